Context: an optimization exercise on an open-source flow, tuned for small area and a short achievable clock period. The choices shown serve that exercise and are no tape-out recipe.
At most, simulation tests tie the RTL to the original design; equivalence was not proved.
The runs stand in the order in which they began. Some may have run side by side, so a run need not build on the results above it, and the first need not be the original design.
Some runs may be left out. An edit can pass the tests and still lose a function that they never use.
No functional check of the RTL was part of runs 2 to 4.
Power and IR drop assume default switching activity.

<file path="flow/config.mk">
export PLATFORM = sky130hd
export DESIGN_NAME = ex_stage_top
export DESIGN_NICKNAME = ex_stage_top
export VERILOG_FILES = /design/flow/design.v
export SDC_FILE = /design/flow/constraint.sdc
export NUM_CORES = 4
export LEC_CHECK = 0
export CAP_MARGIN = 20
export CORE_MARGIN = 2
export CORE_UTILIZATION = 40
export SETUP_SLACK_MARGIN = 0.4
export SLEW_MARGIN = 20
</file>
<file path="flow/constraint.sdc">
create_clock -name core_clock -period 9.0 [get_ports {clk}]
set_input_delay 1.8000 -clock core_clock [delete_from_list [all_inputs] [get_ports {clk}]]
set_output_delay 1.8000 -clock core_clock [all_outputs]
set_load 0.01 [all_outputs]
</file>
<file path="flow/design.v">
package rv_isa_pkg;
    typedef logic [64-1:0]   xlen_t;
    typedef logic [32-1:0] inst_t;
    typedef logic [5-1:0] reg_addr_t;
    typedef logic [64/8-1:0] byte_sel_t;
    typedef enum logic [3:0] {
        alu_add  = 4'd0,
        alu_sub  = 4'd1,
        alu_sll  = 4'd2,
        alu_slt  = 4'd3,
        alu_sltu = 4'd4,
        alu_xor  = 4'd5,
        alu_srl  = 4'd6,
        alu_sra  = 4'd7,
        alu_or   = 4'd8,
        alu_and  = 4'd9
    } alu_op_e;
    typedef enum logic [1:0] {
        src1_rs1  = 2'd0,
        src1_pc   = 2'd1,
        src1_zero = 2'd2
    } src1_sel_e;
    typedef enum logic [2:0] {
        src2_rs2   = 3'd0,
        src2_imm_i = 3'd1,
        src2_imm_u = 3'd2,
        src2_shamt = 3'd3,
        src2_four  = 3'd4,
        src2_imm_s = 3'd5
    } src2_sel_e;
    typedef enum logic [3:0] {
        br_none = 4'd0,
        br_jal  = 4'd1,
        br_jalr = 4'd2,
        br_beq  = 4'd3,
        br_bne  = 4'd4,
        br_blt  = 4'd5,
        br_bge  = 4'd6,
        br_bltu = 4'd7,
        br_bgeu = 4'd8
    } br_op_e;
    typedef enum logic [1:0] {
        mem_byte   = 2'd0,
        mem_half   = 2'd1,
        mem_word   = 2'd2,
        mem_double = 2'd3
    } mem_size_e;
endpackage
package ex_bus_pkg;
    typedef struct packed {
        logic                  valid;
        logic [3:0]            alu_op;
        logic                  alu_32;
        logic [1:0]            src1_sel;
        logic [2:0]            src2_sel;
        logic [3:0]            br_op;
        logic                  mem_en;
        logic                  mem_we;
        logic [1:0]            mem_size;
        logic                  load_unsigned;
        logic                  rf_we;
        logic [5-1:0] rf_waddr;
        logic                  sel_rf_res;
        logic [64-1:0]   pc;
        logic [32-1:0] inst;
        logic [64-1:0]   rs1_data;
        logic [64-1:0]   rs2_data;
    } id_to_ex_t;
    typedef struct packed {
        logic                  valid;
        logic [64-1:0]   pc;
        logic [64-1:0]   ex_result;
        logic                  mem_en;
        logic                  mem_we;
        logic [1:0]            mem_size;
        logic                  load_unsigned;
        logic                  rf_we;
        logic [5-1:0] rf_waddr;
        logic                  sel_rf_res;
    } ex_to_mem_t;
    typedef struct packed {
        logic                  rf_we;
        logic [5-1:0] rf_waddr;
        logic [64-1:0]   ex_result;
    } rf_bypass_t;
    typedef struct packed {
        logic              taken;
        logic [64-1:0] target;
    } br_redirect_t;
    typedef struct packed {
        logic                  en;
        logic                  we;
        logic [64-1:0]   addr;
        logic [64-1:0]   wdata;
        logic [64/8-1:0] sel;
    } dmem_req_t;
    typedef struct packed {
        logic [64-1:0] src1;
        logic [64-1:0] src2;
    } operands_t;
endpackage
`timescale 1ns/1ps
module ex_operand_sel (
    input  ex_bus_pkg::id_to_ex_t ex_i,
    output ex_bus_pkg::operands_t ops_o
);
    rv_isa_pkg::xlen_t imm_i;
    rv_isa_pkg::xlen_t imm_s;
    rv_isa_pkg::xlen_t imm_u;
    rv_isa_pkg::xlen_t shamt;
    assign imm_i = {{(64-12){ex_i.inst[31]}}, ex_i.inst[31:20]};
    assign imm_s = {{(64-12){ex_i.inst[31]}}, ex_i.inst[31:25], ex_i.inst[11:7]};
    assign imm_u = {{(64-32){ex_i.inst[31]}}, ex_i.inst[31:12], 12'b0};
    assign shamt = {{(64-6){1'b0}}, ex_i.inst[25:20]};
    always_comb begin
        case (ex_i.src1_sel)
            rv_isa_pkg::src1_rs1:  ops_o.src1 = ex_i.rs1_data;
            rv_isa_pkg::src1_pc:   ops_o.src1 = ex_i.pc;
            rv_isa_pkg::src1_zero: ops_o.src1 = '0;
            default:               ops_o.src1 = '0;
        endcase
    end
    always_comb begin
        case (ex_i.src2_sel)
            rv_isa_pkg::src2_rs2:   ops_o.src2 = ex_i.rs2_data;
            rv_isa_pkg::src2_imm_i: ops_o.src2 = imm_i;
            rv_isa_pkg::src2_imm_u: ops_o.src2 = imm_u;
            rv_isa_pkg::src2_shamt: ops_o.src2 = shamt;
            rv_isa_pkg::src2_four:  ops_o.src2 = rv_isa_pkg::xlen_t'(4);
            rv_isa_pkg::src2_imm_s: ops_o.src2 = imm_s;
            default:                ops_o.src2 = '0;
        endcase
    end
endmodule
`timescale 1ns/1ps
module ex_alu (
    input  logic [3:0]            op_i,
    input  logic                  word_i,
    input  ex_bus_pkg::operands_t ops_i,
    output rv_isa_pkg::xlen_t     result_o
);
    rv_isa_pkg::xlen_t a;
    rv_isa_pkg::xlen_t b;
    rv_isa_pkg::xlen_t raw;
    logic [5:0]        shamt;
    logic              a_sign;
    always_comb begin
        a_sign = (op_i == rv_isa_pkg::alu_srl) ? 1'b0 : ops_i.src1[31];
        if (word_i) begin
            a     = {{(64-32){a_sign}}, ops_i.src1[31:0]};
            b     = {{(64-32){ops_i.src2[31]}}, ops_i.src2[31:0]};
            shamt = {1'b0, ops_i.src2[4:0]};
        end else begin
            a     = ops_i.src1;
            b     = ops_i.src2;
            shamt = ops_i.src2[5:0];
        end
    end
    always_comb begin
        case (op_i)
            rv_isa_pkg::alu_add:  raw = a + b;
            rv_isa_pkg::alu_sub:  raw = a - b;
            rv_isa_pkg::alu_sll:  raw = a << shamt;
            rv_isa_pkg::alu_slt:  raw = rv_isa_pkg::xlen_t'($signed(a) < $signed(b));
            rv_isa_pkg::alu_sltu: raw = rv_isa_pkg::xlen_t'(a < b);
            rv_isa_pkg::alu_xor:  raw = a ^ b;
            rv_isa_pkg::alu_srl:  raw = a >> shamt;
            rv_isa_pkg::alu_sra:  raw = $signed(a) >>> shamt;
            rv_isa_pkg::alu_or:   raw = a | b;
            rv_isa_pkg::alu_and:  raw = a & b;
            default:              raw = '0;
        endcase
    end
    assign result_o = word_i ? {{(64-32){raw[31]}}, raw[31:0]} : raw;
endmodule
`timescale 1ns/1ps
module ex_branch_unit (
    input  ex_bus_pkg::id_to_ex_t    ex_i,
    output ex_bus_pkg::br_redirect_t redirect_o
);
    rv_isa_pkg::xlen_t imm_b;
    rv_isa_pkg::xlen_t imm_j;
    rv_isa_pkg::xlen_t imm_i;
    rv_isa_pkg::xlen_t target;
    logic              eq;
    logic              lt_s;
    logic              lt_u;
    logic              cond;
    assign imm_b = {{(64-13){ex_i.inst[31]}}, ex_i.inst[31], ex_i.inst[7],
                    ex_i.inst[30:25], ex_i.inst[11:8], 1'b0};
    assign imm_j = {{(64-21){ex_i.inst[31]}}, ex_i.inst[31], ex_i.inst[19:12],
                    ex_i.inst[20], ex_i.inst[30:21], 1'b0};
    assign imm_i = {{(64-12){ex_i.inst[31]}}, ex_i.inst[31:20]};
    assign eq   = (ex_i.rs1_data == ex_i.rs2_data);
    assign lt_s = ($signed(ex_i.rs1_data) < $signed(ex_i.rs2_data));
    assign lt_u = (ex_i.rs1_data < ex_i.rs2_data);
    always_comb begin
        case (ex_i.br_op)
            rv_isa_pkg::br_jal:  cond = 1'b1;
            rv_isa_pkg::br_jalr: cond = 1'b1;
            rv_isa_pkg::br_beq:  cond = eq;
            rv_isa_pkg::br_bne:  cond = !eq;
            rv_isa_pkg::br_blt:  cond = lt_s;
            rv_isa_pkg::br_bge:  cond = !lt_s;
            rv_isa_pkg::br_bltu: cond = lt_u;
            rv_isa_pkg::br_bgeu: cond = !lt_u;
            default:             cond = 1'b0;
        endcase
    end
    always_comb begin
        case (ex_i.br_op)
            rv_isa_pkg::br_jal:  target = ex_i.pc + imm_j;
            rv_isa_pkg::br_jalr: target = (ex_i.rs1_data + imm_i) & ~rv_isa_pkg::xlen_t'(1);
            default:             target = ex_i.pc + imm_b;
        endcase
    end
    assign redirect_o.taken  = ex_i.valid & cond;
    assign redirect_o.target = redirect_o.taken ? target : '0;
endmodule
`timescale 1ns/1ps
module ex_lsu_req (
    input  ex_bus_pkg::id_to_ex_t ex_i,
    input  rv_isa_pkg::xlen_t     addr_i,
    input  rv_isa_pkg::inst_t     id_inst_i,
    input  logic                  id_valid_i,
    output ex_bus_pkg::dmem_req_t dmem_req_o,
    output logic                  stall_load_o
);
    logic                  en;
    logic                  is_load;
    rv_isa_pkg::reg_addr_t id_rs1;
    rv_isa_pkg::reg_addr_t id_rs2;
    assign en = ex_i.valid & ex_i.mem_en;
    assign dmem_req_o.en   = en;
    assign dmem_req_o.we   = en & ex_i.mem_we;
    assign dmem_req_o.addr = addr_i;
    always_comb begin
        dmem_req_o.wdata = '0;
        dmem_req_o.sel   = '0;
        if (en) begin
            case (ex_i.mem_size)
                rv_isa_pkg::mem_byte: begin
                    dmem_req_o.wdata = {{(64-8){1'b0}}, ex_i.rs2_data[7:0]};
                    dmem_req_o.sel   = 8'h01;
                end
                rv_isa_pkg::mem_half: begin
                    dmem_req_o.wdata = {{(64-16){1'b0}}, ex_i.rs2_data[15:0]};
                    dmem_req_o.sel   = 8'h03;
                end
                rv_isa_pkg::mem_word: begin
                    dmem_req_o.wdata = {{(64-32){1'b0}}, ex_i.rs2_data[31:0]};
                    dmem_req_o.sel   = 8'h0f;
                end
                default: begin
                    dmem_req_o.wdata = ex_i.rs2_data;
                    dmem_req_o.sel   = 8'hff;
                end
            endcase
            if (!ex_i.mem_we) begin
                dmem_req_o.wdata = '0;
            end
        end
    end
    assign is_load = en & ~ex_i.mem_we & (ex_i.rf_waddr != '0);
    assign id_rs1  = id_inst_i[19:15];
    assign id_rs2  = id_inst_i[24:20];
    assign stall_load_o = is_load & id_valid_i &
                          ((ex_i.rf_waddr == id_rs1) | (ex_i.rf_waddr == id_rs2));
endmodule
`timescale 1ns/1ps
module ex_stage (
    input  logic                     clk,
    input  logic                     rst,
    input  logic                     stall_i,
    input  logic                     flush_i,
    input  ex_bus_pkg::id_to_ex_t    id_to_ex_i,
    output ex_bus_pkg::ex_to_mem_t   ex_to_mem_o,
    output ex_bus_pkg::rf_bypass_t   bypass_o,
    output ex_bus_pkg::br_redirect_t redirect_o,
    output ex_bus_pkg::dmem_req_t    dmem_req_o,
    output logic                     stall_load_o
);
    ex_bus_pkg::id_to_ex_t ex_q;
    ex_bus_pkg::operands_t ops;
    rv_isa_pkg::xlen_t     alu_result;
    always_ff @(posedge clk) begin
        if (rst) begin
            ex_q <= '0;
        end else if (flush_i) begin
            ex_q <= '0;
        end else if (!stall_i) begin
            ex_q <= id_to_ex_i;
        end
    end
    ex_operand_sel operand_sel_i (
        .ex_i  (ex_q),
        .ops_o (ops)
    );
    ex_alu alu_i (
        .op_i     (ex_q.alu_op),
        .word_i   (ex_q.alu_32),
        .ops_i    (ops),
        .result_o (alu_result)
    );
    ex_branch_unit branch_unit_i (
        .ex_i       (ex_q),
        .redirect_o (redirect_o)
    );
    ex_lsu_req lsu_req_i (
        .ex_i         (ex_q),
        .addr_i       (alu_result),
        .id_inst_i    (id_to_ex_i.inst),
        .id_valid_i   (id_to_ex_i.valid),
        .dmem_req_o   (dmem_req_o),
        .stall_load_o (stall_load_o)
    );
    assign ex_to_mem_o.valid         = ex_q.valid;
    assign ex_to_mem_o.pc            = ex_q.pc;
    assign ex_to_mem_o.ex_result     = alu_result;
    assign ex_to_mem_o.mem_en        = ex_q.mem_en;
    assign ex_to_mem_o.mem_we        = ex_q.mem_we;
    assign ex_to_mem_o.mem_size      = ex_q.mem_size;
    assign ex_to_mem_o.load_unsigned = ex_q.load_unsigned;
    assign ex_to_mem_o.rf_we         = ex_q.rf_we;
    assign ex_to_mem_o.rf_waddr      = ex_q.rf_waddr;
    assign ex_to_mem_o.sel_rf_res    = ex_q.sel_rf_res;
    assign bypass_o.rf_we     = ex_q.rf_we & ex_q.valid;
    assign bypass_o.rf_waddr  = ex_q.rf_waddr;
    assign bypass_o.ex_result = alu_result;
endmodule
`timescale 1ns/1ps
module ex_stage_top (
    input  logic         clk,
    input  logic         rst,
    input  logic         stall_i,
    input  logic         flush_i,
    input  logic [250:0] id_to_ex_i,
    output logic [140:0] ex_to_mem_o,
    output logic [69:0]  bypass_o,
    output logic [64:0]  redirect_o,
    output logic [137:0] dmem_req_o,
    output logic         stall_load_o
);
    ex_bus_pkg::id_to_ex_t    id_to_ex;
    ex_bus_pkg::ex_to_mem_t   ex_to_mem;
    ex_bus_pkg::rf_bypass_t   bypass;
    ex_bus_pkg::br_redirect_t redirect;
    ex_bus_pkg::dmem_req_t    dmem_req;
    assign id_to_ex = id_to_ex_i;
    ex_stage ex_stage_i (
        .clk          (clk),
        .rst          (rst),
        .stall_i      (stall_i),
        .flush_i      (flush_i),
        .id_to_ex_i   (id_to_ex),
        .ex_to_mem_o  (ex_to_mem),
        .bypass_o     (bypass),
        .redirect_o   (redirect),
        .dmem_req_o   (dmem_req),
        .stall_load_o (stall_load_o)
    );
    assign ex_to_mem_o = ex_to_mem;
    assign bypass_o    = bypass;
    assign redirect_o  = redirect;
    assign dmem_req_o  = dmem_req;
endmodule
</file>
<file path="flow/run.sh">
#!/bin/bash
# synth_recipe.tcl (not shown) runs the flow's synth.tcl, then flattens the netlist and writes it again
# the make line also repeats each setting of config.mk as NAME=value (left out here)
make -C /OpenROAD-flow-scripts/flow DESIGN_CONFIG=/design/flow/config.mk WORK_HOME=/design/flow/orfs CLKGATE_MAP_FILE= SYNTH_SCRIPT=/design/flow/synth_recipe.tcl finish
</file>
==> run_results.csv, run 1 <==
group,metric,value,unit
power_and_ir_drop,power_per_cell_area,97.06,nW/um^2
worst_setup_path,cp-end-kind,"output pin",
global_routing,grt_pass1_vias,46948,
clock_tree,cts_tree,"built",
yosys,yosysSeqAreaShare,11.56,%
drt,wl_per_cell,30.19,um
placed_design,post-place-cells,7789,
worst_setup_path,cp_max_fo,18,
sta,setup_tns,0,ns
worst_setup_path,startpoint_type,"flip-flop",
global_routing,grt_max_degree,151,
layout,largest-register,"ex_stage_i.ex_q",
global_routing,antenna_found_initial,11,
floorplan,placementRows,119,
run,maxCapViolCount,0,
floorplan,die_area,108300,sq um
floorplan,initial_utilization,40.21,%
worst_setup_path,cp.required,7.20,ns
floorplan,core_area,105100,sq um
global_routing,overflow,0,
clock_tree,cts.reportedPaths.clkPinSlew,0.06,ns
worst_setup_path,crit_chain,"inv_1, nor3_2, buf_4, a21o_1, a21oi_2, buf_4, a21oi_1, ha_2, inv_1, a21oi_1, o211ai_1, a31oi_1, nor2b_1, o31ai_1, o211ai_1, buf_4, a221o_1, a211oi_1, buf_4, o21ai_0, clkdlybuf4s50_1",
power_and_ir_drop,vdd_drop_max,124.0,uV
drt,drt_iter0_drc,7875,
drt,dr_total_vias,51285,
yosys,synthesis.area,42270,sq um
layout,final_cell_count_no_fill,7853,
layout,largest_reg_flops,244,
floorplan,die_w,329.1,um
placed_design,gp_congestion,1.103,
sta,slew_viol_final,0,
floorplan,dieHeight,329.1,um
worst_setup_path,path_common_cell,"buf_4",
drt,dr.pass1.iters,7,
worst_setup_path,critPathSlowestCell,"clkdlybuf4s50_1",
layout,areaGrowthSynthToFinish,19.05,%
layout,drive_gt1_share,7.141,%
yosys,synth.top_cell.area_share,11.56,%
yosys,syn-mean-instance-area,6.875,sq um
clock_tree,holdBufCountCts,0,
yosys,synth_common_cells,"nor2_1 (831), a21oi_1 (532), nand2_1 (468)",
drt,drc_errors,0,
placed_design,dpl.hpwl,190000,um
yosys,ys_seq_elements,244,
yosys,yosysMostFrequentCell,"nor2_1",
clock_tree,ctsRootBufferMaster,"clkbuf_16",
sta,rsz0062_at_grt,"true",
clock_tree,cts_buffer_depth,3,
layout,fin_nets,7075,
power_and_ir_drop,leakagePower,21.55,nW
sta,min_period,8.568,ns
yosys,synth_largest_area_cell,"dfxtp_1",
sta,finClkSkew,0,ns
placed_design,portBuffers,662,
yosys,postSynthCellCount,6149,
worst_setup_path,cpPeakStageDelay,0.59,ns
clock_tree,cts_inserted_buffers,30,
sta,relSlewSlack,11.77,%
worst_setup_path,path_class,"reg2out",
clock_tree,clk-insertion-delay-late,0.61,ns
floorplan,pin_count,670,
run_status,status,"finished clean",
sta,tightest_slew,1.315,ns
yosys,async_reset_ff_share,0,%
layout,reg_top3,"ex_stage_i.ex_q (244)",
worst_setup_path,crit_arrival,6.77,ns
sta,fmax,116.7,MHz
yosys,yosysWarnings,5,
min_path,hp-class,"reg2reg",
sta,finalSetupViolCount,0,
yosys,synth_cell_types,108,
global_routing,grt_pass1_wl,333700,um
drt,via_per_inst,6.531,
clock_tree,cts_htree_levels,1,
sta,fin_crit_sh,95.20,%
yosys,synth_edf_count,0,
global_routing,grt.total_usage,41.58,%
yosys,synth_area_leaders,"dfxtp_1 (12%), ha_1 (11%), mux2i_1 (10%)",
yosys,yosys_most_used_dff,"dfxtp_1",
drt,wirelength,237100,um
drt,drt.antenna.violating_nets,0,
clock_tree,clock_sinks,244,
sta,finalHoldViolCount,0,
==> area by class of cell <==
class / instances / area, sq um
diodes: 6 / 15.01
clock buffers: 40 / 848.3
clock inverters: 15 / 183.9
fillers: 11024 / 54790
inverters: 302 / 1145
multi-input cells: 4958 / 33000
flip-flops and latches: 244 / 4896
well taps: 1391 / 1740
repair buffers: 897 / 8494
==> cell families (layout without fill, tap and decap cells) <==
logic type,Yosys count,after routing,synth area share [%]
other,0,6,0
adder cells (fa/ha/maj),387,387,11.53
AO/OA/AOI/OAI,1937,1937,29.58
AND/OR/NAND/NOR,2004,2004,21.55
buffers and inverters,947,1254,10.96
multiplexers,488,488,11.88
XOR/XNOR,142,142,2.942
flip-flops,244,244,11.56
==> power by group <==
| group | total (mW) | switching, mW | internal, mW |
|---|---|---|---|
| sequential | 1.20 | 0.0825 | 1.12 |
| clock | 1.30 | 0.554 | 0.751 |
| combinational | 2.38 | 1.46 | 0.923 |
| total | 4.88 | 2.09 | 2.79 |
==> stage by stage <==
| stage | hold slack, ns | instance area [sq um] | util [%] | total power [mW] | setup WS [ns] |
|---|---|---|---|---|---|
| 2_1_floorplan | 0.4647 | 42270 | - | 2.546 | 1.016 |
| 3_3_place_gp | 0.4772 | 49090 | 46.70 | 3.481 | 0.5007 |
| 3_5_place_dp | 0.4946 | 49090 | 46.70 | 3.486 | 0.4846 |
| 4_1_cts | 0.5088 | 50180 | 47.73 | 4.804 | 0.4407 |
| 5_1_grt | 0.5527 | 50320 | 47.87 | 5.052 | 0.2366 |
| 6_report | 0.5122 | 50330 | 47.88 | 4.885 | 0.4324 |
==> path summary, 6_finish.rpt <==
path	start	to	slack (ns)	cells past startpoint
max	ex_stage_i.ex_q[241]	bypass_o[47]	0.43	21
min	ex_stage_i.ex_q[224]	ex_stage_i.ex_q[224]	0.51	2
max reg2reg	ex_stage_i.ex_q[243]	ex_stage_i.ex_q[243]	7.55	3
min reg2reg	ex_stage_i.ex_q[224]	ex_stage_i.ex_q[224]	0.51	2
==> worst max-delay path: cells and delay by family, from the launching register on <==
family	cells	cell delay [ns]
compound gates	11	2.86
flops	1	0.49
buf+inv	7	1.96
simple gates	2	0.38
fa+ha+maj	1	0.45
==> cells in the final DEF (no fill, tap or decap), drive strengths merged, types with 86 or more instances in the layout <==
| cell type | synthesis | final |
|---|---|---|
| o211ai | 103 | 103 |
| nor2 | 832 | 832 |
| buf | 388 | 236 |
| o21ai | 448 | 448 |
| a21oi | 538 | 538 |
| mux2i | 436 | 436 |
| nor3 | 95 | 95 |
| and3 | 91 | 91 |
| clkdlybuf4s50 | 0 | 661 |
| nand3 | 203 | 203 |
| a21o | 145 | 145 |
| nand2 | 471 | 471 |
| dfxtp | 244 | 244 |
| inv | 301 | 303 |
| xnor2 | 86 | 86 |
| ha | 383 | 383 |
| a211oi | 86 | 86 |
==> metal layers <==
| metal | vias up | routed length, um | GRT usage (%) |
|---|---|---|---|
| met5 | - | 66 | 0 |
| met4 | 10 | 15200 | 21.63 |
| met3 | 629 | 27890 | 9.870 |
| met2 | 3453 | 96840 | 60.90 |
| met1 | 24481 | 97110 | 56.32 |
| li1 | 22712 | - | - |
==> timing repair <==
item / in CTS / in global routing
endpoints found under the setup margin: 61 / 109
setup buffers: 2 / 1
pin swaps: 1 / 1
gates resized for setup: 10 / 39
==> run 2: changes to the inputs <==
==> flow/design.v (replaced) <==
package rv_isa_pkg;
    typedef logic [64-1:0]   xlen_t;
    typedef logic [32-1:0] inst_t;
    typedef logic [5-1:0] reg_addr_t;
    typedef logic [64/8-1:0] byte_sel_t;
    typedef enum logic [3:0] {
        alu_add  = 4'd0,
        alu_sub  = 4'd1,
        alu_sll  = 4'd2,
        alu_slt  = 4'd3,
        alu_sltu = 4'd4,
        alu_xor  = 4'd5,
        alu_srl  = 4'd6,
        alu_sra  = 4'd7,
        alu_or   = 4'd8,
        alu_and  = 4'd9
    } alu_op_e;
    typedef enum logic [1:0] {
        src1_rs1  = 2'd0,
        src1_pc   = 2'd1,
        src1_zero = 2'd2
    } src1_sel_e;
    typedef enum logic [2:0] {
        src2_rs2   = 3'd0,
        src2_imm_i = 3'd1,
        src2_imm_u = 3'd2,
        src2_shamt = 3'd3,
        src2_four  = 3'd4,
        src2_imm_s = 3'd5
    } src2_sel_e;
    typedef enum logic [3:0] {
        br_none = 4'd0,
        br_jal  = 4'd1,
        br_jalr = 4'd2,
        br_beq  = 4'd3,
        br_bne  = 4'd4,
        br_blt  = 4'd5,
        br_bge  = 4'd6,
        br_bltu = 4'd7,
        br_bgeu = 4'd8
    } br_op_e;
    typedef enum logic [1:0] {
        mem_byte   = 2'd0,
        mem_half   = 2'd1,
        mem_word   = 2'd2,
        mem_double = 2'd3
    } mem_size_e;
endpackage
package ex_bus_pkg;
    typedef struct packed {
        logic                  valid;
        logic [3:0]            alu_op;
        logic                  alu_32;
        logic [1:0]            src1_sel;
        logic [2:0]            src2_sel;
        logic [3:0]            br_op;
        logic                  mem_en;
        logic                  mem_we;
        logic [1:0]            mem_size;
        logic                  load_unsigned;
        logic                  rf_we;
        logic [5-1:0] rf_waddr;
        logic                  sel_rf_res;
        logic [64-1:0]   pc;
        logic [32-1:0] inst;
        logic [64-1:0]   rs1_data;
        logic [64-1:0]   rs2_data;
    } id_to_ex_t;
    typedef struct packed {
        logic                  valid;
        logic [64-1:0]   pc;
        logic [64-1:0]   ex_result;
        logic                  mem_en;
        logic                  mem_we;
        logic [1:0]            mem_size;
        logic                  load_unsigned;
        logic                  rf_we;
        logic [5-1:0] rf_waddr;
        logic                  sel_rf_res;
    } ex_to_mem_t;
    typedef struct packed {
        logic                  rf_we;
        logic [5-1:0] rf_waddr;
        logic [64-1:0]   ex_result;
    } rf_bypass_t;
    typedef struct packed {
        logic              taken;
        logic [64-1:0] target;
    } br_redirect_t;
    typedef struct packed {
        logic                  en;
        logic                  we;
        logic [64-1:0]   addr;
        logic [64-1:0]   wdata;
        logic [64/8-1:0] sel;
    } dmem_req_t;
    typedef struct packed {
        logic [64-1:0] src1;
        logic [64-1:0] src2;
    } operands_t;
endpackage
`timescale 1ns/1ps
module ex_prefix #(
    parameter int W    = 64,
    parameter int KIND = 0
) (
    input  logic [W-1:0] g_i,
    input  logic [W-1:0] p_i,
    input  logic         c_i,
    output logic [W-1:0] c_o,      
    output logic         co_o      
);
    localparam int L = $clog2(W + 1);
    localparam int S = (KIND == 2) ? 2 * L - 1 : L;
    logic [S:0][W:0] G, P;
    always_comb begin
        G[0] = {g_i, c_i};
        P[0] = {p_i, 1'b0};
        for (int s = 0; s < S; s++) begin
            G[s+1] = G[s];
            P[s+1] = P[s];
            for (int i = 0; i <= W; i++) begin
                int j;
                j = -1;
                if (KIND == 0) begin
                    if ((i >> s) & 1) j = ((i >> s) << s) - 1;
                end else if (KIND == 1) begin
                    if (i >= (1 << s)) j = i - (1 << s);
                end else if (s < L) begin
                    if (((i + 1) % (1 << (s + 1))) == 0) j = i - (1 << s);
                end else begin
                    int l;
                    l = 2 * L - 2 - s;
                    if (i >= (1 << (l + 1)) && ((i + 1) % (1 << (l + 1))) == (1 << l))
                        j = i - (1 << l);
                end
                if (j >= 0) begin
                    G[s+1][i] = G[s][i] | (P[s][i] & G[s][j]);
                    P[s+1][i] = P[s][i] & P[s][j];
                end
            end
        end
    end
    assign c_o  = G[S][W-1:0];
    assign co_o = G[S][W];
endmodule
`timescale 1ns/1ps
module ex_stage_top (
    input  logic         clk,
    input  logic         rst,
    input  logic         stall_i,
    input  logic         flush_i,
    input  logic [250:0] id_to_ex_i,
    output logic [140:0] ex_to_mem_o,
    output logic [69:0]  bypass_o,
    output logic [64:0]  redirect_o,
    output logic [137:0] dmem_req_o,
    output logic         stall_load_o
);
    logic        valid;
    logic [3:0]  alu_op;
    logic        word;
    logic [1:0]  src1_sel;
    logic [2:0]  src2_sel;
    logic [3:0]  br_op;
    logic        mem_en, mem_we, load_unsigned, rf_we, sel_rf_res;
    logic [1:0]  mem_size;
    logic [4:0]  rf_waddr;
    logic [63:0] pc, rs1, rs2;
    logic [31:0] inst;
    assign valid         = id_to_ex_i[250];
    assign alu_op        = id_to_ex_i[249:246];
    assign word          = id_to_ex_i[245];
    assign src1_sel      = id_to_ex_i[244:243];
    assign src2_sel      = id_to_ex_i[242:240];
    assign br_op         = id_to_ex_i[239:236];
    assign mem_en        = id_to_ex_i[235];
    assign mem_we        = id_to_ex_i[234];
    assign mem_size      = id_to_ex_i[233:232];
    assign load_unsigned = id_to_ex_i[231];
    assign rf_we         = id_to_ex_i[230];
    assign rf_waddr      = id_to_ex_i[229:225];
    assign sel_rf_res    = id_to_ex_i[224];
    assign pc            = id_to_ex_i[223:160];
    assign inst          = id_to_ex_i[159:128];
    assign rs1           = id_to_ex_i[127:64];
    assign rs2           = id_to_ex_i[63:0];
    logic [63:0] a, b;
    always_comb begin
        case (src1_sel)
            2'd0:    a = rs1;
            2'd1:    a = pc;
            default: a = '0;
        endcase
        case (src2_sel)
            3'd0:    b = rs2;
            3'd1:    b = {{52{inst[31]}}, inst[31:20]};
            3'd2:    b = {{32{inst[31]}}, inst[31:12], 12'b0};
            3'd3:    b = {58'b0, inst[25:20]};
            3'd4:    b = 64'd4;
            default: b = {{52{inst[31]}}, inst[31:25], inst[11:7]};
        endcase
    end
    logic        op_add, op_sub, op_sll, op_slt, op_sltu, op_xor, op_srl, op_sra, op_or, op_and;
    assign op_add  = alu_op == 4'd0;
    assign op_sub  = alu_op == 4'd1;
    assign op_sll  = alu_op == 4'd2;
    assign op_slt  = alu_op == 4'd3;
    assign op_sltu = alu_op == 4'd4;
    assign op_xor  = alu_op == 4'd5;
    assign op_srl  = alu_op == 4'd6;
    assign op_sra  = alu_op == 4'd7;
    assign op_or   = alu_op == 4'd8;
    assign op_and  = alu_op == 4'd9;
    logic        inv;
    logic [63:0] bb, p, g;
    logic [63:0] sum;
    logic        c32, c64;
    logic        lt, ltu;
    assign inv    = op_sub | op_slt | op_sltu;
    assign bb     = b ^ {64{inv}};
    assign p      = a ^ b;
    assign g      = a & b;
    logic [63:0] cy;
    ex_prefix #(.W(64), .KIND(0)) add_pfx (
        .g_i (a & bb), .p_i (a ^ bb), .c_i (inv), .c_o (cy), .co_o (c64));
    assign c32 = cy[32];
    assign sum = a ^ bb ^ cy;
    assign ltu    = word ? ~c32 : ~c64;
    assign lt     = word ? ((a[31] ^ b[31]) ? a[31] : sum[31])
                         : ((a[63] ^ b[63]) ? a[63] : sum[63]);
    logic        left, fill;
    logic [5:0]  sh;
    logic [63:0] x, sin, sr, srev;
    assign left = op_sll;
    assign sh   = {b[5] & ~word, b[4:0]};
    assign x    = word ? {{32{op_sra & a[31]}}, a[31:0]} : a;
    assign fill = op_sra & x[63];
    always_comb begin
        for (int i = 0; i < 64; i++) sin[i] = left ? a[63-i] : x[i];
    end
    assign sr = $signed({fill, sin}) >>> sh;
    always_comb begin
        for (int i = 0; i < 64; i++) srev[i] = sr[63-i];
    end
    logic [63:0] raw, res;
    always_comb begin
        raw = ({64{op_add | op_sub}} & sum)
            | {63'b0, (op_slt & lt) | (op_sltu & ltu)}
            | ({64{op_xor}} & p)
            | ({64{op_or}}  & (p | g))
            | ({64{op_and}} & g)
            | ({64{op_sll}} & srev)
            | ({64{op_srl | op_sra}} & sr);
    end
    assign res = word ? {{32{raw[31]}}, raw[31:0]} : raw;
    logic        eq, blt_u, blt_s, cond, taken;
    logic [63:0] tbase, timm, target;
    assign eq    = rs1 == rs2;
    assign blt_u = rs1 < rs2;
    assign blt_s = blt_u ^ rs1[63] ^ rs2[63];
    always_comb begin
        case (br_op)
            4'd1, 4'd2: cond = 1'b1;
            4'd3:       cond = eq;
            4'd4:       cond = ~eq;
            4'd5:       cond = blt_s;
            4'd6:       cond = ~blt_s;
            4'd7:       cond = blt_u;
            4'd8:       cond = ~blt_u;
            default:    cond = 1'b0;
        endcase
    end
    assign taken = valid & cond;
    assign tbase = (br_op == 4'd2) ? rs1 : pc;
    always_comb begin
        case (br_op)
            4'd1:    timm = {{44{inst[31]}}, inst[19:12], inst[20], inst[30:21], 1'b0};
            4'd2:    timm = {{52{inst[31]}}, inst[31:20]};
            default: timm = {{52{inst[31]}}, inst[7], inst[30:25], inst[11:8], 1'b0};
        endcase
    end
    assign target = tbase + timm;
    logic [63:0] wdata;
    always_comb begin
        case (mem_size)
            2'd0:    wdata = {56'b0, rs2[7:0]};
            2'd1:    wdata = {48'b0, rs2[15:0]};
            2'd2:    wdata = {32'b0, rs2[31:0]};
            default: wdata = rs2;
        endcase
        if (!(valid & mem_en & mem_we)) wdata = '0;
    end
    logic        valid_q, mem_en_q, mem_we_q, load_unsigned_q, rf_we_q, sel_rf_res_q;
    logic [1:0]  mem_size_q;
    logic [4:0]  rf_waddr_q;
    logic [63:0] pc_q, res_q, target_q, wdata_q;
    logic        taken_q;
    always_ff @(posedge clk) begin
        if (rst | flush_i) begin
            valid_q         <= 1'b0;
            mem_en_q        <= 1'b0;
            mem_we_q        <= 1'b0;
            mem_size_q      <= '0;
            load_unsigned_q <= 1'b0;
            rf_we_q         <= 1'b0;
            rf_waddr_q      <= '0;
            sel_rf_res_q    <= 1'b0;
            pc_q            <= '0;
            res_q           <= '0;
            taken_q         <= 1'b0;
            target_q        <= '0;
            wdata_q         <= '0;
        end else if (!stall_i) begin
            valid_q         <= valid;
            mem_en_q        <= mem_en;
            mem_we_q        <= mem_we;
            mem_size_q      <= mem_size;
            load_unsigned_q <= load_unsigned;
            rf_we_q         <= rf_we;
            rf_waddr_q      <= rf_waddr;
            sel_rf_res_q    <= sel_rf_res;
            pc_q            <= pc;
            res_q           <= res;
            taken_q         <= taken;
            target_q        <= taken ? {target[63:1], target[0] & (br_op != 4'd2)} : 64'd0;
            wdata_q         <= wdata;
        end
    end
    logic       en_q;
    logic [7:0] sel_q;
    assign en_q = valid_q & mem_en_q;
    always_comb begin
        case (mem_size_q)
            2'd0:    sel_q = 8'h01;
            2'd1:    sel_q = 8'h03;
            2'd2:    sel_q = 8'h0f;
            default: sel_q = 8'hff;
        endcase
        if (!en_q) sel_q = '0;
    end
    assign ex_to_mem_o = {valid_q, pc_q, res_q, mem_en_q, mem_we_q, mem_size_q,
                          load_unsigned_q, rf_we_q, rf_waddr_q, sel_rf_res_q};
    assign bypass_o    = {rf_we_q & valid_q, rf_waddr_q, res_q};
    assign redirect_o  = {taken_q, target_q};
    assign dmem_req_o  = {en_q, en_q & mem_we_q, res_q, wdata_q, sel_q};
    assign stall_load_o = en_q & ~mem_we_q & (rf_waddr_q != 5'd0) & id_to_ex_i[250] &
                          ((rf_waddr_q == id_to_ex_i[147:143]) |
                           (rf_waddr_q == id_to_ex_i[152:148]));
endmodule
==> run_results.csv, run 2 <==
group,metric,value,unit
worst_setup_path,cpPeakStageDelay,0.82,ns
layout,fin_nets,5093,
placed_design,dpl.hpwl,135000,um
layout,layout_common_cells,"clkdlybuf4s50_1 (658), nor2_1 (482), mux2i_1 (350)",
power_and_ir_drop,leakagePower,16.21,nW
yosys,yosysSeqAreaShare,17.21,%
placed_design,portBuffers,662,
yosys,ys_seq_elements,270,
yosys,synth.top_cell.area_share,17.21,%
yosys,postSynthCellCount,4126,
drt,drt_iter0_drc,3899,
floorplan,placementRows,102,
floorplan,die_w,284.2,um
sta,timing.hold.ws,0.4560,ns
clock_tree,ctsRootBufferMaster,"clkbuf_16",
sta,relSlewSlack,19.58,%
sta,fmax,127.8,MHz
sta,min_period,7.827,ns
sta,fin_crit_sh,86.97,%
sta,setup_tns,0,ns
yosys,synthesis.area,31410,sq um
floorplan,pin_count,670,
placed_design,post_dp_cell_area,38060,sq um
yosys,yosysWarnings,2,
floorplan,core_area,77590,sq um
layout,areaGrowthSynthToFinish,24.58,%
worst_setup_path,critPathSlowestCell,"nor3b_1",
power_and_ir_drop,vdd_drop_max,123.6,uV
worst_setup_path,path_class,"in2reg",
layout,fillers,7899,
sta,finalSetupViolCount,0,
clock_tree,clock_sinks,270,
layout,fin_area,39140,sq um
global_routing,antenna_found_initial,22,
floorplan,die_area,80790,sq um
worst_setup_path,cp_max_fo,33,
clock_tree,clk-insertion-delay-late,0.54,ns
global_routing,grt_pass1_wl,231300,um
global_routing,grt_max_degree,170,
run_status,status,"finished clean",
worst_setup_path,crit_arrival,8.34,ns
placed_design,preCtsSetupSlack,0.8157,ns
drt,drt.antenna.violating_nets,0,
clock_tree,cts_resized,0,
global_routing,overflow,0,
floorplan,initial_utilization,40.48,%
run,maxCapViolCount,0,
yosys,synth_common_cells,"nor2_1 (488), mux2i_1 (351), ha_1 (317)",
min_path,hp-class,"reg2reg",
drt,drc_errors,0,
drt,dr.pass1.iters,6,
clock_tree,cts_tree,"built",
drt,via_per_inst,6.107,
global_routing,grt.total_usage,39.02,%
global_routing,grt_pass1_vias,31490,
layout,layout_commonest_cell,"clkdlybuf4s50_1",
power_and_ir_drop,total_power,5.035,mW
drt,wirelength,165800,um
sta,finClkSkew,0,ns
sta,worst_slack,1.173,ns
yosys,synth_cell_types,86,
sta,rsz0062_at_grt,"false",
layout,drive_gt1_share,7.584,%
yosys,synth_edf_count,0,
drt,dr_total_vias,34078,
sta,finalHoldViolCount,0,
worst_setup_path,crit_chain,"clkdlybuf4s50_1, nor3b_1, nor2_4, buf_4, buf_12, xnor2_1, ha_1, a21oi_1, o21bai_1, a21o_1, a2111oi_0, buf_4, nor2_1, a221o_1, a21o_1, a21oi_1, o21bai_1, a21oi_1, fa_1, o21ai_0, o21ai_0, o41ai_1, a221oi_1, nor2_1",
clock_tree,holdBufCountCts,0,
floorplan,dieHeight,284.2,um
clock_tree,cts.reportedPaths.clkPinSlew,0.07,ns
yosys,async_reset_ff_share,0,%
drt,wl_per_cell,29.72,um
power_and_ir_drop,power_per_cell_area,128.6,nW/um^2
placed_design,gp_congestion,1.049,
worst_setup_path,cp-end-kind,"flip-flop",
yosys,synth_area_leaders,"dfxtp_1 (17%), ha_1 (13%), mux2i_1 (11%)",
yosys,synth_largest_area_cell,"dfxtp_1",
sta,tightest_slew,1.206,ns
yosys,yosys_most_used_dff,"dfxtp_1",
clock_tree,cts_htree_levels,2,
sta,slew_viol_final,0,
yosys,syn-mean-instance-area,7.614,sq um
worst_setup_path,path_common_cell,"a21oi_1",
yosys,yosysMostFrequentCell,"nor2_1",
worst_setup_path,startpoint_type,"input pin",
clock_tree,cts_setup_buffers,0,
clock_tree,cts_inserted_buffers,34,
clock_tree,cts_buffer_depth,3,
worst_setup_path,cp.required,9.51,ns
## run 2: changes by cell type after synthesis, moves of 76 or more
cell / previous run / this run
nand3_1: 203 / 53
a22oi_1: 35 / 143
mux2i_1: 433 / 351
buf_4: 237 / 161
a21oi_1: 532 / 312
o21ai_0: 419 / 247
nor2_1: 831 / 488
nand2_1: 468 / 254
## run 2: cell families after synthesis
| group | Yosys count | share of synthesized area (%) |
|---|---|---|
| AOI/OAI and AO/OA | 1188 | 24.80 |
| and+or+nand+nor | 1056 | 14.86 |
| buffers and inverters | 665 | 10.13 |
| muxes | 455 | 15.24 |
| adders and majority gates | 324 | 13.07 |
| DFF | 270 | 17.21 |
| xor gates and xnor gates | 168 | 4.684 |
## run 2: metal layers
metal	routed length (um)	GRT usage (%)	share of wire, %
met2	73800	62.39	45
met5	228	0	0.14
met4	12030	23.53	7.3
met1	64600	47.98	39
met3	15170	8.347	9.1
## run 2: path summary, 6_finish.rpt
check                                      from      endpoint  slack [ns]  depth (start not counted)
worst max-delay path            id_to_ex_i[246]      res_q[0]        1.17                         24
worst min-delay path               target_q[60]  target_q[60]        0.46                          2
worst max register to register        res_q[18]     res_q[18]        7.94                          2
worst min register to register     target_q[60]  target_q[60]        0.46                          2
## run 2: final cells by class
type,count,area [sq um],share of cell area [%]
tap,1040,1301,3.325
multi-input combinational,3191,22930,58.60
antenna,4,10.01,0.02558
timing repair buffer,774,7512,19.20
clock buffer,45,943.4,2.411
sequential,270,5405,13.81
clock inverter,13,117.6,0.3005
inverter,243,912.1,2.331
## run 2: where the power goes
group	leakage (nW)	internal, mW	switching, mW	total (mW)
Sequential	2.19	1.23	0.0293	1.25
Clock	0.522	0.772	0.610	1.38
Combinational	13.5	0.882	1.52	2.40
Total	16.2	2.88	2.16	5.03
## run 2: stage by stage
stage / utilization [%] / std cells
4_1_cts: 50.42 / 5576
6_report: 50.44 / 5580
2_1_floorplan: - / 4126
3_5_place_dp: 49.05 / 5518
5_1_grt: 50.43 / 5577
3_3_place_gp: 49.04 / 5518
## run 2: worst max-delay path: cells and delay by family
kind	cells	cell delay (ns)
AND/OR/NAND/NOR	4	1.32
buffers and inverters	4	1.38
XOR/XNOR	1	0.17
adder cells (fa/ha/maj)	2	0.85
AO/OA/AOI/OAI	13	2.75
==> run 3: changes to the inputs <==
--- a/flow/config.mk
+++ b/flow/config.mk
@@ -8,5 +8,5 @@
 export CAP_MARGIN = 20
 export CORE_MARGIN = 2
 export CORE_UTILIZATION = 40
-export SETUP_SLACK_MARGIN = 0.4
+export SETUP_SLACK_MARGIN = 4.4
 export SLEW_MARGIN = 20
==> run_results.csv, run 3 <==
group,metric,value,unit
sta,finClkSkew,0,ns
clock_tree,cts.reportedPaths.clkPinSlew,0.06,ns
yosys,synth_area_leaders,"dfxtp_1 (17%), ha_1 (13%), mux2i_1 (11%)",
power_and_ir_drop,leakagePower,18.12,nW
drt,wl_per_cell,28.48,um
floorplan,die_w,284.2,um
clock_tree,clk-insertion-delay-late,0.57,ns
worst_setup_path,r2r_start,"res_q[27]",
worst_setup_path,path_common_cell,"and3_1",
layout,regArea,5405,sq um
layout,multiInputGateArea,25420,sq um
worst_setup_path,startpoint,"id_to_ex_i[243]",
yosys,async_reset_ff_share,0,%
worst_setup_path,cp.required,9.52,ns
placed_design,portBuffers,662,
clock_tree,cts_buffer_depth,3,
worst_setup_path,cpPeakStageDelay,0.50,ns
worst_setup_path,startpoint_type,"input pin",
sta,timing.hold.ws,0.4506,ns
yosys,synth.top_cell.area_share,17.21,%
drt,via_per_inst,6.129,
placed_design,preCtsSetupSlack,1.021,ns
yosys,syn-mean-instance-area,7.614,sq um
yosys,yosys_most_used_dff,"dfxtp_1",
clock_tree,cts_tree,"built",
min_path,hp-start,"target_q[55]",
floorplan,dieHeight,284.2,um
floorplan,placementRows,102,
clock_tree,cts_htree_levels,2,
yosys,synthesis.area,31410,sq um
sta,min_period,6.212,ns
drt,drc_errors,0,
sta,worst_slack,2.788,ns
worst_setup_path,critPathSlowestCell,"mux2i_1",
sta,setup_tns,0,ns
sta,tightest_slew,1.283,ns
drt,dr_total_vias,35420,
sta,relSlewSlack,12.01,%
worst_setup_path,cp_max_fo,40,
global_routing,grt.total_usage,38.41,%
worst_setup_path,path_class,"in2reg",
global_routing,antenna_found_initial,17,
layout,drive_gt1_share,18.94,%
yosys,postSynthCellCount,4126,
drt,dr.pass1.iters,6,
placed_design,post_dp_cell_area,38650,sq um
floorplan,core_area,77590,sq um
drt,drt.antenna.violating_nets,0,
yosys,yosysWarnings,2,
power_and_ir_drop,power_per_cell_area,125.7,nW/um^2
global_routing,overflow,0,
yosys,synth_common_cells,"nor2_1 (488), mux2i_1 (351), ha_1 (317)",
global_routing,grt_pass1_wl,231800,um
layout,layout_common_cells,"clkdlybuf4s50_1 (586), nor2_1 (459), mux2i_1 (327)",
global_routing,grt_max_degree,190,
drt,drt_iter0_drc,4030,
yosys,synth_largest_area_cell,"dfxtp_1",
layout,fillers,7360,
min_path,hp-class,"reg2reg",
layout,fin_util,56.70,%
yosys,yosysSeqAreaShare,17.21,%
yosys,yosysMostFrequentCell,"nor2_1",
sta,slew_viol_final,0,
layout,fin_nets,5284,
run_status,status,"finished clean",
layout,areaGrowthSynthToFinish,40.06,%
drt,wirelength,164600,um
worst_setup_path,crit_chain,"buf_12, buf_12, mux2i_1, nor2_1, ha_1, and3_1, and3_1, and3_1, and3_2, a221o_1, a21oi_2, nand2_4, a21oi_4, o21bai_1, a21oi_2, fa_2, o21ai_2, o21ai_0, o41ai_2, a221oi_2, nor2_1",
floorplan,pin_count,670,
placed_design,dpl.hpwl,123200,um
sta,fin_crit_sh,69.03,%
worst_setup_path,cp-end-kind,"flip-flop",
sta,finalSetupViolCount,0,
yosys,synth_edf_count,0,
layout,layout_commonest_cell,"clkdlybuf4s50_1",
yosys,synth_cell_types,86,
clock_tree,cts_inserted_buffers,36,
yosys,ys_seq_elements,270,
power_and_ir_drop,vdd_drop_max,122.7,uV
clock_tree,ctsRootBufferMaster,"clkbuf_16",
floorplan,initial_utilization,40.48,%
sta,rsz0062_at_grt,"true",
worst_setup_path,crit_arrival,6.73,ns
placed_design,gp_congestion,1.089,
global_routing,grt_pass1_vias,33004,
layout,fin_area,44000,sq um
floorplan,die_area,80790,sq um
sta,fmax,161.0,MHz
clock_tree,clock_sinks,270,
run,maxCapViolCount,0,
sta,finalHoldViolCount,0,
## run 3: changes by cell type in the layout (fill, tap and decap cells not counted), sizes merged, moves of 9 or more
cell           before  now
buf               116  309
dlymetal6s2s        0    9
dlygate4sd2         0   40
clkbuf             45   54
clkdlybuf4s50     658  586
## run 3: cell type report
class,count,area share (%)
Tap cell,1040,2.957
Multi-Input combinational cell,3198,57.76
Clock buffer,51,2.338
Timing Repair Buffer,956,22.17
Inverter,243,2.073
Clock inverter,13,0.3640
Antenna cell,8,0.04550
Sequential cell,270,12.28
## run 3: per-stage QoR
stage	power, mW	instances
floorplan	2.752	4126
global placement	3.583	5495
detailed placement	3.588	5495
CTS	5.342	5722
global route	5.723	5774
finish	5.529	5779
## run 3: kinds of logic (layout without fill, tap and decap cells)
logic type                 Yosys count  in the layout  share of synthesized area, %
muxes                              455            455                         15.24
adders and majority gates          324            324                         13.07
DFF                                270            270                         17.21
AOI/OAI and AO/OA                 1188           1190                         24.80
buffers and inverters              665           1263                         10.13
other                                0              8                             0
xor gates and xnor gates           168            168                         4.684
and+or+nand+nor                   1056           1061                         14.86
## run 3: worst max-delay path: cells and delay by family
family                     cells  cell delay (ns)
buffers and inverters          2             0.52
AOI/OAI and AO/OA              9             1.74
adders and majority gates      2             0.84
muxes                          1             0.50
and+or+nand+nor                7             1.23
## run 3: report_power, final
part	total [mW]	internal [mW]	switching [mW]
registers	1.26	1.23	0.0300
logic	2.77	1.13	1.65
clock network	1.50	0.861	0.639
total	5.53	3.21	2.32
## run 3: path summary, 6_finish.rpt
check                       to  slack [ns]  depth (start not counted)
setup / recovery      res_q[0]        2.79                         21
hold / removal    target_q[55]        0.45                          2
setup reg to reg     res_q[27]        8.02                          3
hold reg to reg   target_q[55]        0.45                          2
## run 3: repair_timing
| item | CTS | global route |
|---|---|---|
| setup endpoints to repair | 130 | 130 |
| setup buffers | 143 | 47 |
| pin swaps | 160 | 108 |
| gates cloned | 20 | 2 |
| hold buffers | 0 | 0 |
| gates resized for setup | 491 | 160 |
## run 3: per-layer routing
metal	up-vias	wire, um	track usage, %
li1	15954	-	-
met1	17050	66510	50.11
met2	1981	70160	57.71
met3	413	17080	9.422
met4	22	10690	21.54
met5	-	149	0
==> run 4: changes to the inputs <==
--- a/flow/design.v
+++ b/flow/design.v
@@ -144,6 +144,31 @@
     assign c_o  = G[S][W-1:0];
     assign co_o = G[S][W];
 endmodule
+module ex_cmp #(
+    parameter int W = 64
+) (
+    input  logic [W-1:0] a_i,
+    input  logic [W-1:0] b_i,
+    output logic         eq_o,
+    output logic         lt_o
+);
+    localparam int L = $clog2(W);
+    logic [L:0][W-1:0] E, T;
+    always_comb begin
+        E    = '0;
+        T    = '0;
+        E[0] = ~(a_i ^ b_i);
+        T[0] = ~a_i & b_i;
+        for (int l = 0; l < L; l++) begin
+            for (int i = 0; i < (W >> (l + 1)); i++) begin
+                E[l+1][i] = E[l][2*i+1] & E[l][2*i];
+                T[l+1][i] = T[l][2*i+1] | (E[l][2*i+1] & T[l][2*i]);
+            end
+        end
+    end
+    assign eq_o = E[L][0];
+    assign lt_o = T[L][0];
+endmodule
 `timescale 1ns/1ps
 module ex_stage_top (
     input  logic         clk,
@@ -243,21 +268,20 @@
     always_comb begin
         for (int i = 0; i < 64; i++) srev[i] = sr[63-i];
     end
-    logic [63:0] raw, res;
+    logic [63:0] raw;
+    logic        ltbit;
+    assign ltbit = (op_slt & lt) | (op_sltu & ltu);
     always_comb begin
         raw = ({64{op_add | op_sub}} & sum)
-            | {63'b0, (op_slt & lt) | (op_sltu & ltu)}
             | ({64{op_xor}} & p)
             | ({64{op_or}}  & (p | g))
             | ({64{op_and}} & g)
             | ({64{op_sll}} & srev)
             | ({64{op_srl | op_sra}} & sr);
     end
-    assign res = word ? {{32{raw[31]}}, raw[31:0]} : raw;
     logic        eq, blt_u, blt_s, cond, taken;
     logic [63:0] tbase, timm, target;
-    assign eq    = rs1 == rs2;
-    assign blt_u = rs1 < rs2;
+    ex_cmp #(.W(64)) br_cmp (.a_i (rs1), .b_i (rs2), .eq_o (eq), .lt_o (blt_u));
     assign blt_s = blt_u ^ rs1[63] ^ rs2[63];
     always_comb begin
         case (br_op)
@@ -280,7 +304,11 @@
             default: timm = {{52{inst[31]}}, inst[7], inst[30:25], inst[11:8], 1'b0};
         endcase
     end
-    assign target = tbase + timm;
+    logic [63:0] tcy;
+    logic        tco;
+    ex_prefix #(.W(64), .KIND(0)) tgt_pfx (
+        .g_i (tbase & timm), .p_i (tbase ^ timm), .c_i (1'b0), .c_o (tcy), .co_o (tco));
+    assign target = tbase ^ timm ^ tcy;
     logic [63:0] wdata;
     always_comb begin
         case (mem_size)
@@ -291,42 +319,27 @@
         endcase
         if (!(valid & mem_en & mem_we)) wdata = '0;
     end
+    localparam int QW = 1 + 1 + 1 + 2 + 1 + 1 + 5 + 1 + 64 + 64 + 1 + 1 + 1 + 64 + 64;
+    logic          clr, hold, load;
+    logic [QW-1:0] d, q;
+    assign clr  = rst | flush_i;
+    assign hold = stall_i & ~clr;
+    assign load = ~stall_i & ~clr;
+    assign d = {valid, mem_en, mem_we, mem_size, load_unsigned, rf_we, rf_waddr, sel_rf_res,
+                pc, raw, ltbit, word, taken,
+                {target[63:1], target[0] & (br_op != 4'd2)} & {64{taken}},
+                wdata};
+    always_ff @(posedge clk) begin
+        q <= (q & {QW{hold}}) | (d & {QW{load}});
+    end
     logic        valid_q, mem_en_q, mem_we_q, load_unsigned_q, rf_we_q, sel_rf_res_q;
     logic [1:0]  mem_size_q;
     logic [4:0]  rf_waddr_q;
-    logic [63:0] pc_q, res_q, target_q, wdata_q;
-    logic        taken_q;
-    always_ff @(posedge clk) begin
-        if (rst | flush_i) begin
-            valid_q         <= 1'b0;
-            mem_en_q        <= 1'b0;
-            mem_we_q        <= 1'b0;
-            mem_size_q      <= '0;
-            load_unsigned_q <= 1'b0;
-            rf_we_q         <= 1'b0;
-            rf_waddr_q      <= '0;
-            sel_rf_res_q    <= 1'b0;
-            pc_q            <= '0;
-            res_q           <= '0;
-            taken_q         <= 1'b0;
-            target_q        <= '0;
-            wdata_q         <= '0;
-        end else if (!stall_i) begin
-            valid_q         <= valid;
-            mem_en_q        <= mem_en;
-            mem_we_q        <= mem_we;
-            mem_size_q      <= mem_size;
-            load_unsigned_q <= load_unsigned;
-            rf_we_q         <= rf_we;
-            rf_waddr_q      <= rf_waddr;
-            sel_rf_res_q    <= sel_rf_res;
-            pc_q            <= pc;
-            res_q           <= res;
-            taken_q         <= taken;
-            target_q        <= taken ? {target[63:1], target[0] & (br_op != 4'd2)} : 64'd0;
-            wdata_q         <= wdata;
-        end
-    end
+    logic [63:0] pc_q, raw_q, target_q, wdata_q, res_q;
+    logic        ltbit_q, word_q, taken_q;
+    assign {valid_q, mem_en_q, mem_we_q, mem_size_q, load_unsigned_q, rf_we_q, rf_waddr_q,
+            sel_rf_res_q, pc_q, raw_q, ltbit_q, word_q, taken_q, target_q, wdata_q} = q;
+    assign res_q = {word_q ? {32{raw_q[31]}} : raw_q[63:32], raw_q[31:1], raw_q[0] | ltbit_q};
     logic       en_q;
     logic [7:0] sel_q;
     assign en_q = valid_q & mem_en_q;
==> flow/flow/run.sh (new file) <==
#!/bin/bash
set -euo pipefail
cd "$(dirname "$0")/.."
bash standard.sh "BUFFER_PORTS_ARGS=-buffer_cell sky130_fd_sc_hd__buf_2" finish > standard.log 2>&1
==> flow/standard.sh (new file) <==
#!/bin/bash
# synth_recipe.tcl (not shown) runs the flow's synth.tcl, then flattens the netlist and writes it again
# the make line also repeats each setting of config.mk as NAME=value (left out here)
make -C /OpenROAD-flow-scripts/flow DESIGN_CONFIG=/design/flow/config.mk WORK_HOME=/design/flow/orfs CLKGATE_MAP_FILE= SYNTH_SCRIPT=/design/flow/synth_recipe.tcl "${@:-finish}"
--- a/flow/config.mk
+++ b/flow/config.mk
@@ -8,5 +8,5 @@
 export CAP_MARGIN = 20
 export CORE_MARGIN = 2
 export CORE_UTILIZATION = 40
-export SETUP_SLACK_MARGIN = 4.4
+export SETUP_SLACK_MARGIN = 0.4
 export SLEW_MARGIN = 20
removed: flow/run.sh
==> run_results.csv, run 4 <==
group,metric,value,unit
floorplan,die_w,284.8,um
global_routing,grt-busiest-layer,"met2",
layout,final_cell_count_no_fill,5209,
placed_design,post-place-cells,5137,
worst_setup_path,cpPeakStageDelay,0.71,ns
placed_design,gp_congestion,1.041,
sta,tightest_slew,1.118,ns
global_routing,antenna_found_initial,19,
clock_tree,cts_buffer_depth,3,
layout,largest-register,"q",
sta,relSlewSlack,23.30,%
yosys,ys_seq_elements,272,
sta,setup_tns,0,ns
clock_tree,cts.reportedPaths.clkPinSlew,0.06,ns
sta,worst_slack,1.328,ns
clock_tree,ctsRootBufferMaster,"clkbuf_16",
global_routing,use_met1,46.94,%
placed_design,post_dp_cell_area,33070,sq um
clock_tree,clock_sinks,272,
drt,wl_per_cell,27.38,um
sta,slew_viol_final,0,
worst_setup_path,cp_max_fo,31,
worst_setup_path,critPathSlowestCell,"nor2_2",
sta,timing.hold.ws,0.4508,ns
worst_setup_path,crit_arrival,8.13,ns
yosys,yosys_most_used_dff,"dfxtp_1",
worst_setup_path,crit_chain,"buf_2, nor2_1, nor2_2, a21oi_1, nor2_1, xor2_1, ha_1, a211oi_1, nor2_1, o41ai_1, o21ai_0, a21oi_1, o21ai_0, a221oi_1, o31ai_1, a21oi_1, fa_1, o221ai_1, a211oi_1, o221a_1, a211oi_1",
sta,finalHoldViolCount,0,
sta,min_period,7.672,ns
drt,drt_iter0_drc,3772,
worst_setup_path,r2r-end,"q[129]",
power_and_ir_drop,vdd_drop_max,153.6,uV
sta,fmax,130.4,MHz
global_routing,grt_max_degree,79,
drt,wirelength,142600,um
placed_design,portBuffers,662,
clock_tree,cts_setup_buffers,0,
layout,fin_area,34170,sq um
worst_setup_path,startpoint_type,"input pin",
floorplan,placementRows,102,
yosys,synth_area_leaders,"dfxtp_1 (17%), ha_1 (13%), mux2i_1 (10%)",
clock_tree,cts_inserted_buffers,31,
worst_setup_path,reg2reg_slack,7.69,ns
yosys,synth_cell_types,93,
yosys,synth.top_cell.area_share,17.27,%
power_and_ir_drop,power_per_cell_area,138.2,nW/um^2
floorplan,pin_count,670,
yosys,synthesis.area,31540,sq um
drt,dr.pass1.iters,9,
drt,dr_total_vias,31145,
global_routing,met2_usage,47.64,%
layout,layout_commonest_cell,"buf_2",
worst_setup_path,r2r_start,"q[129]",
yosys,yosysWarnings,3,
layout,areaGrowthSynthToFinish,8.335,%
floorplan,die_area,81110,sq um
run,maxCapViolCount,0,
global_routing,grt_pass1_wl,200500,um
clock_tree,holdBufCountCts,0,
layout,fillers,7888,
layout,drive_gt1_share,23.52,%
clock_tree,cts_resized,0,
floorplan,dieHeight,284.8,um
drt,via_per_inst,5.979,
placed_design,preCtsSetupSlack,1.114,ns
sta,rsz0062_at_grt,"false",
clock_tree,cts_tree,"built",
min_path,hp-start,"q[128]",
clock_tree,cts_htree_levels,1,
yosys,synth_common_cells,"buf_4 (379), mux2i_1 (324), ha_1 (317)",
sta,fin_crit_sh,85.24,%
run_status,status,"finished clean",
power_and_ir_drop,leakagePower,16.75,nW
layout,largest_reg_flops,272,
placed_design,dpl.hpwl,112500,um
drt,drt.antenna.violating_nets,0,
worst_setup_path,cp_top_family,"compound AO/OA/AOI/OAI gates",
yosys,synth_largest_area_cell,"dfxtp_1",
min_path,hold_path_depth,1,
power_and_ir_drop,total_power,4.723,mW
yosys,async_reset_ff_share,0,%
drt,drc_errors,0,
worst_setup_path,cp.required,9.46,ns
yosys,synth_edf_count,0,
worst_setup_path,crit_buf_inv,1,
yosys,postSynthCellCount,3976,
layout,fin_util,43.96,%
global_routing,grt_pass1_vias,28120,
global_routing,overflow,0,
floorplan,core_area,77720,sq um
yosys,yosysMostFrequentCell,"buf_4",
floorplan,initial_utilization,40.58,%
min_path,whs_endpoint,"q[128]",
sta,finalSetupViolCount,0,
layout,layout_common_cells,"buf_2 (659), mux2i_1 (324), ha_1 (317)",
global_routing,grt.total_usage,33.16,%
yosys,syn-mean-instance-area,7.932,sq um
worst_setup_path,ff2ff_path_depth,2,
clock_tree,clk-insertion-delay-late,0.62,ns
layout,fin_nets,4713,
worst_setup_path,cp-end-kind,"flip-flop",
sta,finClkSkew,0,ns
min_path,hp-class,"reg2reg",
yosys,yosysSeqAreaShare,17.27,%
global_routing,use_met3,7.024,%
layout,reg_top3,"q (272)",
worst_setup_path,path_class,"in2reg",
run 4: area by class of cell:
| type | instances | area, sq um | share of cell area [%] |
|---|---|---|---|
| diodes | 15 | 37.54 | 0.1099 |
| clock buffers | 45 | 928.4 | 2.717 |
| clock inverters | 12 | 135.1 | 0.3955 |
| inverters | 266 | 1002 | 2.933 |
| multi-input cells | 2813 | 21350 | 62.49 |
| flip-flops and latches | 272 | 5445 | 15.94 |
| well taps | 1040 | 1301 | 3.809 |
| repair buffers | 746 | 3968 | 11.61 |
run 4: how the worst max path moves through the flow:
stage / endpoint / slack, ns / cells after the start / from
3_3_place_gp: q[194] / 1.12 / 21 / id_to_ex_i[241]
2_1_floorplan: q[130] / 2.22 / 24 / id_to_ex_i[246]
5_1_grt: q[194] / 1.18 / 21 / id_to_ex_i[241]
3_5_place_dp: q[194] / 1.11 / 21 / id_to_ex_i[241]
6_report: q[194] / 1.33 / 21 / id_to_ex_i[241]
4_1_cts: q[194] / 1.74 / 21 / id_to_ex_i[241]
run 4: metal layers:
layer  up-vias  wire, um
met4        14      7047
met5         -        93
li1      14293         -
met3       289     14620
met2      1819     58030
met1     14730     62810
run 4: logic make-up after synthesis:
family | count (synthesis) | share of synthesized area [%]
AOI/OAI and AO/OA | 1173 | 24.80
buffers and inverters | 891 | 15.39
and+or+nand+nor | 708 | 10.37
muxes | 425 | 13.93
adders and majority gates | 328 | 13.27
DFF | 272 | 17.27
xor gates and xnor gates | 179 | 4.971
run 4: power breakdown:
part	switching (mW)	internal, mW
sequential	0.0225	1.23
clock	0.575	0.771
combinational	1.40	0.723
total	1.99	2.73
==> run 5: changes to the inputs <==
--- a/flow/design.v
+++ b/flow/design.v
@@ -110,7 +110,15 @@
     output logic [W-1:0] c_o,      
     output logic         co_o      
 );
-    localparam int L = $clog2(W + 1);
+    function automatic integer ceil_log2(input integer n);
+        integer r;
+        begin
+            r = 0;
+            while ((1 << r) < n) r = r + 1;
+            ceil_log2 = r;
+        end
+    endfunction
+    localparam int L = ceil_log2(W + 1);
     localparam int S = (KIND == 2) ? 2 * L - 1 : L;
     logic [S:0][W:0] G, P;
     always_comb begin
@@ -152,7 +160,15 @@
     output logic         eq_o,
     output logic         lt_o
 );
-    localparam int L = $clog2(W);
+    function automatic integer ceil_log2(input integer n);
+        integer r;
+        begin
+            r = 0;
+            while ((1 << r) < n) r = r + 1;
+            ceil_log2 = r;
+        end
+    endfunction
+    localparam int L = ceil_log2(W);
     logic [L:0][W-1:0] E, T;
     always_comb begin
         E    = '0;
--- a/flow/config.mk
+++ b/flow/config.mk
@@ -5,8 +5,9 @@
 export SDC_FILE = /design/flow/constraint.sdc
 export NUM_CORES = 4
 export LEC_CHECK = 0
+export ABC_AREA = 1
 export CAP_MARGIN = 20
 export CORE_MARGIN = 2
 export CORE_UTILIZATION = 40
-export SETUP_SLACK_MARGIN = 0.4
+export SETUP_SLACK_MARGIN = 4.4
 export SLEW_MARGIN = 20
==> run_results.csv, run 5 <==
group,metric,value,unit
clock_tree,cts_buffer_depth,3,
clock_tree,clock_sinks,272,
global_routing,grt_pass1_wl,233500,um
layout,drive_gt1_share,24.79,%
sta,fin_crit_sh,63.44,%
clock_tree,cts.reportedPaths.clkPinSlew,0.06,ns
yosys,yosysMostFrequentCell,"nand2_1",
layout,largest-register,"q",
worst_setup_path,cp-end-kind,"flip-flop",
clock_tree,cts_tree,"built",
yosys,ys_seq_elements,272,
floorplan,dieHeight,294.2,um
yosys,async_reset_ff_share,0,%
clock_tree,ctsRootBufferMaster,"clkbuf_16",
power_and_ir_drop,vdd_drop_max,99.26,uV
layout,layout_commonest_cell,"nand2_1",
placed_design,gp_congestion,1.152,
worst_setup_path,path_class,"in2reg",
power_and_ir_drop,leakagePower,21.77,nW
yosys,syn-mean-instance-area,6.086,sq um
layout,fin_util,49.12,%
yosys,synth_common_cells,"nand2_1 (1676), nand3_1 (844), inv_1 (533)",
layout,fin_nets,6459,
placed_design,portBuffers,662,
sta,timing.hold.ws,0.4456,ns
worst_setup_path,r2r-end,"q[129]",
floorplan,core_area,83560,sq um
layout,multiInputGateArea,24360,sq um
sta,setup_tns,0,ns
global_routing,grt_pass1_vias,35994,
worst_setup_path,cp.required,9.45,ns
worst_setup_path,crit_arrival,6.16,ns
global_routing,use_met3,9.841,%
floorplan,die_w,294.2,um
global_routing,antenna_found_initial,18,
yosys,synth_cell_types,62,
min_path,whs_endpoint,"q[100]",
floorplan,pin_count,670,
clock_tree,cts_htree_levels,2,
drt,drc_errors,0,
layout,fillers,8644,
sta,worst_slack,3.290,ns
drt,via_per_inst,5.718,
min_path,hp-start,"q[100]",
sta,slew_viol_final,0,
layout,areaGrowthSynthToFinish,21.87,%
min_path,hp-class,"reg2reg",
yosys,yosys_most_used_dff,"dfxtp_1",
worst_setup_path,r2r_start,"q[129]",
yosys,synth_edf_count,0,
global_routing,grt.total_usage,36.12,%
sta,finClkSkew,0,ns
worst_setup_path,startpoint_type,"input pin",
yosys,yosysWarnings,3,
layout,regArea,5445,sq um
global_routing,met2_usage,55.76,%
sta,tightest_slew,1.164,ns
yosys,synth_largest_area_cell,"nand2_1",
drt,drt_iter0_drc,4932,
drt,drt.antenna.violating_nets,0,
yosys,synth.top_cell.area_share,18.68,%
run_status,status,"finished clean",
layout,largest_reg_flops,272,
worst_setup_path,ff2ff_path_depth,2,
sta,relSlewSlack,22.40,%
floorplan,die_area,86530,sq um
placed_design,preCtsSetupSlack,1.470,ns
sta,finalSetupViolCount,0,
drt,wl_per_cell,23.69,um
placed_design,dpl.hpwl,120500,um
global_routing,grt_max_degree,165,
sta,min_period,5.710,ns
global_routing,use_met1,43.48,%
floorplan,initial_utilization,40.31,%
placed_design,post_dp_cell_area,35050,sq um
global_routing,grt-busiest-layer,"met2",
worst_setup_path,reg2reg_slack,7.65,ns
min_path,hold_path_depth,2,
drt,dr_total_vias,39992,
yosys,synth_area_leaders,"nand2_1 (19%), dfxtp_1 (16%), nand3_1 (13%)",
power_and_ir_drop,power_per_cell_area,129.6,nW/um^2
yosys,synthesis.area,33680,sq um
drt,dr.pass1.iters,9,
global_routing,overflow,0,
clock_tree,cts_inserted_buffers,34,
layout,layout_common_cells,"nand2_1 (1597), nand3_1 (758), buf_2 (651)",
yosys,postSynthCellCount,5534,
sta,rsz0062_at_grt,"true",
worst_setup_path,cp_max_fo,6,
sta,fmax,175.1,MHz
layout,fin_area,41040,sq um
floorplan,placementRows,106,
layout,reg_top3,"q (272)",
clock_tree,clk-insertion-delay-late,0.55,ns
sta,finalHoldViolCount,0,
yosys,yosysSeqAreaShare,16.17,%
run,maxCapViolCount,0,
drt,wirelength,165700,um
-- run 5: cell count changes after synthesis, moves of 77 or more --
cell / previous run / this run
nand3_1: 36 / 844
a21oi_1: 284 / 172
mux2_2: 98 / 0
inv_1: 261 / 533
mux2i_1: 324 / 0
a22o_1: 133 / 5
xnor2_1: 95 / 18
nor2_1: 304 / 189
nand2_1: 142 / 1676
-- run 5: worst max-delay path by stage --
stage                    startpoint     end  slack (ns)  depth (start not counted)
floorplan           id_to_ex_i[242]  q[130]        3.31                         28
global placement    id_to_ex_i[240]  q[163]        1.51                         27
detailed placement  id_to_ex_i[241]  q[163]        1.47                         27
CTS                 id_to_ex_i[240]  q[194]        3.48                         29
global route        id_to_ex_i[240]  q[163]        3.21                         27
finish              id_to_ex_i[242]  q[163]        3.29                         26
-- run 5: critical path: stages --
cell	delay (ns)
buf_16	0.12
nor3_4	0.25
nand2_4	0.11
nand2_8	0.11
clkinvlp_4	0.16
o211ai_1	0.28
nand2_1	0.17
xor2_1	0.19
ha_1	0.40
nand2_2	0.11
nor2_4	0.09
inv_1	0.07
nor2_2	0.17
nand2_2	0.11
nor3_4	0.14
nand2_2	0.08
nand2_4	0.11
inv_1	0.07
fa_2	0.35
or2_2	0.30
nand3_1	0.08
o21ai_0	0.12
a221oi_2	0.38
nand3_1	0.23
nand2_1	0.11
nand2_1	0.06
-- run 5: cells by family after synthesis --
logic type | after synthesis | share of synthesized area (%)
simple gates | 2889 | 36.90
buf+inv | 1208 | 18.45
flops | 272 | 16.17
fa+ha+maj | 328 | 12.43
compound gates | 728 | 13.22
xor+xnor | 109 | 2.835
-- run 5: metrics by stage --
stage	cells	power, mW
finish	6994	5.320
global route	6989	5.556
CTS	6924	5.074
detailed placement	6690	3.361
global placement	6690	3.341
floorplan	5534	2.726
-- run 5: timing repair --
action | in CTS | in global routing
pin swaps | 141 | 154
gates resized for setup | 341 | 289
hold buffers | 0 | 0
setup buffers | 155 | 49
setup endpoints to repair | 131 | 131
gates cloned | 18 | 7
-- run 5: final cells by class --
cell class,count,share of cell area [%]
diodes,13,0.07926
clock buffers,46,2.405
clock inverters,15,0.3750
inverters,556,5.503
multi-input cells,4061,59.36
flip-flops and latches,272,13.27
well taps,1080,3.292
repair buffers,946,15.61
repair inverters,5,0.1097
-- run 5: metal layers --
| layer | wire length, um | part of all wire [%] |
|---|---|---|
| met3 | 18280 | 11 |
| met1 | 62150 | 38 |
| met5 | 76 | 0.046 |
| met2 | 71090 | 43 |
| met4 | 14110 | 8.5 |
-- run 5: power by group --
| part | total, mW | internal (mW) | switching, mW | leakage (nW) |
|---|---|---|---|---|
| clock network | 1.43 | 0.831 | 0.603 | 0.568 |
| registers | 1.25 | 1.23 | 0.0184 | 2.20 |
| logic | 2.64 | 0.894 | 1.74 | 19.0 |
==> run 6: changes to the inputs <==
--- a/flow/design.v
+++ b/flow/design.v
@@ -253,23 +253,12 @@
     assign op_sra  = alu_op == 4'd7;
     assign op_or   = alu_op == 4'd8;
     assign op_and  = alu_op == 4'd9;
-    logic        inv;
-    logic [63:0] bb, p, g;
-    logic [63:0] sum;
-    logic        c32, c64;
-    logic        lt, ltu;
-    assign inv    = op_sub | op_slt | op_sltu;
-    assign bb     = b ^ {64{inv}};
-    assign p      = a ^ b;
-    assign g      = a & b;
-    logic [63:0] cy;
-    ex_prefix #(.W(64), .KIND(0)) add_pfx (
-        .g_i (a & bb), .p_i (a ^ bb), .c_i (inv), .c_o (cy), .co_o (c64));
-    assign c32 = cy[32];
-    assign sum = a ^ bb ^ cy;
-    assign ltu    = word ? ~c32 : ~c64;
-    assign lt     = word ? ((a[31] ^ b[31]) ? a[31] : sum[31])
-                         : ((a[63] ^ b[63]) ? a[63] : sum[63]);
+    logic        arith, inv;
+    logic [63:0] p, g;
+    assign arith = op_add | op_sub | op_slt | op_sltu;
+    assign inv   = op_sub | op_slt | op_sltu;
+    assign p     = a ^ b;
+    assign g     = a & b;
     logic        left, fill;
     logic [5:0]  sh;
     logic [63:0] x, sin, sr, srev;
@@ -284,16 +273,15 @@
     always_comb begin
         for (int i = 0; i < 64; i++) srev[i] = sr[63-i];
     end
-    logic [63:0] raw;
-    logic        ltbit;
-    assign ltbit = (op_slt & lt) | (op_sltu & ltu);
+    logic [63:0] opa, opb;
     always_comb begin
-        raw = ({64{op_add | op_sub}} & sum)
+        opa = ({64{arith}}  & a)
             | ({64{op_xor}} & p)
             | ({64{op_or}}  & (p | g))
             | ({64{op_and}} & g)
             | ({64{op_sll}} & srev)
             | ({64{op_srl | op_sra}} & sr);
+        opb = {64{arith}} & (b ^ {64{inv}});
     end
     logic        eq, blt_u, blt_s, cond, taken;
     logic [63:0] tbase, timm, target;
@@ -335,14 +323,14 @@
         endcase
         if (!(valid & mem_en & mem_we)) wdata = '0;
     end
-    localparam int QW = 1 + 1 + 1 + 2 + 1 + 1 + 5 + 1 + 64 + 64 + 1 + 1 + 1 + 64 + 64;
+    localparam int QW = 1 + 1 + 1 + 2 + 1 + 1 + 5 + 1 + 64 + 64 + 64 + 1 + 1 + 1 + 1 + 1 + 64 + 64;
     logic          clr, hold, load;
     logic [QW-1:0] d, q;
     assign clr  = rst | flush_i;
     assign hold = stall_i & ~clr;
     assign load = ~stall_i & ~clr;
     assign d = {valid, mem_en, mem_we, mem_size, load_unsigned, rf_we, rf_waddr, sel_rf_res,
-                pc, raw, ltbit, word, taken,
+                pc, opa, opb, inv, op_slt, op_sltu, word, taken,
                 {target[63:1], target[0] & (br_op != 4'd2)} & {64{taken}},
                 wdata};
     always_ff @(posedge clk) begin
@@ -351,11 +339,22 @@
     logic        valid_q, mem_en_q, mem_we_q, load_unsigned_q, rf_we_q, sel_rf_res_q;
     logic [1:0]  mem_size_q;
     logic [4:0]  rf_waddr_q;
-    logic [63:0] pc_q, raw_q, target_q, wdata_q, res_q;
-    logic        ltbit_q, word_q, taken_q;
+    logic [63:0] pc_q, opa_q, opb_q, target_q, wdata_q, res_q;
+    logic        cin_q, slt_q, sltu_q, word_q, taken_q;
     assign {valid_q, mem_en_q, mem_we_q, mem_size_q, load_unsigned_q, rf_we_q, rf_waddr_q,
-            sel_rf_res_q, pc_q, raw_q, ltbit_q, word_q, taken_q, target_q, wdata_q} = q;
-    assign res_q = {word_q ? {32{raw_q[31]}} : raw_q[63:32], raw_q[31:1], raw_q[0] | ltbit_q};
+            sel_rf_res_q, pc_q, opa_q, opb_q, cin_q, slt_q, sltu_q, word_q, taken_q,
+            target_q, wdata_q} = q;
+    logic [63:0] cy, sum, raw;
+    logic        c64, lt, ltu, ltbit;
+    ex_prefix #(.W(64), .KIND(0)) add_pfx (
+        .g_i (opa_q & opb_q), .p_i (opa_q ^ opb_q), .c_i (cin_q), .c_o (cy), .co_o (c64));
+    assign sum   = opa_q ^ opb_q ^ cy;
+    assign ltu   = word_q ? ~cy[32] : ~c64;
+    assign lt    = word_q ? ((opa_q[31] ^ opb_q[31]) ? sum[31] : opa_q[31])
+                          : ((opa_q[63] ^ opb_q[63]) ? sum[63] : opa_q[63]);
+    assign ltbit = (slt_q & lt) | (sltu_q & ltu);
+    assign raw   = {sum[63:1] & {63{~(slt_q | sltu_q)}}, (sum[0] & ~(slt_q | sltu_q)) | ltbit};
+    assign res_q = {word_q ? {32{raw[31]}} : raw[63:32], raw[31:0]};
     logic       en_q;
     logic [7:0] sel_q;
     assign en_q = valid_q & mem_en_q;
--- a/flow/config.mk
+++ b/flow/config.mk
@@ -9,5 +9,6 @@
 export CAP_MARGIN = 20
 export CORE_MARGIN = 2
 export CORE_UTILIZATION = 40
-export SETUP_SLACK_MARGIN = 4.4
+export SETUP_SLACK_MARGIN = 4.3
 export SLEW_MARGIN = 20
+export SYNTH_HIERARCHICAL = 1
==> run_results.csv, run 6 <==
group,metric,value,unit
run_status,status,"finished clean",
clock_tree,cts_inserted_buffers,40,
worst_setup_path,startpoint_type,"flip-flop",
global_routing,grt_pass1_wl,227800,um
global_routing,antenna_found_initial,13,
drt,drt_iter0_drc,3880,
layout,areaGrowthSynthToFinish,20.95,%
placed_design,preCtsSetupSlack,2.780,ns
layout,regArea,6844,sq um
drt,dr_total_vias,39023,
layout,drive_gt1_share,20.99,%
floorplan,dieHeight,293.1,um
floorplan,core_area,83160,sq um
clock_tree,clk-insertion-delay-late,0.59,ns
global_routing,grt_pass1_vias,35422,
clock_tree,cts.reportedPaths.clkPinSlew,0.06,ns
power_and_ir_drop,power_per_cell_area,127.1,nW/um^2
worst_setup_path,crit_chain,"ha_4, nand2_2, nand2_2, inv_2, nor2_2, nor2_2, nand2_4, a21oi_4, buf_12, nand2_8, buf_4, nand3_1, nand3_2, xnor2_2, o21ai_4, buf_2",
yosys,syn-mean-instance-area,6.148,sq um
sta,worst_slack,4.289,ns
floorplan,die_w,293.1,um
layout,reg_top3,"q (338)",
worst_setup_path,cpPeakStageDelay,0.36,ns
worst_setup_path,r2r_start,"q[129]",
layout,fin_nets,6396,
placed_design,gp_congestion,0.9948,
drt,wirelength,159200,um
sta,finClkSkew,0,ns
layout,largest-register,"q",
clock_tree,ctsRootBufferMaster,"clkbuf_16",
sta,timing.hold.ws,0.4509,ns
layout,layout_common_cells,"nand2_1 (1566), nand3_1 (887), buf_2 (629)",
sta,setup_tns,0,ns
worst_setup_path,cp_max_fo,5,
worst_setup_path,path_class,"reg2out",
clock_tree,cts_tree,"built",
yosys,postSynthCellCount,5437,
drt,drt.antenna.violating_nets,0,
worst_setup_path,crit_arrival,2.91,ns
sta,slew_viol_final,0,
drt,via_per_inst,5.626,
run,maxCapViolCount,0,
power_and_ir_drop,leakagePower,20.96,nW
drt,drc_errors,0,
clock_tree,cts_htree_levels,2,
layout,layout_commonest_cell,"nand2_1",
floorplan,placementRows,106,
sta,finalSetupViolCount,0,
drt,dr.pass1.iters,7,
clock_tree,cts_buffer_depth,3,
drt,wl_per_cell,22.95,um
layout,largest_reg_flops,338,
sta,relSlewSlack,24.43,%
global_routing,overflow,0,
yosys,synthesis.area,33430,sq um
placed_design,dpl.hpwl,120900,um
global_routing,grt.total_usage,35.17,%
global_routing,grt_max_degree,149,
yosys,yosysWarnings,9,
floorplan,die_area,85900,sq um
layout,fin_util,48.62,%
layout,fillers,8786,
placed_design,portBuffers,662,
clock_tree,clock_sinks,338,
min_path,hp-class,"reg2reg",
min_path,hp-start,"q[41]",
power_and_ir_drop,total_power,5.138,mW
sta,finalHoldViolCount,0,
worst_setup_path,cp.required,7.20,ns
floorplan,pin_count,670,
sta,tightest_slew,1.132,ns
worst_setup_path,critPathSlowestCell,"dfxtp_4",
layout,multiInputGateArea,24280,sq um
power_and_ir_drop,vdd_drop_max,135.1,uV
sta,fmax,212.3,MHz
sta,rsz0062_at_grt,"true",
sta,fin_crit_sh,52.34,%
worst_setup_path,startpoint,"q[153]",
worst_setup_path,cp-end-kind,"output pin",
clock_tree,holdBufCountCts,0,
floorplan,initial_utilization,40.20,%
sta,min_period,4.711,ns
run 6: repair_timing:
action | 4_1_cts | 5_1_grt
pin swaps | 16 | 43
gates resized for setup | 195 | 304
endpoints found under the setup margin | 236 | 286
cloned | 6 | 4
setup buffers | 23 | 22
endpoints found under the hold margin | 0 | 0
run 6: metrics by stage:
step,instances,instance area (sq um)
2_1_floorplan,5438,33430
3_3_place_gp,6804,36340
3_5_place_dp,6804,36340
4_1_cts,6904,38760
5_1_grt,6931,40420
6_report,6936,40430
run 6: path summary, 6_finish.rpt:
check,to,slack [ns],cells after the start
setup reg to reg,q[129],7.43,2
hold reg to reg,q[41],0.45,2
setup / recovery,dmem_req_o[130],4.29,16
hold / removal,q[41],0.45,2
run 6: worst max-delay path, delay by kind of cell (launching register included):
family,cells,cell delay (ns)
AND/OR/NAND/NOR,8,0.66
buffers and inverters,4,0.55
flip-flops,1,0.36
AO/OA/AOI/OAI,2,0.32
adder cells (fa/ha/maj),1,0.24
XOR/XNOR,1,0.16
run 6: final cells by class:
class / instances / share of cell area [%]
antenna: 6 / 0.03714
inverter: 519 / 4.914
clock inverter: 18 / 0.4580
multi-input combinational: 4152 / 60.05
sequential: 338 / 16.93
clock buffer: 53 / 2.844
timing repair buffer: 770 / 11.43
tap: 1080 / 3.342
run 6: report_power, final:
part           internal (mW)  leakage (nW)  total, mW  switching [mW]
combinational          0.586          17.5       1.90            1.32
clock                  0.962         0.658       1.69           0.725
sequential              1.52          2.76       1.55          0.0243
run 6: layer usage:
metal	part of all wire [%]	GRT usage (%)
met5	0.070	0
met4	5.9	18.41
met3	8.4	6.210
met2	44	55.59
met1	41	45.68
==> run 7: changes to the inputs <==
--- a/flow/design.v
+++ b/flow/design.v
@@ -186,6 +186,17 @@
     assign lt_o = T[L][0];
 endmodule
 `timescale 1ns/1ps
+module ex_load_use (
+    input  logic       load_i,
+    input  logic [4:0] waddr_i,
+    input  logic       valid_i,
+    input  logic [4:0] rs1_i,
+    input  logic [4:0] rs2_i,
+    output logic       stall_o
+);
+    assign stall_o = load_i & valid_i & ((waddr_i == rs1_i) | (waddr_i == rs2_i));
+endmodule
+`timescale 1ns/1ps
 module ex_stage_top (
     input  logic         clk,
     input  logic         rst,
@@ -273,15 +284,15 @@
     always_comb begin
         for (int i = 0; i < 64; i++) srev[i] = sr[63-i];
     end
-    logic [63:0] opa, opb;
+    logic [63:0] pp, gg;
     always_comb begin
-        opa = ({64{arith}}  & a)
-            | ({64{op_xor}} & p)
-            | ({64{op_or}}  & (p | g))
-            | ({64{op_and}} & g)
-            | ({64{op_sll}} & srev)
-            | ({64{op_srl | op_sra}} & sr);
-        opb = {64{arith}} & (b ^ {64{inv}});
+        pp = ({64{arith}}  & (p ^ {64{inv}}))
+           | ({64{op_xor}} & p)
+           | ({64{op_or}}  & (p | g))
+           | ({64{op_and}} & g)
+           | ({64{op_sll}} & srev)
+           | ({64{op_srl | op_sra}} & sr);
+        gg = {64{arith}} & a & (b ^ {64{inv}});
     end
     logic        eq, blt_u, blt_s, cond, taken;
     logic [63:0] tbase, timm, target;
@@ -330,7 +341,7 @@
     assign hold = stall_i & ~clr;
     assign load = ~stall_i & ~clr;
     assign d = {valid, mem_en, mem_we, mem_size, load_unsigned, rf_we, rf_waddr, sel_rf_res,
-                pc, opa, opb, inv, op_slt, op_sltu, word, taken,
+                pc, pp, gg, inv, op_slt, op_sltu, word, taken,
                 {target[63:1], target[0] & (br_op != 4'd2)} & {64{taken}},
                 wdata};
     always_ff @(posedge clk) begin
@@ -339,19 +350,19 @@
     logic        valid_q, mem_en_q, mem_we_q, load_unsigned_q, rf_we_q, sel_rf_res_q;
     logic [1:0]  mem_size_q;
     logic [4:0]  rf_waddr_q;
-    logic [63:0] pc_q, opa_q, opb_q, target_q, wdata_q, res_q;
+    logic [63:0] pc_q, pp_q, gg_q, target_q, wdata_q, res_q;
     logic        cin_q, slt_q, sltu_q, word_q, taken_q;
     assign {valid_q, mem_en_q, mem_we_q, mem_size_q, load_unsigned_q, rf_we_q, rf_waddr_q,
-            sel_rf_res_q, pc_q, opa_q, opb_q, cin_q, slt_q, sltu_q, word_q, taken_q,
+            sel_rf_res_q, pc_q, pp_q, gg_q, cin_q, slt_q, sltu_q, word_q, taken_q,
             target_q, wdata_q} = q;
     logic [63:0] cy, sum, raw;
     logic        c64, lt, ltu, ltbit;
     ex_prefix #(.W(64), .KIND(0)) add_pfx (
-        .g_i (opa_q & opb_q), .p_i (opa_q ^ opb_q), .c_i (cin_q), .c_o (cy), .co_o (c64));
-    assign sum   = opa_q ^ opb_q ^ cy;
+        .g_i (gg_q), .p_i (pp_q), .c_i (cin_q), .c_o (cy), .co_o (c64));
+    assign sum   = pp_q ^ cy;
     assign ltu   = word_q ? ~cy[32] : ~c64;
-    assign lt    = word_q ? ((opa_q[31] ^ opb_q[31]) ? sum[31] : opa_q[31])
-                          : ((opa_q[63] ^ opb_q[63]) ? sum[63] : opa_q[63]);
+    assign lt    = word_q ? (pp_q[31] ? sum[31] : gg_q[31])
+                          : (pp_q[63] ? sum[63] : gg_q[63]);
     assign ltbit = (slt_q & lt) | (sltu_q & ltu);
     assign raw   = {sum[63:1] & {63{~(slt_q | sltu_q)}}, (sum[0] & ~(slt_q | sltu_q)) | ltbit};
     assign res_q = {word_q ? {32{raw[31]}} : raw[63:32], raw[31:0]};
@@ -372,7 +383,12 @@
     assign bypass_o    = {rf_we_q & valid_q, rf_waddr_q, res_q};
     assign redirect_o  = {taken_q, target_q};
     assign dmem_req_o  = {en_q, en_q & mem_we_q, res_q, wdata_q, sel_q};
-    assign stall_load_o = en_q & ~mem_we_q & (rf_waddr_q != 5'd0) & id_to_ex_i[250] &
-                          ((rf_waddr_q == id_to_ex_i[147:143]) |
-                           (rf_waddr_q == id_to_ex_i[152:148]));
+    ex_load_use load_use_i (
+        .load_i   (en_q & ~mem_we_q & (rf_waddr_q != 5'd0)),
+        .waddr_i  (rf_waddr_q),
+        .valid_i  (id_to_ex_i[250]),
+        .rs1_i    (id_to_ex_i[147:143]),
+        .rs2_i    (id_to_ex_i[152:148]),
+        .stall_o  (stall_load_o)
+    );
 endmodule
==> flow/flow/run.sh (replaced) <==
#!/bin/bash
set -euo pipefail
cd "$(dirname "$0")/.."
bash standard.sh "BUFFER_PORTS_ARGS=-buffer_cell sky130_fd_sc_hd__buf_1" finish > standard.log 2>&1
--- a/flow/config.mk
+++ b/flow/config.mk
@@ -8,7 +8,7 @@
 export ABC_AREA = 1
 export CAP_MARGIN = 20
 export CORE_MARGIN = 2
-export CORE_UTILIZATION = 40
-export SETUP_SLACK_MARGIN = 4.3
+export CORE_UTILIZATION = 60
+export SETUP_SLACK_MARGIN = 4.6
 export SLEW_MARGIN = 20
 export SYNTH_HIERARCHICAL = 1
==> run_results.csv, run 7 <==
group,metric,value,unit
power_and_ir_drop,swShare,40.78,%
yosys,syn-mean-instance-area,6.013,sq um
global_routing,grt_pass1_vias,36391,
sta,tightest_slew,1.138,ns
worst_setup_path,cp-end-kind,"flip-flop",
placed_design,portBuffers,662,
placed_design,gp_congestion,1.103,
power_and_ir_drop,leakagePower,18.66,nW
global_routing,use_met1,61.91,%
sta,slew_viol_final,0,
clock_tree,ctsRootBufferMaster,"clkbuf_16",
layout,areaGrowthSynthToFinish,18.82,%
power_and_ir_drop,power.share.combinational,38.0,%
clock_tree,clock_sinks,338,
clock_tree,cts_htree_levels,2,
global_routing,grt_max_degree,165,
drt,dr_total_vias,43328,
global_routing,grt.total_usage,51.42,%
floorplan,pin_count,670,
drt,drc_errors,0,
worst_setup_path,path_class,"in2reg",
global_routing,met2_usage,74.84,%
sta,finalHoldViolCount,0,
floorplan,placementRows,87,
layout,drive_gt1_share,12.90,%
floorplan,die_area,58270,sq um
layout,layout_commonest_cell,"nand2_1",
floorplan,core_area,56060,sq um
yosys,synthesis.area,33810,sq um
global_routing,overflow,0,
power_and_ir_drop,power_frac_seq,28.8,%
layout,reg_top3,"q (338)",
global_routing,grt_pass1_wl,225200,um
worst_setup_path,cp.required,9.50,ns
layout,layout_common_cells,"nand2_1 (1716), nand3_1 (820), inv_1 (503)",
floorplan,dieHeight,241.4,um
placed_design,preCtsSetupSlack,3.047,ns
clock_tree,cts_inserted_buffers,40,
run,maxCapViolCount,0,
yosys,postSynthCellCount,5623,
sta,setup_tns,0,ns
power_and_ir_drop,p_int,3.214,mW
sta,relSlewSlack,23.64,%
sta,rsz0062_at_grt,"true",
global_routing,use_met3,19.03,%
placed_design,dpl.hpwl,114100,um
power_and_ir_drop,p_clk_share,33.2,%
drt,drt.antenna.violating_nets,0,
worst_setup_path,reg2reg_slack,7.39,ns
worst_setup_path,r2r_start,"q[129]",
clock_tree,clk-insertion-delay-late,0.58,ns
floorplan,initial_utilization,60.31,%
power_and_ir_drop,p_sw,2.214,mW
sta,min_period,4.960,ns
power_and_ir_drop,vdd_drop_max,159.0,uV
layout,largest_reg_flops,338,
worst_setup_path,cp_max_fo,12,
floorplan,die_w,241.4,um
clock_tree,cts_tree,"built",
drt,wirelength,168400,um
worst_setup_path,startpoint_type,"input pin",
layout,fin_nets,6514,
run_status,status,"finished clean",
global_routing,grt-busiest-layer,"met2",
drt,dr.pass1.iters,17,
drt,wl_per_cell,24.75,um
min_path,hp-class,"reg2reg",
drt,drt_iter0_drc,7225,
placed_design,post-place-cells,6632,
min_path,hp-start,"q[100]",
sta,worst_slack,4.040,ns
layout,largest-register,"q",
layout,final_cell_count_no_fill,6806,
worst_setup_path,startpoint,"id_to_ex_i[243]",
sta,fmax,201.6,MHz
sta,finClkSkew,0,ns
clock_tree,holdBufCountCts,0,
worst_setup_path,crit_arrival,5.46,ns
sta,fin_crit_sh,55.11,%
yosys,yosysWarnings,9,
clock_tree,cts_buffer_depth,3,
global_routing,antenna_found_initial,21,
clock_tree,cts.reportedPaths.clkPinSlew,0.06,ns
drt,via_per_inst,6.366,
power_and_ir_drop,power_per_cell_area,135.1,nW/um^2
sta,finalSetupViolCount,0,
[run 7: worst paths after layout]
path	to	cells after the start
max	q[212]	20
min	q[100]	2
max reg2reg	q[129]	2
min reg2reg	q[100]	2
[run 7: final cells by class]
class	instances	area, sq um
repair buffers	769	4496
flip-flops and latches	338	6868
clock inverters	20	271.5
repair inverters	7	46.29
well taps	756	945.9
clock buffers	52	1147
multi-input cells	4305	24230
inverters	542	2125
diodes	17	42.54
fillers	4907	15890
[run 7: through the flow]
stage	total power, mW	hold slack, ns	instance area [sq um]	util, %
global placement	3.328	0.4361	35240	62.85
CTS	5.186	0.4579	38390	68.48
global route	5.593	0.4660	40140	71.61
detailed placement	3.347	0.4402	35240	62.85
floorplan	2.804	0.4283	33820	-
finish	5.428	0.4524	40170	71.66
[run 7: power by group through the flow]
stage               registers [mW]  logic [mW]  clock network [mW]
finish                        1.56        2.06                1.80
global route                  1.56        2.18                1.85
CTS                           1.56        1.84                1.79
detailed placement            1.59        1.76                   0
global placement              1.59        1.74                   0
floorplan                     1.58        1.22                   0
[run 7: what timing repair did]
action / in CTS / in global routing
endpoints found under the hold margin: 0 / 0
gates cloned: 10 / 17
gates resized for setup: 441 / 352
pin swaps: 30 / 53
endpoints found under the setup margin: 269 / 296
setup buffers: 32 / 26
[run 7: critical path, stage by stage]
cell and delay, ns:
clkbuf_2 0.21, inv_1 0.20, nor2_4 0.19, buf_12 0.15, nand2_1 0.07, nand2_1 0.66
nand2_1 0.43, nand2_1 0.20, nand2_1 0.08, nand3_1 0.10, nand2_1 0.06, nand2_1 0.06
nand2_1 0.12, o211ai_1 0.26, nand2_1 0.18, nand2_1 0.12, nand3_1 0.19, nand3_1 0.21
nand2_1 0.08, nand2_1 0.09
[run 7: metal layers]
layer  routed length, um  part of all wire (%)  up-vias
li1                    -                     -    19140
met1               58030                    34    19536
met2               66350                    39     3607
met3               27610                    16     1023
met4               16150                   9.6       22
met5                 303                  0.18        -
==> run 8: changes to the inputs <==
--- a/flow/design.v
+++ b/flow/design.v
@@ -185,6 +185,33 @@
     assign eq_o = E[L][0];
     assign lt_o = T[L][0];
 endmodule
+module ex_prefix_and #(
+    parameter int W = 43
+) (
+    input  logic [W-1:0] x_i,
+    output logic [W-1:0] t_o
+);
+    function automatic integer ceil_log2(input integer n);
+        integer r;
+        begin
+            r = 0;
+            while ((1 << r) < n) r = r + 1;
+            ceil_log2 = r;
+        end
+    endfunction
+    localparam int L = ceil_log2(W);
+    logic [L:0][W:0] T;
+    always_comb begin
+        T[0] = {x_i, 1'b1};
+        for (int s = 0; s < L; s++) begin
+            T[s+1] = T[s];
+            for (int i = 0; i <= W; i++) begin
+                if ((i >> s) & 1) T[s+1][i] = T[s][i] & T[s][((i >> s) << s) - 1];
+            end
+        end
+    end
+    assign t_o = T[L][W-1:0];
+endmodule
 `timescale 1ns/1ps
 module ex_load_use (
     input  logic       load_i,
@@ -264,12 +291,15 @@
     assign op_sra  = alu_op == 4'd7;
     assign op_or   = alu_op == 4'd8;
     assign op_and  = alu_op == 4'd9;
-    logic        arith, inv;
-    logic [63:0] p, g;
+    logic        arith, inv, sel_x, sel_g;
+    logic [63:0] bx, xx, gl;
     assign arith = op_add | op_sub | op_slt | op_sltu;
     assign inv   = op_sub | op_slt | op_sltu;
-    assign p     = a ^ b;
-    assign g     = a & b;
+    assign sel_x = arith | op_xor | op_or;
+    assign sel_g = op_and | op_or;
+    assign bx    = b ^ {64{inv}};
+    assign xx    = a ^ bx;
+    assign gl    = a & bx;
     logic        left, fill;
     logic [5:0]  sh;
     logic [63:0] x, sin, sr, srev;
@@ -286,13 +316,11 @@
     end
     logic [63:0] pp, gg;
     always_comb begin
-        pp = ({64{arith}}  & (p ^ {64{inv}}))
-           | ({64{op_xor}} & p)
-           | ({64{op_or}}  & (p | g))
-           | ({64{op_and}} & g)
+        pp = ({64{sel_x}}  & xx)
+           | ({64{sel_g}}  & gl)
            | ({64{op_sll}} & srev)
            | ({64{op_srl | op_sra}} & sr);
-        gg = {64{arith}} & a & (b ^ {64{inv}});
+        gg = {64{arith}} & gl;
     end
     logic        eq, blt_u, blt_s, cond, taken;
     logic [63:0] tbase, timm, target;
@@ -319,11 +347,16 @@
             default: timm = {{52{inst[31]}}, inst[7], inst[30:25], inst[11:8], 1'b0};
         endcase
     end
-    logic [63:0] tcy;
-    logic        tco;
-    ex_prefix #(.W(64), .KIND(0)) tgt_pfx (
-        .g_i (tbase & timm), .p_i (tbase ^ timm), .c_i (1'b0), .c_o (tcy), .co_o (tco));
-    assign target = tbase ^ timm ^ tcy;
+    logic [20:0] tcy;
+    logic        tc21, tsgn;
+    logic [42:0] thi, tup;
+    ex_prefix #(.W(21), .KIND(0)) tgt_pfx (
+        .g_i (tbase[20:0] & timm[20:0]), .p_i (tbase[20:0] ^ timm[20:0]), .c_i (1'b0),
+        .c_o (tcy), .co_o (tc21));
+    assign tsgn = inst[31];
+    assign thi  = tbase[63:21];
+    ex_prefix_and #(.W(43)) tgt_and (.x_i (thi ^ {43{tsgn}}), .t_o (tup));
+    assign target = {thi ^ ({43{tsgn ^ tc21}} & tup), tbase[20:0] ^ timm[20:0] ^ tcy};
     logic [63:0] wdata;
     always_comb begin
         case (mem_size)
--- a/flow/config.mk
+++ b/flow/config.mk
@@ -8,7 +8,9 @@
 export ABC_AREA = 1
 export CAP_MARGIN = 20
 export CORE_MARGIN = 2
-export CORE_UTILIZATION = 60
+export CORE_UTILIZATION = 40
+export CTS_CLUSTER_DIAMETER = 60
+export CTS_CLUSTER_SIZE = 40
 export SETUP_SLACK_MARGIN = 4.6
 export SLEW_MARGIN = 20
 export SYNTH_HIERARCHICAL = 1
==> run_results.csv, run 8 <==
group,metric,value,unit
run_status,status,"finished clean",
worst_setup_path,path_common_cell,"nand2_1",
worst_setup_path,crit_chain,"a21oi_2, nand2_1, nand2_1, nand2_2, a21oi_4, buf_6, nand2_8, nand2_1, nand3_1, xnor2_2, o21ai_4, buf_6",
floorplan,die_w,281.4,um
power_and_ir_drop,power_frac_seq,31.2,%
drt,dr_total_vias,36002,
sta,finClkSkew,0,ns
drt,drt.antenna.violating_nets,0,
worst_setup_path,startpoint_type,"flip-flop",
layout,fillers,8032,
power_and_ir_drop,p_clk_share,31.8,%
sta,slew_viol_final,0,
worst_setup_path,cp_max_fo,6,
floorplan,die_area,79210,sq um
floorplan,initial_utilization,40.47,%
clock_tree,ctsRootBufferMaster,"clkbuf_16",
placed_design,portBuffers,662,
sta,fmax,217.9,MHz
yosys,postSynthCellCount,5048,
clock_tree,cts.reportedPaths.clkPinSlew,0.07,ns
worst_setup_path,cp.required,7.20,ns
worst_setup_path,crit_arrival,2.79,ns
worst_setup_path,cp_top_family,"compound AO/OA/AOI/OAI gates",
placed_design,preCtsSetupSlack,2.473,ns
layout,largest-register,"q",
run,maxCapViolCount,0,
layout,reg_top3,"q (338)",
sta,rsz0062_at_grt,"true",
sta,fin_crit_sh,50.98,%
floorplan,dieHeight,281.4,um
layout,layout_common_cells,"nand2_1 (1515), nand3_1 (759), inv_1 (483)",
layout,largest_reg_flops,338,
sta,min_period,4.589,ns
global_routing,antenna_found_initial,5,
worst_setup_path,cp-end-kind,"output pin",
clock_tree,clock_sinks,338,
placed_design,gp_congestion,1.003,
yosys,synthesis.area,30790,sq um
layout,areaGrowthSynthToFinish,23.88,%
drt,via_per_inst,5.520,
power_and_ir_drop,total_power,4.973,mW
sta,tightest_slew,1.292,ns
power_and_ir_drop,vdd_drop_max,133.5,uV
global_routing,grt_max_degree,197,
power_and_ir_drop,leakagePower,17.60,nW
drt,dr.pass1.iters,7,
placed_design,post_dp_cell_area,32770,sq um
drt,drt_iter0_drc,4018,
layout,fin_nets,5871,
drt,wl_per_cell,22.68,um
layout,multiInputGateArea,21820,sq um
clock_tree,cts_inserted_buffers,34,
floorplan,pin_count,670,
sta,finalHoldViolCount,0,
global_routing,grt_pass1_wl,209300,um
global_routing,grt.total_usage,35.24,%
yosys,yosysWarnings,11,
clock_tree,cts_tree,"built",
layout,drive_gt1_share,15.09,%
sta,setup_tns,0,ns
drt,drc_errors,0,
power_and_ir_drop,power_per_cell_area,130.4,nW/um^2
power_and_ir_drop,p_int,2.958,mW
drt,wirelength,147900,um
global_routing,overflow,0,
power_and_ir_drop,swShare,40.53,%
sta,finalSetupViolCount,0,
yosys,syn-mean-instance-area,6.099,sq um
power_and_ir_drop,p_sw,2.015,mW
sta,worst_slack,4.411,ns
clock_tree,clk-insertion-delay-late,0.58,ns
layout,fin_area,38140,sq um
global_routing,grt_pass1_vias,32652,
layout,antenna_cells,0,
floorplan,core_area,76080,sq um
power_and_ir_drop,power.share.combinational,37.0,%
worst_setup_path,critPathSlowestCell,"dfxtp_4",
min_path,hp-class,"reg2reg",
placed_design,dpl.hpwl,108700,um
clock_tree,cts_htree_levels,2,
sta,relSlewSlack,13.89,%
layout,regArea,6827,sq um
layout,layout_commonest_cell,"nand2_1",
floorplan,placementRows,101,
worst_setup_path,cpPeakStageDelay,0.38,ns
worst_setup_path,path_class,"reg2out",
clock_tree,cts_buffer_depth,3,
worst_setup_path,crit_buf_inv,2,
[run 8: cell type report]
type                    count  area share, %
multi-input cells        3762          57.21
flip-flops and latches    338          17.90
repair buffers            806          12.90
inverters                 522          5.347
well taps                1030          3.379
clock buffers              39          2.388
clock inverters            22         0.7807
repair inverters            3        0.09513
[run 8: worst paths after layout]
check | startpoint | endpoint | slack (ns) | cells after the start
worst min-delay path | q[300] | q[300] | 0.45 | 2
worst min register to register | q[300] | q[300] | 0.45 | 2
worst max register to register | q[129] | q[129] | 7.78 | 2
worst max-delay path | q[215] | bypass_o[39] | 4.41 | 12
[run 8: stage by stage]
stage                     utilization, %  hold WS, ns  std cells
after CTS                          47.31       0.4537       6473
after global routing               50.14       0.4720       6522
final                              50.14       0.4518       6522
after detailed placement           43.07       0.4373       6353
after global placement             43.07       0.4366       6353
after floorplan                        -       0.4283       5049
[run 8: repair_timing]
action | in CTS | in global routing
setup buffers | 40 | 39
pin swaps | 46 | 112
gates cloned | 19 | 9
gates resized for setup | 429 | 410
hold buffers | 0 | 0
endpoints found under the setup margin | 250 | 287
[run 8: power by group through the flow]
stage	clock network, mW	logic (mW)	registers (mW)
floorplan	0	1.06	1.58
global placement	0	1.60	1.58
detailed placement	0	1.60	1.58
CTS	1.61	1.69	1.55
global route	1.65	1.98	1.55
finish	1.58	1.84	1.55
[run 8: worst min-delay path, cell delays in order (launching register included)]
cell and delay (ns):
dfxtp_1 0.31, nand2_1 0.06, nand2_1 0.04
[run 8: routing by layer]
layer | vias up | wire (um) | global-route usage, %
met1 | 16778 | 58840 | 44.54
met2 | 1706 | 67450 | 57.89
met5 | - | 58 | 0
met3 | 364 | 12790 | 5.983
li1 | 17146 | - | -
met4 | 8 | 8807 | 17.46
==> run 9: changes to the inputs <==
--- a/flow/config.mk
+++ b/flow/config.mk
@@ -11,6 +11,6 @@
 export CORE_UTILIZATION = 40
 export CTS_CLUSTER_DIAMETER = 60
 export CTS_CLUSTER_SIZE = 40
-export SETUP_SLACK_MARGIN = 4.6
+export SETUP_SLACK_MARGIN = 4.3
 export SLEW_MARGIN = 20
 export SYNTH_HIERARCHICAL = 1
==> run_results.csv, run 9 <==
group,metric,value,unit
drt,routed.top_layer,"met5",
worst_setup_path,cp.required,7.20,ns
worst_setup_path,reg2reg_slack,7.72,ns
run_status,status,"finished clean",
layout,layout_commonest_cell,"nand2_1",
placed_design,dpl.hpwl,107700,um
global_routing,grt_max_degree,152,
sta,finalHoldViolCount,0,
layout,fin_nets,5816,
power_and_ir_drop,power_per_cell_area,142.0,nW/um^2
floorplan,die_area,79210,sq um
global_routing,grt_pass1_wl,200100,um
power_and_ir_drop,leakagePower,16.32,nW
clock_tree,cts_inserted_buffers,40,
layout,reg_top3,"q (338)",
worst_setup_path,r2r_start,"q[129]",
global_routing,grt.total_usage,33.54,%
floorplan,core_area,76080,sq um
layout,layout_common_cells,"nand2_1 (1558), nand3_1 (776), buf_1 (633)",
layout,areaGrowthSynthToFinish,15.18,%
sta,relSlewSlack,30.39,%
clock_tree,holdBufCountCts,0,
worst_setup_path,ff2ff_path_depth,2,
drt,drc_errors,0,
clock_tree,cts.reportedPaths.clkPinSlew,0.07,ns
drt,dr.pass1.iters,9,
clock_tree,cts_buffer_depth,3,
drt,dr_total_vias,35304,
yosys,synthesis.area,30790,sq um
sta,fin_crit_sh,51.95,%
worst_setup_path,endpoint,"stall_load_o",
min_path,hp-start,"q[318]",
drt,wirelength_met1,56420,um
clock_tree,cts_htree_levels,2,
placed_design,preCtsSetupSlack,2.774,ns
worst_setup_path,path_class,"in2out",
floorplan,die_w,281.4,um
worst_setup_path,startpoint,"id_to_ex_i[250]",
sta,finalSetupViolCount,0,
worst_setup_path,r2r-end,"q[129]",
clock_tree,ctsRootBufferMaster,"clkbuf_16",
sta,finClkSkew,0,ns
drt,via_per_inst,5.452,
worst_setup_path,startpoint_type,"input pin",
sta,setup_tns,0,ns
drt,route.met3.wl,11700,um
sta,worst_slack,4.324,ns
global_routing,overflow,0,
layout,drive_gt1_share,7.460,%
worst_setup_path,cp_max_fo,5,
layout,multiInputGateArea,20380,sq um
floorplan,initial_utilization,40.47,%
global_routing,grt_pass1_vias,31542,
worst_setup_path,crit_arrival,2.88,ns
layout,largest_reg_flops,338,
layout,largest-register,"q",
run,maxCapViolCount,0,
layout,regArea,6795,sq um
drt,drt.antenna.violating_nets,0,
layout,fillers,8346,
yosys,syn-mean-instance-area,6.099,sq um
floorplan,pin_count,670,
floorplan,dieHeight,281.4,um
floorplan,placementRows,101,
placed_design,gp_congestion,1.030,
placed_design,portBuffers,662,
drt,drt_iter0_drc,3832,
sta,rsz0062_at_grt,"true",
drt,wl_per_cell,21.48,um
min_path,hp-class,"reg2reg",
drt,wirelength,139100,um
clock_tree,clock_sinks,338,
sta,fmax,213.9,MHz
power_and_ir_drop,vdd_drop_max,133.9,uV
worst_setup_path,cp-end-kind,"output pin",
yosys,postSynthCellCount,5048,
clock_tree,clk-insertion-delay-late,0.57,ns
yosys,yosysWarnings,11,
global_routing,antenna_found_initial,8,
sta,min_period,4.676,ns
sta,slew_viol_final,0,
clock_tree,cts_tree,"built",
drt,wl_met2,64360,um
sta,tightest_slew,1.037,ns
## run 9: worst min-delay path by stage
stage	to	slack, ns	depth (start not counted)
3_3_place_gp	q[301]	0.44	2
2_1_floorplan	q[128]	0.43	2
5_1_grt	q[128]	0.47	2
4_1_cts	q[318]	0.45	2
6_report	q[318]	0.45	2
3_5_place_dp	q[318]	0.44	2
## run 9: cell type report
cell class,instances,area share [%]
multi-input cells,3756,57.47
repair buffers,753,9.932
clock inverters,28,1.062
repair inverters,1,0.02117
clock buffers,44,2.981
flip-flops and latches,338,19.16
inverters,522,5.708
well taps,1030,3.634
diodes,4,0.02822
## run 9: repair_timing
item                       4_1_cts  5_1_grt
setup buffers                   11       17
pin swaps                        5       19
gates resized for setup        100      157
cloned                           7        5
setup endpoints to repair      218      229
## run 9: through the flow
stage	hold slack (ns)	instances	cell area, sq um	power (mW)	utilization, %
4_1_cts	0.4531	6450	34790	4.986	45.73
5_1_grt	0.4658	6476	35460	5.265	46.62
2_1_floorplan	0.4283	5049	30810	2.635	-
3_3_place_gp	0.4365	6360	32800	3.164	43.12
3_5_place_dp	0.4377	6360	32800	3.169	43.12
6_report	0.4513	6476	35460	5.036	46.62
## run 9: power breakdown
part	total (mW)	switching (mW)	internal, mW
clock network	1.79	0.784	1.01
registers	1.55	0.0267	1.52
logic	1.70	1.19	0.510
total	5.04	2.00	3.04
## run 9: layer usage
layer / global-route usage (%) / vias up
met3: 4.814 / 265
li1: - / 17048
met5: 0 / -
met4: 14.74 / 2
met2: 56.01 / 1618
met1: 42.88 / 16371
## run 9: critical path, cell delays in order
cell     delay [ns]
buf_1          0.48
nand2_1        0.25
a21oi_2        0.18
buf_1          0.17
==> run 10: changes to the inputs <==
--- a/flow/design.v
+++ b/flow/design.v
@@ -321,6 +321,7 @@
            | ({64{op_sll}} & srev)
            | ({64{op_srl | op_sra}} & sr);
         gg = {64{arith}} & gl;
+        gg[0] = gg[0] | (pp[0] & inv);
     end
     logic        eq, blt_u, blt_s, cond, taken;
     logic [63:0] tbase, timm, target;
@@ -390,8 +391,9 @@
             target_q, wdata_q} = q;
     logic [63:0] cy, sum, raw;
     logic        c64, lt, ltu, ltbit;
-    ex_prefix #(.W(64), .KIND(0)) add_pfx (
-        .g_i (gg_q), .p_i (pp_q), .c_i (cin_q), .c_o (cy), .co_o (c64));
+    ex_prefix #(.W(63), .KIND(0)) add_pfx (
+        .g_i (gg_q[63:1]), .p_i (pp_q[63:1]), .c_i (gg_q[0]), .c_o (cy[63:1]), .co_o (c64));
+    assign cy[0] = cin_q;
     assign sum   = pp_q ^ cy;
     assign ltu   = word_q ? ~cy[32] : ~c64;
     assign lt    = word_q ? (pp_q[31] ? sum[31] : gg_q[31])
==> run_results.csv, run 10 <==
group,metric,value,unit
layout,reg_top3,"q (338)",
drt,via_per_inst,5.406,
clock_tree,cts_htree_levels,1,
run,maxCapViolCount,0,
clock_tree,cts_buffer_depth,3,
power_and_ir_drop,swShare,40.73,%
worst_setup_path,cp.required,9.50,ns
clock_tree,cts_tree,"built",
worst_setup_path,r2r_start,"q[129]",
drt,wirelength,142600,um
worst_setup_path,ff2ff_path_depth,2,
layout,layout_common_cells,"nand2_1 (1659), nand3_1 (743), buf_1 (620)",
power_and_ir_drop,leakagePower,16.49,nW
sta,fmax,213.4,MHz
clock_tree,holdBufCountCts,0,
sta,slew_viol_final,0,
clock_tree,cts.reportedPaths.clkPinSlew,0.07,ns
drt,dr.pass1.iters,7,
power_and_ir_drop,p_clk_share,31.2,%
sta,relSlewSlack,26.56,%
placed_design,gp_congestion,0.9999,
power_and_ir_drop,p_sw,1.933,mW
global_routing,grt_pass1_vias,31445,
floorplan,initial_utilization,40.23,%
clock_tree,cts_inserted_buffers,31,
power_and_ir_drop,power_per_cell_area,133.5,nW/um^2
layout,layout_commonest_cell,"nand2_1",
sta,rsz0062_at_grt,"true",
power_and_ir_drop,vdd_drop_max,131.2,uV
layout,fin_nets,5898,
yosys,yosysWarnings,11,
sta,finalSetupViolCount,0,
placed_design,portBuffers,662,
clock_tree,ctsRootBufferMaster,"clkbuf_16",
drt,wl_per_cell,21.73,um
worst_setup_path,cp_max_fo,16,
min_path,hp-class,"reg2reg",
layout,largest_reg_flops,338,
sta,fin_crit_sh,52.06,%
global_routing,grt.total_usage,33.62,%
worst_setup_path,r2r-end,"q[129]",
global_routing,grt_pass1_wl,201500,um
worst_setup_path,crit_arrival,5.19,ns
global_routing,overflow,0,
worst_setup_path,startpoint_type,"input pin",
yosys,postSynthCellCount,5137,
min_path,hold_path_depth,2,
layout,largest-register,"q",
clock_tree,clock_sinks,338,
sta,setup_tns,0,ns
sta,tightest_slew,1.100,ns
floorplan,placementRows,102,
placed_design,dpl.hpwl,110600,um
clock_tree,clk-insertion-delay-late,0.62,ns
sta,finClkSkew,0,ns
sta,min_period,4.686,ns
run_status,status,"finished clean",
power_and_ir_drop,power_frac_seq,32.6,%
sta,timing.hold.ws,0.4544,ns
drt,dr_total_vias,35482,
floorplan,die_area,79770,sq um
drt,drt_iter0_drc,3971,
min_path,whs_endpoint,"q[316]",
power_and_ir_drop,p_int,2.812,mW
yosys,synthesis.area,31010,sq um
drt,drc_errors,0,
worst_setup_path,cp-end-kind,"flip-flop",
global_routing,grt_max_degree,196,
floorplan,pin_count,670,
min_path,hp-start,"q[316]",
global_routing,antenna_found_initial,15,
floorplan,die_w,282.4,um
yosys,syn-mean-instance-area,6.037,sq um
floorplan,dieHeight,282.4,um
worst_setup_path,reg2reg_slack,7.85,ns
sta,finalHoldViolCount,0,
layout,areaGrowthSynthToFinish,14.62,%
drt,drt.antenna.violating_nets,0,
floorplan,core_area,77080,sq um
worst_setup_path,path_class,"in2reg",
power_and_ir_drop,power.share.combinational,36.2,%
layout,drive_gt1_share,7.557,%
-- run 10: power by group through the flow --
stage	Sequential (mW)	Clock, mW	Combinational [mW]
global placement	1.58	0	1.60
detailed placement	1.58	0	1.60
floorplan	1.58	0	1.05
CTS	1.55	1.50	1.63
global route	1.55	1.56	1.85
finish	1.55	1.48	1.72
-- run 10: how the worst max path moves through the flow --
stage	startpoint	endpoint	slack [ns]	cells past startpoint
2_1_floorplan	id_to_ex_i[239]	q[88]	4.37	20
3_3_place_gp	id_to_ex_i[240]	q[258]	2.70	18
3_5_place_dp	id_to_ex_i[240]	q[255]	2.73	20
4_1_cts	id_to_ex_i[240]	q[256]	4.31	19
5_1_grt	id_to_ex_i[239]	q[127]	4.22	22
6_report	id_to_ex_i[121]	q[114]	4.31	19
-- run 10: metrics by stage --
stage	power, mW	instances	worst slack [ns]	util [%]	instance area, sq um
2_1_floorplan	2.631	5138	4.371	-	31030
3_3_place_gp	3.179	6466	2.698	42.90	33070
3_5_place_dp	3.181	6466	2.731	42.90	33070
4_1_cts	4.668	6533	4.305	44.81	34540
5_1_grt	4.965	6562	4.216	46.11	35540
6_report	4.745	6563	4.314	46.11	35540
-- run 10: critical path, cell delays in order --
cell and delay (ns):
buf_1 0.20, inv_1 0.09, ha_1 0.31, a21oi_1 0.16
o21ai_0 0.12, a21oi_1 0.18, nand2_1 0.18, a21oi_2 0.21
nand2_2 0.17, xnor2_2 0.18, xor2_2 0.15, buf_4 0.17
buf_4 0.13, a211oi_1 0.24, nor3_2 0.10, o311ai_4 0.25
buf_4 0.22, buf_6 0.22, o21ai_0 0.09
-- run 10: final cells by class --
type,count,area [sq um]
clock buffers,33,793.3
repair buffers,752,3541
multi-input cells,3837,20700
diodes,5,12.51
fillers,8384,41540
clock inverters,24,321.6
flip-flops and latches,338,6798
well taps,1040,1301
inverters,534,2072
-- run 10: repair_timing --
item | in CTS | in global routing
cloned | 3 | 9
gates resized for setup | 78 | 243
hold endpoints to repair | 0 | 0
setup buffers | 7 | 16
pin swaps | 6 | 14
endpoints found under the setup margin | 229 | 238
-- run 10: routing by layer --
layer | vias up | track usage, % | wire length (um)
li1 | 17228 | - | -
met1 | 16374 | 43.29 | 58810
met2 | 1551 | 55.30 | 64860
met3 | 311 | 5.212 | 11580
met4 | 18 | 15.07 | 7210
met5 | - | 0 | 136
==> run 11: changes to the inputs <==
--- a/flow/config.mk
+++ b/flow/config.mk
@@ -11,6 +11,6 @@
 export CORE_UTILIZATION = 40
 export CTS_CLUSTER_DIAMETER = 60
 export CTS_CLUSTER_SIZE = 40
-export SETUP_SLACK_MARGIN = 4.3
+export SETUP_SLACK_MARGIN = 4.0
 export SLEW_MARGIN = 20
 export SYNTH_HIERARCHICAL = 1
==> run_results.csv, run 11 <==
group,metric,value,unit
run_status,status,"finished clean",
min_path,hp-class,"reg2reg",
yosys,syn-mean-instance-area,6.037,sq um
sta,finClkSkew,0,ns
worst_setup_path,r2r-end,"q[129]",
placed_design,gp_congestion,1.010,
worst_setup_path,startpoint,"id_to_ex_i[243]",
sta,rsz0062_at_grt,"true",
placed_design,portBuffers,662,
sta,tightest_slew,1.170,ns
worst_setup_path,crit_chain,"buf_1, nand2_1, buf_4, o21ai_0, nand2_1, nand2_1, nand2_1, nand2_1, nand2_1, nand2_1, nand2_1, nand2_1, nand2_1, nand3_1, nand3_1, nand2_1, nand2_1, nand3b_1, nand2_1, nand2_1",
layout,layout_commonest_cell,"nand2_1",
min_path,hold_path_depth,2,
layout,fin_nets,5875,
placed_design,dpl.hpwl,110000,um
global_routing,grt_pass1_wl,202100,um
global_routing,antenna_found_initial,4,
layout,areaGrowthSynthToFinish,12.30,%
sta,finalSetupViolCount,0,
worst_setup_path,crit_arrival,5.42,ns
drt,drt.antenna.violating_nets,0,
worst_setup_path,critPathSlowestCell,"o21ai_0",
sta,finalHoldViolCount,0,
drt,via_per_inst,5.367,
yosys,yosysWarnings,11,
floorplan,die_w,282.4,um
floorplan,die_area,79770,sq um
drt,dr.pass1.iters,7,
layout,fillers,8512,
layout,largest-register,"q",
drt,dr_total_vias,35105,
floorplan,pin_count,670,
worst_setup_path,startpoint_type,"input pin",
sta,worst_slack,4.083,ns
global_routing,overflow,0,
layout,fin_util,45.18,%
floorplan,dieHeight,282.4,um
global_routing,grt.total_usage,33.83,%
sta,relSlewSlack,21.19,%
floorplan,core_area,77080,sq um
sta,fmax,203.4,MHz
worst_setup_path,path_common_cell,"nand2_1",
clock_tree,cts_htree_levels,2,
worst_setup_path,crit_cells,20,
clock_tree,cts_inserted_buffers,38,
yosys,postSynthCellCount,5137,
clock_tree,ctsRootBufferMaster,"clkbuf_16",
clock_tree,cts.reportedPaths.clkPinSlew,0.07,ns
clock_tree,clock_sinks,338,
placed_design,post-place-cells,6459,
layout,largest_reg_flops,338,
min_path,whs_endpoint,"q[128]",
worst_setup_path,cp-end-kind,"flip-flop",
worst_setup_path,ff2ff_path_depth,2,
worst_setup_path,cpPeakStageDelay,0.95,ns
yosys,synthesis.area,31010,sq um
run,maxCapViolCount,0,
clock_tree,holdBufCountCts,0,
clock_tree,cts_buffer_depth,3,
worst_setup_path,cp_top_family,"simple AND/OR/NAND/NOR gates",
global_routing,grt_max_degree,152,
drt,wl_per_cell,21.32,um
layout,fin_area,34820,sq um
layout,final_cell_count_no_fill,6541,
worst_setup_path,path_class,"in2reg",
sta,min_period,4.917,ns
power_and_ir_drop,leakagePower,16.11,nW
worst_setup_path,cp_max_fo,31,
sta,setup_tns,0,ns
layout,reg_top3,"q (338)",
worst_setup_path,cp.required,9.50,ns
layout,drive_gt1_share,5.164,%
drt,drc_errors,0,
floorplan,initial_utilization,40.23,%
layout,layout_common_cells,"nand2_1 (1667), nand3_1 (747), buf_1 (656)",
worst_setup_path,crit_buf_inv,2,
sta,timing.hold.ws,0.4521,ns
worst_setup_path,r2r_start,"q[129]",
drt,drt_iter0_drc,3804,
global_routing,grt_pass1_vias,31547,
sta,slew_viol_final,0,
worst_setup_path,reg2reg_slack,8.12,ns
placed_design,preCtsSetupSlack,2.748,ns
sta,fin_crit_sh,54.64,%
drt,wirelength,139400,um
power_and_ir_drop,vdd_drop_max,125.4,uV
min_path,hp-start,"q[128]",
floorplan,placementRows,102,
clock_tree,clk-insertion-delay-late,0.57,ns
power_and_ir_drop,total_power,4.911,mW
power_and_ir_drop,power_per_cell_area,141.0,nW/um^2
placed_design,post_dp_cell_area,33000,sq um
clock_tree,cts_tree,"built",
==> run 11: worst max-delay path by stage <==
stage	to	slack (ns)
3_3_place_gp	q[254]	2.75
4_1_cts	bypass_o[35]	4.00
3_5_place_dp	q[254]	2.75
6_report	q[239]	4.08
2_1_floorplan	q[88]	4.07
5_1_grt	q[70]	3.99
==> run 11: power breakdown <==
| group | internal, mW | switching, mW | total, mW | leakage, nW |
|---|---|---|---|---|
| sequential | 1.52 | 0.0254 | 1.55 | 2.73 |
| combinational | 0.482 | 1.17 | 1.65 | 12.7 |
| clock | 0.919 | 0.792 | 1.71 | 0.662 |
==> run 11: repair_timing <==
action                     CTS  global route
setup buffers                0             8
gates resized for setup     35            62
setup endpoints to repair  224           227
gates cloned                 1             2
pin swaps                    0             5
==> run 11: per-layer routing <==
metal  global-route usage, %  wire (um)  vias to the layer above
met1                   42.97      56790                    16149
li1                        -          -                    17161
met3                   6.624      11910                      276
met2                   54.74      62980                     1515
met5                       0         28                        -
met4                   16.43       7716                        4
==> run 11: cell type report <==
type                            count  area, sq um  area share, %
Inverter                          534         2062          5.921
Multi-Input combinational cell   3831        20200          58.00
Clock buffer                       42         1040          2.986
Clock inverter                     27        329.1         0.9449
Tap cell                         1040         1301          3.737
Sequential cell                   338         6766          19.43
Antenna cell                        1        2.502       0.007186
Timing Repair Buffer              728         3126          8.975
==> run 11: worst register-to-register path, delay by kind of cell, from the launching register on <==
kind | cells | cell delay, ns
buffers and inverters | 1 | 0.16
AOI/OAI and AO/OA | 1 | 0.18
DFF | 1 | 0.48
==> run 12: changes to the inputs <==
--- a/flow/design.v
+++ b/flow/design.v
@@ -321,8 +321,16 @@
            | ({64{op_sll}} & srev)
            | ({64{op_srl | op_sra}} & sr);
         gg = {64{arith}} & gl;
-        gg[0] = gg[0] | (pp[0] & inv);
     end
+    logic [31:0] lcy, lo;
+    logic        lco, c32, ltw;
+    ex_prefix #(.W(31), .KIND(0)) lo_pfx (
+        .g_i (gl[31:1]), .p_i (xx[31:1]), .c_i (gl[0] | (xx[0] & inv)), .c_o (lcy[31:1]),
+        .co_o (lco));
+    assign lcy[0] = inv;
+    assign lo     = pp[31:0] ^ (lcy & {32{arith}});
+    assign c32    = arith & lco;
+    assign ltw = word & ((op_slt & (xx[31] ? lo[31] : gl[31])) | (op_sltu & ~lco));
     logic        eq, blt_u, blt_s, cond, taken;
     logic [63:0] tbase, timm, target;
     ex_cmp #(.W(64)) br_cmp (.a_i (rs1), .b_i (rs2), .eq_o (eq), .lt_o (blt_u));
@@ -368,14 +376,15 @@
         endcase
         if (!(valid & mem_en & mem_we)) wdata = '0;
     end
-    localparam int QW = 1 + 1 + 1 + 2 + 1 + 1 + 5 + 1 + 64 + 64 + 64 + 1 + 1 + 1 + 1 + 1 + 64 + 64;
+    localparam int QW = 1 + 1 + 1 + 2 + 1 + 1 + 5 + 1 + 64 + 32 + 1 + 32 + 32 + 1 + 1 + 1 + 1 + 1 + 64 + 64;
     logic          clr, hold, load;
     logic [QW-1:0] d, q;
     assign clr  = rst | flush_i;
     assign hold = stall_i & ~clr;
     assign load = ~stall_i & ~clr;
     assign d = {valid, mem_en, mem_we, mem_size, load_unsigned, rf_we, rf_waddr, sel_rf_res,
-                pc, pp, gg, inv, op_slt, op_sltu, word, taken,
+                pc, lo, c32, pp[63:32], gg[63:33], gg[32] | (pp[32] & c32),
+                ltw, op_slt, op_sltu, word, taken,
                 {target[63:1], target[0] & (br_op != 4'd2)} & {64{taken}},
                 wdata};
     always_ff @(posedge clk) begin
@@ -384,23 +393,26 @@
     logic        valid_q, mem_en_q, mem_we_q, load_unsigned_q, rf_we_q, sel_rf_res_q;
     logic [1:0]  mem_size_q;
     logic [4:0]  rf_waddr_q;
-    logic [63:0] pc_q, pp_q, gg_q, target_q, wdata_q, res_q;
-    logic        cin_q, slt_q, sltu_q, word_q, taken_q;
+    logic [63:0] pc_q, target_q, wdata_q, res_q;
+    logic [31:0] lo_q, pph_q, ggh_q;
+    logic        c32_q, ltw_q, slt_q, sltu_q, word_q, taken_q;
     assign {valid_q, mem_en_q, mem_we_q, mem_size_q, load_unsigned_q, rf_we_q, rf_waddr_q,
-            sel_rf_res_q, pc_q, pp_q, gg_q, cin_q, slt_q, sltu_q, word_q, taken_q,
+            sel_rf_res_q, pc_q, lo_q, c32_q, pph_q, ggh_q, ltw_q, slt_q, sltu_q, word_q, taken_q,
             target_q, wdata_q} = q;
-    logic [63:0] cy, sum, raw;
-    logic        c64, lt, ltu, ltbit;
-    ex_prefix #(.W(63), .KIND(0)) add_pfx (
-        .g_i (gg_q[63:1]), .p_i (pp_q[63:1]), .c_i (gg_q[0]), .c_o (cy[63:1]), .co_o (c64));
-    assign cy[0] = cin_q;
-    assign sum   = pp_q ^ cy;
-    assign ltu   = word_q ? ~cy[32] : ~c64;
-    assign lt    = word_q ? (pp_q[31] ? sum[31] : gg_q[31])
-                          : (pp_q[63] ? sum[63] : gg_q[63]);
-    assign ltbit = (slt_q & lt) | (sltu_q & ltu);
-    assign raw   = {sum[63:1] & {63{~(slt_q | sltu_q)}}, (sum[0] & ~(slt_q | sltu_q)) | ltbit};
-    assign res_q = {word_q ? {32{raw[31]}} : raw[63:32], raw[31:0]};
+    logic [31:0] hcy, hsum, raw_hi;
+    logic [31:0] raw_lo;
+    logic        c64, lt, ltbit, cmp;
+    ex_prefix #(.W(31), .KIND(0)) hi_pfx (
+        .g_i (ggh_q[31:1]), .p_i (pph_q[31:1]), .c_i (ggh_q[0]), .c_o (hcy[31:1]),
+        .co_o (c64));
+    assign hcy[0] = c32_q;
+    assign hsum   = pph_q ^ hcy;
+    assign lt     = pph_q[31] ? hsum[31] : ggh_q[31];
+    assign cmp    = slt_q | sltu_q;
+    assign ltbit  = ltw_q | (~word_q & ((slt_q & lt) | (sltu_q & ~c64)));
+    assign raw_hi = hsum & {32{~cmp}};
+    assign raw_lo = {lo_q[31:1] & {31{~cmp}}, (lo_q[0] & ~cmp) | ltbit};
+    assign res_q = {word_q ? {32{raw_lo[31]}} : raw_hi, raw_lo};
     logic       en_q;
     logic [7:0] sel_q;
     assign en_q = valid_q & mem_en_q;
--- a/flow/config.mk
+++ b/flow/config.mk
@@ -11,6 +11,6 @@
 export CORE_UTILIZATION = 40
 export CTS_CLUSTER_DIAMETER = 60
 export CTS_CLUSTER_SIZE = 40
-export SETUP_SLACK_MARGIN = 4.0
+export SETUP_SLACK_MARGIN = 4.3
 export SLEW_MARGIN = 20
 export SYNTH_HIERARCHICAL = 1
==> run_results.csv, run 12 <==
group,metric,value,unit
min_path,whs_endpoint,"q[271]",
clock_tree,cts_buffer_depth,3,
global_routing,overflow,0,
sta,relSlewSlack,27.43,%
sta,finalSetupViolCount,0,
worst_setup_path,path_common_cell,"nand2_1",
drt,via_per_inst,5.504,
power_and_ir_drop,power_per_cell_area,139.0,nW/um^2
min_path,hp-class,"reg2reg",
yosys,yosysWarnings,11,
clock_tree,ctsRootBufferMaster,"clkbuf_16",
sta,slew_viol_final,0,
floorplan,core_area,74200,sq um
drt,drt.antenna.violating_nets,0,
power_and_ir_drop,p_sw,2.047,mW
sta,tightest_slew,1.086,ns
placed_design,dpl.hpwl,108000,um
worst_setup_path,startpoint_type,"input pin",
sta,finClkSkew,0,ns
layout,fillers,8144,
run_status,status,"finished clean",
global_routing,grt.total_usage,34.85,%
worst_setup_path,r2r-end,"q[297]",
layout,areaGrowthSynthToFinish,16.11,%
drt,dr.pass1.iters,7,
power_and_ir_drop,leakagePower,15.93,nW
clock_tree,clk-insertion-delay-late,0.58,ns
run,maxCapViolCount,0,
worst_setup_path,cp-end-kind,"flip-flop",
power_and_ir_drop,p_clk_share,31.4,%
power_and_ir_drop,vdd_drop_max,146.9,uV
global_routing,grt_max_degree,158,
floorplan,pin_count,670,
worst_setup_path,path_class,"in2reg",
worst_setup_path,ff2ff_path_depth,2,
sta,min_period,4.722,ns
floorplan,initial_utilization,40.22,%
clock_tree,cts_inserted_buffers,36,
worst_setup_path,cp_max_fo,15,
power_and_ir_drop,p_int,2.770,mW
drt,drc_errors,0,
yosys,postSynthCellCount,4998,
sta,fmax,211.8,MHz
global_routing,antenna_found_initial,13,
layout,reg_top3,"q (307)",
drt,wirelength,143400,um
floorplan,dieHeight,277.1,um
min_path,hold_path_depth,2,
global_routing,grt_pass1_vias,31320,
layout,largest-register,"q",
clock_tree,cts_htree_levels,2,
sta,fin_crit_sh,52.47,%
clock_tree,cts_tree,"built",
layout,fin_nets,5801,
power_and_ir_drop,swShare,42.49,%
worst_setup_path,r2r_start,"q[297]",
layout,layout_commonest_cell,"nand2_1",
clock_tree,cts.reportedPaths.clkPinSlew,0.06,ns
sta,finalHoldViolCount,0,
worst_setup_path,cpPeakStageDelay,0.47,ns
placed_design,portBuffers,662,
worst_setup_path,reg2reg_slack,8.17,ns
placed_design,gp_congestion,1.028,
worst_setup_path,critPathSlowestCell,"o22ai_4",
sta,setup_tns,0,ns
worst_setup_path,crit_chain,"clkbuf_2, clkinvlp_4, buf_4, nand2_4, o22ai_4, nand2_1, nand2_1, inv_1, o21ai_1, nand2_1, o21ai_1, o21ai_1, o21ai_0, o21ai_1, nand2_1, nand3_1, nand3_1, nand3_1, nand3_1, nand2_1",
layout,largest_reg_flops,307,
worst_setup_path,crit_arrival,5.17,ns
placed_design,post_dp_cell_area,31640,sq um
yosys,syn-mean-instance-area,5.970,sq um
drt,drt_iter0_drc,4051,
min_path,hp-start,"q[271]",
floorplan,placementRows,100,
yosys,synthesis.area,29840,sq um
sta,rsz0062_at_grt,"true",
power_and_ir_drop,power_frac_seq,29.2,%
layout,multiInputGateArea,20200,sq um
worst_setup_path,cp.required,9.45,ns
layout,regArea,6146,sq um
floorplan,die_w,277.1,um
drt,wl_per_cell,22.39,um
clock_tree,clock_sinks,307,
layout,drive_gt1_share,7.526,%
drt,dr_total_vias,35254,
layout,layout_common_cells,"nand2_1 (1603), nand3_1 (666), buf_1 (650)",
floorplan,die_area,76800,sq um
power_and_ir_drop,power.share.combinational,39.4,%
layout,fin_area,34650,sq um
global_routing,grt_pass1_wl,201400,um
layout,fin_util,46.70,%
-- run 12: final cells by class --
class | instances | area share (%)
Clock inverter | 22 | 0.7259
Sequential cell | 307 | 17.74
Inverter | 531 | 5.966
Tap cell | 969 | 3.499
Timing Repair Buffer | 771 | 10.86
Antenna cell | 15 | 0.1083
Clock buffer | 40 | 2.734
Multi-Input combinational cell | 3746 | 58.30
Timing Repair inverter | 4 | 0.07223
-- run 12: worst max-delay path by stage --
stage	startpoint	end	slack, ns	cells past startpoint
floorplan	id_to_ex_i[239]	q[88]	4.31	20
global placement	id_to_ex_i[240]	q[214]	2.43	21
detailed placement	id_to_ex_i[240]	q[214]	2.42	21
CTS	id_to_ex_i[249]	q[132]	4.29	25
global route	id_to_ex_i[244]	q[206]	4.21	20
finish	id_to_ex_i[244]	q[206]	4.28	20
-- run 12: per-layer routing --
metal / vias to the layer above / GRT usage, % / wire [um]
li1: 16922 / - / -
met1: 16186 / 43.22 / 57990
met5: - / 0 / 29
met3: 357 / 7.610 / 13030
met4: 4 / 20.21 / 8960
met2: 1785 / 55.62 / 63420
-- run 12: metrics by stage --
stage	power [mW]	cells	worst slack (ns)	hold slack, ns
floorplan	2.570	4999	4.313	0.4261
global placement	3.119	6246	2.430	0.4345
detailed placement	3.118	6246	2.425	0.4373
CTS	4.708	6328	4.285	0.4522
global route	5.031	6397	4.207	0.4685
finish	4.817	6405	4.278	0.4499
-- run 12: power groups by stage --
stage                     Clock, mW  Combinational (mW)  Sequential, mW
final                          1.51                1.90            1.41
after global routing           1.59                2.03            1.41
after CTS                      1.54                1.76            1.40
after detailed placement          0                1.68            1.44
after global placement            0                1.68            1.44
after floorplan                   0                1.13            1.44
-- run 12: repair_timing --
| action | in CTS | in global routing |
|---|---|---|
| hold buffers | 0 | 0 |
| gates resized for setup | 110 | 94 |
| pin swaps | 11 | 26 |
| gates cloned | 11 | 13 |
| setup buffers | 9 | 49 |
| setup endpoints to repair | 228 | 222 |
-- run 12: worst max-delay path: cells and delay by family --
family	cells	cell delay [ns]
AOI/OAI and AO/OA	6	1.43
and+or+nand+nor	10	1.35
buffers and inverters	4	0.55
==> run 13: changes to the inputs <==
--- a/flow/config.mk
+++ b/flow/config.mk
@@ -11,6 +11,6 @@
 export CORE_UTILIZATION = 40
 export CTS_CLUSTER_DIAMETER = 60
 export CTS_CLUSTER_SIZE = 40
-export SETUP_SLACK_MARGIN = 4.3
+export SETUP_SLACK_MARGIN = 4.45
 export SLEW_MARGIN = 20
 export SYNTH_HIERARCHICAL = 1
==> run_results.csv, run 13 <==
group,metric,value,unit
drt,drt.antenna.violating_nets,0,
placed_design,portBuffers,662,
layout,layout_common_cells,"nand2_1 (1595), nand3_1 (656), buf_1 (637)",
layout,largest-register,"q",
layout,drive_gt1_share,9.151,%
drt,wirelength,144200,um
global_routing,antenna_found_initial,10,
floorplan,dieHeight,277.1,um
layout,largest_reg_flops,307,
layout,fillers,8048,
worst_setup_path,r2r-end,"q[295]",
layout,regArea,6150,sq um
floorplan,placementRows,100,
placed_design,post-place-cells,6249,
worst_setup_path,critPathSlowestCell,"o22ai_2",
worst_setup_path,path_class,"in2reg",
sta,slew_viol_final,0,
min_path,hp-start,"q[292]",
run,maxCapViolCount,0,
yosys,yosysWarnings,11,
clock_tree,clock_sinks,307,
floorplan,pin_count,670,
power_and_ir_drop,power_per_cell_area,139.9,nW/um^2
worst_setup_path,cp.required,9.45,ns
placed_design,post_dp_cell_area,31650,sq um
yosys,postSynthCellCount,4998,
clock_tree,clk-insertion-delay-late,0.56,ns
sta,setup_tns,0,ns
sta,finalSetupViolCount,0,
global_routing,grt_pass1_wl,204900,um
drt,drt_iter0_drc,4183,
clock_tree,cts_tree,"built",
worst_setup_path,crit_buf_inv,3,
drt,drc_errors,0,
layout,layout_commonest_cell,"nand2_1",
global_routing,overflow,0,
global_routing,grt.total_usage,35.33,%
floorplan,die_w,277.1,um
power_and_ir_drop,vdd_drop_max,112.3,uV
placed_design,gp_congestion,1.058,
clock_tree,cts_htree_levels,2,
worst_setup_path,crit_chain,"buf_2, inv_2, nand2_2, buf_12, o22ai_2, nand2_1, nand3_1, nand3_1, nand3_1, nand3_1, nand2_1, o21ai_1, nand2_1, nand3_1, a31o_1, nand3_1, nand2_1",
worst_setup_path,path_common_cell,"nand3_1",
floorplan,core_area,74200,sq um
power_and_ir_drop,total_power,4.938,mW
global_routing,grt_pass1_vias,31926,
layout,multiInputGateArea,20430,sq um
clock_tree,cts_inserted_buffers,35,
sta,relSlewSlack,28.60,%
min_path,hold_path_depth,2,
worst_setup_path,cp-end-kind,"flip-flop",
worst_setup_path,ff2ff_path_depth,2,
drt,wl_per_cell,22.43,um
layout,fin_area,35310,sq um
layout,areaGrowthSynthToFinish,18.32,%
sta,fin_crit_sh,50.33,%
sta,tightest_slew,1.071,ns
drt,dr_total_vias,35832,
layout,final_cell_count_no_fill,6430,
run_status,status,"finished clean",
global_routing,grt_max_degree,159,
clock_tree,cts_buffer_depth,3,
sta,min_period,4.530,ns
worst_setup_path,cp_max_fo,31,
sta,finalHoldViolCount,0,
worst_setup_path,reg2reg_slack,8.20,ns
drt,dr.pass1.iters,9,
clock_tree,holdBufCountCts,0,
clock_tree,cts.reportedPaths.clkPinSlew,0.07,ns
layout,fin_nets,5830,
yosys,syn-mean-instance-area,5.970,sq um
worst_setup_path,startpoint_type,"input pin",
min_path,whs_endpoint,"q[292]",
clock_tree,ctsRootBufferMaster,"clkbuf_16",
floorplan,initial_utilization,40.22,%
power_and_ir_drop,leakagePower,16.24,nW
worst_setup_path,r2r_start,"q[295]",
sta,finClkSkew,0,ns
worst_setup_path,crit_arrival,4.98,ns
layout,reg_top3,"q (307)",
floorplan,die_area,76800,sq um
worst_setup_path,cpPeakStageDelay,0.59,ns
placed_design,dpl.hpwl,107100,um
min_path,hp-class,"reg2reg",
worst_setup_path,cp_top_family,"simple AND/OR/NAND/NOR gates",
drt,via_per_inst,5.573,
sta,fmax,220.8,MHz
yosys,synthesis.area,29840,sq um
sta,rsz0062_at_grt,"true",
[run 13: worst min-delay path: stages (launching register included)]
cell     delay, ns
dfxtp_1       0.31
nand2_1       0.06
nand2_1       0.04
[run 13: report_power, final]
part | switching [mW] | internal (mW)
clock network | 0.703 | 0.872
logic | 1.35 | 0.613
registers | 0.0195 | 1.39
[run 13: worst max path at each step]
stage                                from  endpoint  cells after the start  slack [ns]
final                     id_to_ex_i[244]    q[211]                     17        4.47
after global routing      id_to_ex_i[240]    q[215]                     25        4.42
after CTS                 id_to_ex_i[240]    q[218]                     19        4.42
after detailed placement  id_to_ex_i[237]    q[125]                     24        2.38
after global placement    id_to_ex_i[237]    q[122]                     24        2.43
after floorplan           id_to_ex_i[241]    q[132]                     25        4.45
[run 13: metal layers]
layer	routed length [um]	up-vias	track usage [%]
met3	14270	429	8.369
li1	-	16979	-
met2	62790	1907	55.77
met4	9962	6	21.32
met1	57130	16511	43.60
met5	45	-	0
[run 13: cell type report]
cell class                 count  share of cell area [%]
sequential                   307                   17.42
tap                          969                   3.434
timing repair buffer         801                   11.70
clock inverter                26                  0.9392
clock buffer                  38                   2.630
antenna                        8                 0.05670
multi-input combinational   3746                   57.86
inverter                     531                   5.887
timing repair inverter         4                 0.07797
[run 13: per-stage QoR]
| step | utilization (%) | hold WS (ns) | setup slack [ns] |
|---|---|---|---|
| final | 47.58 | 0.4505 | 4.471 |
| after global placement | 42.66 | 0.4354 | 2.435 |
| after global routing | 47.57 | 0.4620 | 4.416 |
| after floorplan | - | 0.4261 | 4.453 |
| after detailed placement | 42.66 | 0.4383 | 2.378 |
| after CTS | 45.96 | 0.4530 | 4.421 |
[run 13: what timing repair did]
| action | in CTS | in global routing |
|---|---|---|
| setup buffers | 30 | 51 |
| cloned | 18 | 10 |
| resized for setup | 145 | 161 |
| endpoints found under the setup margin | 228 | 151 |
| endpoints found under the hold margin | 0 | 0 |
| pin swaps | 20 | 31 |
==> run 14: changes to the inputs <==
--- a/flow/config.mk
+++ b/flow/config.mk
@@ -8,9 +8,9 @@
 export ABC_AREA = 1
 export CAP_MARGIN = 20
 export CORE_MARGIN = 2
-export CORE_UTILIZATION = 40
+export CORE_UTILIZATION = 50
 export CTS_CLUSTER_DIAMETER = 60
 export CTS_CLUSTER_SIZE = 40
-export SETUP_SLACK_MARGIN = 4.45
+export SETUP_SLACK_MARGIN = 4.3
 export SLEW_MARGIN = 20
 export SYNTH_HIERARCHICAL = 1
==> run_results.csv, run 14 <==
group,metric,value,unit
run_status,status,"finished clean",
floorplan,initial_utilization,50.56,%
global_routing,grt_max_degree,155,
sta,finalHoldViolCount,0,
worst_setup_path,reg2reg_slack,8.15,ns
placed_design,dpl.hpwl,104200,um
floorplan,dieHeight,248.3,um
drt,wl_per_cell,22.15,um
worst_setup_path,startpoint_type,"input pin",
drt,drt_iter0_drc,4578,
worst_setup_path,ff2ff_path_depth,2,
global_routing,grt.total_usage,41.66,%
sta,fmax,211.3,MHz
floorplan,core_area,59020,sq um
sta,rsz0062_at_grt,"true",
min_path,hp-class,"reg2reg",
layout,drive_gt1_share,6.726,%
worst_setup_path,r2r-end,"q[297]",
global_routing,grt_pass1_wl,192500,um
yosys,postSynthCellCount,4998,
layout,multiInputGateArea,20020,sq um
layout,reg_top3,"q (307)",
clock_tree,cts_tree,"built",
floorplan,placementRows,89,
worst_setup_path,r2r_start,"q[297]",
clock_tree,cts.reportedPaths.clkPinSlew,0.08,ns
sta,finalSetupViolCount,0,
floorplan,die_w,248.3,um
min_path,hp-start,"q[287]",
global_routing,antenna_found_initial,17,
worst_setup_path,cp.required,9.52,ns
power_and_ir_drop,total_power,4.666,mW
drt,dr.pass1.iters,7,
clock_tree,cts_inserted_buffers,30,
worst_setup_path,crit_arrival,5.25,ns
worst_setup_path,startpoint,"id_to_ex_i[248]",
clock_tree,clock_sinks,307,
layout,layout_commonest_cell,"nand2_1",
drt,drt.antenna.violating_nets,0,
placed_design,gp_congestion,1.078,
sta,slew_viol_final,0,
worst_setup_path,cp-end-kind,"flip-flop",
sta,finClkSkew,0,ns
layout,regArea,6148,sq um
power_and_ir_drop,leakagePower,15.66,nW
sta,tightest_slew,0.9487,ns
min_path,hold_path_depth,2,
yosys,synthesis.area,29840,sq um
worst_setup_path,cp_max_fo,33,
sta,fin_crit_sh,52.60,%
global_routing,grt_pass1_vias,31134,
clock_tree,holdBufCountCts,0,
sta,min_period,4.734,ns
yosys,yosysWarnings,11,
layout,largest_reg_flops,307,
min_path,whs_endpoint,"q[287]",
worst_setup_path,path_class,"in2reg",
drt,drc_errors,0,
clock_tree,clk-insertion-delay-late,0.64,ns
clock_tree,cts_buffer_depth,3,
power_and_ir_drop,vdd_drop_max,176.9,uV
sta,relSlewSlack,36.75,%
global_routing,overflow,0,
layout,layout_common_cells,"nand2_1 (1609), nand3_1 (667), buf_1 (648)",
sta,setup_tns,0,ns
clock_tree,cts_htree_levels,1,
layout,areaGrowthSynthToFinish,13.23,%
layout,fin_nets,5762,
drt,via_per_inst,5.727,
drt,wirelength,136700,um
floorplan,die_area,61650,sq um
layout,fillers,6247,
run,maxCapViolCount,0,
drt,dr_total_vias,35336,
layout,largest-register,"q",
yosys,syn-mean-instance-area,5.970,sq um
clock_tree,ctsRootBufferMaster,"clkbuf_16",
power_and_ir_drop,power_per_cell_area,138.1,nW/um^2
placed_design,portBuffers,662,
floorplan,pin_count,670,
[run 14: cell type report]
| cell class | count | area share, % |
|---|---|---|
| Multi-Input combinational cell | 3742 | 59.26 |
| Sequential cell | 307 | 18.20 |
| Timing Repair Buffer | 743 | 10.18 |
| Inverter | 531 | 6.099 |
| Tap cell | 773 | 2.863 |
| Clock buffer | 30 | 2.222 |
| Clock inverter | 26 | 1.018 |
| Antenna cell | 15 | 0.1111 |
| Timing Repair inverter | 3 | 0.05185 |
[run 14: how the worst max path moves through the flow]
stage | to | slack (ns) | cells past startpoint
4_1_cts | q[132] | 4.20 | 24
6_report | q[218] | 4.27 | 19
5_1_grt | q[132] | 4.08 | 29
3_5_place_dp | q[202] | 2.43 | 19
2_1_floorplan | q[88] | 4.31 | 20
3_3_place_gp | q[202] | 2.48 | 19
[run 14: worst max-delay path, stage by stage]
cell     delay, ns
buf_1         0.17
nand2_1       0.17
nor2_2        0.39
nand2_1       0.24
nand2_8       0.25
nand3_1       0.24
nand3_1       0.15
nand2_1       0.10
o21ai_2       0.16
o21ai_1       0.11
or2_1         0.25
nand3_1       0.09
nand2_1       0.14
o21ai_2       0.37
nand2_1       0.17
nand3_1       0.11
nand3_1       0.07
nand3_1       0.16
nand2_1       0.08
[run 14: per-stage QoR]
| step | util [%] | hold slack [ns] | std cells | worst slack [ns] | instance area (sq um) |
|---|---|---|---|---|---|
| final | 57.25 | 0.4524 | 6170 | 4.266 | 33790 |
| after global routing | 57.21 | 0.4687 | 6161 | 4.081 | 33760 |
| after CTS | 55.94 | 0.4561 | 6130 | 4.202 | 33020 |
| after detailed placement | 53.27 | 0.4387 | 6060 | 2.426 | 31440 |
| after global placement | 53.27 | 0.4351 | 6060 | 2.479 | 31440 |
| after floorplan | - | 0.4261 | 4999 | 4.313 | 29860 |
[run 14: what timing repair did]
| item | in CTS | in global routing |
|---|---|---|
| gates resized for setup | 81 | 102 |
| endpoints found under the setup margin | 228 | 231 |
| pin swaps | 8 | 15 |
| gates cloned | 5 | 10 |
| setup buffers | 9 | 15 |
[run 14: power breakdown]
group          total [mW]  leakage (nW)  internal (mW)  switching (mW)
registers            1.40          2.48           1.38          0.0197
logic                1.85          12.6          0.554            1.29
clock network        1.41         0.537          0.682           0.731
total                4.67          15.7           2.62            2.05
[run 14: layer usage]
metal	vias to the layer above	global-route usage (%)	wire, um
li1	16857	-	-
met1	16134	51.58	52230
met2	1904	64.73	58720
met3	431	9.739	15220
met4	10	27.03	10440
met5	-	0	70
==> run 15: changes to the inputs <==
--- a/flow/config.mk
+++ b/flow/config.mk
@@ -8,9 +8,9 @@
 export ABC_AREA = 1
 export CAP_MARGIN = 20
 export CORE_MARGIN = 2
-export CORE_UTILIZATION = 50
+export CORE_UTILIZATION = 40
 export CTS_CLUSTER_DIAMETER = 60
 export CTS_CLUSTER_SIZE = 40
-export SETUP_SLACK_MARGIN = 4.3
+export SETUP_SLACK_MARGIN = 4.55
 export SLEW_MARGIN = 20
 export SYNTH_HIERARCHICAL = 1
==> run_results.csv, run 15 <==
group,metric,value,unit
drt,drt_iter0_drc,3920,
drt,drt.antenna.violating_nets,0,
global_routing,grt_pass1_vias,31926,
floorplan,initial_utilization,40.22,%
drt,wl_per_cell,23.04,um
layout,fin_util,48.75,%
layout,reg_top3,"q (307)",
yosys,synthesis.area,29840,sq um
min_path,hp-class,"reg2reg",
worst_setup_path,path_class,"in2reg",
floorplan,die_area,76800,sq um
worst_setup_path,critPathSlowestCell,"ha_1",
global_routing,grt_pass1_wl,208300,um
sta,min_period,4.450,ns
layout,fin_nets,5867,
global_routing,grt_max_degree,155,
layout,areaGrowthSynthToFinish,21.21,%
power_and_ir_drop,power_per_cell_area,141.0,nW/um^2
layout,largest_reg_flops,307,
yosys,yosysWarnings,11,
worst_setup_path,startpoint,"id_to_ex_i[240]",
worst_setup_path,cp.required,9.46,ns
sta,setup_tns,0,ns
sta,slew_viol_final,0,
clock_tree,ctsRootBufferMaster,"clkbuf_16",
drt,drc_errors,0,
power_and_ir_drop,leakagePower,16.63,nW
placed_design,preCtsSetupSlack,2.065,ns
placed_design,gp_congestion,1.021,
placed_design,portBuffers,662,
sta,finalHoldViolCount,0,
layout,fillers,7975,
yosys,postSynthCellCount,4998,
layout,regArea,6167,sq um
clock_tree,cts_tree,"built",
worst_setup_path,cpPeakStageDelay,0.31,ns
worst_setup_path,reg2reg_slack,8.17,ns
floorplan,core_area,74200,sq um
worst_setup_path,startpoint_type,"input pin",
sta,relSlewSlack,27.52,%
global_routing,antenna_found_initial,12,
global_routing,grt.total_usage,36.16,%
layout,largest-register,"q",
worst_setup_path,endpoint,"q[132]",
worst_setup_path,path_common_cell,"nand2_1",
worst_setup_path,cp_max_fo,11,
layout,multiInputGateArea,20910,sq um
run_status,status,"finished clean",
clock_tree,cts_htree_levels,2,
drt,via_per_inst,5.573,
power_and_ir_drop,vdd_drop_max,128.1,uV
clock_tree,cts.reportedPaths.clkPinSlew,0.06,ns
floorplan,pin_count,670,
layout,layout_common_cells,"nand2_1 (1587), nand3_1 (650), buf_1 (621)",
worst_setup_path,cp-end-kind,"flip-flop",
drt,dr_total_vias,36071,
power_and_ir_drop,total_power,5.101,mW
placed_design,dpl.hpwl,109500,um
sta,rsz0062_at_grt,"true",
drt,wirelength,149100,um
sta,tightest_slew,1.087,ns
sta,fin_crit_sh,49.45,%
floorplan,dieHeight,277.1,um
drt,dr.pass1.iters,10,
layout,layout_commonest_cell,"nand2_1",
clock_tree,cts_inserted_buffers,35,
global_routing,overflow,0,
sta,finalSetupViolCount,0,
worst_setup_path,ff2ff_path_depth,2,
clock_tree,clock_sinks,307,
sta,fmax,224.7,MHz
layout,drive_gt1_share,10.87,%
run,maxCapViolCount,0,
worst_setup_path,r2r-end,"q[296]",
yosys,syn-mean-instance-area,5.970,sq um
clock_tree,cts_buffer_depth,3,
sta,finClkSkew,0,ns
worst_setup_path,r2r_start,"q[296]",
floorplan,placementRows,100,
worst_setup_path,crit_arrival,4.91,ns
clock_tree,clk-insertion-delay-late,0.58,ns
sta,worst_slack,4.550,ns
floorplan,die_w,277.1,um
-- run 15: worst min path at each step --
stage | from | endpoint | slack [ns] | cells past startpoint
2_1_floorplan | q[203] | q[203] | 0.43 | 2
3_3_place_gp | q[56] | q[56] | 0.44 | 2
3_5_place_dp | q[261] | q[261] | 0.44 | 2
4_1_cts | q[261] | q[261] | 0.45 | 2
5_1_grt | q[223] | q[223] | 0.46 | 2
6_report | q[223] | q[223] | 0.45 | 2
-- run 15: where the power goes --
part           switching (mW)  internal, mW  total, mW
Clock                   0.721         0.933       1.65
Combinational            1.40         0.646       2.04
Sequential             0.0196          1.38       1.40
-- run 15: critical path: cells and delay by family --
family	cells	cell delay [ns]
buf+inv	5	0.63
simple gates	20	1.62
fa+ha+maj	1	0.31
xor+xnor	1	0.16
compound gates	2	0.34
-- run 15: repair_timing --
action                                 in CTS  in global routing
setup buffers                              33                 77
endpoints found under the hold margin       0                  0
cloned                                     19                 16
gates resized for setup                   181                232
setup endpoints to repair                 232                205
pin swaps                                  25                 59
hold buffers                                0                  0
-- run 15: area by class of cell --
cell class | count | share of cell area, %
multi-input cells | 3753 | 57.82
flip-flops and latches | 307 | 17.05
repair buffers | 830 | 12.21
inverters | 531 | 5.798
well taps | 969 | 3.352
clock buffers | 38 | 2.453
clock inverters | 26 | 1.135
repair inverters | 5 | 0.1003
diodes | 13 | 0.08995
-- run 15: per-stage QoR --
stage	cell area (sq um)	hold WS, ns	instances
after global placement	31690	0.4355	6250
after CTS	34370	0.4540	6366
after detailed placement	31690	0.4372	6250
final	36170	0.4517	6472
after global routing	36150	0.4614	6466
after floorplan	29990	0.4261	4999
-- run 15: routing by layer --
layer | vias to the layer above | GRT usage, % | part of all wire, %
met1 | 16705 | 44.99 | 40
met5 | - | 0 | 0.11
met2 | 1851 | 56.69 | 43
li1 | 17085 | - | -
met4 | 6 | 22.67 | 7.2
met3 | 424 | 7.973 | 9.4
==> run 16: changes to the inputs <==
--- a/flow/config.mk
+++ b/flow/config.mk
@@ -8,9 +8,9 @@
 export ABC_AREA = 1
 export CAP_MARGIN = 20
 export CORE_MARGIN = 2
-export CORE_UTILIZATION = 40
+export CORE_UTILIZATION = 50
 export CTS_CLUSTER_DIAMETER = 60
 export CTS_CLUSTER_SIZE = 40
-export SETUP_SLACK_MARGIN = 4.55
+export SETUP_SLACK_MARGIN = 4.45
 export SLEW_MARGIN = 20
 export SYNTH_HIERARCHICAL = 1
==> run_results.csv, run 16 <==
group,metric,value,unit
drt,wl_per_cell,23.04,um
global_routing,antenna_found_initial,20,
layout,layout_common_cells,"nand2_1 (1599), nand3_1 (666), buf_1 (627)",
power_and_ir_drop,power_frac_seq,29.7,%
sta,fmax,221.4,MHz
worst_setup_path,cp-end-kind,"flip-flop",
sta,tightest_slew,1.007,ns
sta,finalSetupViolCount,0,
layout,fin_nets,5802,
drt,dr.pass1.iters,10,
min_path,whs_endpoint,"q[216]",
layout,reg_top3,"q (307)",
power_and_ir_drop,swShare,43.24,%
worst_setup_path,crit_arrival,5.04,ns
clock_tree,clock_sinks,307,
clock_tree,cts_htree_levels,1,
min_path,hp-class,"reg2reg",
clock_tree,cts_buffer_depth,3,
drt,drc_errors,0,
worst_setup_path,r2r_start,"q[295]",
layout,fin_util,58.81,%
worst_setup_path,r2r-end,"q[295]",
power_and_ir_drop,leakagePower,16.09,nW
sta,min_period,4.517,ns
placed_design,portBuffers,662,
placed_design,gp_congestion,1.082,
run,maxCapViolCount,0,
layout,fillers,6235,
layout,areaGrowthSynthToFinish,16.33,%
sta,slew_viol_final,0,
power_and_ir_drop,power.share.combinational,41.2,%
drt,dr_total_vias,36433,
placed_design,dpl.hpwl,103900,um
layout,largest_reg_flops,307,
global_routing,grt_max_degree,151,
clock_tree,clk-insertion-delay-late,0.63,ns
floorplan,initial_utilization,50.56,%
floorplan,die_w,248.3,um
run_status,status,"finished clean",
drt,wirelength,143100,um
sta,finalHoldViolCount,0,
worst_setup_path,crit_buf_inv,5,
power_and_ir_drop,vdd_drop_max,165.4,uV
floorplan,die_area,61650,sq um
floorplan,pin_count,670,
clock_tree,ctsRootBufferMaster,"clkbuf_16",
worst_setup_path,path_class,"in2reg",
worst_setup_path,cpPeakStageDelay,0.31,ns
power_and_ir_drop,p_clk_share,29.1,%
sta,finClkSkew,0,ns
min_path,hold_path_depth,2,
yosys,yosysWarnings,11,
yosys,synthesis.area,29840,sq um
power_and_ir_drop,p_sw,2.043,mW
global_routing,grt_pass1_wl,199500,um
worst_setup_path,cp_max_fo,41,
global_routing,grt.total_usage,43.34,%
layout,drive_gt1_share,8.450,%
global_routing,grt_pass1_vias,31970,
sta,setup_tns,0,ns
drt,via_per_inst,5.866,
power_and_ir_drop,power_per_cell_area,136.1,nW/um^2
floorplan,placementRows,89,
layout,layout_commonest_cell,"nand2_1",
clock_tree,cts.reportedPaths.clkPinSlew,0.09,ns
worst_setup_path,startpoint_type,"input pin",
layout,largest-register,"q",
drt,drt.antenna.violating_nets,0,
sta,fin_crit_sh,50.19,%
worst_setup_path,critPathSlowestCell,"o21ai_1",
worst_setup_path,cp_top_family,"simple AND/OR/NAND/NOR gates",
global_routing,overflow,0,
floorplan,dieHeight,248.3,um
worst_setup_path,ff2ff_path_depth,2,
yosys,syn-mean-instance-area,5.970,sq um
sta,rsz0062_at_grt,"true",
min_path,hp-start,"q[216]",
drt,drt_iter0_drc,4443,
power_and_ir_drop,p_int,2.681,mW
clock_tree,cts_inserted_buffers,29,
worst_setup_path,reg2reg_slack,8.14,ns
yosys,postSynthCellCount,4998,
worst_setup_path,cp.required,9.52,ns
worst_setup_path,path_common_cell,"nand2_1",
sta,relSlewSlack,32.79,%
worst_setup_path,crit_chain,"buf_4, inv_2, nor2_4, nand2_2, nand2_8, inv_16, buf_8, nand2_1, o21ai_1, inv_1, o21ai_1, or2_1, nand3_1, nand2_1, o21ai_1, nand2_1, nand3_1, o2111ai_1, nand2_1, nand2_1",
floorplan,core_area,59020,sq um
clock_tree,cts_tree,"built",
[run 16: tightest hold or removal path: stages, from the launching register on]
cell	delay (ns)
dfxtp_1	0.31
nand2_1	0.06
nand2_1	0.05
[run 16: area by class of cell]
| class | count | area, sq um | area share [%] |
|---|---|---|---|
| timing repair buffer | 779 | 4043 | 11.65 |
| antenna | 18 | 45.04 | 0.1298 |
| clock buffer | 32 | 767.0 | 2.210 |
| timing repair inverter | 3 | 17.52 | 0.05046 |
| clock inverter | 21 | 281.5 | 0.8110 |
| multi-input combinational | 3747 | 20350 | 58.62 |
| tap | 773 | 967.2 | 2.786 |
| sequential | 307 | 6156 | 17.73 |
| inverter | 531 | 2088 | 6.016 |
[run 16: worst max path at each step]
stage / start / to / cells past startpoint
2_1_floorplan: id_to_ex_i[241] / q[132] / 25
3_3_place_gp: id_to_ex_i[240] / q[202] / 22
3_5_place_dp: id_to_ex_i[239] / q[103] / 23
4_1_cts: id_to_ex_i[241] / q[132] / 26
5_1_grt: id_to_ex_i[240] / q[132] / 26
6_report: id_to_ex_i[242] / q[184] / 20
[run 16: per-layer routing]
metal  wire, um  vias up  part of all wire (%)  global-route usage (%)
li1           -    16925                     -                       -
met1      54400    16762                    38                   52.91
met2      60200     2242                    42                   66.50
met3      16870      494                    12                   11.33
met4      11500       10                   8.0                   29.97
met5         97        -                 0.068                       0
[run 16: power by group through the flow]
stage	clock network, mW	logic, mW	registers [mW]
2_1_floorplan	0	1.13	1.44
3_3_place_gp	0	1.66	1.44
3_5_place_dp	0	1.66	1.44
4_1_cts	1.39	1.78	1.40
5_1_grt	1.43	2.07	1.41
6_report	1.37	1.95	1.40
[run 16: stage by stage]
| step | hold slack, ns | area, sq um | cells | setup slack [ns] | power (mW) |
|---|---|---|---|---|---|
| floorplan | 0.4261 | 29900 | 4999 | 4.453 | 2.573 |
| global placement | 0.4345 | 31390 | 6050 | 2.330 | 3.093 |
| detailed placement | 0.4375 | 31390 | 6050 | 2.328 | 3.099 |
| CTS | 0.4549 | 33530 | 6139 | 4.401 | 4.571 |
| global route | 0.4728 | 34680 | 6200 | 4.382 | 4.907 |
| finish | 0.4521 | 34710 | 6211 | 4.483 | 4.723 |
[run 16: what timing repair did]
item | 4_1_cts | 5_1_grt
endpoints found under the setup margin | 231 | 177
gates resized for setup | 143 | 136
setup buffers | 17 | 39
pin swaps | 12 | 26
hold buffers | 0 | 0
gates cloned | 19 | 15
==> run 17: changes to the inputs <==
--- a/flow/config.mk
+++ b/flow/config.mk
@@ -8,9 +8,9 @@
 export ABC_AREA = 1
 export CAP_MARGIN = 20
 export CORE_MARGIN = 2
-export CORE_UTILIZATION = 50
+export CORE_UTILIZATION = 55
 export CTS_CLUSTER_DIAMETER = 60
 export CTS_CLUSTER_SIZE = 40
-export SETUP_SLACK_MARGIN = 4.45
+export SETUP_SLACK_MARGIN = 4.5
 export SLEW_MARGIN = 20
 export SYNTH_HIERARCHICAL = 1
==> run_results.csv, run 17 <==
group,metric,value,unit
run_status,status,"finished clean",
placed_design,portBuffers,662,
layout,drive_gt1_share,9.547,%
layout,fillers,5223,
sta,fmax,219.6,MHz
worst_setup_path,cp_max_fo,17,
worst_setup_path,cpPeakStageDelay,0.51,ns
layout,areaGrowthSynthToFinish,17.29,%
floorplan,pin_count,670,
clock_tree,cts_inserted_buffers,28,
clock_tree,cts.reportedPaths.clkPinSlew,0.08,ns
layout,fin_util,65.16,%
layout,multiInputGateArea,20380,sq um
drt,dr.pass1.iters,9,
worst_setup_path,crit_buf_inv,5,
floorplan,die_area,56130,sq um
global_routing,grt_pass1_wl,197400,um
sta,setup_tns,0,ns
floorplan,placementRows,85,
sta,min_period,4.553,ns
layout,largest_reg_flops,307,
clock_tree,ctsRootBufferMaster,"clkbuf_16",
placed_design,post-place-cells,5974,
yosys,postSynthCellCount,4998,
sta,finalSetupViolCount,0,
sta,slew_viol_final,0,
global_routing,grt.total_usage,46.61,%
placed_design,gp_congestion,1.052,
power_and_ir_drop,power_per_cell_area,134.6,nW/um^2
worst_setup_path,crit_chain,"buf_2, nor2_4, clkinv_4, nand2_8, o21ai_0, o2bb2ai_2, nand2_4, clkinvlp_4, nand2_1, buf_4, inv_2, a21oi_1, nand2_1, o2111ai_1, nand2_1, nand2_1",
sta,finClkSkew,0,ns
layout,regArea,6158,sq um
global_routing,grt_pass1_vias,31965,
power_and_ir_drop,vdd_drop_max,155.8,uV
floorplan,die_w,236.9,um
placed_design,dpl.hpwl,101800,um
floorplan,initial_utilization,55.56,%
drt,drc_errors,0,
worst_setup_path,cp-end-kind,"flip-flop",
drt,drt.antenna.violating_nets,0,
worst_setup_path,path_class,"in2reg",
yosys,syn-mean-instance-area,5.970,sq um
clock_tree,clock_sinks,307,
global_routing,antenna_found_initial,14,
sta,fin_crit_sh,50.59,%
run,maxCapViolCount,0,
global_routing,grt_max_degree,156,
worst_setup_path,path_common_cell,"nand2_1",
worst_setup_path,crit_arrival,5.10,ns
layout,largest-register,"q",
worst_setup_path,startpoint_type,"input pin",
layout,fin_nets,5831,
layout,final_cell_count_no_fill,6162,
floorplan,core_area,53710,sq um
clock_tree,cts_tree,"built",
global_routing,overflow,0,
yosys,synthesis.area,29840,sq um
worst_setup_path,cp.required,9.54,ns
drt,wl_per_cell,22.97,um
min_path,hp-class,"reg2reg",
clock_tree,cts_htree_levels,1,
layout,layout_commonest_cell,"nand2_1",
drt,drt_iter0_drc,5296,
drt,via_per_inst,5.981,
power_and_ir_drop,leakagePower,16.34,nW
clock_tree,clk-insertion-delay-late,0.62,ns
sta,relSlewSlack,22.42,%
layout,layout_common_cells,"nand2_1 (1601), nand3_1 (663), buf_1 (605)",
sta,finalHoldViolCount,0,
worst_setup_path,critPathSlowestCell,"a21oi_1",
clock_tree,cts_buffer_depth,3,
floorplan,dieHeight,236.9,um
sta,rsz0062_at_grt,"true",
clock_tree,holdBufCountCts,0,
yosys,yosysWarnings,11,
sta,tightest_slew,1.157,ns
drt,dr_total_vias,36853,
worst_setup_path,cp_top_family,"compound AO/OA/AOI/OAI gates",
layout,reg_top3,"q (307)",
drt,wirelength,141600,um
sta,timing.hold.ws,0.4563,ns
## run 17: metal layers
| metal | wire length (um) | global-route usage [%] | part of all wire, % | vias up |
|---|---|---|---|---|
| met1 | 51830 | 55.98 | 37 | 16789 |
| met5 | 18 | 0 | 0.013 | - |
| met2 | 58410 | 70.04 | 41 | 2476 |
| met3 | 18320 | 13.88 | 13 | 578 |
| li1 | - | - | - | 17008 |
| met4 | 12980 | 35.44 | 9.2 | 2 |
## run 17: layout make-up
class	instances	area share (%)
multi-input combinational	3744	58.23
inverter	531	5.960
clock inverter	17	0.7329
clock buffer	33	2.202
timing repair inverter	2	0.02860
tap	696	2.488
sequential	307	17.60
antenna	19	0.1359
timing repair buffer	813	12.62
## run 17: final timing paths
check	from	to	slack, ns	cells past startpoint
worst max-delay path	id_to_ex_i[240]	q[182]	4.45	16
worst min-delay path	q[277]	q[277]	0.46	2
worst max register to register	q[295]	q[295]	8.13	2
worst min register to register	q[277]	q[277]	0.46	2
## run 17: worst min-delay path, delay by kind of cell (launching register included)
| kind | cells | cell delay [ns] |
|---|---|---|
| DFF | 1 | 0.32 |
| and+or+nand+nor | 2 | 0.10 |
## run 17: what timing repair did
item / in CTS / in global routing
setup buffers: 17 / 72
gates cloned: 18 / 12
endpoints found under the setup margin: 232 / 175
gates resized for setup: 136 / 195
pin swaps: 13 / 47
## run 17: power breakdown
part	switching [mW]	internal [mW]
Sequential	0.0204	1.38
Clock	0.657	0.683
Combinational	1.34	0.626
## run 17: metrics by stage
stage	power [mW]	area, sq um	setup slack [ns]
final	4.711	35000	4.447
after global routing	4.885	34960	4.376
after CTS	4.504	33440	4.452
after detailed placement	3.093	31360	2.506
after global placement	3.081	31330	2.303
after floorplan	2.579	29970	4.506
==> run 18: changes to the inputs <==
--- a/flow/config.mk
+++ b/flow/config.mk
@@ -8,9 +8,9 @@
 export ABC_AREA = 1
 export CAP_MARGIN = 20
 export CORE_MARGIN = 2
-export CORE_UTILIZATION = 55
+export CORE_UTILIZATION = 50
 export CTS_CLUSTER_DIAMETER = 60
 export CTS_CLUSTER_SIZE = 40
-export SETUP_SLACK_MARGIN = 4.5
+export SETUP_SLACK_MARGIN = 4.55
 export SLEW_MARGIN = 20
 export SYNTH_HIERARCHICAL = 1
==> run_results.csv, run 18 <==
group,metric,value,unit
run_status,status,"finished clean",
clock_tree,cts_inserted_buffers,34,
clock_tree,holdBufCountCts,0,
run,maxCapViolCount,0,
floorplan,die_area,61650,sq um
sta,fmax,223.6,MHz
yosys,syn-mean-instance-area,5.970,sq um
power_and_ir_drop,leakagePower,16.49,nW
drt,dr.pass1.iters,6,
layout,fin_util,60.71,%
drt,drt.antenna.violating_nets,0,
clock_tree,ctsRootBufferMaster,"clkbuf_16",
drt,wl_per_cell,23.12,um
yosys,yosysWarnings,11,
global_routing,grt_max_degree,148,
worst_setup_path,critPathSlowestCell,"buf_1",
sta,worst_slack,4.527,ns
min_path,hp-class,"reg2reg",
drt,via_per_inst,5.845,
worst_setup_path,cp_top_family,"simple AND/OR/NAND/NOR gates",
worst_setup_path,cp-end-kind,"flip-flop",
sta,finalHoldViolCount,0,
worst_setup_path,path_common_cell,"nand2_1",
global_routing,grt_pass1_wl,198700,um
drt,drc_errors,0,
worst_setup_path,crit_arrival,4.99,ns
clock_tree,clk-insertion-delay-late,0.58,ns
worst_setup_path,cp.required,9.51,ns
sta,finClkSkew,0,ns
sta,timing.hold.ws,0.4518,ns
placed_design,portBuffers,662,
worst_setup_path,crit_buf_inv,3,
layout,areaGrowthSynthToFinish,20.09,%
floorplan,pin_count,670,
placed_design,post-place-cells,6048,
worst_setup_path,cpPeakStageDelay,0.45,ns
power_and_ir_drop,power_per_cell_area,137.8,nW/um^2
worst_setup_path,startpoint_type,"input pin",
placed_design,dpl.hpwl,103400,um
clock_tree,cts_htree_levels,2,
layout,fillers,6076,
power_and_ir_drop,total_power,4.937,mW
sta,min_period,4.473,ns
sta,fin_crit_sh,49.70,%
sta,finalSetupViolCount,0,
sta,setup_tns,0,ns
yosys,postSynthCellCount,4998,
worst_setup_path,cp_max_fo,16,
drt,wirelength,144700,um
layout,final_cell_count_no_fill,6260,
worst_setup_path,crit_chain,"buf_1, ha_1, nand2_1, nor2_2, nand4_2, a21oi_1, nor2_1, nand2_1, nand2_1, nand2_2, xnor2_2, xor2_1, a21oi_1, o31ai_1, nand2_1, o2111ai_4, nand3_4, buf_12, clkbuf_16, o21ai_0",
layout,reg_top3,"q (307)",
layout,fin_nets,5854,
global_routing,grt_pass1_vias,31547,
layout,layout_common_cells,"nand2_1 (1588), nand3_1 (656), buf_1 (625)",
sta,tightest_slew,1.143,ns
sta,slew_viol_final,0,
global_routing,antenna_found_initial,9,
clock_tree,clock_sinks,307,
floorplan,die_w,248.3,um
placed_design,gp_congestion,1.091,
layout,drive_gt1_share,10.54,%
placed_design,post_dp_cell_area,31410,sq um
global_routing,overflow,0,
floorplan,dieHeight,248.3,um
floorplan,initial_utilization,50.56,%
floorplan,placementRows,89,
layout,fin_area,35830,sq um
drt,drt_iter0_drc,4751,
sta,rsz0062_at_grt,"true",
worst_setup_path,path_class,"in2reg",
sta,relSlewSlack,23.77,%
yosys,synthesis.area,29840,sq um
drt,dr_total_vias,36587,
layout,largest_reg_flops,307,
clock_tree,cts_buffer_depth,3,
floorplan,core_area,59020,sq um
layout,layout_commonest_cell,"nand2_1",
global_routing,grt.total_usage,43.32,%
clock_tree,cts_tree,"built",
power_and_ir_drop,vdd_drop_max,154.4,uV
layout,largest-register,"q",
clock_tree,cts.reportedPaths.clkPinSlew,0.08,ns
placed_design,preCtsSetupSlack,2.317,ns
==> run 18: cell types whose count changed in the layout (fill, tap and decap cells not counted), sizes merged <==
cell      change
buf          +32
bufbuf        -2
clkbuf       -20
clkinv        -3
clkinvlp      +3
diode         -8
inv           +8
nand2         +8
nor2          +1
o21ai         +2
==> run 18: final cells by class <==
class | instances | area, sq um | share of cell area [%]
multi-input combinational | 3755 | 20920 | 58.38
sequential | 307 | 6160 | 17.19
timing repair buffer | 817 | 4456 | 12.43
inverter | 531 | 2105 | 5.873
tap | 773 | 967.2 | 2.699
clock buffer | 39 | 869.6 | 2.427
clock inverter | 23 | 300.3 | 0.8380
timing repair inverter | 4 | 28.78 | 0.08031
antenna | 11 | 27.53 | 0.07682
==> run 18: repair_timing <==
item                                   in CTS  in global routing
cloned                                     23                 20
setup endpoints to repair                 232                233
resized for setup                         168                254
setup buffers                              32                 64
endpoints found under the hold margin       0                  0
pin swaps                                  24                 65
==> run 18: worst paths after layout <==
| check | startpoint | endpoint | slack (ns) | cells after the start |
|---|---|---|---|---|
| hold reg to reg | q[214] | q[214] | 0.45 | 2 |
| setup / recovery | id_to_ex_i[28] | q[96] | 4.53 | 20 |
| hold / removal | q[214] | q[214] | 0.45 | 2 |
| setup reg to reg | q[297] | q[297] | 8.15 | 2 |
==> run 18: report_power, final <==
part	leakage, nW	total, mW	switching (mW)	internal (mW)
clock	0.562	1.50	0.720	0.778
combinational	13.4	2.03	1.38	0.651
sequential	2.49	1.41	0.0202	1.38
==> run 18: per-layer routing <==
metal	vias up	routed length, um	track usage, %
met5	-	43	0
met4	6	10960	27.59
met3	512	18580	13.12
met2	2228	61220	66.53
met1	16795	53930	52.63
li1	17046	-	-
==> run 18: worst min-delay path, stage by stage (launching register included) <==
cell,delay (ns)
dfxtp_1,0.31
nand2_1,0.06
nand2_1,0.05

## afterwards: timing with drivers on the ports
The results above use ideal ports. As a check the final layouts listed here were re-extracted and re-timed, cells and wires unchanged. Step 1, drivers: a clkbuf_16 drives clk and a buf_2 each remaining input, both assumed. Step 2, shift: input delay + t, output delay - t, t = (earliest + latest rising clock arrival at the registers) / 2. This alone moves slack from input paths to output paths. a / b / c = no drivers / after step 1 / after step 2; a / b = the first two.
run | t, ns | setup WS [ns] | hold WS [ns] | latest minus earliest clock arrival (ns) | worst slew at a driven data input, ns
run 1 | 0.688 | 0.432 / 0.360 / 1.047 | 0.512 / 0.512 / 0.512 | 0.045 / 0.045 | 0.16
run 2 | 0.637 | 1.173 / 1.215 / 0.579 | 0.456 / 0.456 / 0.456 | 0.033 / 0.033 | 0.15
run 3 | 0.653 | 2.788 / 2.724 / 2.071 | 0.451 / 0.451 / 0.451 | 0.032 / 0.032 | 0.21
run 4 | 0.676 | 1.328 / 1.348 / 0.672 | 0.451 / 0.451 / 0.451 | 0.028 / 0.028 | 0.09
run 5 | 0.641 | 3.290 / 3.268 / 2.627 | 0.446 / 0.446 / 0.446 | 0.033 / 0.032 | 0.11
run 6 | 0.653 | 4.289 / 4.222 / 3.711 | 0.451 / 0.451 / 0.451 | 0.029 / 0.029 | 0.09
run 7 | 0.654 | 4.040 / 3.979 / 3.325 | 0.452 / 0.452 / 0.452 | 0.041 / 0.040 | 0.18
run 8 | 0.635 | 4.411 / 4.345 / 4.025 | 0.452 / 0.452 / 0.452 | 0.033 / 0.033 | 0.10
run 9 | 0.643 | 4.324 / 4.296 / 3.730 | 0.451 / 0.451 / 0.451 | 0.043 / 0.043 | 0.14
run 10 | 0.684 | 4.314 / 4.334 / 3.650 | 0.454 / 0.454 / 0.454 | 0.034 / 0.033 | 0.20
run 11 | 0.634 | 4.083 / 4.091 / 3.457 | 0.452 / 0.452 / 0.452 | 0.047 / 0.046 | 0.22
run 12 | 0.637 | 4.278 / 4.301 / 3.663 | 0.450 / 0.450 / 0.450 | 0.039 / 0.039 | 0.13
run 13 | 0.651 | 4.471 / 4.461 / 3.846 | 0.450 / 0.450 / 0.450 | 0.046 / 0.045 | 0.13
run 14 | 0.694 | 4.266 / 4.307 / 3.613 | 0.452 / 0.452 / 0.452 | 0.028 / 0.027 | 0.14
run 15 | 0.643 | 4.550 / 4.570 / 3.933 | 0.452 / 0.452 / 0.452 | 0.040 / 0.039 | 0.11
run 16 | 0.680 | 4.483 / 4.476 / 3.795 | 0.452 / 0.452 / 0.452 | 0.023 / 0.023 | 0.16
run 17 | 0.671 | 4.447 / 4.464 / 3.792 | 0.456 / 0.456 / 0.456 | 0.037 / 0.037 | 0.14
run 18 | 0.637 | 4.527 / 4.522 / 3.893 | 0.452 / 0.452 / 0.452 | 0.037 / 0.038 | 0.12
After both steps every run listed still meets setup and hold. The setup slack of run 3, which loses most, moves by -0.064 ns with the drivers and by -0.717 ns with both steps.
